Background: an optimization exercise with open tools, aiming at small area, a short achievable clock period and few clock cycles per item. Do not read the settings as production practice.
At most, simulation tests tie the RTL to the original design; equivalence was not proved.
Order is by start time. A run may have started before the one above it ended, and the first run may already hold edits.
Not every run is shown, and edits may drop behaviour that the tests do not exercise.
Function not checked in runs 2, 3, 7, 10, 15, 17, 18, 21, 25, 26, 29, 30 and 34: the RTL went through the layout flow alone.
Power figures rest on the tool's default switching activity, not on a simulated workload.

==> design/flow/design.v <==
module permutation_multi_round #(
  parameter int UNROLL = 1
) (
  input  logic         clock,
  input  logic         reset_n,
  input  logic         i_sys_enable,
  input  logic         i_start,
  input  logic [3:0]   i_num_rounds,
  input  logic [319:0] i_state,
  output logic         o_busy,
  output logic         o_done,
  output logic         o_error,
  output logic [319:0] o_state
);
  if (!(UNROLL == 1 || UNROLL == 2 || UNROLL == 3 ||
        UNROLL == 4 || UNROLL == 6 || UNROLL == 12)) begin : g_bad_unroll
    $error("permutation_multi_round: UNROLL must be one of 1,2,3,4,6,12");
  end
  typedef enum logic [0:0] {
    ST_IDLE = 1'b0,
    ST_RUN  = 1'b1
  } t_fsm;
  function automatic logic [63:0] ror64(input logic [63:0] x, input integer n);
    logic [127:0] w_dbl;
    w_dbl = {x, x} >> n;
    ror64 = w_dbl[63:0];
  endfunction
  function automatic logic [319:0] ascon_round(input logic [319:0] s, input logic [3:0] idx);
    logic [63:0] x0, x1, x2, x3, x4;
    logic [63:0] t0, t1, t2, t3, t4;
    x0 = s[319:256];
    x1 = s[255:192];
    x2 = s[191:128];
    x3 = s[127:64];
    x4 = s[63:0];
    x2 = x2 ^ {56'd0, 4'hF - idx, idx};
    x0 = x0 ^ x4;
    x4 = x4 ^ x3;
    x2 = x2 ^ x1;
    t0 = ~x0 & x1;
    t1 = ~x1 & x2;
    t2 = ~x2 & x3;
    t3 = ~x3 & x4;
    t4 = ~x4 & x0;
    x0 = x0 ^ t1;
    x1 = x1 ^ t2;
    x2 = x2 ^ t3;
    x3 = x3 ^ t4;
    x4 = x4 ^ t0;
    x1 = x1 ^ x0;
    x0 = x0 ^ x4;
    x3 = x3 ^ x2;
    x2 = ~x2;
    x0 = x0 ^ ror64(x0, 19) ^ ror64(x0, 28);
    x1 = x1 ^ ror64(x1, 61) ^ ror64(x1, 39);
    x2 = x2 ^ ror64(x2, 1)  ^ ror64(x2, 6);
    x3 = x3 ^ ror64(x3, 10) ^ ror64(x3, 17);
    x4 = x4 ^ ror64(x4, 7)  ^ ror64(x4, 41);
    ascon_round = {x0, x1, x2, x3, x4};
  endfunction
  t_fsm         r_fsm;
  logic [3:0]   r_idx;
  logic [319:0] r_state;
  logic         r_busy;
  logic         r_done;
  logic         r_error;
  t_fsm         w_fsm_nxt;
  logic [3:0]   w_idx_nxt;
  logic [319:0] w_state_nxt;
  logic         w_busy_nxt;
  logic         w_done_nxt;
  logic         w_error_nxt;
  logic [319:0] w_base_state;
  logic [3:0]   w_base_idx;
  logic [3:0]   w_chain_idx;
  logic [319:0] w_chain;
  logic         w_legal;
  logic         w_abort;
  assign w_abort = 1'b0;
  assign w_legal = (i_num_rounds >= 4'd1) && (i_num_rounds <= 4'd12) &&
                   ((int'(i_num_rounds) % UNROLL) == 0);
  always_comb begin
    if (r_fsm == ST_IDLE) begin
      w_base_state = i_state;
      w_base_idx   = 4'd12 - i_num_rounds;
    end else begin
      w_base_state = r_state;
      w_base_idx   = r_idx;
    end
  end
  always_comb begin
    w_chain     = w_base_state;
    w_chain_idx = w_base_idx;
    for (int k = 0; k < UNROLL; k++) begin
      w_chain     = ascon_round(w_chain, w_chain_idx);
      w_chain_idx = w_chain_idx + 4'd1;
    end
  end
  always_comb begin
    w_fsm_nxt   = r_fsm;
    w_idx_nxt   = r_idx;
    w_state_nxt = r_state;
    w_busy_nxt  = 1'b0;
    w_done_nxt  = 1'b0;
    w_error_nxt = 1'b0;
    case (r_fsm)
      ST_IDLE: begin
        if (i_start) begin
          if (w_legal) begin
            w_state_nxt = w_chain;
            if (w_chain_idx == 4'd12) begin
              w_done_nxt = 1'b1;
              w_idx_nxt  = 4'd0;
            end else begin
              w_fsm_nxt  = ST_RUN;
              w_idx_nxt  = w_chain_idx;
              w_busy_nxt = 1'b1;
            end
          end else begin
            w_error_nxt = 1'b1;
          end
        end else begin
          w_error_nxt = 1'b0;
        end
      end
      ST_RUN: begin
        if (w_abort) begin
          w_fsm_nxt = ST_IDLE;
          w_idx_nxt = 4'd0;
        end else begin
          w_state_nxt = w_chain;
          if (w_chain_idx == 4'd12) begin
            w_fsm_nxt  = ST_IDLE;
            w_idx_nxt  = 4'd0;
            w_done_nxt = 1'b1;
          end else begin
            w_idx_nxt  = w_chain_idx;
            w_busy_nxt = 1'b1;
          end
        end
      end
      default: begin
        w_fsm_nxt = ST_IDLE;
        w_idx_nxt = 4'd0;
      end
    endcase
  end
  always_ff @(posedge clock or negedge reset_n) begin
    if (!reset_n) begin
      r_fsm   <= ST_IDLE;
      r_idx   <= 4'd0;
      r_state <= 320'd0;
      r_busy  <= 1'b0;
      r_done  <= 1'b0;
      r_error <= 1'b0;
    end else if (!i_sys_enable) begin
      r_fsm   <= ST_IDLE;
      r_idx   <= 4'd0;
      r_state <= 320'd0;
      r_busy  <= 1'b0;
      r_done  <= 1'b0;
      r_error <= 1'b0;
    end else begin
      r_fsm   <= w_fsm_nxt;
      r_idx   <= w_idx_nxt;
      r_state <= w_state_nxt;
      r_busy  <= w_busy_nxt;
      r_done  <= w_done_nxt;
      r_error <= w_error_nxt;
    end
  end
  assign o_busy  = r_busy;
  assign o_done  = r_done;
  assign o_error = r_error;
  assign o_state = r_state;
endmodule
==> design/flow/run.sh <==
#!/bin/bash
# synth_recipe.tcl (not shown) runs the flow's synth.tcl, then flattens the netlist and writes it again
# the make line also repeats each setting of config.mk as NAME=value (left out here)
make -C /OpenROAD-flow-scripts/flow DESIGN_CONFIG=/design/flow/config.mk WORK_HOME=/design/flow/orfs CLKGATE_MAP_FILE= SYNTH_SCRIPT=/design/flow/synth_recipe.tcl finish
==> design/flow/config.mk <==
export PLATFORM = sky130hd
export DESIGN_NAME = permutation_multi_round
export DESIGN_NICKNAME = permutation_multi_round
export VERILOG_FILES = /design/flow/design.v
export SDC_FILE = /design/flow/constraint.sdc
export NUM_CORES = 4
export LEC_CHECK = 0
export CAP_MARGIN = 20
export CORE_MARGIN = 2
export CORE_UTILIZATION = 40
export SLEW_MARGIN = 20
==> design/flow/constraint.sdc <==
create_clock -name core_clock -period 5.0 [get_ports {clock}]
set_input_delay 1.0000 -clock core_clock [delete_from_list [all_inputs] [get_ports {clock}]]
set_output_delay 1.0000 -clock core_clock [all_outputs]
set_load 0.01 [all_outputs]
==> flow_metrics.tcl, run 1 <==
set metrics [dict create \
    crit_chain "inv_4, mux2i_1, ha_1, xor2_1, xnor2_2, xor2_1, xnor2_1, o21ai_1" \
    critPathBufInv 1 \
    ys_top_cells_by_area "dfrtp_1, xnor2_1, xor2_1, mux2i_1, ha_1" \
    nFillCells 7290 \
    synth_fp_nets 3659 \
    grt_use_total_pct 36.1 \
    pwr-share-clk_pct 10.7 \
    cp.required_ps 5450 \
    grt_setup_unrepaired "no" \
    power_leakage_nw 17.3 \
    die_w_um 284 \
    drt-vias-per-instance 5.40 \
    die_area_um2 80900 \
    crit_arrival_ps 4810 \
    timing.fmax_mhz 229 \
    syn_avg_cell_area_um2 9.82 \
    synthArstFlopShare_pct 100 \
    rr_worst_depth 8 \
    wl_mm 150 \
    status "timing/DRC/antenna clean" \
    grt_pass1_vias 26778 \
    yosysSeqAreaShare_pct 26.0 \
    power.switching_w 0.0156 \
    cts_buffers 41 \
    core_region_area_um2 77600 \
    portBuffers 650 \
    synth-seq-cells 327 \
    grt_max_degree 100 \
    fin_crit_ps 4360 \
    synth_edf_count 0 \
    ant_nets 0 \
    finClkSkew_ps 18.8 \
    cts_tree "done" \
    synth_top_area_share_pct 26.0 \
    grt_pass1_wl_mm 207 \
    tns_ps 0 \
    synth_top_area_cell "dfrtp_1" \
    drtPass1Iterations 5 \
    critical_path_class "reg -> reg" \
    ir_drop_mv 0.288 \
    synthTopCellsByCount "xnor2_1, xor2_1, dfrtp_1, nand2_1, mux2i_1" \
    start_kind "flip-flop" \
    cp_num_cells 8 \
    dp_hpwl_mm 125 \
    gr-total-overflow 0 \
    drc 0 \
    combPwrFrac_pct 73.3 \
    final_max_slew_viol_count 0 \
    maxCapViolCount 0 \
    clk_pin_slew_worst_paths_ps 60 \
    gp_congestion 1.05 \
    via_count 27262 \
    clock_sink_count 327 \
    syn_inst 3201 \
    setup_viol 0 \
    powerDensity_nw_per_um2 745 \
    yosysMostFrequentCell "xnor2_1" \
    ys.flop_type "dfrtp_1" \
    cts_root_buffer "clkbuf_16" \
    slowest_stage "dfrtp_4" \
    p_int_w 0.0155 \
    cp-end-kind "flip-flop" \
    min_period_over_period_pct 87.1 \
    swShare_pct 50.2 \
    wire_per_inst_um 29.8 \
    nets 4430 \
    path_delay_family "XOR/XNOR gates" \
    hold_buffers 0 \
    io_pins 651 \
    yosysWarningCount 1 \
    die_y_um 284 \
    slew_headroom_pct 17.9 \
    cts_resized 0 \
    initial_core_util_pct 40.5 \
    seq_power_share_pct 16.1 \
    antenna_found_initial 7 \
    clk_latency_ps 590 \
    drive_above_1_share_pct 12.7 \
    critPathMaxStageDelay_ps 1110 \
    synth_area_um2 31400 \
    crit_top_cell "xor2_1" \
    cts_buffer_depth 3 \
    area_delta_synth_final_pct 32.7 \
    cts_setup_buffers 0 \
    ys_types 45 \
    rows 102 \
    first_iter_violations 2856 \
    finalHoldViolations 0 \
    totalPowerFinal_w 0.0311 \
    critPathMaxFanout 47 \
    hp-class "in -> async" \
    cts_max_level 2 \
    tightest_slew_ps 1220 \
]
==> flip-flops by register name (all words and copies together) (netlist names) <==
signal and count:
r_state 320, r_idx 4, r_done 1, r_error 1, r_fsm 1
==> cell type report <==
cell class | instances | area, µm² | share of cell area (%)
clock inverter | 15 | 262 | 0.627
sequential | 327 | 8190 | 19.6
antenna | 2 | 5.00 | 0.0120
clock buffer | 58 | 1180 | 2.83
multi-input combinational | 2701 | 22300 | 53.5
tap | 1040 | 1300 | 3.12
timing repair buffer | 847 | 8240 | 19.8
inverter | 54 | 205 | 0.492
==> worst register-to-register path: stages (launching register included) <==
cell and delay, ps:
dfrtp_4 1110, inv_4 480, mux2i_1 530, ha_1 320, xor2_1 860, xnor2_2 330, xor2_1 250, xnor2_1 260
o21ai_1 90
==> per-layer routing <==
| layer | part of all wire, % | vias to the layer above | GRT usage (%) |
|---|---|---|---|
| li1 | - | 12129 | - |
| met1 | 39 | 13382 | 46.2 |
| met2 | 46 | 1426 | 57.8 |
| met3 | 9.4 | 317 | 8.03 |
| met4 | 5.4 | 8 | 16.9 |
| met5 | 0.038 | - | 0 |
==> layout by cell type, fill, tap and decap left out, types with 6 or more instances in the layout <==
master           instances
xnor2_1                771
clkdlybuf4s50_1        649
xor2_1                 398
nand2_1                326
dfrtp_1                326
mux2i_1                293
o21ai_0                230
buf_4                  177
ha_1                   130
mux2_2                 118
nor2_1                 109
o21ai_1                 80
xnor2_2                 75
maj3_1                  57
inv_1                   53
clkbuf_16               41
mux2i_2                 29
buf_12                  20
a22o_1                  14
nor2b_1                 13
mux2i_4                  9
clkbuf_8                 9
clkbuf_1                 8
maj3_2                   7
bufinv_16                7
a211oi_1                 6
==> cells by family (layout without fill, tap and decap cells) <==
family / after synthesis / after routing / synth area share [%]
xor+xnor: 1245 / 1245 / 36.5
simple gates: 466 / 466 / 5.86
mux: 452 / 452 / 15.6
compound gates: 344 / 344 / 5.78
flops: 327 / 327 / 26.0
fa+ha+maj: 194 / 194 / 7.24
buf+inv: 173 / 974 / 3.00
other cells: 0 / 2 / 0
==> final timing paths <==
path	startpoint	endpoint	slack [ps]
min	reset_n	r_state[153]	430
max in group asynchronous	reset_n	r_state[118]	3440
max	r_fsm	r_state[64]	640
min reg2reg	r_state[150]	r_state[150]	510
min in group core_clock	r_state[150]	r_state[150]	510
max reg2reg	r_fsm	r_state[64]	640
==> power groups by stage <==
stage	sequential [W]	combinational (W)	clock (W)
2_1_floorplan	0.00456	0.0130	0
3_3_place_gp	0.00500	0.0221	0
3_5_place_dp	0.00499	0.0222	0
4_1_cts	0.00496	0.0223	0.00333
5_1_grt	0.00502	0.0237	0.00341
6_report	0.00500	0.0228	0.00332
==> through the flow <==
stage,cells,worst slack (ps),hold slack (ps),area (µm²),utilization [%]
6_report,5044,643,434,41700,53.8
4_1_cts,5042,704,497,41700,53.8
5_1_grt,5043,643,527,41700,53.8
3_5_place_dp,4969,682,497,40300,51.9
3_3_place_gp,4969,637,496,40300,51.9
2_1_floorplan,3201,1830,525,31400,-
Testbench counts, summed over its fixed seeds: cycles 22,998, items 2,400.
==> inputs of run 2 (changes only) <==
==> design/flow/design.v (replaced) <==
module permutation_multi_round (
  input  logic         clock,
  input  logic         reset_n,
  input  logic         i_sys_enable,
  input  logic         i_start,
  input  logic [3:0]   i_num_rounds,
  input  logic [319:0] i_state,
  output logic         o_busy,
  output logic         o_done,
  output logic         o_error,
  output logic [319:0] o_state
);
  function automatic logic [63:0] ror64(input logic [63:0] x, input integer n);
    logic [127:0] w_dbl;
    w_dbl = {x, x} >> n;
    ror64 = w_dbl[63:0];
  endfunction
  function automatic logic [319:0] round_tail(input logic [319:0] r);
    logic [63:0] z0, z1, z2, z3, z4;
    z0 = r[319:256] ^ r[63:0];
    z1 = r[255:192] ^ r[319:256];
    z2 = r[191:128];
    z3 = r[127:64] ^ r[191:128];
    z4 = r[63:0];
    z0 = z0 ^ ror64(z0, 19) ^ ror64(z0, 28);
    z1 = z1 ^ ror64(z1, 61) ^ ror64(z1, 39);
    z2 = z2 ^ ror64(z2, 1)  ^ ror64(z2, 6);
    z3 = z3 ^ ror64(z3, 10) ^ ror64(z3, 17);
    z4 = z4 ^ ror64(z4, 7)  ^ ror64(z4, 41);
    round_tail = {z0, z1, z2, z3, z4};
  endfunction
  function automatic logic [319:0] round_head(input logic [319:0] s, input logic [3:0] idx);
    logic [63:0] a0, a1, a2, a3, a4;
    logic [63:0] y0, y1, y2, y3, y4;
    a0 = s[319:256] ^ s[63:0];
    a1 = s[255:192];
    a2 = s[191:128] ^ s[255:192] ^ {56'd0, 4'hF - idx, idx};
    a3 = s[127:64];
    a4 = s[63:0] ^ s[127:64];
    y0 = a0 ^ (~a1 & a2);
    y1 = a1 ^ (~a2 & a3);
    y2 = a2 ^ (~a3 & a4);
    y3 = a3 ^ (~a4 & a0);
    y4 = a4 ^ (~a0 & a1);
    round_head = {y0, y1, ~y2, ~y3, y4};
  endfunction
  logic         r_run;
  logic [3:0]   r_idx;
  logic [319:0] r_state;
  logic         r_done;
  logic         r_error;
  logic [319:0] w_tail;
  logic [319:0] w_src;
  logic [3:0]   w_src_idx;
  logic [319:0] w_head;
  logic         w_legal;
  logic         w_load;
  logic         w_last;
  assign w_legal = (i_num_rounds >= 4'd1) && (i_num_rounds <= 4'd12);
  assign w_load  = !r_run && i_start && w_legal;
  assign w_tail    = round_tail(r_state);
  assign w_src     = r_run ? w_tail : i_state;
  assign w_src_idx = r_run ? r_idx + 4'd1 : 4'd12 - i_num_rounds;
  assign w_head    = round_head(w_src, w_src_idx);
  assign w_last    = (w_src_idx == 4'd11);
  always_ff @(posedge clock or negedge reset_n) begin
    if (!reset_n) begin
      r_run   <= 1'b0;
      r_idx   <= 4'd0;
      r_state <= 320'd0;
      r_done  <= 1'b0;
      r_error <= 1'b0;
    end else if (!i_sys_enable) begin
      r_run   <= 1'b0;
      r_idx   <= 4'd0;
      r_state <= 320'd0;
      r_done  <= 1'b0;
      r_error <= 1'b0;
    end else begin
      if (r_run || w_load) begin
        r_state <= w_head;
        r_idx   <= w_src_idx;
        r_run   <= !w_last;
        r_done  <= w_last;
      end else begin
          r_done  <= 1'b0;
      end
      r_error <= !r_run && i_start && !w_legal;
    end
  end
  assign o_busy  = r_run;
  assign o_done  = r_done;
  assign o_error = r_error;
  assign o_state = round_tail(r_state);
endmodule
==> run 2 against run 1 <==
Wire length rose by 1.2%. Core utilization fell by 2.2 points. Clock skew fell by 3.9 ps. Register-to-register slack improved by 930 ps. Cell area fell by 6.0%. First-iteration DRC count rose by 6.0%. Cell count fell by 4.5%. Maximum frequency rose by 1.6%. Die area fell by 2.2%. Sequential cell count did not move. Highest routed layer unchanged.
==> flow_metrics.tcl, run 2 <==
set metrics [dict create \
    top_regs "r_state: 320 flops, r_idx: 4 flops" \
    ys.flop_type "dfrtp_1" \
    reg2reg_from "r_state[132]" \
    final_cells 4815 \
    drt-vias-per-instance 5.58 \
    cts_buffer_depth 3 \
    timing.fmax_mhz 233 \
    drtPass1Iterations 5 \
    gr-total-overflow 0 \
    synthTopCellsByCount "xnor2_1, dfrtp_1, nand2_1, xor2_1, mux2i_1" \
    cts_setup_buffers 0 \
    die_w_um 281 \
    dr_wl_met2_mm 69.2 \
    synth_area_um2 30700 \
    cts_max_level 2 \
    wl_met1_mm 62.9 \
    final_cell_mix "clkdlybuf4s50_1, xnor2_1, dfrtp_1" \
    antenna_found_initial 3 \
    synth_edf_count 0 \
    final_max_slew_viol_count 0 \
    slowest_stage "xnor2_1" \
    dp_hpwl_mm 126 \
    grt_pass1_vias 25447 \
    crit_arrival_ps 3290 \
    ant_nets 0 \
    hp-class "in -> async" \
    grt_use_total_pct 37.4 \
    ys_top_cells_by_area "dfrtp_1, xnor2_1, mux2i_1, xor2_1, xnor3_1" \
    portBuffers 650 \
    nets 4207 \
    min_period_over_period_pct 85.7 \
    r2r_setup_slack_ps 1570 \
    critPathBufInv 1 \
    yosysMostFrequentCell "xnor2_1" \
    wl_mm 152 \
    critPathMaxFanout 5 \
    tns_ps 0 \
    area_delta_synth_final_pct 27.6 \
    status "timing/DRC/antenna clean" \
    grt_setup_unrepaired "no" \
    slew_headroom_pct 19.3 \
    initial_core_util_pct 40.4 \
    synthArstFlopShare_pct 100 \
    finClkSkew_ps 14.9 \
    post-route-util_pct 51.6 \
    cts_root_buffer "clkbuf_16" \
    drc 0 \
    crit_top_cell "xnor2_1" \
    ys_types 44 \
    grt_pass1_wl_mm 204 \
    io_pins 651 \
    setup_viol 0 \
    tightest_slew_ps 1200 \
    top_layer "met5" \
    first_iter_violations 3027 \
    final_common_cell "clkdlybuf4s50_1" \
    cts_buffers 43 \
    grt_max_degree 113 \
    clock_sink_count 327 \
    gp_congestion 1.03 \
    synth-seq-cells 327 \
    synth_fp_nets 3701 \
    syn_inst 3249 \
    core_region_area_um2 76100 \
    start_kind "flip-flop" \
    maxCapViolCount 0 \
    wl_met3_mm 12.9 \
    cts_resized 0 \
    die_area_um2 79100 \
    wire_per_inst_um 31.6 \
    hold_buffers 0 \
    dp.cells 4740 \
    syn_avg_cell_area_um2 9.46 \
    largest_reg_flops 320 \
    synth_top_area_cell "dfrtp_1" \
    finalHoldViolations 0 \
    drive_above_1_share_pct 6.95 \
    regMostFlops "r_state" \
    clk_pin_slew_worst_paths_ps 60 \
    critical_path_class "reg -> out" \
    synth_top_area_share_pct 26.6 \
    critPathMaxStageDelay_ps 810 \
    yosysWarningCount 1 \
    cp-end-kind "primary output" \
    cp-startpoint "r_state[153]" \
    cp.required_ps 4000 \
    via_count 26876 \
    die_y_um 281 \
    yosysSeqAreaShare_pct 26.6 \
    clk_latency_ps 580 \
    rows 101 \
    cts_tree "done" \
    crit_chain "xnor2_1, xnor2_1, xnor2_1, clkdlybuf4s50_1" \
    fin_crit_ps 4290 \
    path_delay_family "XOR/XNOR gates" \
]
==> run 2: area by class of cell <==
class	instances	area (µm²)
multi-input combinational	2437	20400
antenna	2	5.00
inverter	229	860
clock inverter	8	65.1
timing repair buffer	717	7190
tap	1030	1290
clock buffer	65	1270
sequential	327	8190
fill	7215	36900
==> run 2: final timing paths <==
path	to	cells after the start
max	o_state[79]	4
min	r_state[186]	1
max reg2reg	r_state[4]	7
min reg2reg	r_state[252]	2
max in group asynchronous	r_state[26]	2
min in group core_clock	r_state[252]	2
==> run 2: layer usage <==
layer,global-route usage [%],up-vias
met4,14.9,2
met3,6.44,221
met1,50.1,13433
met5,0,-
met2,59.8,1436
li1,-,11784
==> run 2: cell families (layout without fill, tap and decap cells) <==
group                      Yosys count  in the layout  share of synthesized area [%]
AOI/OAI and AO/OA                  578            578                           11.0
xor gates and xnor gates           975            975                           32.7
adders and majority gates          126            126                           5.11
buffers and inverters              485           1019                           7.18
DFF                                327            327                           26.6
muxes                              330            330                           11.6
other                                0              2                              0
and+or+nand+nor                    428            428                           5.88
==> run 2: stage by stage <==
stage / instance area (µm²) / hold slack (ps) / worst slack [ps]
4_1_cts: 39200 / 458 / 733
2_1_floorplan: 30700 / 475 / 2030
5_1_grt: 39200 / 495 / 723
3_3_place_gp: 37900 / 489 / 1210
3_5_place_dp: 37900 / 496 / 1140
6_report: 39200 / 440 / 713
Power of run 2 is not shown: default switching activity piles up to over one toggle a cycle in this logic, so the estimate is an artifact.
==> inputs of run 3 (changes only) <==
--- a/design/flow/design.v
+++ b/design/flow/design.v
@@ -10,18 +10,19 @@
   output logic         o_error,
   output logic [319:0] o_state
 );
+  localparam int CUT = 0;
   function automatic logic [63:0] ror64(input logic [63:0] x, input integer n);
     logic [127:0] w_dbl;
     w_dbl = {x, x} >> n;
     ror64 = w_dbl[63:0];
   endfunction
-  function automatic logic [319:0] round_tail(input logic [319:0] r);
+  function automatic logic [319:0] round_tail(input logic [319:0] z);
     logic [63:0] z0, z1, z2, z3, z4;
-    z0 = r[319:256] ^ r[63:0];
-    z1 = r[255:192] ^ r[319:256];
-    z2 = r[191:128];
-    z3 = r[127:64] ^ r[191:128];
-    z4 = r[63:0];
+    z0 = z[319:256];
+    z1 = z[255:192];
+    z2 = z[191:128];
+    z3 = z[127:64];
+    z4 = z[63:0];
     z0 = z0 ^ ror64(z0, 19) ^ ror64(z0, 28);
     z1 = z1 ^ ror64(z1, 61) ^ ror64(z1, 39);
     z2 = z2 ^ ror64(z2, 1)  ^ ror64(z2, 6);
@@ -29,12 +30,12 @@
     z4 = z4 ^ ror64(z4, 7)  ^ ror64(z4, 41);
     round_tail = {z0, z1, z2, z3, z4};
   endfunction
-  function automatic logic [319:0] round_head(input logic [319:0] s, input logic [3:0] idx);
+  function automatic logic [319:0] round_head(input logic [319:0] s, input logic [7:0] rc);
     logic [63:0] a0, a1, a2, a3, a4;
     logic [63:0] y0, y1, y2, y3, y4;
     a0 = s[319:256] ^ s[63:0];
     a1 = s[255:192];
-    a2 = s[191:128] ^ s[255:192] ^ {56'd0, 4'hF - idx, idx};
+    a2 = s[191:128] ^ s[255:192] ^ {56'd0, rc};
     a3 = s[127:64];
     a4 = s[63:0] ^ s[127:64];
     y0 = a0 ^ (~a1 & a2);
@@ -42,7 +43,10 @@
     y2 = a2 ^ (~a3 & a4);
     y3 = a3 ^ (~a4 & a0);
     y4 = a4 ^ (~a0 & a1);
-    round_head = {y0, y1, ~y2, ~y3, y4};
+    round_head = {y0 ^ y4, y1 ^ y0, ~y2, y3 ^ y2, y4};
+  endfunction
+  function automatic logic [7:0] rconst(input logic [3:0] i);
+    rconst = {4'hF - i, i};
   endfunction
   logic         r_run;
   logic [3:0]   r_idx;
@@ -56,13 +60,21 @@
   logic         w_legal;
   logic         w_load;
   logic         w_last;
-  assign w_legal = (i_num_rounds >= 4'd1) && (i_num_rounds <= 4'd12);
+  assign w_legal = (i_num_rounds != 4'd0) &&
+                   !(i_num_rounds[3] && i_num_rounds[2] && (i_num_rounds[1] || i_num_rounds[0]));
   assign w_load  = !r_run && i_start && w_legal;
   assign w_tail    = round_tail(r_state);
-  assign w_src     = r_run ? w_tail : i_state;
   assign w_src_idx = r_run ? r_idx + 4'd1 : 4'd12 - i_num_rounds;
-  assign w_head    = round_head(w_src, w_src_idx);
   assign w_last    = (w_src_idx == 4'd11);
+  if (CUT == 0) begin : g_cut0
+    assign w_src   = r_run ? r_state : i_state;
+    assign w_head  = round_tail(round_head(w_src, rconst(w_src_idx)));
+    assign o_state = r_state;
+  end else begin : g_cut1
+    assign w_src   = r_run ? w_tail : i_state;
+    assign w_head  = round_head(w_src, rconst(w_src_idx));
+    assign o_state = w_tail;
+  end
   always_ff @(posedge clock or negedge reset_n) begin
     if (!reset_n) begin
       r_run   <= 1'b0;
@@ -83,7 +95,7 @@
         r_run   <= !w_last;
         r_done  <= w_last;
       end else begin
-          r_done  <= 1'b0;
+        r_done  <= 1'b0;
       end
       r_error <= !r_run && i_start && !w_legal;
     end
@@ -91,5 +103,4 @@
   assign o_busy  = r_run;
   assign o_done  = r_done;
   assign o_error = r_error;
-  assign o_state = round_tail(r_state);
 endmodule
--- a/design/flow/config.mk
+++ b/design/flow/config.mk
@@ -8,4 +8,5 @@
 export CAP_MARGIN = 20
 export CORE_MARGIN = 2
 export CORE_UTILIZATION = 40
+export SETUP_SLACK_MARGIN = 1.5
 export SLEW_MARGIN = 20
==> run 3 against run 2 <==
Still clean. Cell count grew 3.6%. Area after synthesis grew 1.4%. Global-route usage shrank 0.34 points. Setup slack gained 750 ps. First-iteration DRC count shrank 5.0%. Non-clock buffer count grew 108. Critical path depth grew 5. Critical endpoint is now r_state[199].
==> flow_metrics.tcl, run 3 <==
set metrics [dict create \
    setup_slack_ps 1470 \
    cts_buffer_depth 3 \
    yosysMostFrequentCell "xnor2_1" \
    synthArstFlopShare_pct 100 \
    wire_per_inst_um 30.6 \
    ys_types 45 \
    regMostFlops "r_state" \
    critPathMaxFanout 29 \
    clk_pin_slew_worst_paths_ps 60 \
    cp-startpoint "r_run" \
    r2r_setup_slack_ps 1470 \
    cp.required_ps 5470 \
    nets 4367 \
    min_period_over_period_pct 70.7 \
    hold_buffers 0 \
    via_count 27159 \
    synth_comb_area_leader "XOR/XNOR gates" \
    portBuffers 650 \
    timing.fmax_mhz 283 \
    synth_xor_xnor_area_share_pct 37.0 \
    synth-compound-area-share_pct 6.05 \
    final_max_slew_viol_count 0 \
    grt_max_degree 102 \
    die_y_um 283 \
    gr-total-overflow 0 \
    critical_path_class "reg -> reg" \
    final_cell_mix "xnor2_1, clkdlybuf4s50_1, xor2_1" \
    grt_use_total_pct 37.1 \
    synth_edf_count 0 \
    grt_pass1_wl_mm 211 \
    powerDensity_nw_per_um2 753 \
    status "timing/DRC/antenna clean" \
    drive_above_1_share_pct 13.1 \
    r2r_end "r_state[199]" \
    fin_crit_ps 3530 \
    cts_tree "done" \
    cts_buffers 43 \
    rows 102 \
    cts_root_buffer "clkbuf_16" \
    grt_pass1_vias 26572 \
    muxShareOfSynthArea_pct 15.1 \
    grt_setup_unrepaired "yes" \
    dp_hpwl_mm 128 \
    ant_nets 0 \
    drt-vias-per-instance 5.44 \
    ir_drop_mv 0.336 \
    first_iter_violations 2876 \
    finalHoldViolations 0 \
    largest_reg_flops 320 \
    initial_core_util_pct 40.3 \
    cp-end-kind "flip-flop" \
    cts_max_level 2 \
    ys_top_cells_by_area "dfrtp_1, xnor2_1, xor2_1, mux2i_1, ha_1" \
    syn_avg_cell_area_um2 9.85 \
    finClkSkew_ps 19.6 \
    synthTopCellsByCount "xnor2_1, xor2_1, dfrtp_1, nand2_1, mux2i_1" \
    syn_inst 3166 \
    ys.flop_type "dfrtp_1" \
    io_pins 651 \
    die_w_um 283 \
    totalPowerFinal_w 0.0313 \
    area_delta_synth_final_pct 33.4 \
    wl_mm 153 \
    rr_worst_depth 9 \
    setup_viol 0 \
    nFillCells 7171 \
    tns_ps 0 \
    start_kind "flip-flop" \
    synth-seq-cells 327 \
    post-route-util_pct 53.8 \
    antenna_found_initial 5 \
    yosysSeqAreaShare_pct 26.2 \
    synthSimpleGateAreaFrac_pct 5.67 \
    core_region_area_um2 77300 \
    synth_top_area_cell "dfrtp_1" \
    drtPass1Iterations 7 \
    power_leakage_nw 17.3 \
    hp-class "in -> async" \
    pre_cts_ws_ps 789 \
    clock_sink_count 327 \
    drc 0 \
    maxCapViolCount 0 \
    synth_area_um2 31200 \
    final_common_cell "xnor2_1" \
    crit_arrival_ps 4000 \
    synth_fp_nets 3616 \
    gp_congestion 1.03 \
    clk_latency_ps 600 \
    die_area_um2 80200 \
    synth_adder_area_share_pct 7.01 \
    yosysWarningCount 1 \
    tightest_slew_ps 1290 \
    slew_headroom_pct 13.5 \
    reg2reg_from "r_run" \
    top_regs "r_state: 320 flops, r_idx: 4 flops" \
    synth_top_area_share_pct 26.2 \
]
run 3: changes by cell type after synthesis, moves of 59 or more:
cell	before	now
a21oi_1	115	8
a32oi_1	62	0
buf_2	153	12
inv_1	229	49
nor2_1	59	118
o21ai_0	72	231
o21ai_1	247	73
xnor2_1	590	761
xnor3_1	74	15
xor2_1	261	401
run 3: stage by stage:
step	hold WS (ps)	cell area, µm²	std cells
6_report	376	41600	4988
5_1_grt	454	41600	4986
4_1_cts	453	41300	4982
3_5_place_dp	492	39700	4904
3_3_place_gp	483	39700	4904
2_1_floorplan	476	31200	3166
run 3: cell families after synthesis:
| family | after synthesis |
|---|---|
| xor+xnor | 1239 |
| simple gates | 454 |
| fa+ha+maj | 186 |
| buf+inv | 169 |
| flops | 327 |
| compound gates | 351 |
| mux | 440 |
run 3: repair_timing:
action,4_1_cts,5_1_grt
resized for setup,12,32
setup buffers,4,4
pin swaps,0,2
endpoints found under the setup margin,176,57
run 3: layout make-up:
class	instances	area (µm²)	share of cell area, %
clock buffers	58	1210	2.91
multi-input cells	2670	22400	53.9
diodes	2	5.00	0.0120
inverters	50	193	0.463
well taps	1040	1300	3.13
repair buffers	825	8060	19.4
flip-flops and latches	327	8190	19.7
clock inverters	16	224	0.538
run 3: report_power, final:
group / switching, W / total [W] / internal [W] / leakage (nW)
Sequential: 0.00143 / 0.00491 / 0.00348 / 4.34
Combinational: 0.0132 / 0.0231 / 0.00995 / 12.3
Clock: 0.00135 / 0.00330 / 0.00195 / 0.700
run 3: metal layers:
layer | vias up | wire, µm | track usage, %
li1 | 11983 | - | -
met1 | 13430 | 60600 | 47.8
met2 | 1421 | 70200 | 59.9
met3 | 319 | 14000 | 7.71
met4 | 6 | 8030 | 16.3
met5 | - | 37 | 0
run 3: worst max-delay path: stages, from the launching register on:
cell and delay [ps]:
dfrtp_4 510, buf_12 170, inv_6 290, buf_12 300
mux2_2 430, xor2_1 290, nand2_1 190, xnor2_4 450
xnor3_1 410, a22o_1 190
run 3: worst max path at each step:
stage / endpoint / slack (ps) / cells after the start
after detailed placement: r_state[199] / 790 / 8
after global placement: r_state[199] / 820 / 8
after CTS: r_state[199] / 1490 / 9
after global routing: r_state[99] / 1440 / 10
after floorplan: r_state[118] / 1980 / 8
final: r_state[199] / 1470 / 9
==> inputs of run 4 (changes only) <==
--- a/design/flow/design.v
+++ b/design/flow/design.v
@@ -10,7 +10,7 @@
   output logic         o_error,
   output logic [319:0] o_state
 );
-  localparam int CUT = 0;
+  localparam int CUT = 1;
   function automatic logic [63:0] ror64(input logic [63:0] x, input integer n);
     logic [127:0] w_dbl;
     w_dbl = {x, x} >> n;
==> run 4 against run 3 <==
Cell count shrank 10%. Clock skew grew 1.0 ps. Die area shrank 1.6%. Count of clock-buffer cells in the layout is the same. First-iteration DRC count shrank 14%. Critical path depth shrank 6. Non-clock buffer count shrank 139. Via count shrank 6.6%.
==> flow_metrics.tcl, run 4 <==
set metrics [dict create \
    timing.fmax_mhz 284 \
    antenna_found_initial 5 \
    hp-class "in -> async" \
    first_iter_violations 2485 \
    critical_path_class "reg -> out" \
    die_w_um 281 \
    reg2reg_from "r_run" \
    final_max_slew_viol_count 0 \
    yosysMostFrequentCell "xnor2_1" \
    synth_fp_nets 3282 \
    design_area_um2 39800 \
    core_region_area_um2 75900 \
    hold_buffers 0 \
    cp.required_ps 4000 \
    wl_mm 153 \
    area_delta_synth_final_pct 29.9 \
    finClkSkew_ps 20.7 \
    grt_pass1_vias 24954 \
    synth_area_um2 30700 \
    maxCapViolCount 0 \
    cts_buffer_depth 3 \
    synth_top_area_share_pct 26.7 \
    drt-vias-per-instance 5.66 \
    diodes 0 \
    setup_viol 0 \
    grt_max_degree 150 \
    nFillCells 6716 \
    clock_sink_count 327 \
    final_common_cell "clkdlybuf4s50_1" \
    grt_pass1_wl_mm 205 \
    nets 3876 \
    final_cells 4482 \
    slew_headroom_pct 32.8 \
    dp.cells 4409 \
    grt_use_total_pct 37.9 \
    postPlaceCellArea_um2 38200 \
    yosysWarningCount 1 \
    r2r_end "r_state[280]" \
    ys_types 46 \
    largest_reg_flops 320 \
    synth_top_area_cell "dfrtp_1" \
    regMostFlops "r_state" \
    critPathMaxFanout 4 \
    grt_setup_unrepaired "no" \
    cp-end-kind "primary output" \
    crit_arrival_ps 2520 \
    synthTopCellsByCount "xnor2_1, nand2_1, dfrtp_1, o21ai_0, mux2i_1" \
    status "timing/DRC/antenna clean" \
    drtPass1Iterations 7 \
    wire_per_inst_um 34.1 \
    finalHoldViolations 0 \
    top_regs "r_state: 320 flops, r_idx: 4 flops" \
    die_y_um 281 \
    io_pins 651 \
    cts_tree "done" \
    tightest_slew_ps 1010 \
    rr_worst_depth 6 \
    via_count 25364 \
    syn_avg_cell_area_um2 10.8 \
    synthArstFlopShare_pct 100 \
    drive_above_1_share_pct 8.31 \
    ys.flop_type "dfrtp_1" \
    dp_hpwl_mm 128 \
    ys_top_cells_by_area "dfrtp_1, xnor2_1, xor3_1, mux2i_1, mux2_2" \
    yosysSeqAreaShare_pct 26.7 \
    drc 0 \
    syn_inst 2832 \
    portBuffers 650 \
    synth_edf_count 0 \
    multi_input_area_um2 22100 \
    ant_nets 0 \
    die_area_um2 78900 \
    synth-seq-cells 327 \
    min_period_over_period_pct 70.3 \
    cts_root_buffer "clkbuf_16" \
    clk_pin_slew_worst_paths_ps 60 \
    ff_latch_area_um2 8190 \
    final_cell_mix "clkdlybuf4s50_1, xnor2_1, nand2_1" \
    cts_max_level 2 \
    r2r_setup_slack_ps 1730 \
    gr-total-overflow 0 \
    tns_ps 0 \
    rows 101 \
    gp_congestion 1.01 \
    initial_core_util_pct 40.4 \
    clk_latency_ps 580 \
    cts_buffers 42 \
    start_kind "flip-flop" \
    post-route-util_pct 52.5 \
    fin_crit_ps 3520 \
]
run 4: changes by cell type in the layout (fill, tap and decap cells not counted), moves of 47 or more:
cell     previous run  this run
xor2_1            389       128
xor3_1              4       207
xnor2_1           740       585
buf_4             156        26
nor2_1            118        28
o21ai_1            73        13
xnor2_2            78        23
mux2i_1           275       223
o21ai_0           230       277
run 4: metal layers:
| layer | share of wire, % | GRT usage [%] |
|---|---|---|
| met1 | 40 | 49.5 |
| met2 | 46 | 61.5 |
| met3 | 8.5 | 7.40 |
| met4 | 4.7 | 15.6 |
| met5 | 0.022 | 0 |
run 4: how the worst max path moves through the flow:
stage | startpoint | endpoint | slack, ps
global placement | i_num_rounds[0] | r_state[170] | 1110
CTS | r_state[204] | o_state[204] | 1380
floorplan | i_num_rounds[0] | r_state[63] | 2120
detailed placement | i_num_rounds[0] | r_state[52] | 1010
global route | i_num_rounds[0] | r_state[109] | 1490
finish | r_state[115] | o_state[105] | 1480
run 4: cell families (layout without fill, tap and decap cells):
| kind of cell | count (synthesis) | count (layout) | synth area share, % |
|---|---|---|---|
| and+or+nand+nor | 475 | 475 | 6.69 |
| AOI/OAI and AO/OA | 374 | 374 | 6.90 |
| muxes | 375 | 375 | 12.9 |
| DFF | 327 | 327 | 26.7 |
| buffers and inverters | 143 | 763 | 2.08 |
| adders and majority gates | 186 | 186 | 7.06 |
| xor gates and xnor gates | 952 | 952 | 37.7 |
run 4: repair_timing:
| action | in CTS | in global routing |
|---|---|---|
| resized for setup | 21 | 9 |
| endpoints found under the setup margin | 22 | 250 |
| setup buffers | 1 | 2 |
| pin swaps | 1 | 2 |
run 4: through the flow:
stage               hold slack [ps]  worst slack (ps)
global placement                503              1110
floorplan                       468              2120
detailed placement              528              1010
global route                    544              1490
finish                          461              1480
CTS                             543              1380
run 4: layout make-up:
| cell class | instances | share of cell area (%) |
|---|---|---|
| clock buffer | 58 | 3.02 |
| clock inverter | 12 | 0.367 |
| inverter | 7 | 0.0660 |
| multi-input combinational | 2362 | 55.4 |
| sequential | 327 | 20.6 |
| tap | 1030 | 3.23 |
| timing repair buffer | 686 | 17.4 |
run 4: critical path, cell delays in order, from the launching register on:
cell             delay [ps]
dfrtp_1                 690
xnor2_1                 170
xnor2_1                 420
clkdlybuf4s50_1         640
Testbench counts for the RTL of run 4, summed over its fixed seeds: cycles 22,998, items 2,400.
Power of run 4 is not shown: the default activity estimate is doubtful for this run.
==> inputs of run 5 (changes only) <==
--- a/design/flow/config.mk
+++ b/design/flow/config.mk
@@ -8,5 +8,5 @@
 export CAP_MARGIN = 20
 export CORE_MARGIN = 2
 export CORE_UTILIZATION = 40
-export SETUP_SLACK_MARGIN = 1.5
+export SETUP_SLACK_MARGIN = 2.0
 export SLEW_MARGIN = 20
==> run 5 against run 4 <==
Cell count increased by 5.1%. Count of clock-buffer cells in the layout unchanged. Area after synthesis unchanged. Cell area increased by 7.7%. Maximum frequency increased by 13%. Register-to-register slack improved by 250 ps. Via count increased by 5.5%. Largest cell class unchanged. Highest routed layer unchanged.
==> flow_metrics.tcl, run 5 <==
set metrics [dict create \
    crit_chain "xnor2_2, xnor2_2, clkdlybuf4s50_1" \
    fin_crit_ps 3120 \
    final_common_cell "xnor2_1" \
    status "timing/DRC/antenna clean" \
    syn_avg_cell_area_um2 10.8 \
    drtPass1Iterations 5 \
    post-route-util_pct 56.5 \
    drt-vias-per-instance 5.68 \
    finClkSkew_ps 16.2 \
    wl_mm 160 \
    r2r_end "r_state[270]" \
    tightest_slew_ps 1070 \
    core_region_area_um2 75900 \
    regMostFlops "r_state" \
    rows 101 \
    cts_buffers 42 \
    maxCapViolCount 0 \
    first_iter_violations 2623 \
    grt_use_total_pct 40.0 \
    rr_worst_depth 7 \
    synth_top_area_share_pct 26.7 \
    cp.required_ps 4000 \
    top_regs "r_state: 320 flops, r_idx: 4 flops" \
    clk_latency_ps 580 \
    gr-total-overflow 0 \
    synth_area_um2 30700 \
    portBuffers 650 \
    crit_arrival_ps 2120 \
    final_max_slew_viol_count 0 \
    yosysMostFrequentCell "xnor2_1" \
    timing.fmax_mhz 320 \
    wire_per_inst_um 34.0 \
    grt_pass1_vias 26395 \
    critical_path_class "reg -> out" \
    die_y_um 281 \
    final_cell_mix "xnor2_1, nand2_1, clkdlybuf4s50_1" \
    via_count 26747 \
    critPathBufInv 1 \
    finalHoldViolations 0 \
    dp_hpwl_mm 128 \
    grtUsageMet3_pct 9.00 \
    synth_fp_nets 3282 \
    path_delay_family "buffers and inverters" \
    die_area_um2 78900 \
    synth-seq-cells 327 \
    grt_pass1_wl_mm 216 \
    synth_top_area_cell "dfrtp_1" \
    start_kind "flip-flop" \
    use_met1_pct 51.4 \
    syn_inst 2832 \
    clk_pin_slew_worst_paths_ps 60 \
    largest_reg_flops 320 \
    antenna_found_initial 14 \
    clock_sink_count 327 \
    yosysWarningCount 1 \
    grt_setup_unrepaired "yes" \
    io_pins 651 \
    ys_types 46 \
    tns_ps 0 \
    r2r_setup_slack_ps 1980 \
    reg2reg_from "r_state[289]" \
    cts_max_level 2 \
    ant_nets 0 \
    synthTopCellsByCount "xnor2_1, nand2_1, dfrtp_1, o21ai_0, mux2i_1" \
    synth_edf_count 0 \
    cts_tree "done" \
    grt_max_degree 110 \
    final_cells 4710 \
    slew_headroom_pct 28.8 \
    gp_congestion 1.01 \
    cts_buffer_depth 3 \
    drive_above_1_share_pct 29.1 \
    hold_buffers 0 \
    setup_viol 0 \
    synthArstFlopShare_pct 100 \
    cp-end-kind "primary output" \
    critPathMaxFanout 4 \
    slowest_stage "clkdlybuf4s50_1" \
    use_met2_pct 63.4 \
    nets 4100 \
    ys.flop_type "dfrtp_1" \
    dp.cells 4409 \
    yosysSeqAreaShare_pct 26.7 \
    ys_top_cells_by_area "dfrtp_1, xnor2_1, xor3_1, mux2i_1, mux2_2" \
    die_w_um 281 \
    crit_top_cell "xnor2_2" \
    drc 0 \
    initial_core_util_pct 40.4 \
    area_delta_synth_final_pct 39.9 \
    min_period_over_period_pct 62.4 \
    hp-class "in -> async" \
    cts_root_buffer "clkbuf_16" \
    globalRoute.busiestLayer "met2" \
    critPathMaxStageDelay_ps 580 \
]
[run 5: stage by stage]
| stage | hold WS, ps | instance area (µm²) | worst slack (ps) |
|---|---|---|---|
| 5_1_grt | 535 | 42900 | 1840 |
| 6_report | 427 | 42900 | 1880 |
| 2_1_floorplan | 468 | 30700 | 2120 |
| 3_3_place_gp | 503 | 38200 | 1110 |
| 4_1_cts | 543 | 42600 | 1750 |
| 3_5_place_dp | 528 | 38200 | 1010 |
[run 5: worst max path at each step]
stage	start	slack, ps	cells past startpoint	endpoint
finish	r_state[116]	1880	3	o_state[106]
global route	r_state[116]	1840	3	o_state[106]
CTS	r_state[117]	1750	3	o_state[107]
detailed placement	i_num_rounds[0]	1010	8	r_state[52]
global placement	i_num_rounds[0]	1110	8	r_state[170]
floorplan	i_num_rounds[0]	2120	8	r_state[63]
[run 5: kinds of logic (layout without fill, tap and decap cells)]
family                   count (synthesis)  in the layout  synth area share, %
buffers and inverters                  143            985                 2.08
XOR/XNOR                               952            952                 37.7
AND/OR/NAND/NOR                        475            477                 6.69
multiplexers                           375            375                 12.9
other                                    0              4                    0
flip-flops                             327            327                 26.7
adder cells (fa/ha/maj)                186            186                 7.06
AO/OA/AOI/OAI                          374            374                 6.90
[run 5: metal layers]
layer  wire length, µm  up-vias  share of wire (%)
li1                  -    11394                  -
met1             62500    13473                 39
met2             72800     1524                 45
met3             15400      334                9.6
met4              9380       22                5.9
met5               188        -               0.12
[run 5: worst reg2reg max path: stages (launching register included)]
cell,delay (ps)
dfrtp_1,450
xor3_2,540
buf_4,170
mux2i_1,570
xor2_1,340
nand2_1,110
xnor2_1,520
o21ai_0,170
[run 5: timing repair]
item / CTS / global route
resized for setup: 910 / 43
pin swaps: 261 / 44
gates cloned: 6 / 0
setup buffers: 201 / 20
endpoints found under the setup margin: 638 / 81
endpoints found under the hold margin: 0 / 0
[run 5: area by class of cell]
cell class,instances,area (µm²)
timing repair buffer,908,8500
tap,1030,1290
multi-input combinational,2364,23200
fill,6608,33100
clock inverter,12,146
clock buffer,58,1200
antenna,4,10.0
inverter,7,26.3
sequential,327,8520
Power of run 5 is not shown: the default activity estimate is doubtful for this run.
==> inputs of run 6 (changes only) <==
==> design/flow/flow/run.sh (new file) <==
#!/bin/bash
# Standard layout, with the port buffers made from plain buffers.
bash standard.sh BUFFER_PORTS_ARGS="-buffer_cell sky130_fd_sc_hd__buf_1" finish > standard.log 2>&1
==> design/flow/standard.sh (new file) <==
#!/bin/bash
# synth_recipe.tcl (not shown) runs the flow's synth.tcl, then flattens the netlist and writes it again
# the make line also repeats each setting of config.mk as NAME=value (left out here)
make -C /OpenROAD-flow-scripts/flow DESIGN_CONFIG=/design/flow/config.mk WORK_HOME=/design/flow/orfs CLKGATE_MAP_FILE= SYNTH_SCRIPT=/design/flow/synth_recipe.tcl "${@:-finish}"
--- a/design/flow/config.mk
+++ b/design/flow/config.mk
@@ -8,5 +8,5 @@
 export CAP_MARGIN = 20
 export CORE_MARGIN = 2
 export CORE_UTILIZATION = 40
-export SETUP_SLACK_MARGIN = 2.0
+export SETUP_SLACK_MARGIN = 1.5
 export SLEW_MARGIN = 20
removed: design/flow/run.sh
==> run 6 against run 5 <==
Still clean on timing, DRC and antenna. Register-to-register slack worse by 200 ps. Core utilization is 9.9 points lower. Die area stayed put. Sequential cell count stayed put. Non-clock buffer count is 234 lower. Maximum frequency is 7.0% lower. Area after synthesis stayed put. Critical path depth stayed put. Global-route usage is 4.7 points lower. Setup slack worse by 230 ps. Critical path type unchanged. Largest cell class unchanged. Highest routed layer unchanged.
==> flow_metrics.tcl, run 6 <==
set metrics [dict create \
    status "timing/DRC/antenna clean" \
    diodes 0 \
    regMostFlops "r_state" \
    final_common_cell "buf_1" \
    core_region_area_um2 75900 \
    final_cell_mix "buf_1, xnor2_1, nand2_1" \
    cts_tree "done" \
    synth_top_area_share_pct 26.7 \
    wl_mm 142 \
    synth_xor_xnor_area_share_pct 37.7 \
    synth-compound-area-share_pct 6.90 \
    crit_arrival_ps 2360 \
    final_max_slew_viol_count 0 \
    clock_sink_count 327 \
    wire_per_inst_um 31.9 \
    slew_headroom_pct 37.0 \
    drive_above_1_share_pct 7.18 \
    finClkSkew_ps 24.6 \
    nFillCells 7419 \
    muxShareOfSynthArea_pct 12.9 \
    area_delta_synth_final_pct 15.5 \
    ant_nets 0 \
    path_delay_family "XOR/XNOR gates" \
    synth_fp_nets 3282 \
    crit_chain "xnor2_1, xnor2_1, buf_1" \
    synth-seq-cells 327 \
    die_y_um 281 \
    io_pins 651 \
    cp.required_ps 4000 \
    clk_pin_slew_worst_paths_ps 60 \
    ys.flop_type "dfrtp_1" \
    via_count 25171 \
    grt_pass1_wl_mm 191 \
    hold_buffers 0 \
    synth_comb_area_leader "XOR/XNOR gates" \
    portBuffers 650 \
    yosysMostFrequentCell "xnor2_1" \
    dp_hpwl_mm 120 \
    setup_viol 0 \
    crit_top_cell "xnor2_1" \
    timing.fmax_mhz 298 \
    syn_avg_cell_area_um2 10.8 \
    postPlaceCellArea_um2 34100 \
    synth_edf_count 0 \
    antenna_found_initial 7 \
    synthSimpleGateAreaFrac_pct 6.69 \
    setup_slack_ps 1640 \
    synthTopCellsByCount "xnor2_1, nand2_1, dfrtp_1, o21ai_0, mux2i_1" \
    start_kind "flip-flop" \
    syn_inst 2832 \
    cts_root_buffer "clkbuf_16" \
    maxCapViolCount 0 \
    drc 0 \
    pre_cts_ws_ps 1200 \
    die_w_um 281 \
    tns_ps 0 \
    critPathMaxStageDelay_ps 720 \
    top_regs "r_state: 320 flops, r_idx: 4 flops" \
    critical_path_class "reg -> out" \
    hp-class "reg -> reg" \
    grt_setup_unrepaired "no" \
    yosysWarningCount 1 \
    nets 3862 \
    critPathMaxFanout 4 \
    finalHoldViolations 0 \
    drt-vias-per-instance 5.63 \
    cts_max_level 2 \
    cts_setup_buffers 0 \
    synth_top_area_cell "dfrtp_1" \
    cp-end-kind "primary output" \
    design_area_um2 35400 \
    gr-total-overflow 0 \
    critPathBufInv 1 \
    slowest_stage "xnor2_1" \
    fin_crit_ps 3360 \
    initial_core_util_pct 40.4 \
    min_period_over_period_pct 67.1 \
    clk_latency_ps 590 \
    first_iter_violations 2653 \
    ys_types 46 \
    ys_top_cells_by_area "dfrtp_1, xnor2_1, xor3_1, mux2i_1, mux2_2" \
    yosysSeqAreaShare_pct 26.7 \
    synthArstFlopShare_pct 100 \
    cts_buffers 40 \
    cts_buffer_depth 3 \
    tightest_slew_ps 945 \
    largest_reg_flops 320 \
    dp.cells 4399 \
    synth_adder_area_share_pct 7.06 \
    final_cells 4470 \
    synth_area_um2 30700 \
    die_area_um2 78900 \
    grt_use_total_pct 35.3 \
    drtPass1Iterations 7 \
    grt_max_degree 148 \
    cts_resized 0 \
    gp_congestion 1.05 \
    grt_pass1_vias 23845 \
    rows 101 \
]
## run 6: cell families (layout without fill, tap and decap cells)
| kind of cell | Yosys count | count (layout) |
|---|---|---|
| flops | 327 | 327 |
| mux | 375 | 375 |
| compound gates | 374 | 374 |
| buf+inv | 143 | 751 |
| fa+ha+maj | 186 | 186 |
| xor+xnor | 952 | 952 |
| simple gates | 475 | 475 |
## run 6: path summary, 6_finish.rpt
check | startpoint | end | slack, ps | depth (start not counted)
setup / recovery | r_state[228] | o_state[228] | 1640 | 3
hold / removal | r_idx[1] | r_idx[1] | 510 | 2
setup reg to reg | r_run | r_state[272] | 1780 | 6
hold reg to reg | r_idx[1] | r_idx[1] | 510 | 2
max in group asynchronous | reset_n | r_state[307] | 3290 | 2
min in group asynchronous | reset_n | r_state[138] | 580 | 1
## run 6: layout make-up
cell class	count	area, µm²	share of cell area [%]
timing repair buffer	674	2770	7.83
multi-input combinational	2362	21900	61.8
clock inverter	13	82.6	0.233
sequential	327	8190	23.1
inverter	7	26.3	0.0742
clock buffer	57	1180	3.32
tap	1030	1290	3.64
## run 6: tightest hold or removal path, delay by kind of cell (launching register included)
family | cells | cell delay (ps)
flops | 1 | 360
simple gates | 1 | 50
compound gates | 1 | 60
## run 6: stage by stage
step	hold WS [ps]	util, %
global route	586	46.6
detailed placement	508	45.0
global placement	509	45.0
floorplan	468	-
finish	514	46.6
CTS	520	46.6
## run 6: metal layers
metal	wire length (µm)	part of all wire, %	GRT usage (%)
met1	55600	39	45.5
met2	63700	45	54.8
met3	13500	9.5	7.42
met4	9620	6.8	20.1
met5	50	0.035	0
Power of run 6 is not shown: the default activity estimate is doubtful for this run.
==> inputs of run 7 (changes only) <==
--- a/design/flow/design.v
+++ b/design/flow/design.v
@@ -10,7 +10,7 @@
   output logic         o_error,
   output logic [319:0] o_state
 );
-  localparam int CUT = 1;
+  localparam int CUT = 0;
   function automatic logic [63:0] ror64(input logic [63:0] x, input integer n);
     logic [127:0] w_dbl;
     w_dbl = {x, x} >> n;
==> design/flow/run.sh (new file) <==
#!/bin/bash
# synth_recipe.tcl (not shown) runs the flow's synth.tcl, then flattens the netlist and writes it again
# the make line also repeats each setting of config.mk as NAME=value (left out here)
make -C /OpenROAD-flow-scripts/flow DESIGN_CONFIG=/design/flow/config.mk WORK_HOME=/design/flow/orfs CLKGATE_MAP_FILE= SYNTH_SCRIPT=/design/flow/synth_recipe.tcl finish
--- a/design/flow/config.mk
+++ b/design/flow/config.mk
@@ -8,5 +8,5 @@
 export CAP_MARGIN = 20
 export CORE_MARGIN = 2
 export CORE_UTILIZATION = 40
-export SETUP_SLACK_MARGIN = 1.5
+export SETUP_SLACK_MARGIN = 2.0
 export SLEW_MARGIN = 20
removed: design/flow/flow/run.sh
removed: design/flow/standard.sh
==> run 7 against run 6 <==
Still clean. Sequential cell count unchanged. Global-route usage rose by 3.4 points. Non-clock buffer count is 411 higher. Setup slack gained 240 ps. Via count up 16%. Maximum frequency grew 7.7%. Clock skew is 0.52 ps higher.
==> flow_metrics.tcl, run 7 <==
set metrics [dict create \
    status "timing/DRC/antenna clean" \
    cp-endpoint "r_state[314]" \
    ys.flop_type "dfrtp_1" \
    slew_headroom_pct 38.0 \
    hp-class "in -> async" \
    critical_path_class "reg -> reg" \
    min_period_over_period_pct 62.3 \
    top_regs "r_state: 320 flops, r_idx: 4 flops" \
    initial_core_util_pct 40.3 \
    gr-total-overflow 0 \
    maxCapViolCount 0 \
    reg2reg_from "r_run" \
    final_max_slew_viol_count 0 \
    tightest_slew_ps 930 \
    synth_top_area_cell "dfrtp_1" \
    combPwrFrac_pct 77.1 \
    cts_buffer_depth 3 \
    final_cell_mix "clkdlybuf4s50_1, xnor2_1, buf_4" \
    die_area_um2 80200 \
    nets 4626 \
    ys_top_cells_by_area "dfrtp_1, xnor2_1, xor2_1, mux2i_1, ha_1" \
    timing.fmax_mhz 321 \
    gp_congestion 1.08 \
    cp-startpoint "r_run" \
    synth_edf_count 0 \
    synth_top_area_share_pct 26.2 \
    yosysWarningCount 1 \
    io_pins 651 \
    grt_max_degree 100 \
    rr_worst_depth 13 \
    synth_fp_nets 3616 \
    area_delta_synth_final_pct 54.3 \
    syn_inst 3166 \
    drtPass1Iterations 5 \
    slowest_stage "dfrtp_4" \
    synth_area_um2 31200 \
    ys_types 45 \
    seq_power_share_pct 13.7 \
    largest_reg_flops 320 \
    grt_setup_unrepaired "yes" \
    critPathBufInv 6 \
    critPathMaxFanout 7 \
    yosysMostFrequentCell "xnor2_1" \
    power.switching_w 0.0177 \
    dp.cells 4936 \
    hold_buffers 0 \
    nFillCells 6462 \
    grt_use_total_pct 38.6 \
    finalHoldViolations 0 \
    synth-seq-cells 327 \
    p_int_w 0.0188 \
    rows 102 \
    path_delay_family "buffers and inverters" \
    grt_pass1_vias 28301 \
    final_cells 5259 \
    synthArstFlopShare_pct 100 \
    setup_viol 0 \
    cts_root_buffer "clkbuf_16" \
    synthTopCellsByCount "xnor2_1, xor2_1, dfrtp_1, nand2_1, mux2i_1" \
    critPathMaxStageDelay_ps 450 \
    clk_pin_slew_worst_paths_ps 60 \
    cts_max_level 2 \
    swShare_pct 48.5 \
    syn_avg_cell_area_um2 9.85 \
    via_count 29120 \
    cts_tree "done" \
    wl_mm 164 \
    ant_nets 0 \
    drt-vias-per-instance 5.54 \
    clk_latency_ps 600 \
    portBuffers 650 \
    power_leakage_nw 19.9 \
    cp-end-kind "flip-flop" \
    drc 0 \
    grt_pass1_wl_mm 220 \
    r2r_setup_slack_ps 1880 \
    start_kind "flip-flop" \
    antenna_found_initial 13 \
    crit_chain "buf_12, buf_12, buf_6, buf_12, mux2_2, ha_4, xor2_1, xnor2_1, buf_4, buf_4, xnor2_1, xnor2_1, o21ai_0" \
    yosysSeqAreaShare_pct 26.2 \
    powerDensity_nw_per_um2 759 \
    ir_drop_mv 0.325 \
    dp_hpwl_mm 127 \
    cp.required_ps 5460 \
    wire_per_inst_um 31.1 \
    tns_ps 0 \
    die_y_um 283 \
    cts_buffers 42 \
    fin_crit_ps 3120 \
    core_region_area_um2 77300 \
    cp_num_cells 13 \
    r2r_end "r_state[314]" \
    pwr-share-clk_pct 9.3 \
    final_common_cell "clkdlybuf4s50_1" \
    drive_above_1_share_pct 26.7 \
    first_iter_violations 2732 \
    clock_sink_count 327 \
    finClkSkew_ps 25.1 \
    regMostFlops "r_state" \
    die_w_um 283 \
    crit_arrival_ps 3570 \
]
==> run 7: cell types whose count changed after synthesis, sizes merged, moves of 10 or more <==
cell / change
a211o: -18
a21oi: -13
inv: +43
mux2: -26
mux2i: +91
nand2: -33
nand2b: -44
nor2: +89
o21ai: +14
xnor2: +210
xnor3: +10
xor2: +272
xor3: -205
==> run 7: area by class of cell <==
class | instances | area (µm²) | area share [%]
clock buffer | 58 | 1250 | 2.61
antenna | 9 | 22.5 | 0.0468
tap | 1040 | 1300 | 2.70
inverter | 50 | 200 | 0.416
clock inverter | 20 | 230 | 0.478
multi-input combinational | 2670 | 26000 | 54.1
sequential | 327 | 8190 | 17.0
timing repair buffer | 1085 | 10900 | 22.6
==> run 7: kinds of logic (layout without fill, tap and decap cells) <==
group / Yosys count / in the layout / share of synthesized area (%)
AO/OA/AOI/OAI: 351 / 351 / 6.05
XOR/XNOR: 1239 / 1239 / 37.0
adder cells (fa/ha/maj): 186 / 186 / 7.01
buffers and inverters: 169 / 1213 / 2.88
flip-flops: 327 / 327 / 26.2
multiplexers: 440 / 440 / 15.1
other: 0 / 9 / 0
AND/OR/NAND/NOR: 454 / 454 / 5.67
==> run 7: stage by stage <==
step / hold slack (ps) / util [%] / cell area, µm² / power (W) / worst slack [ps]
2_1_floorplan: 476 / - / 31200 / 0.0175 / 2030
5_1_grt: 529 / 62.2 / 48100 / 0.0373 / 1860
3_3_place_gp: 489 / 51.8 / 40000 / 0.0275 / 870
6_report: 488 / 62.2 / 48100 / 0.0365 / 1880
4_1_cts: 510 / 58.2 / 45000 / 0.0334 / 1870
3_5_place_dp: 494 / 51.8 / 40000 / 0.0275 / 857
==> run 7: metal layers <==
metal | track usage [%] | share of wire (%) | up-vias | routed length [µm]
met4 | 19.2 | 6.3 | 4 | 10200
li1 | - | - | 12491 | -
met3 | 8.82 | 10 | 440 | 16600
met1 | 48.4 | 38 | 14503 | 61400
met2 | 62.7 | 46 | 1682 | 75200
met5 | 0.0595 | 0.014 | - | 23
==> run 7: worst register-to-register path, stage by stage, from the launching register on <==
cell     delay, ps
dfrtp_4        450
buf_12         170
buf_12         180
buf_6          160
buf_12         150
mux2_2         380
ha_4           300
xor2_1         200
xnor2_1        180
buf_4          200
buf_4          160
xnor2_1         80
xnor2_1        270
o21ai_0        110
==> run 7: power by group through the flow <==
stage / clock, W / combinational [W] / sequential, W
2_1_floorplan: 0 / 0.0130 / 0.00452
3_3_place_gp: 0 / 0.0225 / 0.00493
3_5_place_dp: 0 / 0.0226 / 0.00492
4_1_cts: 0.00337 / 0.0252 / 0.00489
5_1_grt: 0.00347 / 0.0289 / 0.00499
6_report: 0.00339 / 0.0281 / 0.00499
==> run 7: what timing repair did <==
item	4_1_cts	5_1_grt
pin swaps	59	78
resized for setup	306	291
gates cloned	12	8
endpoints found under the hold margin	0	0
endpoints found under the setup margin	324	308
setup buffers	99	117
==> run 7: how the worst min path moves through the flow <==
stage                         endpoint  slack [ps]  depth (start not counted)
after floorplan               r_idx[1]         480                          2
after global placement    r_state[141]         490                          2
after detailed placement  r_state[166]         490                          2
after CTS                 r_state[183]         510                          2
after global routing      r_state[183]         530                          2
final                     r_state[175]         490                          1
==> inputs of run 8 (changes only) <==
--- a/design/flow/design.v
+++ b/design/flow/design.v
@@ -10,7 +10,7 @@
   output logic         o_error,
   output logic [319:0] o_state
 );
-  localparam int CUT = 0;
+  localparam int CUT = 1;
   function automatic logic [63:0] ror64(input logic [63:0] x, input integer n);
     logic [127:0] w_dbl;
     w_dbl = {x, x} >> n;
==> design/flow/flow/run.sh (new file) <==
#!/bin/bash
# Standard layout, with the port buffers made from plain buffers.
bash standard.sh BUFFER_PORTS_ARGS="-buffer_cell sky130_fd_sc_hd__buf_1" finish > standard.log 2>&1
==> design/flow/standard.sh (new file) <==
#!/bin/bash
# synth_recipe.tcl (not shown) runs the flow's synth.tcl, then flattens the netlist and writes it again
# the make line also repeats each setting of config.mk as NAME=value (left out here)
make -C /OpenROAD-flow-scripts/flow DESIGN_CONFIG=/design/flow/config.mk WORK_HOME=/design/flow/orfs CLKGATE_MAP_FILE= SYNTH_SCRIPT=/design/flow/synth_recipe.tcl "${@:-finish}"
--- a/design/flow/config.mk
+++ b/design/flow/config.mk
@@ -8,5 +8,5 @@
 export CAP_MARGIN = 20
 export CORE_MARGIN = 2
 export CORE_UTILIZATION = 40
-export SETUP_SLACK_MARGIN = 2.0
+export SETUP_SLACK_MARGIN = 2.3
 export SLEW_MARGIN = 20
removed: design/flow/run.sh
==> run 8 against run 7 <==
Core utilization down 6.4 points. Setup slack better by 200 ps. Sequential cell count unchanged. Global-route usage down 0.70 points. Via count down 6.0%. Wire length down 4.3%. Critical path depth down 10. Area after synthesis down 1.6%. Clock skew up 1.3 ps. Die area down 1.6%.
==> flow_metrics.tcl, run 8 <==
set metrics [dict create \
    nets 4174 \
    wire_per_inst_um 32.7 \
    wl_met1_mm 57.5 \
    top_layer "met5" \
    clock_sink_count 327 \
    largest_reg_flops 320 \
    reg2reg_from "r_run" \
    hold_buffers 0 \
    critPathMaxStageDelay_ps 560 \
    initial_core_util_pct 40.4 \
    ys_top_cells_by_area "dfrtp_1, xnor2_1, xor3_1, mux2i_1, mux2_2" \
    first_iter_violations 2892 \
    cts_max_level 2 \
    dp_hpwl_mm 122 \
    gp_congestion 1.01 \
    drive_above_1_share_pct 38.2 \
    cp_num_cells 3 \
    clk_pin_slew_worst_paths_ps 60 \
    regMostFlops "r_state" \
    maxCapViolCount 0 \
    die_y_um 281 \
    cts_buffers 41 \
    hp-class "in -> async" \
    dr_wl_met2_mm 68.9 \
    rr_worst_depth 9 \
    cp-end-kind "primary output" \
    yosysWarningCount 1 \
    slowest_stage "dfrtp_2" \
    rows 101 \
    synth-seq-cells 327 \
    ant_nets 0 \
    crit_chain "xnor2_4, xnor2_2, buf_2" \
    antenna_found_initial 3 \
    gr-total-overflow 0 \
    synth_area_um2 30700 \
    cts_tree "done" \
    synth_top_area_cell "dfrtp_1" \
    yosysMostFrequentCell "xnor2_1" \
    critPathBufInv 1 \
    fin_crit_ps 2910 \
    synthTopCellsByCount "xnor2_1, nand2_1, dfrtp_1, o21ai_0, mux2i_1" \
    final_common_cell "buf_1" \
    yosysSeqAreaShare_pct 26.7 \
    drt-vias-per-instance 5.72 \
    grt_use_total_pct 37.9 \
    min_period_over_period_pct 58.3 \
    critPathMaxFanout 4 \
    status "timing/DRC/antenna clean" \
    via_count 27379 \
    synthArstFlopShare_pct 100 \
    wl_met3_mm 18.5 \
    timing.fmax_mhz 343 \
    die_w_um 281 \
    die_area_um2 78900 \
    syn_inst 2832 \
    ys.flop_type "dfrtp_1" \
    setup_viol 0 \
    wl_mm 156 \
    final_cell_mix "buf_1, xnor2_1, nand2_1" \
    area_delta_synth_final_pct 38.2 \
    cts_buffer_depth 3 \
    finalHoldViolations 0 \
    crit_arrival_ps 1910 \
    top_regs "r_state: 320 flops, r_idx: 4 flops" \
    start_kind "flip-flop" \
    clk_latency_ps 590 \
    portBuffers 650 \
    critical_path_class "reg -> out" \
    r2r_end "r_state[111]" \
    synth_edf_count 0 \
    slew_headroom_pct 44.2 \
    drtPass1Iterations 5 \
    core_region_area_um2 75900 \
    drc 0 \
    cts_root_buffer "clkbuf_16" \
    path_delay_family "XOR/XNOR gates" \
    cp.required_ps 4000 \
    r2r_setup_slack_ps 2270 \
    tightest_slew_ps 814 \
    syn_avg_cell_area_um2 10.8 \
    grt_pass1_vias 25690 \
    finClkSkew_ps 26.4 \
    grt_setup_unrepaired "yes" \
    synth_top_area_share_pct 26.7 \
    final_max_slew_viol_count 0 \
    ys_types 46 \
    grt_max_degree 108 \
    grt_pass1_wl_mm 204 \
    tns_ps 0 \
    io_pins 651 \
    synth_fp_nets 3282 \
]
-- run 8: what timing repair did --
action	in CTS	in global routing
pin swaps	185	135
hold endpoints to repair	0	0
gates resized for setup	830	291
setup buffers	177	106
setup endpoints to repair	632	526
gates cloned	6	7
-- run 8: area by class of cell --
type	instances	area [µm²]
Tap cell	1030	1290
Fill cell	6581	33600
Timing Repair Buffer	980	6760
Multi-Input combinational cell	2367	24400
Inverter	7	26.3
Sequential cell	327	8570
Antenna cell	1	2.50
Clock buffer	61	1220
Clock inverter	13	149
-- run 8: layer usage --
layer / GRT usage [%] / vias to the layer above
met3: 11.6 / 453
met5: 0.375 / -
met2: 58.3 / 1864
li1: - / 11550
met4: 21.6 / 4
met1: 47.2 / 13508
-- run 8: worst register-to-register path, stage by stage (launching register included) --
cell	delay, ps
dfrtp_4	510
buf_12	150
buf_12	140
buf_12	180
nor2b_1	530
a21oi_1	180
ha_1	340
xor2_1	320
xnor2_1	160
o21ai_0	80
-- run 8: cell families after synthesis --
kind of cell | share of synthesized area (%)
muxes | 12.9
DFF | 26.7
adders and majority gates | 7.06
AOI/OAI and AO/OA | 6.90
xor gates and xnor gates | 37.7
buffers and inverters | 2.08
and+or+nand+nor | 6.69
-- run 8: through the flow --
step / utilization [%] / area [µm²] / setup slack, ps / hold WS, ps / std cells
3_5_place_dp: 45.2 / 34300 / 1270 / 519 / 4415
3_3_place_gp: 45.2 / 34300 / 1280 / 511 / 4415
2_1_floorplan: - / 30700 / 2320 / 468 / 2832
5_1_grt: 55.8 / 42400 / 2100 / 464 / 4786
4_1_cts: 52.8 / 40100 / 2160 / 435 / 4672
6_report: 55.8 / 42400 / 2090 / 423 / 4786
-- run 8: worst max-delay path by stage --
stage	end	from
after floorplan	r_state[227]	i_num_rounds[0]
after global placement	r_state[310]	i_num_rounds[0]
after detailed placement	r_state[110]	i_num_rounds[0]
after CTS	o_state[207]	r_state[207]
after global routing	o_state[228]	r_state[228]
final	o_state[232]	r_state[207]
Testbench counts for the RTL of run 8, summed over its fixed seeds: cycles 22,998, items 2,400.
Power of run 8 is not shown: the default activity estimate is doubtful for this run.
==> inputs of run 9 (changes only) <==
--- a/design/flow/config.mk
+++ b/design/flow/config.mk
@@ -8,5 +8,5 @@
 export CAP_MARGIN = 20
 export CORE_MARGIN = 2
 export CORE_UTILIZATION = 40
-export SETUP_SLACK_MARGIN = 2.3
+export SETUP_SLACK_MARGIN = 2.6
 export SLEW_MARGIN = 20
==> run 9 against run 8 <==
Clock skew decreased by 4.6 ps. Via count increased by 4.8%. Non-clock buffer count increased by 132. Cell area increased by 11%. Maximum frequency decreased by 3.4%. Wire length increased by 5.8%. Die area unchanged. Register-to-register slack improved by 180 ps. Global-route usage increased by 1.3 points. Sequential cell count unchanged. Largest cell class unchanged.
==> flow_metrics.tcl, run 9 <==
set metrics [dict create \
    synthSimpleGateAreaFrac_pct 6.69 \
    drive_above_1_share_pct 50.6 \
    min_period_over_period_pct 60.3 \
    ys.flop_type "dfrtp_1" \
    hold_buffers 0 \
    grt_setup_unrepaired "yes" \
    largest_reg_flops 320 \
    tightest_slew_ps 658 \
    area_delta_synth_final_pct 53.8 \
    io_pins 651 \
    cts_root_buffer "clkbuf_16" \
    synth_xor_xnor_area_share_pct 37.7 \
    drc 0 \
    synth_comb_area_leader "XOR/XNOR gates" \
    cts_tree "done" \
    finClkSkew_ps 21.8 \
    drt-vias-per-instance 5.83 \
    die_y_um 281 \
    synth_edf_count 0 \
    synth_top_area_cell "dfrtp_1" \
    maxCapViolCount 0 \
    die_area_um2 78900 \
    ant_nets 0 \
    synthArstFlopShare_pct 100 \
    ys_types 46 \
    syn_inst 2832 \
    setup_viol 0 \
    slew_headroom_pct 56.2 \
    nets 4306 \
    final_cell_mix "buf_1, nand2_1, buf_4" \
    portBuffers 650 \
    via_count 28694 \
    wl_mm 166 \
    critPathMaxFanout 2 \
    regMostFlops "r_state" \
    crit_arrival_ps 2020 \
    synth_fp_nets 3282 \
    ys_top_cells_by_area "dfrtp_1, xnor2_1, xor3_1, mux2i_1, mux2_2" \
    gr-total-overflow 0 \
    synth_top_area_share_pct 26.7 \
    cp-startpoint "r_state[255]" \
    rows 101 \
    synth-seq-cells 327 \
    synth_area_um2 30700 \
    final_common_cell "buf_1" \
    yosysMostFrequentCell "xnor2_1" \
    critical_path_class "reg -> out" \
    gp_congestion 1.03 \
    synth-compound-area-share_pct 6.90 \
    grt_max_degree 95 \
    syn_avg_cell_area_um2 10.8 \
    yosysSeqAreaShare_pct 26.7 \
    finalHoldViolations 0 \
    grt_pass1_vias 26367 \
    cts_buffer_depth 3 \
    antenna_found_initial 5 \
    synth_adder_area_share_pct 7.06 \
    wire_per_inst_um 33.6 \
    tns_ps 0 \
    clk_latency_ps 600 \
    synthTopCellsByCount "xnor2_1, nand2_1, dfrtp_1, o21ai_0, mux2i_1" \
    cts_buffers 42 \
    clk_pin_slew_worst_paths_ps 60 \
    drtPass1Iterations 5 \
    clock_sink_count 327 \
    cp-end-kind "primary output" \
    initial_core_util_pct 40.4 \
    fin_crit_ps 3020 \
    hp-class "in -> async" \
    dp_hpwl_mm 122 \
    core_region_area_um2 75900 \
    cts_max_level 2 \
    final_max_slew_viol_count 0 \
    reg2reg_from "r_state[5]" \
    timing.fmax_mhz 331 \
    muxShareOfSynthArea_pct 12.9 \
    first_iter_violations 3658 \
    grt_use_total_pct 39.3 \
    status "timing/DRC/antenna clean" \
    top_regs "r_state: 320 flops, r_idx: 4 flops" \
    grt_pass1_wl_mm 211 \
    start_kind "flip-flop" \
    die_w_um 281 \
    cp.required_ps 4000 \
    yosysWarningCount 1 \
]
run 9: per-layer routing:
layer  up-vias  global-route usage (%)  wire (µm)
li1      11803                       -          -
met1     14196                    49.0      58200
met2      2150                    59.6      71900
met3       539                    11.1      21400
met4         6                    25.1      14000
met5         -                       0         42
run 9: timing repair:
item                        CTS  global route
gates cloned                 14            10
setup buffers               270           140
setup endpoints to repair   647           624
gates resized for setup    1170           517
pin swaps                   268           245
run 9: stage by stage:
step / hold slack [ps] / cell area [µm²] / setup slack [ps] / cells / util (%)
2_1_floorplan: 477 / 31300 / 2410 / 2832 / -
3_5_place_dp: 518 / 34300 / 1350 / 4408 / 45.1
5_1_grt: 425 / 47200 / 2010 / 4921 / 62.1
4_1_cts: 398 / 42800 / 2150 / 4770 / 56.3
3_3_place_gp: 508 / 34300 / 1380 / 4408 / 45.1
6_report: 391 / 47200 / 1980 / 4922 / 62.1
run 9: area by class of cell:
cell class | instances | area [µm²]
clock buffers | 58 | 1270
clock inverters | 20 | 239
repair buffers | 1112 | 8490
well taps | 1030 | 1290
flip-flops and latches | 327 | 8590
inverters | 7 | 48.8
multi-input cells | 2366 | 27300
diodes | 2 | 5.00
fillers | 5869 | 28800
run 9: worst paths after layout:
kind / end / slack, ps / depth (start not counted)
min: r_state[157] / 390 / 1
max reg2reg: r_state[261] / 2450 / 10
min in group core_clock: r_idx[2] / 530 / 2
max: o_state[216] / 1980 / 4
max in group asynchronous: r_state[296] / 3510 / 2
min reg2reg: r_idx[2] / 530 / 2
run 9: worst max-delay path, cell delays in order, from the launching register on:
cell	delay (ps)
dfrtp_2	430
buf_12	150
xnor2_2	140
xnor2_2	460
buf_2	240
run 9: cell families (layout without fill, tap and decap cells):
kind of cell	after synthesis	in the layout
adders and majority gates	186	186
xor gates and xnor gates	952	952
other	0	2
and+or+nand+nor	475	479
buffers and inverters	143	1197
AOI/OAI and AO/OA	374	374
DFF	327	327
muxes	375	375
Power of run 9 is not shown: the default activity estimate is doubtful for this run.
==> inputs of run 10 (changes only) <==
--- a/design/flow/design.v
+++ b/design/flow/design.v
@@ -10,7 +10,7 @@
   output logic         o_error,
   output logic [319:0] o_state
 );
-  localparam int CUT = 1;
+  localparam int CUT = 0;
   function automatic logic [63:0] ror64(input logic [63:0] x, input integer n);
     logic [127:0] w_dbl;
     w_dbl = {x, x} >> n;
--- a/design/flow/config.mk
+++ b/design/flow/config.mk
@@ -8,5 +8,5 @@
 export CAP_MARGIN = 20
 export CORE_MARGIN = 2
 export CORE_UTILIZATION = 40
-export SETUP_SLACK_MARGIN = 2.6
+export SETUP_SLACK_MARGIN = 2.0
 export SLEW_MARGIN = 20
==> run 10 against run 9 <==
Area after synthesis rose by 1.7%. Count of clock-buffer cells in the layout increased by 5. Sequential cell count unchanged. Critical path type is now reg -> reg. Critical endpoint is now r_state[311]. The layout now fails its checks (slew limit). Register-to-register slack got worse by 560 ps. Die area is 1.6% higher. Wire length down 2.9%. Clock skew grew 12 ps.
==> flow_metrics.tcl, run 10 <==
set metrics [dict create \
    r2r_setup_slack_ps 1890 \
    yosysSeqAreaShare_pct 26.2 \
    ff_latch_area_um2 8190 \
    so.violations "slew limit" \
    critical_path_class "reg -> reg" \
    cp.required_ps 5430 \
    ys_types 45 \
    clock_sink_count 327 \
    cts_buffer_depth 3 \
    cp-end-kind "flip-flop" \
    synth_top_area_cell "dfrtp_1" \
    start_kind "flip-flop" \
    grt_use_total_pct 38.1 \
    drt-vias-per-instance 5.59 \
    status "failed layout checks" \
    dp_hpwl_mm 126 \
    largest_reg_flops 320 \
    initial_core_util_pct 40.3 \
    tightest_slew_ps 1540 \
    syn_avg_cell_area_um2 9.85 \
    cts_tree "done" \
    synth-seq-cells 327 \
    die_w_um 283 \
    clk_pin_slew_worst_paths_ps 60 \
    synthTopCellsByCount "xnor2_1, xor2_1, dfrtp_1, nand2_1, mux2i_1" \
    min_period_over_period_pct 62.2 \
    drtPass1Iterations 5 \
    wl_mm 161 \
    via_count 28878 \
    final_common_cell "buf_1" \
    final_max_slew_viol_count 54 \
    synthArstFlopShare_pct 100 \
    hp-class "reg -> reg" \
    synth_area_um2 31200 \
    portBuffers 650 \
    ant_nets 0 \
    critPathMaxFanout 7 \
    finClkSkew_ps 34.2 \
    grt_pass1_vias 27353 \
    top_regs "r_state: 320 flops, r_idx: 4 flops" \
    final_cells 5169 \
    ys.flop_type "dfrtp_1" \
    slew_headroom_pct -2.85 \
    dp.cells 4925 \
    grt_setup_unrepaired "yes" \
    cts_buffers 44 \
    grt_pass1_wl_mm 216 \
    fin_crit_ps 3110 \
    tns_ps 0 \
    yosysMostFrequentCell "xnor2_1" \
    finalHoldViolations 0 \
    drc 0 \
    core_region_area_um2 77300 \
    io_pins 651 \
    drive_above_1_share_pct 24.9 \
    gp_congestion 1.02 \
    timing.fmax_mhz 322 \
    regMostFlops "r_state" \
    first_iter_violations 2973 \
    rows 102 \
    yosysWarningCount 1 \
    hold_buffers 0 \
    synth_fp_nets 3616 \
    area_delta_synth_final_pct 39.5 \
    grt_max_degree 228 \
    crit_arrival_ps 3540 \
    die_area_um2 80200 \
    final_cell_mix "buf_1, xnor2_1, dfrtp_1" \
    setup_viol 0 \
    antenna_found_initial 6 \
    maxCapViolCount 0 \
    cts_max_level 2 \
    syn_inst 3166 \
    pre_cts_ws_ps 839 \
    cts_root_buffer "clkbuf_16" \
    nFillCells 6944 \
    die_y_um 283 \
    setup_slack_ps 1890 \
    ys_top_cells_by_area "dfrtp_1, xnor2_1, xor2_1, mux2i_1, ha_1" \
    multi_input_area_um2 26400 \
    gr-total-overflow 0 \
    synth_top_area_share_pct 26.2 \
    wire_per_inst_um 31.1 \
    synth_edf_count 0 \
    clk_latency_ps 600 \
    nets 4542 \
]
-- run 10: cell types whose count changed after synthesis, moves of 46 or more --
cell	change
xnor2_2	+57
xor3_1	-204
o21ai_1	+60
buf_2	-46
o21ai_0	-46
mux2i_1	+56
nor2_1	+89
xor2_1	+273
xnor2_1	+153
-- run 10: layout make-up --
cell class	instances	share of cell area [%]
multi-input combinational	2670	60.6
sequential	327	18.8
timing repair buffer	999	13.6
clock buffer	63	3.00
tap	1040	2.99
clock inverter	15	0.472
inverter	50	0.460
antenna	5	0.0288
-- run 10: per-stage QoR --
step,area [µm²],hold WS (ps),utilization [%]
4_1_cts,40500,502,52.4
2_1_floorplan,31200,476,-
5_1_grt,43500,535,56.2
6_report,43500,505,56.2
3_5_place_dp,35800,489,46.4
3_3_place_gp,35800,484,46.3
-- run 10: routing by layer --
layer	part of all wire [%]	track usage, %
met1	38	49.2
met2	45	60.8
met3	9.4	7.44
met4	7.1	19.2
met5	0.0081	0
-- run 10: critical path, stage by stage (launching register included) --
cell and delay [ps]:
dfrtp_4 440, buf_12 160, buf_16 200, buf_16 190
buf_4 190, mux2_2 370, ha_1 330, xor2_1 170
xnor2_1 240, buf_4 210, xnor2_2 100, xnor2_2 230
o21ai_0 120
-- run 10: kinds of logic (layout without fill, tap and decap cells) --
| kind of cell | count (synthesis) | count (layout) | share of synthesized area [%] |
|---|---|---|---|
| adders and majority gates | 186 | 186 | 7.01 |
| AOI/OAI and AO/OA | 351 | 351 | 6.05 |
| buffers and inverters | 169 | 1127 | 2.88 |
| and+or+nand+nor | 454 | 454 | 5.67 |
| other | 0 | 5 | 0 |
| muxes | 440 | 440 | 15.1 |
| xor gates and xnor gates | 1239 | 1239 | 37.0 |
| DFF | 327 | 327 | 26.2 |
-- run 10: worst paths after layout --
path | from | endpoint | depth (start not counted)
max | r_run | r_state[311] | 12
max in group asynchronous | reset_n | r_state[76] | 2
min in group asynchronous | reset_n | r_state[176] | 1
max reg2reg | r_run | r_state[311] | 12
min | r_state[178] | r_state[178] | 2
min reg2reg | r_state[178] | r_state[178] | 2
-- run 10: what timing repair did --
| item | 4_1_cts | 5_1_grt |
|---|---|---|
| setup buffers | 55 | 97 |
| gates cloned | 3 | 6 |
| pin swaps | 42 | 68 |
| resized for setup | 320 | 274 |
| endpoints found under the setup margin | 321 | 220 |
Power of run 10 is not shown: the default activity estimate is doubtful for this run.
==> inputs of run 11 (changes only) <==
--- a/design/flow/design.v
+++ b/design/flow/design.v
@@ -10,7 +10,7 @@
   output logic         o_error,
   output logic [319:0] o_state
 );
-  localparam int CUT = 0;
+  localparam int CUT = 1;
   function automatic logic [63:0] ror64(input logic [63:0] x, input integer n);
     logic [127:0] w_dbl;
     w_dbl = {x, x} >> n;
==> run 11 against run 10 <==
The run now finishes clean. Global-route usage is 2.6 points lower. Via count down 12%. Area after synthesis decreased by 1.6%. Count of clock-buffer cells in the layout shrank 6. Worst hold slack improved by 28 ps. Clock skew fell by 8.3 ps. Critical path type is now reg -> out. Largest cell class unchanged. Highest routed layer unchanged.
==> flow_metrics.tcl, run 11 <==
set metrics [dict create \
    top_regs "r_state: 320 flops, r_idx: 4 flops" \
    ys_types 46 \
    critical_path_class "reg -> out" \
    setup_viol 0 \
    clk_latency_ps 600 \
    cts_max_level 2 \
    finalHoldViolations 0 \
    syn_inst 2832 \
    synth_top_area_cell "dfrtp_1" \
    cts_buffers 40 \
    yosysWarningCount 1 \
    grtUsageMet3_pct 8.47 \
    antenna_found_initial 12 \
    initial_core_util_pct 40.4 \
    largest_reg_flops 320 \
    wire_per_inst_um 32.1 \
    grt_use_total_pct 35.5 \
    io_pins 651 \
    drt-vias-per-instance 5.64 \
    slew_headroom_pct 35.9 \
    portBuffers 650 \
    wl_mm 144 \
    ant_nets 0 \
    crit_arrival_ps 2050 \
    grt_max_degree 148 \
    timing.fmax_mhz 328 \
    multi_input_area_um2 22200 \
    maxCapViolCount 0 \
    synth_area_um2 30700 \
    ff_latch_area_um2 8200 \
    drtPass1Iterations 5 \
    synthTopCellsByCount "xnor2_1, nand2_1, dfrtp_1, o21ai_0, mux2i_1" \
    hold_buffers 0 \
    core_region_area_um2 75900 \
    die_w_um 281 \
    drc 0 \
    grt_pass1_wl_mm 191 \
    r2r_setup_slack_ps 2070 \
    gp_congestion 1.05 \
    nets 3871 \
    nFillCells 7378 \
    status "timing/DRC/antenna clean" \
    min_to "r_idx[2]" \
    fin_crit_ps 3050 \
    first_iter_violations 2571 \
    synth_top_area_share_pct 26.7 \
    rows 101 \
    grt_pass1_vias 23937 \
    cp.required_ps 4000 \
    globalRoute.busiestLayer "met2" \
    grt_setup_unrepaired "yes" \
    finClkSkew_ps 25.9 \
    final_common_cell "buf_1" \
    yosysMostFrequentCell "xnor2_1" \
    via_count 25305 \
    ys.flop_type "dfrtp_1" \
    final_max_slew_viol_count 0 \
    final_cell_mix "buf_1, xnor2_1, nand2_1" \
    reg2reg_from "r_state[300]" \
    gr-total-overflow 0 \
    start_kind "flip-flop" \
    min_period_over_period_pct 61.0 \
    regMostFlops "r_state" \
    syn_avg_cell_area_um2 10.8 \
    synthArstFlopShare_pct 100 \
    hold-path-cell-count 2 \
    min_from "r_idx[2]" \
    drive_above_1_share_pct 9.25 \
    die_area_um2 78900 \
    yosysSeqAreaShare_pct 26.7 \
    hp-class "reg -> reg" \
    clock_sink_count 327 \
    use_met1_pct 45.1 \
    cp-end-kind "primary output" \
    rr_worst_depth 6 \
    clk_pin_slew_worst_paths_ps 60 \
    critPathMaxFanout 4 \
    tightest_slew_ps 961 \
    synth_fp_nets 3282 \
    r2r_end "r_state[281]" \
    synth-seq-cells 327 \
    cts_root_buffer "clkbuf_16" \
    die_y_um 281 \
    tns_ps 0 \
    cts_buffer_depth 3 \
    dp_hpwl_mm 120 \
    area_delta_synth_final_pct 17.1 \
    cts_tree "done" \
    use_met2_pct 54.8 \
    synth_edf_count 0 \
    ys_top_cells_by_area "dfrtp_1, xnor2_1, xor3_1, mux2i_1, mux2_2" \
]
## run 11: per-stage QoR
stage                     utilization [%]  area [µm²]  instances  setup slack, ps  hold WS [ps]
after floorplan                         -       30700       2832             2120           468
after global placement               45.0       34100       4399             1260           509
after detailed placement             45.0       34100       4399             1200           508
after CTS                            47.0       35700       4472             1850           520
after global routing                 47.3       35900       4480             2000           586
final                                47.3       35900       4486             1950           533
## run 11: worst max-delay path by stage
stage / startpoint / endpoint / cells after the start / slack, ps
4_1_cts: r_state[223] / o_state[226] / 3 / 1850
5_1_grt: i_num_rounds[0] / r_state[261] / 10 / 2000
6_report: r_state[36] / o_state[36] / 2 / 1950
3_5_place_dp: i_num_rounds[0] / r_state[261] / 10 / 1200
2_1_floorplan: i_num_rounds[0] / r_state[63] / 8 / 2120
3_3_place_gp: i_num_rounds[0] / r_state[256] / 10 / 1260
## run 11: cell families (layout without fill, tap and decap cells)
| logic type | Yosys count | after routing | share of synthesized area (%) |
|---|---|---|---|
| flops | 327 | 327 | 26.7 |
| compound gates | 374 | 374 | 6.90 |
| buf+inv | 143 | 760 | 2.08 |
| xor+xnor | 952 | 952 | 37.7 |
| other cells | 0 | 7 | 0 |
| mux | 375 | 375 | 12.9 |
| fa+ha+maj | 186 | 186 | 7.06 |
| simple gates | 475 | 475 | 6.69 |
## run 11: cell type report
class / count / area share (%)
clock inverter: 13 / 0.230
multi-input combinational: 2362 / 61.8
clock buffer: 57 / 3.27
sequential: 327 / 22.8
tap: 1030 / 3.59
antenna: 7 / 0.0488
inverter: 7 / 0.0732
timing repair buffer: 683 / 8.19
## run 11: critical path: stages, from the launching register on
cell     delay [ps]
dfrtp_1         590
xor3_2          630
buf_1           220
## run 11: what timing repair did
item,CTS,global route
pin swaps,2,1
hold endpoints to repair,0,0
setup buffers,3,5
cloned,0,1
gates resized for setup,45,26
endpoints found under the setup margin,191,155
## run 11: routing by layer
layer  routed length, µm  vias up
met5                  84        -
li1                    -    10925
met4                9780       12
met2               64300     1463
met3               14300      313
met1               55700    12592
Testbench counts for the RTL of run 11, summed over its fixed seeds: cycles 22,998, items 2,400.
Power of run 11 is not shown: the default activity estimate is doubtful for this run.
==> inputs of run 12 (changes only) <==
--- a/design/flow/config.mk
+++ b/design/flow/config.mk
@@ -7,6 +7,6 @@
 export LEC_CHECK = 0
 export CAP_MARGIN = 20
 export CORE_MARGIN = 2
-export CORE_UTILIZATION = 40
+export CORE_UTILIZATION = 60
 export SETUP_SLACK_MARGIN = 2.0
 export SLEW_MARGIN = 20
==> run 12 against run 11 <==
Critical path depth rose by 6. Die area fell by 33%. Area after synthesis did not move. Critical path type is now reg -> reg. Clock skew fell by 0.97 ps.
==> flow_metrics.tcl, run 12 <==
set metrics [dict create \
    grt_setup_unrepaired "yes" \
    hold_buffers 0 \
    crit_arrival_ps 3570 \
    antenna_found_initial 9 \
    area_delta_synth_final_pct 15.5 \
    cp-end-kind "flip-flop" \
    synth-seq-cells 327 \
    cts_buffers 38 \
    slew_headroom_pct 33.0 \
    io_pins 651 \
    cts_max_level 2 \
    ys_types 46 \
    synth_top_area_cell "dfrtp_1" \
    nFillCells 3754 \
    tns_ps 0 \
    timing.fmax_mhz 325 \
    synth_edf_count 0 \
    status "timing/DRC/antenna clean" \
    final_max_slew_viol_count 0 \
    drt-vias-per-instance 6.43 \
    dp_hpwl_mm 111 \
    cts_tree "done" \
    synth_area_um2 30700 \
    synth_top_area_share_pct 26.7 \
    synthArstFlopShare_pct 100 \
    grt_pass1_vias 25823 \
    cts_root_buffer "clkbuf_16" \
    maxCapViolCount 0 \
    finalHoldViolations 0 \
    drc 0 \
    clk_pin_slew_worst_paths_ps 60 \
    die_w_um 230 \
    via_count 26527 \
    fin_crit_ps 3080 \
    wl_mm 137 \
    setup_viol 0 \
    die_area_um2 52900 \
    critical_path_class "reg -> reg" \
    ys_top_cells_by_area "dfrtp_1, xnor2_1, xor3_1, mux2i_1, mux2_2" \
    critPathMaxFanout 38 \
    drive_above_1_share_pct 8.48 \
    synthTopCellsByCount "xnor2_1, nand2_1, dfrtp_1, o21ai_0, mux2i_1" \
    syn_avg_cell_area_um2 10.8 \
    yosysSeqAreaShare_pct 26.7 \
    die_y_um 230 \
    start_kind "flip-flop" \
    regMostFlops "r_state" \
    ant_nets 0 \
    rows 82 \
    top_regs "r_state: 320 flops, r_idx: 4 flops" \
    nets 3876 \
    synth_fp_nets 3282 \
    min_period_over_period_pct 61.6 \
    ys.flop_type "dfrtp_1" \
    cp.required_ps 5490 \
    wire_per_inst_um 33.2 \
    clk_latency_ps 560 \
    portBuffers 650 \
    syn_inst 2832 \
    gp_congestion 1.10 \
    dp.cells 4046 \
    finClkSkew_ps 24.9 \
    first_iter_violations 3329 \
    initial_core_util_pct 61.0 \
    grt_use_total_pct 50.3 \
    grt_max_degree 131 \
    clock_sink_count 327 \
    largest_reg_flops 320 \
    core_region_area_um2 50300 \
    drtPass1Iterations 8 \
    tightest_slew_ps 976 \
    final_cells 4128 \
    gr-total-overflow 0 \
    grt_pass1_wl_mm 187 \
    hp-class "reg -> reg" \
    cts_buffer_depth 3 \
    final_common_cell "buf_1" \
    yosysMostFrequentCell "xnor2_1" \
    final_cell_mix "buf_1, xnor2_1, nand2_1" \
    r2r_setup_slack_ps 1920 \
    yosysWarningCount 1 \
]
run 12: cell types whose count changed in the layout (fill, tap and decap cells not counted), moves of 3 or more:
cell / before / now
xor3_1: 195 / 208
buf_4: 15 / 21
xnor2_1: 575 / 586
diode_2: 7 / 2
inv_6: 3 / 0
buf_6: 0 / 4
buf_12: 13 / 9
dfrtp_1: 314 / 321
xnor2_2: 33 / 23
dfrtp_2: 12 / 5
xor3_2: 14 / 1
clkinv_2: 8 / 4
bufinv_16: 0 / 4
run 12: worst max-delay path, cell delays in order (launching register included):
cell and delay, ps:
dfrtp_4 720, buf_4 200, buf_6 320, mux2_2 490
ha_1 420, inv_1 90, or4_1 540, o2111a_1 140
nand2_1 60
run 12: cell families (layout without fill, tap and decap cells):
logic type | count (synthesis) | in the layout | share of synthesized area [%]
buffers and inverters | 143 | 763 | 2.08
and+or+nand+nor | 475 | 477 | 6.69
other | 0 | 2 | 0
DFF | 327 | 327 | 26.7
adders and majority gates | 186 | 186 | 7.06
xor gates and xnor gates | 952 | 952 | 37.7
AOI/OAI and AO/OA | 374 | 374 | 6.90
muxes | 375 | 375 | 12.9
run 12: per-stage QoR:
step,area (µm²),worst slack [ps],util [%],hold slack [ps]
finish,35400,1920,70.5,578
global route,35400,1910,70.5,607
CTS,35200,1970,70.0,561
detailed placement,33700,1350,67.0,536
global placement,33700,1410,67.0,482
floorplan,30700,2120,-,468
run 12: path summary, 6_finish.rpt:
check,from,to,cells after the start
worst max-delay path,r_run,r_state[261],8
worst min-delay path,r_idx[2],r_idx[2],2
worst max register to register,r_run,r_state[261],8
worst min register to register,r_idx[2],r_idx[2],2
max in group asynchronous,reset_n,r_state[223],2
min in group asynchronous,reset_n,r_state[138],1
run 12: what timing repair did:
| action | in CTS | in global routing |
|---|---|---|
| resized for setup | 13 | 26 |
| pin swaps | 0 | 2 |
| cloned | 1 | 3 |
| setup buffers | 2 | 6 |
| setup endpoints to repair | 226 | 171 |
run 12: area by class of cell:
cell class	count	area [µm²]	area share (%)
Clock buffer	57	1190	3.35
Timing Repair Buffer	688	2930	8.28
Antenna cell	2	5.00	0.0141
Tap cell	672	841	2.37
Clock inverter	11	163	0.459
Multi-Input combinational cell	2364	22100	62.3
Sequential cell	327	8190	23.1
Inverter	7	26.3	0.0742
run 12: metal layers:
layer | track usage (%) | routed length (µm)
met5 | 0 | 77
met4 | 34.3 | 11800
met3 | 15.3 | 18100
met2 | 75.5 | 59000
met1 | 62.5 | 48200
Power of run 12 is not shown: the default activity estimate is doubtful for this run.
==> inputs of run 13 (changes only) <==
--- a/design/flow/config.mk
+++ b/design/flow/config.mk
@@ -7,6 +7,6 @@
 export LEC_CHECK = 0
 export CAP_MARGIN = 20
 export CORE_MARGIN = 2
-export CORE_UTILIZATION = 60
-export SETUP_SLACK_MARGIN = 2.0
+export CORE_UTILIZATION = 40
+export SETUP_SLACK_MARGIN = 2.2
 export SLEW_MARGIN = 20
==> run 13 against run 12 <==
Non-clock buffer count up 88. Critical path depth down 5. Global-route usage down 13 points. Largest cell class unchanged. Setup slack better by 210 ps. Worst hold slack worse by 67 ps. Cell area up 8.0%. Clock skew down 5.5 ps. Highest routed layer is now met4. Sequential cell count unchanged. Critical endpoint is now o_state[223]. Sequential share of layout area down 1.0 points. Area after synthesis unchanged. Cell count up 11%. Die area up 49%.
==> flow_metrics.tcl, run 13 <==
set metrics [dict create \
    status "timing/DRC/antenna clean" \
    gp_congestion 1.03 \
    ys_types 46 \
    use_met1_pct 46.7 \
    die_w_um 281 \
    rows 101 \
    nFillCells 7065 \
    yosysSeqAreaShare_pct 26.7 \
    synthArstFlopShare_pct 100 \
    finalHoldViolations 0 \
    antenna_found_initial 6 \
    grtUsageMet3_pct 10.8 \
    top_regs "r_state: 320 flops, r_idx: 4 flops" \
    tightest_slew_ps 776 \
    synth-seq-cells 327 \
    critical_path_class "reg -> out" \
    crit_top_cell "xnor2_2" \
    cp-endpoint "o_state[223]" \
    regMostFlops "r_state" \
    multi_input_area_um2 23100 \
    hold_buffers 0 \
    yosysMostFrequentCell "xnor2_1" \
    clock_sink_count 327 \
    final_cell_mix "buf_1, xnor2_1, nand2_1" \
    io_pins 651 \
    die_y_um 281 \
    first_iter_violations 2819 \
    start_kind "flip-flop" \
    cp_num_cells 3 \
    synthTopCellsByCount "xnor2_1, nand2_1, dfrtp_1, o21ai_0, mux2i_1" \
    critPathMaxStageDelay_ps 530 \
    cts_buffers 41 \
    critPathBufInv 1 \
    synth_top_area_share_pct 26.7 \
    portBuffers 650 \
    grt_pass1_wl_mm 198 \
    drive_above_1_share_pct 25.5 \
    synth_fp_nets 3282 \
    ff_latch_area_um2 8470 \
    cts_buffer_depth 3 \
    drc 0 \
    syn_inst 2832 \
    syn_avg_cell_area_um2 10.8 \
    synth_edf_count 0 \
    cp.required_ps 4000 \
    slew_headroom_pct 46.8 \
    drtPass1Iterations 6 \
    final_max_slew_viol_count 0 \
    grt_setup_unrepaired "yes" \
    cts_root_buffer "clkbuf_16" \
    largest_reg_flops 320 \
    dp_hpwl_mm 122 \
    globalRoute.busiestLayer "met2" \
    wl_mm 150 \
    dp.cells 4399 \
    initial_core_util_pct 40.4 \
    die_area_um2 78900 \
    clk_pin_slew_worst_paths_ps 60 \
    final_cells 4578 \
    setup_viol 0 \
    fin_crit_ps 2870 \
    synth_top_area_cell "dfrtp_1" \
    wire_per_inst_um 32.8 \
    core_region_area_um2 75900 \
    nets 3967 \
    ys.flop_type "dfrtp_1" \
    finClkSkew_ps 19.3 \
    cts_tree "done" \
    r2r_setup_slack_ps 2220 \
    crit_chain "xnor2_2, xnor2_2, buf_2" \
    via_count 25919 \
    critPathMaxFanout 4 \
    drt-vias-per-instance 5.66 \
    maxCapViolCount 0 \
    yosysWarningCount 1 \
    r2r_end "r_state[107]" \
    area_delta_synth_final_pct 24.7 \
    ys_top_cells_by_area "dfrtp_1, xnor2_1, xor3_1, mux2i_1, mux2_2" \
    grt_use_total_pct 36.9 \
    use_met2_pct 57.1 \
    grt_pass1_vias 24418 \
    min_period_over_period_pct 57.5 \
    grt_max_degree 131 \
    synth_area_um2 30700 \
    ant_nets 0 \
    cp-startpoint "r_state[198]" \
    gr-total-overflow 0 \
    hp-class "in -> async" \
    clk_latency_ps 590 \
    slowest_stage "dfrtp_2" \
    cp-end-kind "primary output" \
    final_common_cell "buf_1" \
    reg2reg_from "r_run" \
    tns_ps 0 \
    cts_max_level 2 \
    crit_arrival_ps 1870 \
    rr_worst_depth 7 \
    path_delay_family "XOR/XNOR gates" \
    timing.fmax_mhz 348 \
]
-- run 13: layout make-up --
class,count,area share [%]
Clock inverter,16,0.451
Multi-Input combinational cell,2364,60.5
Antenna cell,5,0.0327
Inverter,7,0.0687
Timing Repair Buffer,776,10.4
Tap cell,1030,3.37
Clock buffer,53,3.04
Sequential cell,327,22.1
-- run 13: per-stage QoR --
stage	setup WS [ps]	instance area, µm²	hold slack (ps)	utilization [%]
2_1_floorplan	2190	30700	468	-
3_3_place_gp	1320	34200	493	45.0
3_5_place_dp	1330	34200	502	45.0
4_1_cts	1990	37700	516	49.6
5_1_grt	2100	38300	561	50.4
6_report	2130	38300	511	50.4
-- run 13: cell families (layout without fill, tap and decap cells) --
group                      after synthesis  after routing  synth area share [%]
DFF                                    327            327                  26.7
and+or+nand+nor                        475            477                  6.69
muxes                                  375            375                  12.9
AOI/OAI and AO/OA                      374            374                  6.90
adders and majority gates              186            186                  7.06
buffers and inverters                  143            852                  2.08
xor gates and xnor gates               952            952                  37.7
other                                    0              5                     0
-- run 13: repair_timing --
| action | 4_1_cts | 5_1_grt |
|---|---|---|
| cloned | 3 | 1 |
| setup endpoints to repair | 551 | 121 |
| resized for setup | 493 | 103 |
| pin swaps | 94 | 42 |
| setup buffers | 77 | 24 |
-- run 13: worst min path at each step --
stage	start	end	slack, ps	depth (start not counted)
3_5_place_dp	r_idx[1]	r_idx[1]	500	2
2_1_floorplan	r_idx[1]	r_idx[1]	470	2
4_1_cts	reset_n	r_state[158]	520	1
5_1_grt	reset_n	r_state[157]	560	1
3_3_place_gp	r_idx[1]	r_idx[1]	490	2
6_report	reset_n	r_state[157]	510	1
-- run 13: routing by layer --
layer / vias to the layer above / part of all wire (%)
li1: 11130 / -
met1: 12891 / 38
met2: 1574 / 45
met3: 324 / 11
met4: 0 / 6.1
met5: - / 0
Power of run 13 is not shown: the default activity estimate is doubtful for this run.
==> inputs of run 14 (changes only) <==
--- a/design/flow/config.mk
+++ b/design/flow/config.mk
@@ -8,5 +8,5 @@
 export CAP_MARGIN = 20
 export CORE_MARGIN = 2
 export CORE_UTILIZATION = 40
-export SETUP_SLACK_MARGIN = 2.2
+export SETUP_SLACK_MARGIN = 2.1
 export SLEW_MARGIN = 20
==> run 14 against run 13 <==
Area after synthesis is the same. Maximum frequency shrank 2.5%. Synthesized cell count is the same. Register-to-register slack lost 70 ps.
==> flow_metrics.tcl, run 14 <==
set metrics [dict create \
    critical_path_class "reg -> out" \
    die_area_um2 78900 \
    critPathBufInv 1 \
    synth-seq-cells 327 \
    crit_arrival_ps 1950 \
    fin_crit_ps 2950 \
    die_w_um 281 \
    final_cells 4496 \
    gp_congestion 1.05 \
    die_y_um 281 \
    final_cell_mix "buf_1, xnor2_1, nand2_1" \
    area_delta_synth_final_pct 19.1 \
    synthArstFlopShare_pct 100 \
    rows 101 \
    crit_chain "xor3_2, buf_1" \
    min_period_over_period_pct 58.9 \
    ant_nets 0 \
    ys.flop_type "dfrtp_1" \
    syn_avg_cell_area_um2 10.8 \
    slowest_stage "xor3_2" \
    cp-startpoint "r_state[48]" \
    r2r_setup_slack_ps 2150 \
    grt_use_total_pct 35.8 \
    pre_cts_ws_ps 1200 \
    critPathMaxFanout 4 \
    wl_met3_mm 14.5 \
    critPathMaxStageDelay_ps 630 \
    first_iter_violations 2545 \
    dp_hpwl_mm 120 \
    syn_inst 2832 \
    core_region_area_um2 75900 \
    gr-total-overflow 0 \
    tightest_slew_ps 974 \
    drive_above_1_share_pct 13.6 \
    cp-endpoint "o_state[41]" \
    synth_edf_count 0 \
    dr_wl_met2_mm 64.5 \
    via_count 25487 \
    wl_mm 146 \
    synth_area_um2 30700 \
    tns_ps 0 \
    cp-end-kind "primary output" \
    status "timing/DRC/antenna clean" \
    drc 0 \
    clock_sink_count 327 \
    setup_viol 0 \
    cts_max_level 2 \
    rr_worst_depth 7 \
    grt_setup_unrepaired "yes" \
    yosysSeqAreaShare_pct 26.7 \
    hp-class "reg -> reg" \
    finalHoldViolations 0 \
    cp.required_ps 4000 \
    top_layer "met5" \
    post-route-util_pct 48.1 \
    clk_latency_ps 590 \
    start_kind "flip-flop" \
    r2r_end "r_state[289]" \
    cts_buffers 40 \
    slew_headroom_pct 35.1 \
    yosysMostFrequentCell "xnor2_1" \
    final_common_cell "buf_1" \
    ys_top_cells_by_area "dfrtp_1, xnor2_1, xor3_1, mux2i_1, mux2_2" \
    cp_num_cells 2 \
    drtPass1Iterations 5 \
    synth_fp_nets 3282 \
    setup_slack_ps 2050 \
    synth_top_area_share_pct 26.7 \
    finClkSkew_ps 19.2 \
    dp.cells 4399 \
    wl_met1_mm 56.7 \
    wire_per_inst_um 32.6 \
    top_regs "r_state: 320 flops, r_idx: 4 flops" \
    antenna_found_initial 10 \
    reg2reg_from "r_state[222]" \
    ys_types 46 \
    synthTopCellsByCount "xnor2_1, nand2_1, dfrtp_1, o21ai_0, mux2i_1" \
    io_pins 651 \
    clk_pin_slew_worst_paths_ps 60 \
    path_delay_family "XOR/XNOR gates" \
    grt_pass1_wl_mm 193 \
    cts_tree "done" \
    final_max_slew_viol_count 0 \
    hold_buffers 0 \
    drt-vias-per-instance 5.67 \
    grt_pass1_vias 24158 \
    cts_buffer_depth 3 \
    largest_reg_flops 320 \
    maxCapViolCount 0 \
    cts_root_buffer "clkbuf_16" \
    synth_top_area_cell "dfrtp_1" \
    timing.fmax_mhz 339 \
    portBuffers 650 \
    initial_core_util_pct 40.4 \
    nets 3884 \
    regMostFlops "r_state" \
    yosysWarningCount 1 \
    grt_max_degree 145 \
]
run 14: cell counts after synthesis:
No cell type changed its count.
run 14: how the worst min path moves through the flow:
| stage | startpoint | endpoint | slack, ps | depth (start not counted) |
|---|---|---|---|---|
| 2_1_floorplan | r_idx[1] | r_idx[1] | 470 | 2 |
| 3_3_place_gp | r_idx[1] | r_idx[1] | 510 | 2 |
| 3_5_place_dp | r_idx[1] | r_idx[1] | 510 | 2 |
| 4_1_cts | r_idx[1] | r_idx[1] | 520 | 2 |
| 5_1_grt | r_idx[1] | r_idx[1] | 590 | 2 |
| 6_report | r_idx[1] | r_idx[1] | 520 | 2 |
run 14: cell families (layout without fill, tap and decap cells):
kind of cell / Yosys count / in the layout / share of synthesized area [%]
fa+ha+maj: 186 / 186 / 7.06
flops: 327 / 327 / 26.7
compound gates: 374 / 374 / 6.90
other cells: 0 / 4 / 0
simple gates: 475 / 475 / 6.69
buf+inv: 143 / 773 / 2.08
mux: 375 / 375 / 12.9
xor+xnor: 952 / 952 / 37.7
run 14: what timing repair did:
| item | in CTS | in global routing |
|---|---|---|
| pin swaps | 16 | 6 |
| setup buffers | 12 | 5 |
| gates resized for setup | 183 | 35 |
| cloned | 1 | 4 |
| endpoints found under the setup margin | 379 | 203 |
run 14: layout make-up:
cell class	count	area, µm²
clock buffers	57	1180
repair buffers	696	3150
flip-flops and latches	327	8280
inverters	7	26.3
fillers	7307	39400
diodes	4	10.0
clock inverters	13	82.6
multi-input cells	2362	22500
well taps	1030	1290
run 14: stage by stage:
stage                     cell area [µm²]  hold slack, ps
after global placement              34100             509
after CTS                           36200             520
after detailed placement            34100             508
after global routing                36500             586
after floorplan                     30700             468
final                               36500             524
run 14: tightest hold or removal path, stage by stage (launching register included):
cell	delay, ps
dfrtp_1	360
nand2_1	50
o21ai_0	70
run 14: metal layers:
metal,track usage [%],up-vias
met5,0.500,-
met4,22.0,6
li1,-,10968
met3,8.26,341
met1,45.8,12626
met2,54.9,1546
Power of run 14 is not shown: the default activity estimate is doubtful for this run.
==> inputs of run 15 (changes only) <==
--- a/design/flow/design.v
+++ b/design/flow/design.v
@@ -10,7 +10,7 @@
   output logic         o_error,
   output logic [319:0] o_state
 );
-  localparam int CUT = 1;
+  localparam int CUT = 2;
   function automatic logic [63:0] ror64(input logic [63:0] x, input integer n);
     logic [127:0] w_dbl;
     w_dbl = {x, x} >> n;
@@ -45,6 +45,25 @@
     y4 = a4 ^ (~a0 & a1);
     round_head = {y0 ^ y4, y1 ^ y0, ~y2, y3 ^ y2, y4};
   endfunction
+  function automatic logic [319:0] sbox_in(input logic [319:0] s);
+    sbox_in = {s[319:256] ^ s[63:0], s[255:192], s[191:128] ^ s[255:192],
+               s[127:64], s[63:0] ^ s[127:64]};
+  endfunction
+  function automatic logic [319:0] sbox_rest(input logic [319:0] s, input logic [7:0] rc);
+    logic [63:0] a0, a1, a2, a3, a4;
+    logic [63:0] y0, y1, y2, y3, y4;
+    a0 = s[319:256];
+    a1 = s[255:192];
+    a2 = s[191:128] ^ {56'd0, rc};
+    a3 = s[127:64];
+    a4 = s[63:0];
+    y0 = a0 ^ (~a1 & a2);
+    y1 = a1 ^ (~a2 & a3);
+    y2 = a2 ^ (~a3 & a4);
+    y3 = a3 ^ (~a4 & a0);
+    y4 = a4 ^ (~a0 & a1);
+    sbox_rest = {y0 ^ y4, y1 ^ y0, ~y2, y3 ^ y2, y4};
+  endfunction
   function automatic logic [7:0] rconst(input logic [3:0] i);
     rconst = {4'hF - i, i};
   endfunction
@@ -69,6 +88,10 @@
   if (CUT == 0) begin : g_cut0
     assign w_src   = r_run ? r_state : i_state;
     assign w_head  = round_tail(round_head(w_src, rconst(w_src_idx)));
+    assign o_state = r_state;
+  end else if (CUT == 2) begin : g_cut2
+    assign w_src   = r_run ? sbox_in(r_state) : sbox_in(i_state);
+    assign w_head  = round_tail(sbox_rest(w_src, rconst(w_src_idx)));
     assign o_state = r_state;
   end else begin : g_cut1
     assign w_src   = r_run ? w_tail : i_state;
--- a/design/flow/config.mk
+++ b/design/flow/config.mk
@@ -8,5 +8,5 @@
 export CAP_MARGIN = 20
 export CORE_MARGIN = 2
 export CORE_UTILIZATION = 40
-export SETUP_SLACK_MARGIN = 2.1
+export SETUP_SLACK_MARGIN = 2.0
 export SLEW_MARGIN = 20
==> run 15 against run 14 <==
Setup slack worse by 84 ps. Area after synthesis is 7.7% higher. Sequential share of layout area is 2.3 points lower. Core utilization is 0.86 points higher. Count of clock-buffer cells in the layout is 3 higher. Sequential cell count stayed put. Wire length is 5.8% higher. Clock skew is 1.8 ps higher. Register-to-register slack worse by 180 ps. Largest cell class unchanged.
==> flow_metrics.tcl, run 15 <==
set metrics [dict create \
    status "timing/DRC/antenna clean" \
    via_count 28595 \
    power_leakage_nw 15.9 \
    synth_edf_count 0 \
    synth_top_area_cell "xnor2_1" \
    cp.required_ps 5510 \
    die_w_um 291 \
    ys_types 43 \
    ant_nets 0 \
    top_regs "r_state: 320 flops, r_idx: 4 flops" \
    synth_area_um2 33000 \
    initial_core_util_pct 40.3 \
    hold_buffers 0 \
    gr-total-overflow 0 \
    synthArstFlopShare_pct 100 \
    tns_ps 0 \
    powerDensity_nw_per_um2 744 \
    nets 4450 \
    fin_crit_ps 3030 \
    core_region_area_um2 82000 \
    post-route-util_pct 49.0 \
    drt-vias-per-instance 5.47 \
    drc 0 \
    wl_met1_mm 60.6 \
    whs_ps 438 \
    start_kind "flip-flop" \
    area_delta_synth_final_pct 21.5 \
    cp-end-kind "flip-flop" \
    critPathMaxFanout 15 \
    timing.fmax_mhz 330 \
    rows 105 \
    final_common_cell "xnor2_1" \
    clk_latency_ps 590 \
    min_period_over_period_pct 60.6 \
    cts_max_level 2 \
    synth_fp_nets 3721 \
    dp.cells 5132 \
    tightest_slew_ps 1240 \
    yosysWarningCount 1 \
    portBuffers 650 \
    crit_arrival_ps 3540 \
    yosysMostFrequentCell "xnor2_1" \
    hp-class "in -> async" \
    gp_congestion 1.04 \
    grt_pass1_wl_mm 214 \
    synth_top_area_share_pct 26.7 \
    ys.flop_type "dfrtp_1" \
    clk_pin_slew_worst_paths_ps 70 \
    critical_path_class "reg -> reg" \
    wire_per_inst_um 29.7 \
    dp_hpwl_mm 127 \
    syn_inst 3391 \
    synth-seq-cells 327 \
    drtPass1Iterations 5 \
    clock_sink_count 327 \
    synthTopCellsByCount "xnor2_1, nand2_1, mux2i_1, xor2_1, dfrtp_1" \
    top_layer "met5" \
    final_cell_mix "xnor2_1, buf_1, nand2_1" \
    grt_setup_unrepaired "yes" \
    syn_avg_cell_area_um2 9.74 \
    ys_top_cells_by_area "xnor2_1, dfrtp_1, mux2i_1, xnor3_1, xor2_1" \
    finClkSkew_ps 21.0 \
    cts_buffer_depth 3 \
    slew_headroom_pct 17.3 \
    first_iter_violations 2685 \
    wl_mm 155 \
    io_pins 651 \
    dr_wl_met2_mm 69.3 \
    wl_met3_mm 14.8 \
    maxCapViolCount 0 \
    final_cells 5223 \
    final_max_slew_viol_count 0 \
    setup_viol 0 \
    die_y_um 291 \
    cts_buffers 41 \
    cts_root_buffer "clkbuf_16" \
    antenna_found_initial 6 \
    grt_pass1_vias 27766 \
    regMostFlops "r_state" \
    grt_max_degree 158 \
    die_area_um2 84900 \
    finalHoldViolations 0 \
    cts_tree "done" \
    nFillCells 8001 \
    drive_above_1_share_pct 11.1 \
    grt_use_total_pct 35.6 \
    ir_drop_mv 0.302 \
    yosysSeqAreaShare_pct 24.8 \
    largest_reg_flops 320 \
]
==> run 15: cell types whose count changed after synthesis, moves of 32 or more <==
cell     before   now
xnor2_1     608  1007
xor2_1      128   343
xor3_1      208     2
nor2_1       29   187
mux2_2      148     8
xnor3_1       5   135
mux2i_1     224   346
ha_1        122     2
nand2_1     345   424
maj3_1       64     0
o21ai_1      13    75
buf_2        58     4
o21ai_0     277   241
buf_6         0    32
==> run 15: path summary, 6_finish.rpt <==
kind / to / start / depth (start not counted) / slack [ps]
hold / removal: r_state[211] / reset_n / 1 / 440
hold reg to reg: r_idx[3] / r_idx[3] / 1 / 520
min in group core_clock: r_idx[3] / r_idx[3] / 1 / 520
setup reg to reg: r_state[292] / r_run / 8 / 1970
setup / recovery: r_state[292] / r_run / 8 / 1970
max in group asynchronous: r_state[35] / reset_n / 2 / 3470
==> run 15: area by class of cell <==
class / count / area (µm²) / area share, %
Multi-Input combinational cell: 2929 / 25300 / 63.0
Sequential cell: 327 / 8190 / 20.4
Timing Repair Buffer: 807 / 3870 / 9.64
Tap cell: 1070 / 1340 / 3.34
Clock buffer: 60 / 1260 / 3.14
Clock inverter: 13 / 144 / 0.359
Inverter: 14 / 52.6 / 0.131
Antenna cell: 3 / 7.51 / 0.0187
==> run 15: kinds of logic after synthesis <==
group                    synth area share [%]
flip-flops                               24.8
AND/OR/NAND/NOR                          7.94
multiplexers                             12.2
buffers and inverters                    2.52
XOR/XNOR                                 46.4
adder cells (fa/ha/maj)                0.0758
AO/OA/AOI/OAI                            6.05
==> run 15: worst max-delay path: stages (launching register included) <==
cell	delay, ps
dfrtp_4	450
buf_4	160
buf_12	200
mux2i_1	600
xnor2_1	190
nand2_1	100
xnor2_2	540
xnor3_1	530
o21ai_0	150
==> run 15: report_power, final <==
part	total (W)	internal, W	leakage, nW	switching (W)
clock	0.00323	0.00190	0.704	0.00134
sequential	0.00524	0.00346	4.34	0.00178
combinational	0.0214	0.00971	10.8	0.0117
total	0.0299	0.0151	15.9	0.0148
==> run 15: metal layers <==
metal	up-vias	GRT usage, %
met4	4	19.2
met2	1462	55.8
met5	-	0
met3	380	8.37
met1	14232	45.3
li1	12517	-
==> run 15: stage by stage <==
step | power [W] | worst slack, ps | instance area, µm²
floorplan | 0.0177 | 1990 | 33000
global placement | 0.0251 | 968 | 37300
detailed placement | 0.0252 | 980 | 37300
CTS | 0.0289 | 1890 | 39400
global route | 0.0308 | 1860 | 40100
finish | 0.0299 | 1970 | 40100
==> run 15: timing repair <==
action / 4_1_cts / 5_1_grt
setup endpoints to repair: 320 / 146
setup buffers: 7 / 7
pin swaps: 0 / 2
resized for setup: 83 / 97
==> inputs of run 16 (changes only) <==
--- a/design/flow/design.v
+++ b/design/flow/design.v
@@ -10,7 +10,7 @@
   output logic         o_error,
   output logic [319:0] o_state
 );
-  localparam int CUT = 2;
+  localparam int CUT = 1;
   function automatic logic [63:0] ror64(input logic [63:0] x, input integer n);
     logic [127:0] w_dbl;
     w_dbl = {x, x} >> n;
@@ -45,25 +45,6 @@
     y4 = a4 ^ (~a0 & a1);
     round_head = {y0 ^ y4, y1 ^ y0, ~y2, y3 ^ y2, y4};
   endfunction
-  function automatic logic [319:0] sbox_in(input logic [319:0] s);
-    sbox_in = {s[319:256] ^ s[63:0], s[255:192], s[191:128] ^ s[255:192],
-               s[127:64], s[63:0] ^ s[127:64]};
-  endfunction
-  function automatic logic [319:0] sbox_rest(input logic [319:0] s, input logic [7:0] rc);
-    logic [63:0] a0, a1, a2, a3, a4;
-    logic [63:0] y0, y1, y2, y3, y4;
-    a0 = s[319:256];
-    a1 = s[255:192];
-    a2 = s[191:128] ^ {56'd0, rc};
-    a3 = s[127:64];
-    a4 = s[63:0];
-    y0 = a0 ^ (~a1 & a2);
-    y1 = a1 ^ (~a2 & a3);
-    y2 = a2 ^ (~a3 & a4);
-    y3 = a3 ^ (~a4 & a0);
-    y4 = a4 ^ (~a0 & a1);
-    sbox_rest = {y0 ^ y4, y1 ^ y0, ~y2, y3 ^ y2, y4};
-  endfunction
   function automatic logic [7:0] rconst(input logic [3:0] i);
     rconst = {4'hF - i, i};
   endfunction
@@ -88,10 +69,6 @@
   if (CUT == 0) begin : g_cut0
     assign w_src   = r_run ? r_state : i_state;
     assign w_head  = round_tail(round_head(w_src, rconst(w_src_idx)));
-    assign o_state = r_state;
-  end else if (CUT == 2) begin : g_cut2
-    assign w_src   = r_run ? sbox_in(r_state) : sbox_in(i_state);
-    assign w_head  = round_tail(sbox_rest(w_src, rconst(w_src_idx)));
     assign o_state = r_state;
   end else begin : g_cut1
     assign w_src   = r_run ? w_tail : i_state;
--- a/design/flow/config.mk
+++ b/design/flow/config.mk
@@ -8,5 +8,6 @@
 export CAP_MARGIN = 20
 export CORE_MARGIN = 2
 export CORE_UTILIZATION = 40
-export SETUP_SLACK_MARGIN = 2.0
+export GPL_ROUTABILITY_DRIVEN = 0
+export SETUP_SLACK_MARGIN = 2.1
 export SLEW_MARGIN = 20
==> run 16 against run 15 <==
Still clean. Synthesized cell count down 16%. Area after synthesis down 7.1%. Core utilization down 0.63 points. Count of clock-buffer cells in the layout down 11. Wire length down 6.6%. Highest routed layer unchanged. Sequential share of layout area up 2.2 points. Largest cell class unchanged.
==> flow_metrics.tcl, run 16 <==
set metrics [dict create \
    postPlaceCellArea_um2 34200 \
    yosysMostFrequentCell "xnor2_1" \
    slew_headroom_pct 36.5 \
    min_from "r_idx[1]" \
    gr-total-overflow 0 \
    r2r_end "r_state[259]" \
    antenna_found_initial 8 \
    finClkSkew_ps 36.6 \
    final_cells 4500 \
    die_w_um 281 \
    ys_types 46 \
    design_area_um2 36700 \
    nets 3889 \
    grt_max_degree 103 \
    drt-vias-per-instance 5.63 \
    die_y_um 281 \
    reg2reg_from "r_state[67]" \
    crit_arrival_ps 1960 \
    largest_reg_flops 320 \
    cp.required_ps 4000 \
    io_pins 651 \
    cts_tree "done" \
    initial_core_util_pct 40.4 \
    dp.cells 4402 \
    drive_above_1_share_pct 14.5 \
    critPathBufInv 1 \
    clk_latency_ps 600 \
    dp_hpwl_mm 120 \
    pre_cts_ws_ps 1150 \
    synthTopCellsByCount "xnor2_1, nand2_1, dfrtp_1, o21ai_0, mux2i_1" \
    hp-class "reg -> reg" \
    start_kind "flip-flop" \
    rr_worst_depth 5 \
    grt_use_total_pct 35.7 \
    regMostFlops "r_state" \
    cts_buffer_depth 3 \
    timing.fmax_mhz 338 \
    final_common_cell "buf_1" \
    r2r_setup_slack_ps 2220 \
    wire_per_inst_um 32.1 \
    cts_max_level 2 \
    ys.flop_type "dfrtp_1" \
    critPathMaxStageDelay_ps 590 \
    synth_area_um2 30700 \
    grt_setup_unrepaired "yes" \
    wl_mm 145 \
    portBuffers 650 \
    synthArstFlopShare_pct 100 \
    final_max_slew_viol_count 0 \
    finalHoldViolations 0 \
    die_area_um2 78900 \
    tightest_slew_ps 953 \
    area_delta_synth_final_pct 19.6 \
    critical_path_class "reg -> out" \
    setup_slack_ps 2040 \
    path_delay_family "flip-flops" \
    grt_pass1_vias 23907 \
    synth_fp_nets 3282 \
    ant_nets 0 \
    hold_buffers 0 \
    fin_crit_ps 2960 \
    setup_viol 0 \
    drtPass1Iterations 5 \
    ys_top_cells_by_area "dfrtp_1, xnor2_1, xor3_1, mux2i_1, mux2_2" \
    via_count 25343 \
    tns_ps 0 \
    first_iter_violations 2562 \
    final_cell_mix "buf_1, xnor2_1, nand2_1" \
    top_regs "r_state: 320 flops, r_idx: 4 flops" \
    slowest_stage "dfrtp_1" \
    crit_chain "xor3_1, buf_1" \
    cts_buffers 40 \
    critPathMaxFanout 4 \
    yosysWarningCount 1 \
    rows 101 \
    min_to "r_idx[1]" \
    cts_root_buffer "clkbuf_16" \
    min_period_over_period_pct 59.1 \
    synth_top_area_cell "dfrtp_1" \
    clk_pin_slew_worst_paths_ps 70 \
    syn_inst 2832 \
    hold-path-cell-count 2 \
    syn_avg_cell_area_um2 10.8 \
    nFillCells 7257 \
    core_region_area_um2 75900 \
    status "timing/DRC/antenna clean" \
    grt_pass1_wl_mm 193 \
    drc 0 \
    synth_top_area_share_pct 26.7 \
    synth_edf_count 0 \
    cp-end-kind "primary output" \
    cp_num_cells 2 \
    clock_sink_count 327 \
    synth-seq-cells 327 \
    maxCapViolCount 0 \
    yosysSeqAreaShare_pct 26.7 \
]
run 16: cell count changes in the layout (fill, tap and decap cells not counted), sizes merged, moves of 120 or more:
cell,before,now
xnor2,1022,609
ha,2,122
mux2i,378,227
nor2,188,29
xnor3,135,5
xor3,2,209
xor2,354,129
mux2,8,148
run 16: final cells by class:
| class | instances | area [µm²] | share of cell area, % |
|---|---|---|---|
| tap | 1030 | 1290 | 3.51 |
| timing repair buffer | 699 | 3150 | 8.58 |
| clock buffer | 49 | 1110 | 3.01 |
| clock inverter | 23 | 255 | 0.695 |
| sequential | 327 | 8280 | 22.6 |
| antenna | 1 | 2.50 | 0.00682 |
| inverter | 7 | 26.3 | 0.0716 |
| multi-input combinational | 2364 | 22600 | 61.6 |
run 16: what timing repair did:
| item | CTS | global route |
|---|---|---|
| setup buffers | 14 | 8 |
| pin swaps | 14 | 7 |
| cloned | 3 | 0 |
| gates resized for setup | 184 | 49 |
| endpoints found under the setup margin | 446 | 322 |
run 16: worst max path at each step:
stage	startpoint	to	slack, ps
after floorplan	i_num_rounds[0]	r_state[63]	2120
after global placement	i_num_rounds[0]	r_state[119]	1250
after detailed placement	i_num_rounds[0]	r_state[312]	1150
after CTS	r_state[220]	o_state[223]	2020
after global routing	r_state[232]	o_state[193]	2070
final	r_state[118]	o_state[118]	2040
run 16: cells by family (layout without fill, tap and decap cells):
kind of cell / after synthesis / after routing / synth area share, %
compound gates: 374 / 374 / 6.90
fa+ha+maj: 186 / 186 / 7.06
buf+inv: 143 / 778 / 2.08
mux: 375 / 375 / 12.9
other cells: 0 / 1 / 0
xor+xnor: 952 / 952 / 37.7
simple gates: 475 / 477 / 6.69
flops: 327 / 327 / 26.7
run 16: layer usage:
layer	wire length (µm)	track usage (%)	share of wire, %	vias to the layer above
met5	81	0	0.056	-
met4	10700	21.6	7.4	12
met2	63300	54.5	44	1531
met1	56100	46.1	39	12479
li1	-	-	-	10971
met3	14500	8.16	10	350
run 16: worst register-to-register path, stage by stage, from the launching register on:
cell and delay [ps]:
dfrtp_1 640, xor3_1 470, mux2i_1 580, ha_1 400, or4_1 540, nand3_1 80
run 16: stage by stage:
step	utilization [%]	hold WS, ps
finish	48.3	509
global route	48.3	534
CTS	48.0	507
detailed placement	45.1	493
global placement	45.1	503
floorplan	-	468
Testbench counts for the RTL of run 16, summed over its fixed seeds: cycles 22,998, items 2,400.
Power of run 16 is not shown: the default activity estimate is doubtful for this run.
==> inputs of run 17 (changes only) <==
--- a/design/flow/design.v
+++ b/design/flow/design.v
@@ -10,7 +10,6 @@
   output logic         o_error,
   output logic [319:0] o_state
 );
-  localparam int CUT = 1;
   function automatic logic [63:0] ror64(input logic [63:0] x, input integer n);
     logic [127:0] w_dbl;
     w_dbl = {x, x} >> n;
@@ -49,32 +48,36 @@
     rconst = {4'hF - i, i};
   endfunction
   logic         r_run;
-  logic [3:0]   r_idx;
+  logic [3:0]   r_idx;      
   logic [319:0] r_state;
   logic         r_done;
   logic         r_error;
   logic [319:0] w_tail;
   logic [319:0] w_src;
-  logic [3:0]   w_src_idx;
+  logic [7:0]   w_rc;
   logic [319:0] w_head;
   logic         w_legal;
   logic         w_load;
   logic         w_last;
+  logic [3:0]   w_idx_nxt;
   assign w_legal = (i_num_rounds != 4'd0) &&
                    !(i_num_rounds[3] && i_num_rounds[2] && (i_num_rounds[1] || i_num_rounds[0]));
   assign w_load  = !r_run && i_start && w_legal;
-  assign w_tail    = round_tail(r_state);
-  assign w_src_idx = r_run ? r_idx + 4'd1 : 4'd12 - i_num_rounds;
-  assign w_last    = (w_src_idx == 4'd11);
-  if (CUT == 0) begin : g_cut0
-    assign w_src   = r_run ? r_state : i_state;
-    assign w_head  = round_tail(round_head(w_src, rconst(w_src_idx)));
-    assign o_state = r_state;
-  end else begin : g_cut1
-    assign w_src   = r_run ? w_tail : i_state;
-    assign w_head  = round_head(w_src, rconst(w_src_idx));
-    assign o_state = w_tail;
+  assign w_tail = round_tail(r_state);
+  always_comb begin
+    if (r_run) begin
+      w_rc      = rconst(r_idx);
+      w_last    = (r_idx == 4'd11);
+      w_idx_nxt = r_idx + 4'd1;
+    end else begin
+      w_rc      = {4'd3 + i_num_rounds, 4'd12 - i_num_rounds};
+      w_last    = (i_num_rounds == 4'd1);
+      w_idx_nxt = 4'd13 - i_num_rounds;
+    end
   end
+  assign w_src   = r_run ? w_tail : i_state;
+  assign w_head  = round_head(w_src, w_rc);
+  assign o_state = w_tail;
   always_ff @(posedge clock or negedge reset_n) begin
     if (!reset_n) begin
       r_run   <= 1'b0;
@@ -91,7 +94,7 @@
     end else begin
       if (r_run || w_load) begin
         r_state <= w_head;
-        r_idx   <= w_src_idx;
+        r_idx   <= w_idx_nxt;
         r_run   <= !w_last;
         r_done  <= w_last;
       end else begin
--- a/design/flow/config.mk
+++ b/design/flow/config.mk
@@ -8,6 +8,5 @@
 export CAP_MARGIN = 20
 export CORE_MARGIN = 2
 export CORE_UTILIZATION = 40
-export GPL_ROUTABILITY_DRIVEN = 0
-export SETUP_SLACK_MARGIN = 2.1
+export SETUP_SLACK_MARGIN = 2.2
 export SLEW_MARGIN = 20
==> run 17 against run 16 <==
Area after synthesis is 3.9% lower. Worst hold slack worse by 22 ps. Via count is 9.4% higher. Count of clock-buffer cells in the layout is 14 higher. Critical path type unchanged. Cell count is 8.3% higher. Die area is 3.8% lower. Clock skew is 24 ps lower. Non-clock buffer count is 157 higher. Setup slack better by 74 ps. Register-to-register slack worse by 70 ps. Synthesized cell count is 9.1% higher.
==> flow_metrics.tcl, run 17 <==
set metrics [dict create \
    gr-total-overflow 0 \
    gp_congestion 1.06 \
    synth_top_area_share_pct 27.8 \
    cp-end-kind "primary output" \
    yosysSeqAreaShare_pct 27.8 \
    io_pins 651 \
    maxCapViolCount 0 \
    top_regs "r_state: 320 flops, r_idx: 4 flops" \
    critical_path_class "reg -> out" \
    multi_input_area_um2 24500 \
    final_common_cell "buf_1" \
    wire_per_inst_um 31.6 \
    drt-vias-per-instance 5.69 \
    cts_root_buffer "clkbuf_16" \
    synth-seq-cells 327 \
    nFillCells 6450 \
    clk_pin_slew_worst_paths_ps 60 \
    regMostFlops "r_state" \
    initial_core_util_pct 40.4 \
    synth_top_area_cell "xnor2_1" \
    ys.flop_type "dfrtp_1" \
    synth_area_um2 29500 \
    status "timing/DRC/antenna clean" \
    dp_hpwl_mm 122 \
    nets 4329 \
    first_iter_violations 3266 \
    finalHoldViolations 0 \
    wl_mm 154 \
    yosysMostFrequentCell "xnor2_1" \
    ff_latch_area_um2 8460 \
    tns_ps 0 \
    reg2reg_from "r_run" \
    ys_top_cells_by_area "xnor2_1, dfrtp_1, mux2i_1, o21ai_0, xor2_1" \
    syn_avg_cell_area_um2 9.54 \
    largest_reg_flops 320 \
    final_max_slew_viol_count 0 \
    die_y_um 275 \
    finClkSkew_ps 12.9 \
    die_area_um2 75900 \
    crit_arrival_ps 1880 \
    start_kind "flip-flop" \
    slew_headroom_pct 39.6 \
    drc 0 \
    yosysWarningCount 1 \
    cts_tree "done" \
    grt_pass1_wl_mm 199 \
    setup_viol 0 \
    r2r_end "r_state[229]" \
    synth_edf_count 0 \
    synth_fp_nets 3545 \
    timing.fmax_mhz 347 \
    cts_buffer_depth 3 \
    r2r_setup_slack_ps 2150 \
    grt_use_total_pct 38.4 \
    core_region_area_um2 73000 \
    min_period_over_period_pct 57.7 \
    drtPass1Iterations 5 \
    die_w_um 275 \
    cp.required_ps 4000 \
    antenna_found_initial 9 \
    clock_sink_count 327 \
    drive_above_1_share_pct 30.0 \
    cts_max_level 2 \
    portBuffers 650 \
    grt_pass1_vias 25699 \
    synthArstFlopShare_pct 100 \
    fin_crit_ps 2880 \
    final_cell_mix "buf_1, xnor2_1, nand2_1" \
    ys_types 45 \
    grt_max_degree 150 \
    rr_worst_depth 7 \
    cp-endpoint "o_state[301]" \
    critPathMaxFanout 4 \
    ant_nets 0 \
    clk_latency_ps 580 \
    grt_setup_unrepaired "yes" \
    synthTopCellsByCount "xnor2_1, nand2_1, o21ai_0, dfrtp_1, mux2i_1" \
    hp-class "in -> async" \
    via_count 27733 \
    rows 99 \
    area_delta_synth_final_pct 37.3 \
    cts_buffers 41 \
    cp-startpoint "r_state[301]" \
    tightest_slew_ps 896 \
    hold_buffers 0 \
    syn_inst 3091 \
]
run 17: cell count changes in the layout (fill, tap and decap cells not counted), sizes merged, moves of 39 or more:
cell and delta:
buf +133, clkbuf +39, xor3 -190, o21ai +56
nor2 +52, xnor2 +327, nand2 +70, xor2 +64
run 17: what timing repair did:
| item | CTS | global route |
|---|---|---|
| pin swaps | 130 | 95 |
| setup buffers | 132 | 48 |
| resized for setup | 637 | 255 |
| gates cloned | 2 | 7 |
| setup endpoints to repair | 362 | 485 |
run 17: layer usage:
metal	track usage [%]	wire (µm)
met5	0	39
met4	23.7	11200
met3	9.17	18200
met2	57.3	66500
met1	50.2	58300
run 17: worst min path at each step:
| stage | start | to | slack (ps) | depth (start not counted) |
|---|---|---|---|---|
| 2_1_floorplan | r_state[7] | r_state[7] | 530 | 2 |
| 3_3_place_gp | r_state[60] | r_state[60] | 570 | 2 |
| 3_5_place_dp | r_state[289] | r_state[289] | 580 | 2 |
| 4_1_cts | reset_n | r_idx[0] | 510 | 1 |
| 5_1_grt | reset_n | r_idx[0] | 550 | 1 |
| 6_report | reset_n | r_idx[0] | 490 | 1 |
run 17: per-stage QoR:
step	worst slack (ps)	area, µm²	instances	util (%)	hold WS (ps)
after detailed placement	1610	32900	4602	45.0	577
after CTS	2110	38800	4812	53.1	508
after floorplan	2450	29500	3091	-	527
final	2120	40500	4873	55.5	487
after global routing	2100	40500	4869	55.5	549
after global placement	1600	32900	4602	45.0	566
run 17: layout make-up:
type	instances	share of cell area, %
tap	959	2.96
clock buffer	63	3.09
clock inverter	13	0.677
timing repair buffer	856	11.9
sequential	327	20.9
inverter	4	0.0371
antenna	6	0.0371
multi-input combinational	2645	60.4
run 17: cell families (layout without fill, tap and decap cells):
family / Yosys count / count (layout) / synth area share, %
DFF: 327 / 327 / 27.8
other: 0 / 6 / 0
buffers and inverters: 120 / 936 / 1.97
muxes: 375 / 375 / 13.3
AOI/OAI and AO/OA: 378 / 379 / 6.72
xor gates and xnor gates: 1154 / 1154 / 35.6
and+or+nand+nor: 583 / 583 / 8.34
adders and majority gates: 154 / 154 / 6.30
run 17: critical path: stages (launching register included):
cell and delay (ps):
dfrtp_2 510, buf_4 200, xnor2_4 180, xnor2_2 140
buf_6 160, buf_6 110
Power of run 17 is not shown: the default activity estimate is doubtful for this run.
==> inputs of run 18 (changes only) <==
--- a/design/flow/config.mk
+++ b/design/flow/config.mk
@@ -8,5 +8,5 @@
 export CAP_MARGIN = 20
 export CORE_MARGIN = 2
 export CORE_UTILIZATION = 40
-export SETUP_SLACK_MARGIN = 2.2
+export SETUP_SLACK_MARGIN = 2.1
 export SLEW_MARGIN = 20
==> run 18 against run 17 <==
Highest routed layer unchanged. Critical path depth is 2 lower. Cell area decreased by 9.0%. Sequential cell count unchanged. Cell count is 2.9% lower. Setup slack worse by 88 ps. First-iteration DRC count is 11% lower. Synthesized cell count unchanged. Core utilization fell by 5.0 points. Maximum frequency decreased by 3.0%. Area after synthesis unchanged. Clock skew increased by 6.6 ps.
==> flow_metrics.tcl, run 18 <==
set metrics [dict create \
    status "timing/DRC/antenna clean" \
    synth_edf_count 0 \
    hold_buffers 0 \
    clk_pin_slew_worst_paths_ps 60 \
    wire_per_inst_um 30.8 \
    via_count 26567 \
    grt_setup_unrepaired "yes" \
    ys_top_cells_by_area "xnor2_1, dfrtp_1, mux2i_1, o21ai_0, xor2_1" \
    slew_headroom_pct 26.6 \
    initial_core_util_pct 40.4 \
    largest_reg_flops 320 \
    antenna_found_initial 6 \
    drive_above_1_share_pct 16.0 \
    setup_viol 0 \
    die_y_um 275 \
    synth_fp_nets 3545 \
    regMostFlops "r_state" \
    crit_arrival_ps 1970 \
    timing.fmax_mhz 337 \
    synth_area_um2 29500 \
    gp_congestion 1.06 \
    critical_path_class "reg -> out" \
    clock_sink_count 327 \
    post-route-util_pct 50.5 \
    fin_crit_ps 2970 \
    yosysSeqAreaShare_pct 27.8 \
    synth-seq-cells 327 \
    multi_input_area_um2 22600 \
    ys_types 45 \
    grt_use_total_pct 37.2 \
    die_area_um2 75900 \
    grt_max_degree 156 \
    clk_latency_ps 580 \
    cts_max_level 2 \
    nets 4190 \
    cts_tree "done" \
    final_cells 4732 \
    grt_pass1_vias 24748 \
    portBuffers 650 \
    final_cell_mix "xnor2_1, buf_1, nand2_1" \
    drc 0 \
    yosysMostFrequentCell "xnor2_1" \
    grt_pass1_wl_mm 193 \
    dp_hpwl_mm 122 \
    drtPass1Iterations 5 \
    drt-vias-per-instance 5.61 \
    top_regs "r_state: 320 flops, r_idx: 4 flops" \
    rows 99 \
    final_common_cell "xnor2_1" \
    finalHoldViolations 0 \
    ff_latch_area_um2 8290 \
    synth_top_area_cell "xnor2_1" \
    syn_inst 3091 \
    tns_ps 0 \
    cts_root_buffer "clkbuf_16" \
    min_period_over_period_pct 59.4 \
    ant_nets 0 \
    finClkSkew_ps 19.5 \
    die_w_um 275 \
    yosysWarningCount 1 \
    cts_buffer_depth 3 \
    first_iter_violations 2914 \
    hp-class "in -> async" \
    synth_top_area_share_pct 27.8 \
    critPathMaxFanout 4 \
    gr-total-overflow 0 \
    reg2reg_from "r_run" \
    cp-startpoint "r_state[65]" \
    io_pins 651 \
    wl_mm 146 \
    cp.required_ps 4000 \
    core_region_area_um2 73000 \
    start_kind "flip-flop" \
    tightest_slew_ps 1100 \
    cp-end-kind "primary output" \
    syn_avg_cell_area_um2 9.54 \
    synthTopCellsByCount "xnor2_1, nand2_1, o21ai_0, dfrtp_1, mux2i_1" \
    area_delta_synth_final_pct 25.0 \
    dp.cells 4602 \
    cts_buffers 41 \
    maxCapViolCount 0 \
    synthArstFlopShare_pct 100 \
    ys.flop_type "dfrtp_1" \
    final_max_slew_viol_count 0 \
    nFillCells 6951 \
]
-- run 18: cell count changes in the layout (fill, tap and decap cells not counted), sizes merged --
| cell | previous run | this run |
|---|---|---|
| o21ai | 346 | 345 |
| buf | 829 | 714 |
| clkbuf | 90 | 67 |
| diode | 6 | 4 |
-- run 18: cells by family (layout without fill, tap and decap cells) --
family          count (synthesis)  in the layout  share of synthesized area [%]
flops                         327            327                           27.8
buf+inv                       120            798                           1.97
other cells                     0              4                              0
fa+ha+maj                     154            154                           6.30
xor+xnor                     1154           1154                           35.6
simple gates                  583            583                           8.34
mux                           375            375                           13.3
compound gates                378            378                           6.72
-- run 18: per-layer routing --
metal	GRT usage (%)	vias up	routed length [µm]
met2	56.9	1600	63700
met1	49.0	13089	58300
met3	8.05	285	14900
met4	20.0	4	8780
li1	-	11589	-
met5	0	-	26
-- run 18: area by class of cell --
cell class	instances	share of cell area, %
diodes	4	0.0272
clock buffers	63	3.40
clock inverters	13	0.744
inverters	4	0.0408
multi-input cells	2644	61.3
flip-flops and latches	327	22.5
well taps	959	3.26
repair buffers	718	8.71
-- run 18: path summary, 6_finish.rpt --
check / slack, ps / end / depth (start not counted)
max: 2030 / o_state[119] / 3
min: 490 / r_idx[0] / 1
max reg2reg: 2080 / r_state[289] / 6
min reg2reg: 590 / r_state[289] / 2
max in group asynchronous: 3460 / r_state[242] / 2
min in group core_clock: 590 / r_state[289] / 2
-- run 18: what timing repair did --
item / in CTS / in global routing
gates resized for setup: 260 / 100
pin swaps: 30 / 21
setup buffers: 35 / 15
setup endpoints to repair: 231 / 268
-- run 18: critical path, stage by stage (launching register included) --
cell     delay, ps
dfrtp_1        600
xnor2_1        160
xnor2_1        430
buf_1          210
-- run 18: through the flow --
| stage | hold WS (ps) | worst slack [ps] | instance area, µm² |
|---|---|---|---|
| after global routing | 546 | 2000 | 36800 |
| after global placement | 566 | 1600 | 32900 |
| after CTS | 509 | 1900 | 36300 |
| final | 492 | 2030 | 36800 |
| after floorplan | 527 | 2450 | 29500 |
| after detailed placement | 577 | 1610 | 32900 |
Power of run 18 is not shown: the default activity estimate is doubtful for this run.
==> inputs of run 19 (changes only) <==
--- a/design/flow/design.v
+++ b/design/flow/design.v
@@ -10,6 +10,7 @@
   output logic         o_error,
   output logic [319:0] o_state
 );
+  localparam int CUT = 1;
   function automatic logic [63:0] ror64(input logic [63:0] x, input integer n);
     logic [127:0] w_dbl;
     w_dbl = {x, x} >> n;
@@ -48,36 +49,32 @@
     rconst = {4'hF - i, i};
   endfunction
   logic         r_run;
-  logic [3:0]   r_idx;      
+  logic [3:0]   r_idx;
   logic [319:0] r_state;
   logic         r_done;
   logic         r_error;
   logic [319:0] w_tail;
   logic [319:0] w_src;
-  logic [7:0]   w_rc;
+  logic [3:0]   w_src_idx;
   logic [319:0] w_head;
   logic         w_legal;
   logic         w_load;
   logic         w_last;
-  logic [3:0]   w_idx_nxt;
   assign w_legal = (i_num_rounds != 4'd0) &&
                    !(i_num_rounds[3] && i_num_rounds[2] && (i_num_rounds[1] || i_num_rounds[0]));
   assign w_load  = !r_run && i_start && w_legal;
-  assign w_tail = round_tail(r_state);
-  always_comb begin
-    if (r_run) begin
-      w_rc      = rconst(r_idx);
-      w_last    = (r_idx == 4'd11);
-      w_idx_nxt = r_idx + 4'd1;
-    end else begin
-      w_rc      = {4'd3 + i_num_rounds, 4'd12 - i_num_rounds};
-      w_last    = (i_num_rounds == 4'd1);
-      w_idx_nxt = 4'd13 - i_num_rounds;
-    end
+  assign w_tail    = round_tail(r_state);
+  assign w_src_idx = r_run ? r_idx + 4'd1 : 4'd12 - i_num_rounds;
+  assign w_last    = (w_src_idx == 4'd11);
+  if (CUT == 0) begin : g_cut0
+    assign w_src   = r_run ? r_state : i_state;
+    assign w_head  = round_tail(round_head(w_src, rconst(w_src_idx)));
+    assign o_state = r_state;
+  end else begin : g_cut1
+    assign w_src   = r_run ? w_tail : i_state;
+    assign w_head  = round_head(w_src, rconst(w_src_idx));
+    assign o_state = w_tail;
   end
-  assign w_src   = r_run ? w_tail : i_state;
-  assign w_head  = round_head(w_src, w_rc);
-  assign o_state = w_tail;
   always_ff @(posedge clock or negedge reset_n) begin
     if (!reset_n) begin
       r_run   <= 1'b0;
@@ -94,7 +91,7 @@
     end else begin
       if (r_run || w_load) begin
         r_state <= w_head;
-        r_idx   <= w_idx_nxt;
+        r_idx   <= w_src_idx;
         r_run   <= !w_last;
         r_done  <= w_last;
       end else begin
--- a/design/flow/config.mk
+++ b/design/flow/config.mk
@@ -8,5 +8,6 @@
 export CAP_MARGIN = 20
 export CORE_MARGIN = 2
 export CORE_UTILIZATION = 40
-export SETUP_SLACK_MARGIN = 2.1
+export SETUP_SLACK_MARGIN = 2.2
 export SLEW_MARGIN = 20
+export TNS_END_PERCENT = 20
==> run 19 against run 18 <==
Cell area up 0.94%. Maximum frequency fell by 0.31%. Sequential share of layout area shrank 0.064 points. Still clean.
==> flow_metrics.tcl, run 19 <==
set metrics [dict create \
    hold_buffers 0 \
    largest_reg_flops 320 \
    critical_path_class "reg -> out" \
    synthTopCellsByCount "xnor2_1, nand2_1, dfrtp_1, o21ai_0, mux2i_1" \
    cp.required_ps 4000 \
    nets 3932 \
    yosysWarningCount 1 \
    top_regs "r_state: 320 flops, r_idx: 4 flops" \
    cts_max_level 2 \
    via_count 25756 \
    grt_max_degree 131 \
    final_cell_mix "buf_1, xnor2_1, nand2_1" \
    globalRoute.busiestLayer "met2" \
    antenna_found_initial 2 \
    gp_congestion 1.03 \
    use_met2_pct 56.9 \
    finalHoldViolations 0 \
    initial_core_util_pct 40.4 \
    postPlaceCellArea_um2 34200 \
    ys_types 46 \
    timing.fmax_mhz 336 \
    final_common_cell "buf_1" \
    cts_buffers 41 \
    fin_crit_ps 2980 \
    crit_chain "xor3_1, buf_1" \
    area_delta_synth_final_pct 21.2 \
    die_y_um 281 \
    rows 101 \
    synth-seq-cells 327 \
    r2r_setup_slack_ps 2170 \
    wire_per_inst_um 32.7 \
    cts_root_buffer "clkbuf_16" \
    critPathMaxFanout 4 \
    tightest_slew_ps 792 \
    yosysSeqAreaShare_pct 26.7 \
    die_area_um2 78900 \
    drive_above_1_share_pct 17.3 \
    status "timing/DRC/antenna clean" \
    synth_top_area_share_pct 26.7 \
    ys_top_cells_by_area "dfrtp_1, xnor2_1, xor3_1, mux2i_1, mux2_2" \
    finClkSkew_ps 20.3 \
    die_w_um 281 \
    final_max_slew_viol_count 0 \
    use_met1_pct 47.7 \
    tns_ps 0 \
    yosysMostFrequentCell "xnor2_1" \
    min_period_over_period_pct 59.6 \
    core_region_area_um2 75900 \
    drc 0 \
    maxCapViolCount 0 \
    grt_setup_unrepaired "yes" \
    hp-class "in -> async" \
    critPathMaxStageDelay_ps 670 \
    first_iter_violations 2749 \
    nFillCells 7174 \
    setup_viol 0 \
    slew_headroom_pct 47.2 \
    synth_area_um2 30700 \
    portBuffers 650 \
    grt_use_total_pct 36.6 \
    slowest_stage "dfrtp_1" \
    crit_arrival_ps 1980 \
    grtUsageMet3_pct 8.40 \
    cts_buffer_depth 3 \
    dp_hpwl_mm 122 \
    io_pins 651 \
    wl_mm 148 \
    synthArstFlopShare_pct 100 \
    synth_edf_count 0 \
    clk_latency_ps 590 \
    ant_nets 0 \
    clock_sink_count 327 \
    syn_inst 2832 \
    cts_tree "done" \
    start_kind "flip-flop" \
    synth_fp_nets 3282 \
    clk_pin_slew_worst_paths_ps 70 \
    drt-vias-per-instance 5.67 \
    design_area_um2 37200 \
    syn_avg_cell_area_um2 10.8 \
    ys.flop_type "dfrtp_1" \
    drtPass1Iterations 5 \
    cp-end-kind "primary output" \
    grt_pass1_vias 24137 \
    regMostFlops "r_state" \
    grt_pass1_wl_mm 196 \
    synth_top_area_cell "dfrtp_1" \
    gr-total-overflow 0 \
]
==> run 19: changes by cell type after synthesis, sizes merged, moves of 17 or more <==
| cell | change |
|---|---|
| o21ai | -55 |
| maj3 | +36 |
| nand2b | +17 |
| nor2b | +19 |
| nor2 | -52 |
| nand3b | -33 |
| xor3 | +190 |
| mux2i | -28 |
| a211o | +18 |
| mux2 | +28 |
| clkbuf | +29 |
| xor2 | -64 |
| nand2 | -70 |
| xnor2 | -327 |
==> run 19: final cells by class <==
type / count / area [µm²] / share of cell area [%]
Clock inverter: 16 / 173 / 0.464
Sequential cell: 327 / 8340 / 22.4
Clock buffer: 53 / 1160 / 3.13
Inverter: 7 / 26.3 / 0.0707
Tap cell: 1030 / 1290 / 3.47
Antenna cell: 1 / 2.50 / 0.00673
Multi-Input combinational cell: 2364 / 22600 / 60.9
Timing Repair Buffer: 741 / 3550 / 9.54
==> run 19: final timing paths <==
path,start,endpoint,cells past startpoint
worst min register to register,r_idx[1],r_idx[1],2
min in group core_clock,r_idx[1],r_idx[1],2
worst min-delay path,reset_n,r_state[157],1
worst max register to register,r_run,r_state[280],7
worst max-delay path,r_state[16],o_state[9],2
max in group asynchronous,reset_n,r_state[76],2
==> run 19: kinds of logic (layout without fill, tap and decap cells) <==
kind of cell / count (synthesis) / in the layout / share of synthesized area [%]
other: 0 / 1 / 0
muxes: 375 / 375 / 12.9
and+or+nand+nor: 475 / 477 / 6.69
adders and majority gates: 186 / 186 / 7.06
buffers and inverters: 143 / 817 / 2.08
AOI/OAI and AO/OA: 374 / 374 / 6.90
DFF: 327 / 327 / 26.7
xor gates and xnor gates: 952 / 952 / 37.7
==> run 19: metrics by stage <==
step	hold slack, ps	utilization, %	setup WS, ps	cells
2_1_floorplan	468	-	2190	2832
3_3_place_gp	493	45.0	1320	4399
3_5_place_dp	502	45.0	1330	4399
4_1_cts	516	48.2	1980	4514
5_1_grt	560	49.0	2080	4539
6_report	520	49.0	2020	4539
==> run 19: layer usage <==
| layer | vias up | routed length, µm |
|---|---|---|
| li1 | 11053 | - |
| met1 | 12842 | 58000 |
| met2 | 1535 | 66000 |
| met3 | 324 | 15100 |
| met4 | 2 | 9200 |
| met5 | - | 13 |
==> run 19: critical path, delay by kind of cell (launching register included) <==
family / cells / cell delay [ps]
flip-flops: 1 / 670
buffers and inverters: 1 / 180
XOR/XNOR: 1 / 550
==> run 19: repair_timing <==
| action | 4_1_cts | 5_1_grt |
|---|---|---|
| setup buffers | 43 | 24 |
| setup endpoints to repair | 551 | 266 |
| pin swaps | 37 | 28 |
| resized for setup | 149 | 170 |
| cloned | 3 | 0 |
Testbench counts for the RTL of run 19, summed over its fixed seeds: cycles 22,998, items 2,400.
Power of run 19 is not shown: the default activity estimate is doubtful for this run.
==> inputs of run 20 (changes only) <==
==> design/flow/config.mk (replaced) <==
export PLATFORM = sky130hd
export DESIGN_NAME = permutation_multi_round
export DESIGN_NICKNAME = permutation_multi_round
export VERILOG_FILES = /design/flow/design.v
export SDC_FILE = /design/flow/constraint.sdc
export NUM_CORES = 4
export LEC_CHECK = 0
export CAP_MARGIN = 5
export CORE_MARGIN = 2
export CORE_UTILIZATION = 40
export SETUP_SLACK_MARGIN = 2.1
export SLEW_MARGIN = 5
==> run 20 against run 19 <==
Still clean. Setup slack better by 37 ps. Worst hold slack better by 1.5 ps. Sequential share of layout area up 0.23 points. Maximum frequency up 1.2%. Critical path depth unchanged. Core utilization down 0.89 points. Area after synthesis unchanged. Critical path type unchanged. Critical endpoint is now o_state[249]. Largest cell class unchanged.
==> flow_metrics.tcl, run 20 <==
set metrics [dict create \
    cts_buffer_depth 3 \
    clock_sink_count 327 \
    start_kind "flip-flop" \
    final_common_cell "buf_1" \
    ys_top_cells_by_area "dfrtp_1, xnor2_1, xor3_1, mux2i_1, mux2_2" \
    grt_pass1_vias 24158 \
    die_y_um 281 \
    synthSimpleGateAreaFrac_pct 6.69 \
    core_region_area_um2 75900 \
    synth_top_area_cell "dfrtp_1" \
    cts_tree "done" \
    grt_max_degree 145 \
    cp-end-kind "primary output" \
    synth-compound-area-share_pct 6.90 \
    r2r_setup_slack_ps 2160 \
    critical_path_class "reg -> out" \
    hold-path-cell-count 2 \
    initial_core_util_pct 40.4 \
    ant_nets 0 \
    antenna_found_initial 10 \
    drive_above_1_share_pct 13.6 \
    synth-seq-cells 327 \
    grt_pass1_wl_mm 193 \
    cts_max_level 2 \
    reg2reg_from "r_state[251]" \
    drc 0 \
    synth_adder_area_share_pct 7.06 \
    timing.fmax_mhz 340 \
    drtPass1Iterations 6 \
    yosysMostFrequentCell "xnor2_1" \
    regMostFlops "r_state" \
    cp-startpoint "r_state[224]" \
    min_to "r_idx[1]" \
    post-route-util_pct 48.1 \
    tns_ps 0 \
    area_delta_synth_final_pct 19.0 \
    syn_avg_cell_area_um2 10.8 \
    dp_hpwl_mm 120 \
    yosysWarningCount 1 \
    gp_congestion 1.05 \
    final_max_slew_viol_count 0 \
    cp.required_ps 4000 \
    grt_use_total_pct 35.8 \
    wire_per_inst_um 32.6 \
    clk_latency_ps 590 \
    cts_buffers 40 \
    tightest_slew_ps 951 \
    finalHoldViolations 0 \
    rr_worst_depth 6 \
    ys.flop_type "dfrtp_1" \
    synth_fp_nets 3282 \
    rows 101 \
    status "timing/DRC/antenna clean" \
    via_count 25481 \
    min_period_over_period_pct 58.9 \
    r2r_end "r_state[126]" \
    die_w_um 281 \
    muxShareOfSynthArea_pct 12.9 \
    hp-class "reg -> reg" \
    synth_area_um2 30700 \
    ys_types 46 \
    synth_top_area_share_pct 26.7 \
    cts_root_buffer "clkbuf_16" \
    first_iter_violations 2652 \
    io_pins 651 \
    grt_setup_unrepaired "yes" \
    setup_slack_ps 2060 \
    slew_headroom_pct 36.6 \
    gr-total-overflow 0 \
    clk_pin_slew_worst_paths_ps 60 \
    synthTopCellsByCount "xnor2_1, nand2_1, dfrtp_1, o21ai_0, mux2i_1" \
    yosysSeqAreaShare_pct 26.7 \
    nets 3883 \
    synth_comb_area_leader "XOR/XNOR gates" \
    crit_arrival_ps 1940 \
    synth_xor_xnor_area_share_pct 37.7 \
    critPathMaxFanout 4 \
    synthArstFlopShare_pct 100 \
    die_area_um2 78900 \
    wl_mm 147 \
    final_cell_mix "buf_1, xnor2_1, nand2_1" \
    hold_buffers 0 \
    pre_cts_ws_ps 1200 \
    largest_reg_flops 320 \
    min_from "r_idx[1]" \
    maxCapViolCount 0 \
    synth_edf_count 0 \
    top_regs "r_state: 320 flops, r_idx: 4 flops" \
    setup_viol 0 \
    drt-vias-per-instance 5.67 \
    portBuffers 650 \
    syn_inst 2832 \
    finClkSkew_ps 15.2 \
    fin_crit_ps 2940 \
]
-- run 20: cell counts after synthesis --
No cell type changed its count.
-- run 20: what timing repair did --
item / 4_1_cts / 5_1_grt
setup buffers: 12 / 5
pin swaps: 16 / 6
resized for setup: 183 / 36
setup endpoints to repair: 379 / 204
cloned: 1 / 4
endpoints found under the hold margin: 0 / 0
-- run 20: layer usage --
layer / up-vias / global-route usage (%) / share of wire, %
met5: - / 0.500 / 0.063
met1: 12670 / 45.8 / 39
met4: 8 / 22.0 / 7.3
met3: 347 / 8.26 / 9.7
met2: 1502 / 54.9 / 44
li1: 10954 / - / -
-- run 20: worst max-delay path by stage --
stage,endpoint,slack [ps],depth (start not counted)
6_report,o_state[249],2060,2
5_1_grt,o_state[235],2060,4
4_1_cts,o_state[226],1960,3
3_5_place_dp,r_state[261],1200,10
3_3_place_gp,r_state[256],1260,10
2_1_floorplan,r_state[63],2120,8
-- run 20: cell families (layout without fill, tap and decap cells) --
| logic type | Yosys count | after routing |
|---|---|---|
| AO/OA/AOI/OAI | 374 | 374 |
| XOR/XNOR | 952 | 952 |
| adder cells (fa/ha/maj) | 186 | 186 |
| buffers and inverters | 143 | 772 |
| flip-flops | 327 | 327 |
| multiplexers | 375 | 375 |
| other | 0 | 1 |
| AND/OR/NAND/NOR | 475 | 475 |
-- run 20: stage by stage --
step | instances | hold WS (ps) | cell area, µm²
final | 4492 | 522 | 36500
after global placement | 4399 | 509 | 34100
after CTS | 4482 | 520 | 36200
after detailed placement | 4399 | 508 | 34100
after global routing | 4492 | 586 | 36500
after floorplan | 2832 | 468 | 30700
-- run 20: worst max-delay path, cell delays in order (launching register included) --
cell     delay, ps
dfrtp_1        740
xor3_1         430
buf_1          170
-- run 20: layout make-up --
type                       instances  area (µm²)
clock buffer                      57        1180
fill                            7307       39400
sequential                       327        8280
tap                             1030        1290
inverter                           7        26.3
multi-input combinational       2362       22500
clock inverter                    13        82.6
timing repair buffer             695        3150
antenna                            1        2.50
Power of run 20 is not shown: the default activity estimate is doubtful for this run.
==> inputs of run 21 (changes only) <==
--- a/design/flow/design.v
+++ b/design/flow/design.v
@@ -10,7 +10,6 @@
   output logic         o_error,
   output logic [319:0] o_state
 );
-  localparam int CUT = 1;
   function automatic logic [63:0] ror64(input logic [63:0] x, input integer n);
     logic [127:0] w_dbl;
     w_dbl = {x, x} >> n;
@@ -49,32 +48,36 @@
     rconst = {4'hF - i, i};
   endfunction
   logic         r_run;
-  logic [3:0]   r_idx;
+  logic [3:0]   r_idx;      
   logic [319:0] r_state;
   logic         r_done;
   logic         r_error;
   logic [319:0] w_tail;
   logic [319:0] w_src;
-  logic [3:0]   w_src_idx;
+  logic [7:0]   w_rc;
   logic [319:0] w_head;
   logic         w_legal;
   logic         w_load;
   logic         w_last;
+  logic [3:0]   w_idx_nxt;
   assign w_legal = (i_num_rounds != 4'd0) &&
                    !(i_num_rounds[3] && i_num_rounds[2] && (i_num_rounds[1] || i_num_rounds[0]));
   assign w_load  = !r_run && i_start && w_legal;
-  assign w_tail    = round_tail(r_state);
-  assign w_src_idx = r_run ? r_idx + 4'd1 : 4'd12 - i_num_rounds;
-  assign w_last    = (w_src_idx == 4'd11);
-  if (CUT == 0) begin : g_cut0
-    assign w_src   = r_run ? r_state : i_state;
-    assign w_head  = round_tail(round_head(w_src, rconst(w_src_idx)));
-    assign o_state = r_state;
-  end else begin : g_cut1
-    assign w_src   = r_run ? w_tail : i_state;
-    assign w_head  = round_head(w_src, rconst(w_src_idx));
-    assign o_state = w_tail;
+  assign w_tail = round_tail(r_state);
+  always_comb begin
+    if (r_run) begin
+      w_rc      = rconst(r_idx);
+      w_last    = (r_idx == 4'd11);
+      w_idx_nxt = r_idx + 4'd1;
+    end else begin
+      w_rc      = {4'd3 + i_num_rounds, 4'd12 - i_num_rounds};
+      w_last    = (i_num_rounds == 4'd1);
+      w_idx_nxt = 4'd13 - i_num_rounds;
+    end
   end
+  assign w_src   = r_run ? w_tail : i_state;
+  assign w_head  = round_head(w_src, w_rc);
+  assign o_state = w_tail;
   always_ff @(posedge clock or negedge reset_n) begin
     if (!reset_n) begin
       r_run   <= 1'b0;
@@ -91,7 +94,7 @@
     end else begin
       if (r_run || w_load) begin
         r_state <= w_head;
-        r_idx   <= w_src_idx;
+        r_idx   <= w_idx_nxt;
         r_run   <= !w_last;
         r_done  <= w_last;
       end else begin
--- a/design/flow/config.mk
+++ b/design/flow/config.mk
@@ -5,8 +5,8 @@
 export SDC_FILE = /design/flow/constraint.sdc
 export NUM_CORES = 4
 export LEC_CHECK = 0
-export CAP_MARGIN = 5
+export CAP_MARGIN = 20
 export CORE_MARGIN = 2
 export CORE_UTILIZATION = 40
-export SETUP_SLACK_MARGIN = 2.1
-export SLEW_MARGIN = 5
+export SETUP_SLACK_MARGIN = 2.0
+export SLEW_MARGIN = 20
==> run 21 against run 20 <==
Clock skew up 7.6 ps. Area after synthesis down 3.9%. Register-to-register slack worse by 170 ps. First-iteration DRC count up 9.8%. Core utilization up 0.76 points.
==> flow_metrics.tcl, run 21 <==
set metrics [dict create \
    maxCapViolCount 0 \
    drtPass1Iterations 5 \
    initial_core_util_pct 40.4 \
    critical_path_class "reg -> out" \
    slowest_stage "dfrtp_1" \
    nFillCells 7118 \
    ant_nets 0 \
    post-route-util_pct 48.8 \
    multi_input_area_um2 21800 \
    die_area_um2 75900 \
    die_y_um 275 \
    reg2reg_from "r_run" \
    drive_above_1_share_pct 10.4 \
    tns_ps 0 \
    drc 0 \
    grt_use_total_pct 36.9 \
    syn_inst 3091 \
    critPathMaxFanout 4 \
    yosysWarningCount 1 \
    finClkSkew_ps 22.8 \
    final_common_cell "xnor2_1" \
    die_w_um 275 \
    ff_latch_area_um2 8200 \
    fin_crit_ps 3120 \
    synth_area_um2 29500 \
    regMostFlops "r_state" \
    synth_edf_count 0 \
    clk_pin_slew_worst_paths_ps 60 \
    cts_buffer_depth 3 \
    dp_hpwl_mm 122 \
    area_delta_synth_final_pct 20.9 \
    cp-end-kind "primary output" \
    synth_top_area_share_pct 27.8 \
    wl_mm 145 \
    syn_avg_cell_area_um2 9.54 \
    hold_buffers 0 \
    grt_max_degree 156 \
    cts_tree "done" \
    cp.required_ps 4000 \
    rows 99 \
    cts_root_buffer "clkbuf_16" \
    path_delay_family "XOR/XNOR gates" \
    final_cell_mix "xnor2_1, buf_1, nand2_1" \
    io_pins 651 \
    top_regs "r_state: 320 flops, r_idx: 4 flops" \
    gr-total-overflow 0 \
    cts_buffers 41 \
    r2r_setup_slack_ps 1990 \
    min_period_over_period_pct 62.5 \
    yosysMostFrequentCell "xnor2_1" \
    synthArstFlopShare_pct 100 \
    grt_setup_unrepaired "yes" \
    crit_arrival_ps 2120 \
    tightest_slew_ps 1130 \
    timing.fmax_mhz 320 \
    r2r_end "r_state[289]" \
    nets 4159 \
    cts_max_level 2 \
    final_max_slew_viol_count 0 \
    synth_top_area_cell "xnor2_1" \
    rr_worst_depth 6 \
    critPathMaxStageDelay_ps 660 \
    wire_per_inst_um 30.8 \
    clk_latency_ps 590 \
    yosysSeqAreaShare_pct 27.8 \
    synth_fp_nets 3545 \
    grt_pass1_vias 24432 \
    whs_ps 489 \
    grt_pass1_wl_mm 192 \
    synth-seq-cells 327 \
    ys_types 45 \
    synthTopCellsByCount "xnor2_1, nand2_1, o21ai_0, dfrtp_1, mux2i_1" \
    crit_chain "xnor2_1, xnor2_2, buf_1" \
    clock_sink_count 327 \
    antenna_found_initial 2 \
    slew_headroom_pct 24.4 \
    core_region_area_um2 73000 \
    gp_congestion 1.06 \
    setup_viol 0 \
    finalHoldViolations 0 \
    hp-class "in -> async" \
    critPathBufInv 1 \
    start_kind "flip-flop" \
    via_count 26266 \
    drt-vias-per-instance 5.59 \
    status "timing/DRC/antenna clean" \
    ys.flop_type "dfrtp_1" \
    ys_top_cells_by_area "xnor2_1, dfrtp_1, mux2i_1, o21ai_0, xor2_1" \
    portBuffers 650 \
    first_iter_violations 2913 \
    largest_reg_flops 320 \
]
==> run 21: routing by layer <==
layer | vias to the layer above | global-route usage [%] | routed length, µm
li1 | 11518 | - | -
met4 | 0 | 19.5 | 8850
met5 | - | 0 | 0
met1 | 12941 | 49.5 | 58100
met2 | 1543 | 56.5 | 62900
met3 | 264 | 6.99 | 15000
==> run 21: repair_timing <==
action / in CTS / in global routing
setup buffers: 12 / 7
pin swaps: 8 / 7
setup endpoints to repair: 122 / 49
hold endpoints to repair: 0 / 0
resized for setup: 111 / 44
==> run 21: final cells by class <==
type                       instances  share of cell area (%)
clock buffer                      63                    3.51
inverter                           4                  0.0421
antenna                            2                  0.0140
tap                              959                    3.37
multi-input combinational       2644                    61.1
timing repair buffer             687                    8.20
clock inverter                    13                   0.769
sequential                       327                    23.0
==> run 21: worst max-delay path by stage <==
stage / to / slack [ps] / cells after the start / from
after floorplan: r_state[198] / 2450 / 9 / i_num_rounds[1]
after global placement: r_state[164] / 1600 / 9 / i_num_rounds[0]
after detailed placement: r_state[287] / 1610 / 9 / i_num_rounds[0]
after CTS: o_state[244] / 1770 / 3 / r_state[241]
after global routing: o_state[244] / 1910 / 3 / r_state[241]
final: o_state[244] / 1880 / 3 / r_state[241]
==> run 21: per-stage QoR <==
stage	cell area (µm²)	std cells	worst slack [ps]
finish	35600	4699	1880
global route	35600	4697	1910
detailed placement	32900	4602	1610
CTS	35300	4690	1770
floorplan	29500	3091	2450
global placement	32900	4602	1600
==> run 21: cell families after synthesis <==
kind of cell | Yosys count | synth area share (%)
xor gates and xnor gates | 1154 | 35.6
AOI/OAI and AO/OA | 378 | 6.72
and+or+nand+nor | 583 | 8.34
muxes | 375 | 13.3
DFF | 327 | 27.8
buffers and inverters | 120 | 1.97
adders and majority gates | 154 | 6.30
==> run 21: worst reg2reg max path, stage by stage (launching register included) <==
cell     delay, ps
dfrtp_4        710
buf_16         440
mux2_2         610
ha_1           340
xnor2_1        150
xnor2_1        480
o21ai_0        140
Power of run 21 is not shown: the default activity estimate is doubtful for this run.
==> inputs of run 22 (changes only) <==
--- a/design/flow/design.v
+++ b/design/flow/design.v
@@ -10,6 +10,7 @@
   output logic         o_error,
   output logic [319:0] o_state
 );
+  localparam int CUT = 1;
   function automatic logic [63:0] ror64(input logic [63:0] x, input integer n);
     logic [127:0] w_dbl;
     w_dbl = {x, x} >> n;
@@ -48,36 +49,32 @@
     rconst = {4'hF - i, i};
   endfunction
   logic         r_run;
-  logic [3:0]   r_idx;      
+  logic [3:0]   r_idx;
   logic [319:0] r_state;
   logic         r_done;
   logic         r_error;
   logic [319:0] w_tail;
   logic [319:0] w_src;
-  logic [7:0]   w_rc;
+  logic [3:0]   w_src_idx;
   logic [319:0] w_head;
   logic         w_legal;
   logic         w_load;
   logic         w_last;
-  logic [3:0]   w_idx_nxt;
   assign w_legal = (i_num_rounds != 4'd0) &&
                    !(i_num_rounds[3] && i_num_rounds[2] && (i_num_rounds[1] || i_num_rounds[0]));
   assign w_load  = !r_run && i_start && w_legal;
-  assign w_tail = round_tail(r_state);
-  always_comb begin
-    if (r_run) begin
-      w_rc      = rconst(r_idx);
-      w_last    = (r_idx == 4'd11);
-      w_idx_nxt = r_idx + 4'd1;
-    end else begin
-      w_rc      = {4'd3 + i_num_rounds, 4'd12 - i_num_rounds};
-      w_last    = (i_num_rounds == 4'd1);
-      w_idx_nxt = 4'd13 - i_num_rounds;
-    end
+  assign w_tail    = round_tail(r_state);
+  assign w_src_idx = r_run ? r_idx + 4'd1 : 4'd12 - i_num_rounds;
+  assign w_last    = (w_src_idx == 4'd11);
+  if (CUT == 0) begin : g_cut0
+    assign w_src   = r_run ? r_state : i_state;
+    assign w_head  = round_tail(round_head(w_src, rconst(w_src_idx)));
+    assign o_state = r_state;
+  end else begin : g_cut1
+    assign w_src   = r_run ? w_tail : i_state;
+    assign w_head  = round_head(w_src, rconst(w_src_idx));
+    assign o_state = w_tail;
   end
-  assign w_src   = r_run ? w_tail : i_state;
-  assign w_head  = round_head(w_src, w_rc);
-  assign o_state = w_tail;
   always_ff @(posedge clock or negedge reset_n) begin
     if (!reset_n) begin
       r_run   <= 1'b0;
@@ -94,7 +91,7 @@
     end else begin
       if (r_run || w_load) begin
         r_state <= w_head;
-        r_idx   <= w_idx_nxt;
+        r_idx   <= w_src_idx;
         r_run   <= !w_last;
         r_done  <= w_last;
       end else begin
--- a/design/flow/config.mk
+++ b/design/flow/config.mk
@@ -8,5 +8,6 @@
 export CAP_MARGIN = 20
 export CORE_MARGIN = 2
 export CORE_UTILIZATION = 40
-export SETUP_SLACK_MARGIN = 2.0
+export PLACE_DENSITY = 0.75
+export SETUP_SLACK_MARGIN = 2.1
 export SLEW_MARGIN = 20
==> run 22 against run 21 <==
Clock skew is 4.0 ps higher. Sequential share of layout area is 0.30 points lower. Largest cell class unchanged. First-iteration DRC count is 0.86% higher. Synthesized cell count is 8.4% lower. Worst hold slack worse by 12 ps. Highest routed layer is now met5. Core utilization decreased by 0.98 points. Sequential cell count unchanged. Setup slack improved by 180 ps. Via count fell by 1.7%. Wire length rose by 3.7%. Register-to-register slack better by 140 ps. Die area grew 4.0%.
==> flow_metrics.tcl, run 22 <==
set metrics [dict create \
    status "timing/DRC/antenna clean" \
    synth_top_area_share_pct 26.7 \
    ys_top_cells_by_area "dfrtp_1, xnor2_1, xor3_1, mux2i_1, mux2_2" \
    yosysWarningCount 1 \
    start_kind "flip-flop" \
    critical_path_class "reg -> out" \
    synth_fp_nets 3282 \
    area_delta_synth_final_pct 18.5 \
    min_period_over_period_pct 58.8 \
    io_pins 651 \
    synth_top_area_cell "dfrtp_1" \
    rows 101 \
    die_w_um 281 \
    largest_reg_flops 320 \
    tightest_slew_ps 782 \
    yosysMostFrequentCell "xnor2_1" \
    drt-vias-per-instance 5.74 \
    first_iter_violations 2938 \
    setup_viol 0 \
    wl_mm 150 \
    synthArstFlopShare_pct 100 \
    cts_buffer_depth 3 \
    yosysSeqAreaShare_pct 26.7 \
    finClkSkew_ps 26.8 \
    tns_ps 0 \
    final_cell_mix "buf_1, xnor2_1, nand2_1" \
    hp-class "in -> async" \
    fin_crit_ps 2940 \
    drc 0 \
    clk_latency_ps 580 \
    die_area_um2 78900 \
    critPathMaxFanout 4 \
    maxCapViolCount 0 \
    synth_area_um2 30700 \
    finalHoldViolations 0 \
    cts_tree "done" \
    gp_congestion 1.04 \
    crit_arrival_ps 1940 \
    clock_sink_count 327 \
    dp_hpwl_mm 124 \
    final_max_slew_viol_count 0 \
    cts_buffers 40 \
    drive_above_1_share_pct 12.8 \
    synth-seq-cells 327 \
    grt_pass1_wl_mm 199 \
    wire_per_inst_um 33.4 \
    grt_setup_unrepaired "yes" \
    slew_headroom_pct 46.4 \
    initial_core_util_pct 40.4 \
    grt_use_total_pct 37.1 \
    syn_avg_cell_area_um2 10.8 \
    via_count 25813 \
    gr-total-overflow 0 \
    clk_pin_slew_worst_paths_ps 60 \
    cp.required_ps 4000 \
    die_y_um 281 \
    final_common_cell "buf_1" \
    regMostFlops "r_state" \
    nets 3890 \
    synthTopCellsByCount "xnor2_1, nand2_1, dfrtp_1, o21ai_0, mux2i_1" \
    cp-end-kind "primary output" \
    portBuffers 650 \
    synth_edf_count 0 \
    drtPass1Iterations 6 \
    ant_nets 0 \
    ys.flop_type "dfrtp_1" \
    syn_inst 2832 \
    core_region_area_um2 75900 \
    cts_max_level 2 \
    grt_pass1_vias 24731 \
    grt_max_degree 114 \
    timing.fmax_mhz 340 \
    top_regs "r_state: 320 flops, r_idx: 4 flops" \
    ys_types 46 \
    nFillCells 7116 \
    antenna_found_initial 5 \
    cts_root_buffer "clkbuf_16" \
]
## run 22: worst max-delay path: stages (launching register included)
cell and delay, ps:
dfrtp_1 580, xor3_1 610, buf_1 170
## run 22: area by class of cell
class	count	area, µm²	share of cell area, %
inverter	7	26.3	0.0723
clock buffer	55	1150	3.16
antenna	2	5.00	0.0138
tap	1030	1290	3.55
timing repair buffer	699	3050	8.40
multi-input combinational	2365	22400	61.6
clock inverter	12	166	0.458
sequential	327	8260	22.7
## run 22: routing by layer
layer | wire length (µm) | vias up | GRT usage [%]
met5 | 11 | - | 0
met1 | 55600 | 12706 | 45.4
li1 | - | 10970 | -
met4 | 11100 | 2 | 22.7
met3 | 17600 | 381 | 11.6
met2 | 65800 | 1754 | 56.8
## run 22: repair_timing
action | in CTS | in global routing
setup endpoints to repair | 435 | 285
setup buffers | 9 | 7
pin swaps | 11 | 6
gates cloned | 3 | 2
gates resized for setup | 140 | 40
hold buffers | 0 | 0
hold endpoints to repair | 0 | 0
## run 22: stage by stage
stage / util [%] / hold WS (ps) / cells / setup WS [ps] / area [µm²]
floorplan: - / 468 / 2832 / 2120 / 30700
global placement: 45.1 / 497 / 4407 / 1210 / 34200
detailed placement: 45.1 / 503 / 4407 / 1130 / 34200
CTS: 47.6 / 488 / 4486 / 2030 / 36100
global route: 47.9 / 524 / 4497 / 2080 / 36300
finish: 47.9 / 477 / 4497 / 2060 / 36300
## run 22: cells by family (layout without fill, tap and decap cells)
kind of cell	count (synthesis)	after routing	share of synthesized area (%)
compound gates	374	374	6.90
xor+xnor	952	952	37.7
fa+ha+maj	186	186	7.06
buf+inv	143	773	2.08
flops	327	327	26.7
mux	375	375	12.9
other cells	0	2	0
simple gates	475	478	6.69
## run 22: worst paths after layout
| path | cells after the start | endpoint | start | slack [ps] |
|---|---|---|---|---|
| worst max register to register | 6 | r_state[252] | r_state[77] | 2130 |
| worst max-delay path | 2 | o_state[67] | r_state[77] | 2060 |
| worst min-delay path | 1 | r_state[64] | reset_n | 480 |
| min in group core_clock | 2 | r_idx[1] | r_idx[1] | 520 |
| worst min register to register | 2 | r_idx[1] | r_idx[1] | 520 |
| max in group asynchronous | 2 | r_state[28] | reset_n | 3440 |
Testbench counts for the RTL of run 22, summed over its fixed seeds: cycles 22,998, items 2,400.
Power of run 22 is not shown: the default activity estimate is doubtful for this run.
==> inputs of run 23 (changes only) <==
--- a/design/flow/config.mk
+++ b/design/flow/config.mk
@@ -7,7 +7,7 @@
 export LEC_CHECK = 0
 export CAP_MARGIN = 20
 export CORE_MARGIN = 2
-export CORE_UTILIZATION = 40
-export PLACE_DENSITY = 0.75
+export CORE_UTILIZATION = 70
+export PLACE_DENSITY = 0.85
 export SETUP_SLACK_MARGIN = 2.1
 export SLEW_MARGIN = 20
==> run 23 against run 22 <==
Sequential share of layout area is 0.41 points higher. Critical path type unchanged. Via count is 7.8% higher. Worst hold slack better by 58 ps. First-iteration DRC count is 50% higher. Critical path depth is 1 higher. Global-route usage is 22 points higher. Cell area is 2.2% lower. Still clean on timing, DRC and antenna.
==> flow_metrics.tcl, run 23 <==
set metrics [dict create \
    grt_max_degree 151 \
    finClkSkew_ps 16.8 \
    clk_latency_ps 550 \
    hold_buffers 0 \
    start_kind "flip-flop" \
    slew_headroom_pct 31.7 \
    clock_sink_count 327 \
    cts_tree "done" \
    reg2reg_from "r_run" \
    crit_chain "xnor2_1, xnor2_2, buf_1" \
    cp-end-kind "primary output" \
    initial_core_util_pct 71.1 \
    synth_top_area_share_pct 26.7 \
    top_regs "r_state: 320 flops, r_idx: 4 flops" \
    die_y_um 213 \
    critPathMaxFanout 4 \
    cp.required_ps 4000 \
    via_count 27820 \
    ys.flop_type "dfrtp_1" \
    synthSimpleGateAreaFrac_pct 6.69 \
    yosysMostFrequentCell "xnor2_1" \
    drive_above_1_share_pct 10.3 \
    fin_crit_ps 3020 \
    drtPass1Iterations 8 \
    die_area_um2 45500 \
    synth_top_area_cell "dfrtp_1" \
    dp_hpwl_mm 107 \
    synth-seq-cells 327 \
    whs_ps 536 \
    synth_xor_xnor_area_share_pct 37.7 \
    min_from "r_idx[1]" \
    cts_buffer_depth 3 \
    timing.fmax_mhz 331 \
    tightest_slew_ps 1020 \
    nets 3882 \
    gr-total-overflow 0 \
    cts_root_buffer "clkbuf_16" \
    pre_cts_ws_ps 1230 \
    drt-vias-per-instance 6.87 \
    syn_inst 2832 \
    ant_nets 0 \
    synth_edf_count 0 \
    status "timing/DRC/antenna clean" \
    wire_per_inst_um 33.8 \
    grt_pass1_wl_mm 185 \
    cts_buffers 38 \
    maxCapViolCount 0 \
    critPathMaxStageDelay_ps 590 \
    final_max_slew_viol_count 0 \
    regMostFlops "r_state" \
    io_pins 651 \
    grt_use_total_pct 59.0 \
    syn_avg_cell_area_um2 10.8 \
    synth_adder_area_share_pct 7.06 \
    grt_pass1_vias 26568 \
    drc 0 \
    yosysWarningCount 1 \
    ys_types 46 \
    antenna_found_initial 13 \
    ys_top_cells_by_area "dfrtp_1, xnor2_1, xor3_1, mux2i_1, mux2_2" \
    cp-startpoint "r_state[210]" \
    wl_mm 137 \
    rr_worst_depth 6 \
    synth_comb_area_leader "XOR/XNOR gates" \
    area_delta_synth_final_pct 15.9 \
    synth-compound-area-share_pct 6.90 \
    cts_max_level 2 \
    muxShareOfSynthArea_pct 12.9 \
    setup_slack_ps 1980 \
    synth_fp_nets 3282 \
    tns_ps 0 \
    synthArstFlopShare_pct 100 \
    finalHoldViolations 0 \
    hp-class "reg -> reg" \
    yosysSeqAreaShare_pct 26.7 \
    critical_path_class "reg -> out" \
    synthTopCellsByCount "xnor2_1, nand2_1, dfrtp_1, o21ai_0, mux2i_1" \
    crit_arrival_ps 2020 \
    final_cell_mix "buf_1, xnor2_1, nand2_1" \
    clk_pin_slew_worst_paths_ps 60 \
    largest_reg_flops 320 \
    min_period_over_period_pct 60.5 \
    die_w_um 213 \
    synth_area_um2 30700 \
    setup_viol 0 \
    grt_setup_unrepaired "yes" \
    hold-path-cell-count 2 \
    final_common_cell "buf_1" \
    first_iter_violations 4421 \
    rows 76 \
    slowest_stage "dfrtp_1" \
    gp_congestion 1.13 \
    portBuffers 650 \
    core_region_area_um2 43200 \
]
run 23: cell counts after synthesis:
Identical to the previous run, type by type.
run 23: metal layers:
| layer | global-route usage [%] | wire length, µm |
|---|---|---|
| met1 | 66.4 | 42500 |
| met2 | 82.1 | 55200 |
| met3 | 28.4 | 22900 |
| met4 | 54.6 | 16100 |
| met5 | 0 | 69 |
run 23: worst max-delay path: cells and delay by family, from the launching register on:
kind      cells  cell delay, ps
xor+xnor      2             670
buf+inv       1             210
flops         1             590
run 23: through the flow:
step / utilization, % / cell area, µm² / instances
final: 82.3 / 35500 / 4049
after global routing: 82.3 / 35500 / 4044
after CTS: 81.5 / 35200 / 4028
after detailed placement: 77.8 / 33600 / 3958
after global placement: 77.8 / 33600 / 3958
after floorplan: - / 30700 / 2832
run 23: kinds of logic after synthesis:
logic type	after synthesis
AO/OA/AOI/OAI	374
XOR/XNOR	952
adder cells (fa/ha/maj)	186
buffers and inverters	143
flip-flops	327
multiplexers	375
AND/OR/NAND/NOR	475
run 23: repair_timing:
action,4_1_cts,5_1_grt
setup buffers,2,12
endpoints found under the hold margin,0,0
resized for setup,48,54
pin swaps,0,7
gates cloned,3,2
endpoints found under the setup margin,337,343
run 23: worst paths after layout:
| path | end | slack [ps] |
|---|---|---|
| setup / recovery | o_state[213] | 1980 |
| hold reg to reg | r_idx[1] | 540 |
| hold / removal | r_idx[1] | 540 |
| setup reg to reg | r_state[92] | 1980 |
| max in group asynchronous | r_state[198] | 3280 |
| min in group asynchronous | r_state[142] | 640 |
run 23: cell type report:
cell class	instances	area (µm²)
timing repair buffer	694	3030
multi-input combinational	2364	22200
clock inverter	8	151
clock buffer	57	1140
tap	585	732
antenna	7	17.5
sequential	327	8220
fill	2558	7630
inverter	7	26.3
Power of run 23 is not shown: the default activity estimate is doubtful for this run.
==> inputs of run 24 (changes only) <==
--- a/design/flow/config.mk
+++ b/design/flow/config.mk
@@ -7,7 +7,7 @@
 export LEC_CHECK = 0
 export CAP_MARGIN = 20
 export CORE_MARGIN = 2
-export CORE_UTILIZATION = 70
-export PLACE_DENSITY = 0.85
+export CORE_UTILIZATION = 50
+export PLACE_DENSITY = 0.8
 export SETUP_SLACK_MARGIN = 2.1
 export SLEW_MARGIN = 20
==> run 24 against run 23 <==
Sequential cell count stayed put. Non-clock buffer count is 2 higher. Critical path type unchanged. Count of clock-buffer cells in the layout is 6 lower. Highest routed layer is now met4. Wire length is 0.93% higher. Cell count is 4.8% higher. Sequential share of layout area is 0.12 points lower. Via count is 6.3% lower. Largest cell class unchanged.
==> flow_metrics.tcl, run 24 <==
set metrics [dict create \
    nFillCells 5135 \
    area_delta_synth_final_pct 16.9 \
    timing.fmax_mhz 337 \
    clk_pin_slew_worst_paths_ps 60 \
    critical_path_class "reg -> out" \
    die_area_um2 63300 \
    slew_headroom_pct 37.5 \
    clock_sink_count 327 \
    yosysWarningCount 1 \
    gr-total-overflow 0 \
    via_count 26065 \
    hold_buffers 0 \
    grt_use_total_pct 42.7 \
    drive_above_1_share_pct 11.9 \
    initial_core_util_pct 50.7 \
    antenna_found_initial 4 \
    ant_nets 0 \
    synthTopCellsByCount "xnor2_1, nand2_1, dfrtp_1, o21ai_0, mux2i_1" \
    synth_edf_count 0 \
    synth_area_um2 30700 \
    cts_max_level 2 \
    whs_ps 526 \
    grt_setup_unrepaired "yes" \
    regMostFlops "r_state" \
    crit_arrival_ps 1970 \
    grt_max_degree 106 \
    synthArstFlopShare_pct 100 \
    finClkSkew_ps 19.9 \
    drc 0 \
    finalHoldViolations 0 \
    yosysMostFrequentCell "xnor2_1" \
    die_y_um 252 \
    drtPass1Iterations 6 \
    start_kind "flip-flop" \
    post-route-util_pct 59.3 \
    synth_fp_nets 3282 \
    core_region_area_um2 60500 \
    cp.required_ps 4000 \
    wl_mm 138 \
    io_pins 651 \
    ys.flop_type "dfrtp_1" \
    fin_crit_ps 2970 \
    hp-class "in -> async" \
    grt_pass1_wl_mm 187 \
    ys_top_cells_by_area "dfrtp_1, xnor2_1, xor3_1, mux2i_1, mux2_2" \
    dp_hpwl_mm 114 \
    tns_ps 0 \
    ys_types 46 \
    largest_reg_flops 320 \
    first_iter_violations 3475 \
    gp_congestion 1.05 \
    final_common_cell "buf_1" \
    die_w_um 252 \
    clk_latency_ps 570 \
    synth-seq-cells 327 \
    yosysSeqAreaShare_pct 26.7 \
    status "timing/DRC/antenna clean" \
    cts_tree "done" \
    portBuffers 650 \
    top_regs "r_state: 320 flops, r_idx: 4 flops" \
    cp-end-kind "primary output" \
    cts_buffer_depth 3 \
    tightest_slew_ps 912 \
    rows 90 \
    synth_top_area_cell "dfrtp_1" \
    cts_buffers 37 \
    drt-vias-per-instance 6.14 \
    maxCapViolCount 0 \
    syn_inst 2832 \
    final_max_slew_viol_count 0 \
    cts_root_buffer "clkbuf_16" \
    setup_viol 0 \
    nets 3883 \
    wire_per_inst_um 32.5 \
    min_period_over_period_pct 59.3 \
    syn_avg_cell_area_um2 10.8 \
    final_cell_mix "buf_1, xnor2_1, nand2_1" \
    critPathMaxFanout 4 \
    grt_pass1_vias 24494 \
    synth_top_area_share_pct 26.7 \
]
run 24: cell counts after synthesis:
No cell type changed its count.
run 24: timing repair:
item                                   CTS  global route
gates cloned                             2             0
setup endpoints to repair              391           305
setup buffers                           15             1
endpoints found under the hold margin    0             0
pin swaps                                5             6
gates resized for setup                 96            53
run 24: final timing paths:
kind                                   from            to  slack, ps  cells past startpoint
worst min-delay path                reset_n         r_run        530                      1
max in group asynchronous           reset_n  r_state[206]       3380                      2
worst max-delay path            r_state[77]   o_state[67]       2030                      2
min in group core_clock            r_idx[1]      r_idx[1]        530                      2
worst max register to register        r_run   r_state[23]       2190                      7
worst min register to register     r_idx[1]      r_idx[1]        530                      2
run 24: metal layers:
| layer | up-vias | global-route usage, % | share of wire [%] | routed length (µm) |
|---|---|---|---|---|
| li1 | 10932 | - | - | - |
| met1 | 12758 | 52.7 | 35 | 48600 |
| met2 | 1949 | 65.2 | 44 | 60400 |
| met3 | 426 | 12.6 | 13 | 17800 |
| met4 | 0 | 28.0 | 8.1 | 11200 |
| met5 | - | 0 | 0 | 0 |
run 24: area by class of cell:
| cell class | count | area, µm² | area share [%] |
|---|---|---|---|
| repair buffers | 696 | 3030 | 8.44 |
| flip-flops and latches | 327 | 8250 | 23.0 |
| diodes | 3 | 7.51 | 0.0209 |
| clock inverters | 15 | 166 | 0.464 |
| inverters | 7 | 26.3 | 0.0733 |
| multi-input cells | 2364 | 22300 | 62.2 |
| well taps | 782 | 978 | 2.73 |
| clock buffers | 51 | 1090 | 3.04 |
run 24: logic make-up after synthesis:
family                     synth area share [%]
AOI/OAI and AO/OA                          6.90
adders and majority gates                  7.06
xor gates and xnor gates                   37.7
buffers and inverters                      2.08
and+or+nand+nor                            6.69
muxes                                      12.9
DFF                                        26.7
run 24: critical path, stage by stage, from the launching register on:
cell     delay (ps)
dfrtp_1         580
xor3_1          630
buf_1           180
run 24: metrics by stage:
stage / instances / worst slack, ps / instance area [µm²]
2_1_floorplan: 2832 / 2120 / 30700
3_3_place_gp: 4158 / 1260 / 33900
3_5_place_dp: 4158 / 1160 / 33900
4_1_cts: 4241 / 2060 / 35700
5_1_grt: 4242 / 2060 / 35900
6_report: 4245 / 2030 / 35900
Power of run 24 is not shown: the default activity estimate is doubtful for this run.
==> inputs of run 25 (changes only) <==
--- a/design/flow/design.v
+++ b/design/flow/design.v
@@ -10,7 +10,6 @@
   output logic         o_error,
   output logic [319:0] o_state
 );
-  localparam int CUT = 1;
   function automatic logic [63:0] ror64(input logic [63:0] x, input integer n);
     logic [127:0] w_dbl;
     w_dbl = {x, x} >> n;
@@ -49,32 +48,15 @@
     rconst = {4'hF - i, i};
   endfunction
   logic         r_run;
-  logic [3:0]   r_idx;
+  logic [3:0]   r_idx;      
   logic [319:0] r_state;
   logic         r_done;
   logic         r_error;
-  logic [319:0] w_tail;
-  logic [319:0] w_src;
-  logic [3:0]   w_src_idx;
-  logic [319:0] w_head;
   logic         w_legal;
-  logic         w_load;
-  logic         w_last;
+  logic [319:0] w_round;
   assign w_legal = (i_num_rounds != 4'd0) &&
                    !(i_num_rounds[3] && i_num_rounds[2] && (i_num_rounds[1] || i_num_rounds[0]));
-  assign w_load  = !r_run && i_start && w_legal;
-  assign w_tail    = round_tail(r_state);
-  assign w_src_idx = r_run ? r_idx + 4'd1 : 4'd12 - i_num_rounds;
-  assign w_last    = (w_src_idx == 4'd11);
-  if (CUT == 0) begin : g_cut0
-    assign w_src   = r_run ? r_state : i_state;
-    assign w_head  = round_tail(round_head(w_src, rconst(w_src_idx)));
-    assign o_state = r_state;
-  end else begin : g_cut1
-    assign w_src   = r_run ? w_tail : i_state;
-    assign w_head  = round_head(w_src, rconst(w_src_idx));
-    assign o_state = w_tail;
-  end
+  assign w_round = round_tail(round_head(r_state, rconst(r_idx)));
   always_ff @(posedge clock or negedge reset_n) begin
     if (!reset_n) begin
       r_run   <= 1'b0;
@@ -89,17 +71,27 @@
       r_done  <= 1'b0;
       r_error <= 1'b0;
     end else begin
-      if (r_run || w_load) begin
-        r_state <= w_head;
-        r_idx   <= w_src_idx;
-        r_run   <= !w_last;
-        r_done  <= w_last;
-      end else begin
-        r_done  <= 1'b0;
+      r_done  <= 1'b0;
+      r_error <= 1'b0;
+      if (r_run) begin
+        r_state <= w_round;
+        r_idx   <= r_idx + 4'd1;
+        if (r_idx == 4'd11) begin
+          r_run  <= 1'b0;
+          r_done <= 1'b1;
+        end
+      end else if (i_start) begin
+        if (w_legal) begin
+          r_state <= i_state;
+          r_idx   <= 4'd12 - i_num_rounds;
+          r_run   <= 1'b1;
+        end else begin
+          r_error <= 1'b1;
+        end
       end
-      r_error <= !r_run && i_start && !w_legal;
     end
   end
+  assign o_state = r_state;
   assign o_busy  = r_run;
   assign o_done  = r_done;
   assign o_error = r_error;
--- a/design/flow/config.mk
+++ b/design/flow/config.mk
@@ -7,7 +7,6 @@
 export LEC_CHECK = 0
 export CAP_MARGIN = 20
 export CORE_MARGIN = 2
-export CORE_UTILIZATION = 50
-export PLACE_DENSITY = 0.8
-export SETUP_SLACK_MARGIN = 2.1
+export CORE_UTILIZATION = 40
+export SETUP_SLACK_MARGIN = 2.4
 export SLEW_MARGIN = 20
==> run 25 against run 24 <==
Count of clock-buffer cells in the layout rose by 9. Largest cell class unchanged. Area after synthesis fell by 1.5%. Critical path type is now reg -> reg. Synthesized cell count rose by 19%. Highest routed layer is now met5. Non-clock buffer count rose by 30. Wire length rose by 18%. Global-route usage fell by 2.7 points. Critical endpoint is now r_state[79]. Sequential share of layout area fell by 1.1 points.
==> flow_metrics.tcl, run 25 <==
set metrics [dict create \
    status "timing/DRC/antenna clean" \
    reg2reg_from "r_state[224]" \
    grt_setup_unrepaired "yes" \
    die_w_um 279 \
    critPathMaxFanout 5 \
    synth_fp_nets 3821 \
    drt-vias-per-instance 5.94 \
    drive_above_1_share_pct 11.6 \
    cp.required_ps 5430 \
    die_y_um 279 \
    tns_ps 0 \
    antenna_found_initial 2 \
    area_delta_synth_final_pct 23.6 \
    drc 0 \
    r2r_end "r_state[79]" \
    core_region_area_um2 74600 \
    synth_top_area_share_pct 27.1 \
    setup_viol 0 \
    cts_tree "done" \
    synth-seq-cells 327 \
    nets 4429 \
    cts_max_level 2 \
    r2r_setup_slack_ps 2280 \
    first_iter_violations 3782 \
    yosysSeqAreaShare_pct 27.1 \
    synth_area_um2 30200 \
    clock_sink_count 327 \
    ys.flop_type "dfrtp_1" \
    rr_worst_depth 7 \
    synthArstFlopShare_pct 100 \
    min_period_over_period_pct 54.5 \
    gr-total-overflow 0 \
    wl_mm 163 \
    grt_max_degree 203 \
    io_pins 651 \
    cts_buffers 43 \
    ys_types 48 \
    syn_avg_cell_area_um2 8.96 \
    grt_pass1_vias 27349 \
    synthTopCellsByCount "xnor2_1, nand2_1, xor2_1, dfrtp_1, nor2_1" \
    cp-end-kind "flip-flop" \
    timing.fmax_mhz 367 \
    ys_top_cells_by_area "dfrtp_1, xnor2_1, xor2_1, nand2_1, ha_1" \
    synth_edf_count 0 \
    critPathBufInv 1 \
    gp_congestion 1.06 \
    regMostFlops "r_state" \
    path_delay_family "XOR/XNOR gates" \
    ant_nets 0 \
    dp_hpwl_mm 126 \
    die_area_um2 77800 \
    cts_buffer_depth 3 \
    fin_crit_ps 2720 \
    start_kind "flip-flop" \
    drtPass1Iterations 5 \
    cts_root_buffer "clkbuf_16" \
    tightest_slew_ps 1240 \
    synth_top_area_cell "dfrtp_1" \
    top_regs "r_state: 320 flops, r_idx: 4 flops" \
    syn_inst 3371 \
    yosysMostFrequentCell "xnor2_1" \
    wire_per_inst_um 32.8 \
    crit_arrival_ps 3150 \
    rows 100 \
    crit_top_cell "xnor2_1" \
    initial_core_util_pct 40.5 \
    maxCapViolCount 0 \
    finClkSkew_ps 26.4 \
    grt_pass1_wl_mm 217 \
    grt_use_total_pct 40.0 \
    critPathMaxStageDelay_ps 810 \
    largest_reg_flops 320 \
    final_common_cell "buf_1" \
    critical_path_class "reg -> reg" \
    yosysWarningCount 1 \
    slew_headroom_pct 16.6 \
    hold_buffers 0 \
    slowest_stage "xnor2_1" \
    crit_chain "inv_1, ha_1, xnor2_2, xnor2_1, xnor2_1, xnor2_1, a21oi_1" \
    final_cell_mix "buf_1, xnor2_1, nand2_1" \
    final_max_slew_viol_count 0 \
    hp-class "in -> async" \
    via_count 29554 \
    finalHoldViolations 0 \
    clk_latency_ps 610 \
    portBuffers 650 \
    clk_pin_slew_worst_paths_ps 60 \
]
## run 25: layout make-up
cell class	instances	area, µm²
Clock buffer	60	1240
Fill cell	7223	37200
Multi-Input combinational cell	2690	22300
Tap cell	969	1210
Antenna cell	1	2.50
Sequential cell	327	8190
Inverter	191	752
Timing Repair Buffer	726	3500
Clock inverter	13	151
## run 25: worst max path at each step
stage,from,to,slack (ps),depth (start not counted)
floorplan,i_num_rounds[1],r_state[109],2350,11
global placement,i_num_rounds[1],r_state[9],1370,10
detailed placement,i_num_rounds[1],r_state[9],1340,10
CTS,r_state[213],r_state[75],2200,7
global route,r_state[300],r_state[197],2350,6
finish,r_state[224],r_state[79],2280,7
## run 25: routing by layer
metal  track usage (%)  vias to the layer above  routed length, µm
met5                 0                        -                  7
met4              26.1                        2              13800
met3              10.5                      547              19800
met2              60.0                     2013              69100
met1              50.9                    14506              60600
li1                  -                    12486                  -
## run 25: stage by stage
stage	worst slack [ps]	hold slack [ps]	cell area, µm²	utilization (%)	std cells
floorplan	2350	576	30400	-	3371
global placement	1370	579	33700	45.3	4874
detailed placement	1340	586	33700	45.3	4874
CTS	2200	461	36400	48.8	4962
global route	2350	500	37300	50.1	4976
finish	2280	471	37300	50.1	4977
## run 25: logic make-up after synthesis
logic type,synth area share [%]
and+or+nand+nor,9.90
buffers and inverters,4.76
xor gates and xnor gates,35.1
muxes,3.65
AOI/OAI and AO/OA,12.5
DFF,27.1
adders and majority gates,7.01
## run 25: what timing repair did
action | in CTS | in global routing
gates cloned | 8 | 6
gates resized for setup | 129 | 115
endpoints found under the setup margin | 298 | 291
setup buffers | 7 | 8
pin swaps | 4 | 7
Power of run 25 is left out: the tool's default activity adds up to more than one toggle a clock period on the data nets, which glitch-free logic cannot reach.
==> inputs of run 26 (changes only) <==
--- a/design/flow/config.mk
+++ b/design/flow/config.mk
@@ -8,5 +8,5 @@
 export CAP_MARGIN = 20
 export CORE_MARGIN = 2
 export CORE_UTILIZATION = 40
-export SETUP_SLACK_MARGIN = 2.4
+export SETUP_SLACK_MARGIN = 2.2
 export SLEW_MARGIN = 20
==> run 26 against run 25 <==
Via count fell by 1.6%. Still clean on timing, DRC and antenna. Worst hold slack improved by 9.7 ps. Cell count rose by 0.20%. Sequential cell count did not move. Maximum frequency fell by 7.1%. Highest routed layer unchanged. Count of clock-buffer cells in the layout fell by 2. Register-to-register slack got worse by 210 ps. Non-clock buffer count rose by 2. First-iteration DRC count fell by 5.9%. Critical endpoint is now r_state[258]. Core utilization fell by 1.7 points. Sequential share of layout area rose by 0.75 points. Setup slack got worse by 210 ps.
==> flow_metrics.tcl, run 26 <==
set metrics [dict create \
    grt_pass1_vias 26917 \
    synth_top_area_cell "dfrtp_1" \
    fin_crit_ps 2930 \
    first_iter_violations 3559 \
    ys_types 48 \
    core_region_area_um2 74600 \
    rows 100 \
    yosysMostFrequentCell "xnor2_1" \
    synthTopCellsByCount "xnor2_1, nand2_1, xor2_1, dfrtp_1, nor2_1" \
    gp_congestion 1.07 \
    hp-class "in -> async" \
    cp.required_ps 5460 \
    cts_max_level 2 \
    tightest_slew_ps 1280 \
    tns_ps 0 \
    initial_core_util_pct 40.5 \
    grt_setup_unrepaired "yes" \
    clk_pin_slew_worst_paths_ps 60 \
    cts_buffer_depth 3 \
    timing.fmax_mhz 341 \
    ant_nets 0 \
    crit_top_cell "xnor2_1" \
    crit_chain "ha_1, xor2_1, xnor2_1, xnor2_1, xnor2_1, a211oi_1" \
    nFillCells 7359 \
    nets 4433 \
    wire_per_inst_um 31.8 \
    critical_path_class "reg -> reg" \
    status "timing/DRC/antenna clean" \
    area_delta_synth_final_pct 19.4 \
    path_delay_family "XOR/XNOR gates" \
    synth_top_area_share_pct 27.1 \
    r2r_setup_slack_ps 2070 \
    grt_use_total_pct 39.2 \
    finalHoldViolations 0 \
    antenna_found_initial 8 \
    crit_arrival_ps 3390 \
    final_max_slew_viol_count 0 \
    drive_above_1_share_pct 8.55 \
    grt_max_degree 101 \
    regMostFlops "r_state" \
    yosysWarningCount 1 \
    multi_input_area_um2 21200 \
    ys.flop_type "dfrtp_1" \
    maxCapViolCount 0 \
    portBuffers 650 \
    synth-seq-cells 327 \
    dp_hpwl_mm 127 \
    via_count 29089 \
    rr_worst_depth 6 \
    cts_root_buffer "clkbuf_16" \
    ys_top_cells_by_area "dfrtp_1, xnor2_1, xor2_1, nand2_1, ha_1" \
    gr-total-overflow 0 \
    whs_ps 481 \
    synthArstFlopShare_pct 100 \
    cts_buffers 43 \
    slowest_stage "xnor2_1" \
    final_common_cell "buf_1" \
    cp-end-kind "flip-flop" \
    die_y_um 279 \
    setup_viol 0 \
    start_kind "flip-flop" \
    hold_buffers 0 \
    die_area_um2 77800 \
    io_pins 651 \
    min_period_over_period_pct 58.6 \
    drt-vias-per-instance 5.83 \
    critPathMaxFanout 5 \
    yosysSeqAreaShare_pct 27.1 \
    grt_pass1_wl_mm 213 \
    syn_avg_cell_area_um2 8.96 \
    synth_fp_nets 3821 \
    slew_headroom_pct 14.0 \
    post-route-util_pct 48.4 \
    critPathMaxStageDelay_ps 640 \
    syn_inst 3371 \
    final_cell_mix "buf_1, xnor2_1, nand2_1" \
    largest_reg_flops 320 \
    top_regs "r_state: 320 flops, r_idx: 4 flops" \
    drc 0 \
    wl_mm 158 \
    clock_sink_count 327 \
    synth_area_um2 30200 \
    drtPass1Iterations 5 \
    finClkSkew_ps 26.4 \
    die_w_um 279 \
    critPathBufInv 0 \
    cts_tree "done" \
    cp_num_cells 6 \
    design_area_um2 36100 \
    synth_edf_count 0 \
    clk_latency_ps 620 \
    postPlaceCellArea_um2 33800 \
    ff_latch_area_um2 8190 \
]
==> run 26: worst reg2reg max path: cells and delay by family, from the launching register on <==
family / cells / cell delay [ps]
flip-flops: 1 / 500
AO/OA/AOI/OAI: 1 / 150
XOR/XNOR: 4 / 1750
adder cells (fa/ha/maj): 1 / 400
==> run 26: cell families after synthesis <==
family	share of synthesized area (%)
xor+xnor	35.1
compound gates	12.5
flops	27.1
simple gates	9.90
fa+ha+maj	7.01
buf+inv	4.76
mux	3.65
==> run 26: worst paths after layout <==
kind	start	end
max	r_state[21]	r_state[258]
min	reset_n	r_state[139]
max reg2reg	r_state[21]	r_state[258]
min reg2reg	r_state[260]	r_state[260]
max in group asynchronous	reset_n	r_state[239]
min in group core_clock	r_state[260]	r_state[260]
==> run 26: stage by stage <==
stage,setup WS [ps],instances
2_1_floorplan,2160,3371
3_3_place_gp,1290,4895
4_1_cts,2200,4976
3_5_place_dp,1230,4895
5_1_grt,2140,4985
6_report,2070,4987
==> run 26: cell type report <==
class	instances	share of cell area, %
sequential	327	22.7
timing repair buffer	728	9.04
inverter	191	2.02
multi-input combinational	2692	58.6
tap	969	3.36
clock inverter	18	0.770
clock buffer	58	3.45
antenna	4	0.0277
==> run 26: what timing repair did <==
item,4_1_cts,5_1_grt
cloned,2,3
resized for setup,35,47
pin swaps,1,0
setup buffers,3,3
endpoints found under the setup margin,231,111
==> run 26: metal layers <==
layer	vias up	wire length (µm)	track usage, %
li1	12501	-	-
met1	14335	61800	51.1
met2	1854	69500	60.3
met3	397	16200	8.23
met4	2	11000	22.0
met5	-	11	0
Power of run 26 is left out for the same reason.
==> inputs of run 27 (changes only) <==
==> design/flow/design.v: back to that of run 4 <==
--- a/design/flow/config.mk
+++ b/design/flow/config.mk
@@ -8,5 +8,6 @@
 export CAP_MARGIN = 20
 export CORE_MARGIN = 2
 export CORE_UTILIZATION = 40
-export SETUP_SLACK_MARGIN = 2.2
+export PLACE_DENSITY = 0.75
+export SETUP_SLACK_MARGIN = 2.15
 export SLEW_MARGIN = 20
==> run 27 against run 26 <==
Area after synthesis grew 1.5%. Die area up 1.5%. Cell area is 3.8% higher. Core utilization up 0.92 points. Worst hold slack worse by 31 ps. Sequential share of layout area decreased by 0.30 points. Synthesized cell count decreased by 16%. Register-to-register slack better by 20 ps. Wire length decreased by 5.2%. Global-route usage shrank 2.5 points. Critical path type is now reg -> out. Critical endpoint is now o_state[227].
==> flow_metrics.tcl, run 27 <==
set metrics [dict create \
    status "timing/DRC/antenna clean" \
    drt-vias-per-instance 5.73 \
    synth-seq-cells 327 \
    cp.required_ps 4000 \
    grt_setup_unrepaired "yes" \
    min_period_over_period_pct 58.9 \
    regMostFlops "r_state" \
    grt_max_degree 104 \
    syn_inst 2832 \
    drive_above_1_share_pct 19.5 \
    setup_viol 0 \
    drtPass1Iterations 5 \
    tightest_slew_ps 852 \
    die_w_um 281 \
    synth_edf_count 0 \
    final_cells 4531 \
    nFillCells 6962 \
    die_area_um2 78900 \
    synth_fp_nets 3282 \
    design_area_um2 37500 \
    wl_mm 150 \
    slew_headroom_pct 41.6 \
    cts_buffers 40 \
    rr_worst_depth 7 \
    rows 101 \
    cp-end-kind "primary output" \
    synth_top_area_cell "dfrtp_1" \
    nets 3920 \
    cts_root_buffer "clkbuf_16" \
    use_met2_pct 56.7 \
    postPlaceCellArea_um2 34200 \
    die_y_um 281 \
    top_regs "r_state: 320 flops, r_idx: 4 flops" \
    drc 0 \
    cts_buffer_depth 3 \
    grtUsageMet3_pct 10.6 \
    io_pins 651 \
    tns_ps 0 \
    critPathMaxFanout 4 \
    largest_reg_flops 320 \
    critical_path_class "reg -> out" \
    ys.flop_type "dfrtp_1" \
    globalRoute.busiestLayer "met2" \
    ys_types 46 \
    yosysSeqAreaShare_pct 26.7 \
    start_kind "flip-flop" \
    r2r_setup_slack_ps 2090 \
    grt_pass1_vias 24457 \
    dp_hpwl_mm 123 \
    timing.fmax_mhz 340 \
    synth_area_um2 30700 \
    gr-total-overflow 0 \
    yosysWarningCount 1 \
    cts_max_level 2 \
    grt_pass1_wl_mm 197 \
    use_met1_pct 46.1 \
    first_iter_violations 3108 \
    syn_avg_cell_area_um2 10.8 \
    r2r_end "r_state[279]" \
    finClkSkew_ps 26.3 \
    maxCapViolCount 0 \
    ant_nets 0 \
    finalHoldViolations 0 \
    clk_latency_ps 590 \
    portBuffers 650 \
    core_region_area_um2 75900 \
    synthArstFlopShare_pct 100 \
    cts_tree "done" \
    area_delta_synth_final_pct 22.1 \
    clock_sink_count 327 \
    synthTopCellsByCount "xnor2_1, nand2_1, dfrtp_1, o21ai_0, mux2i_1" \
    synth_top_area_share_pct 26.7 \
    via_count 25959 \
    wire_per_inst_um 33.2 \
    clk_pin_slew_worst_paths_ps 60 \
    hp-class "in -> async" \
    fin_crit_ps 2940 \
    hold_buffers 0 \
    reg2reg_from "r_run" \
    yosysMostFrequentCell "xnor2_1" \
    grt_use_total_pct 36.7 \
    final_common_cell "buf_1" \
    dp.cells 4408 \
    antenna_found_initial 9 \
    final_max_slew_viol_count 0 \
    final_cell_mix "buf_1, xnor2_1, nand2_1" \
    crit_arrival_ps 1940 \
    ys_top_cells_by_area "dfrtp_1, xnor2_1, xor3_1, mux2i_1, mux2_2" \
    gp_congestion 1.00 \
    initial_core_util_pct 40.4 \
]
run 27: final cells by class:
class	count	area (µm²)	share of cell area [%]
clock inverters	15	243	0.648
diodes	3	7.51	0.0200
clock buffers	55	1150	3.07
inverters	7	26.3	0.0701
flip-flops and latches	327	8380	22.4
repair buffers	730	3520	9.39
multi-input cells	2364	22800	61.0
well taps	1030	1290	3.44
run 27: worst max-delay path, cell delays in order, from the launching register on:
cell and delay [ps]:
dfrtp_2 550, xnor2_2 300, xnor2_2 140, buf_4 210, buf_1 170
run 27: worst max-delay path by stage:
stage,end,from
2_1_floorplan,r_idx[2],i_num_rounds[0]
3_3_place_gp,r_state[277],i_num_rounds[0]
3_5_place_dp,r_state[2],i_num_rounds[0]
4_1_cts,o_state[227],r_state[227]
5_1_grt,o_state[227],r_state[227]
6_report,o_state[227],r_state[227]
run 27: routing by layer:
layer	share of wire [%]	up-vias
met2	44	1743
met3	11	366
met5	0.061	-
met4	6.6	14
li1	-	11044
met1	38	12792
run 27: repair_timing:
item / 4_1_cts / 5_1_grt
setup buffers: 23 / 19
pin swaps: 32 / 33
setup endpoints to repair: 488 / 258
resized for setup: 282 / 123
gates cloned: 4 / 4
run 27: metrics by stage:
stage | hold WS [ps] | util (%) | setup WS [ps]
after global placement | 503 | 45.1 | 1380
after global routing | 482 | 49.3 | 2030
after floorplan | 468 | - | 2180
after detailed placement | 501 | 45.1 | 1320
after CTS | 469 | 48.5 | 2030
final | 450 | 49.3 | 2060
run 27: logic make-up (layout without fill, tap and decap cells):
group / Yosys count / count (layout) / synth area share (%)
xor gates and xnor gates: 952 / 952 / 37.7
other: 0 / 3 / 0
and+or+nand+nor: 475 / 477 / 6.69
muxes: 375 / 375 / 12.9
buffers and inverters: 143 / 807 / 2.08
DFF: 327 / 327 / 26.7
adders and majority gates: 186 / 186 / 7.06
AOI/OAI and AO/OA: 374 / 374 / 6.90
Testbench counts for the RTL of run 27, summed over its fixed seeds: cycles 22,998, items 2,400.
Power of run 27 is not shown: the default activity estimate is doubtful for this run.
==> inputs of run 28 (changes only) <==
--- a/design/flow/config.mk
+++ b/design/flow/config.mk
@@ -9,5 +9,5 @@
 export CORE_MARGIN = 2
 export CORE_UTILIZATION = 40
 export PLACE_DENSITY = 0.75
-export SETUP_SLACK_MARGIN = 2.15
+export SETUP_SLACK_MARGIN = 2.05
 export SLEW_MARGIN = 20
==> run 28 against run 27 <==
Still clean. Sequential cell count did not move. Count of clock-buffer cells in the layout did not move. Register-to-register slack improved by 30 ps.
==> flow_metrics.tcl, run 28 <==
set metrics [dict create \
    via_count 25883 \
    crit_arrival_ps 2010 \
    synth_top_area_cell "dfrtp_1" \
    syn_inst 2832 \
    grt_max_degree 114 \
    core_region_area_um2 75900 \
    die_y_um 281 \
    synthSimpleGateAreaFrac_pct 6.69 \
    critPathBufInv 1 \
    area_delta_synth_final_pct 17.7 \
    yosysWarningCount 1 \
    regMostFlops "r_state" \
    synthTopCellsByCount "xnor2_1, nand2_1, dfrtp_1, o21ai_0, mux2i_1" \
    gp_congestion 1.04 \
    synth_comb_area_leader "XOR/XNOR gates" \
    initial_core_util_pct 40.4 \
    synth_area_um2 30700 \
    synth-seq-cells 327 \
    status "timing/DRC/antenna clean" \
    syn_avg_cell_area_um2 10.8 \
    path_delay_family "XOR/XNOR gates" \
    synth_fp_nets 3282 \
    synthArstFlopShare_pct 100 \
    synth_top_area_share_pct 26.7 \
    cts_tree "done" \
    grt_pass1_wl_mm 198 \
    yosysMostFrequentCell "xnor2_1" \
    critical_path_class "reg -> out" \
    nets 3885 \
    ys.flop_type "dfrtp_1" \
    clk_latency_ps 580 \
    yosysSeqAreaShare_pct 26.7 \
    ys_types 46 \
    clk_pin_slew_worst_paths_ps 60 \
    drc 0 \
    grt_pass1_vias 24654 \
    largest_reg_flops 320 \
    start_kind "flip-flop" \
    synth_adder_area_share_pct 7.06 \
    grt_setup_unrepaired "no" \
    cp.required_ps 4000 \
    drtPass1Iterations 6 \
    whs_ps 490 \
    ff_latch_area_um2 8220 \
    finClkSkew_ps 20.8 \
    min_period_over_period_pct 60.3 \
    cp_num_cells 2 \
    io_pins 651 \
    grt_use_total_pct 36.9 \
    die_area_um2 78900 \
    muxShareOfSynthArea_pct 12.9 \
    cts_buffer_depth 3 \
    setup_viol 0 \
    dp_hpwl_mm 124 \
    critPathMaxFanout 4 \
    cp-end-kind "primary output" \
    first_iter_violations 2858 \
    tns_ps 0 \
    wire_per_inst_um 33.3 \
    rows 101 \
    top_regs "r_state: 320 flops, r_idx: 4 flops" \
    rr_worst_depth 6 \
    ant_nets 0 \
    antenna_found_initial 6 \
    cts_root_buffer "clkbuf_16" \
    clock_sink_count 327 \
    hp-class "in -> async" \
    drt-vias-per-instance 5.76 \
    cts_max_level 2 \
    wl_mm 150 \
    synth_xor_xnor_area_share_pct 37.7 \
    final_max_slew_viol_count 0 \
    finalHoldViolations 0 \
    die_w_um 281 \
    fin_crit_ps 3010 \
    multi_input_area_um2 22200 \
    ys_top_cells_by_area "dfrtp_1, xnor2_1, xor3_1, mux2i_1, mux2_2" \
    synth_edf_count 0 \
    portBuffers 650 \
    synth-compound-area-share_pct 6.90 \
    tightest_slew_ps 779 \
    hold_buffers 0 \
    critPathMaxStageDelay_ps 600 \
    final_common_cell "buf_1" \
    slowest_stage "xor3_1" \
    nFillCells 7142 \
    final_cell_mix "buf_1, xnor2_1, nand2_1" \
    cts_buffers 40 \
    gr-total-overflow 0 \
    slew_headroom_pct 46.6 \
    maxCapViolCount 0 \
    timing.fmax_mhz 332 \
    drive_above_1_share_pct 10.4 \
    crit_chain "xor3_1, buf_1" \
]
[run 28: cell count changes in the layout (fill, tap and decap cells not counted), sizes merged]
cell    delta
nand2b     +1
diode      +3
bufinv     -2
bufbuf     -1
clkbuf     -8
clkinv     +1
buf       -27
inv        -2
[run 28: cell type report]
type,count,share of cell area (%)
flip-flops and latches,327,22.8
inverters,7,0.0728
multi-input cells,2365,61.6
repair buffers,694,8.34
diodes,6,0.0416
clock buffers,55,3.18
well taps,1030,3.57
clock inverters,12,0.461
[run 28: timing repair]
action	in CTS	in global routing
setup buffers	7	4
gates cloned	2	3
pin swaps	1	4
setup endpoints to repair	385	260
gates resized for setup	73	24
[run 28: cell families after synthesis]
family	Yosys count
muxes	375
buffers and inverters	143
xor gates and xnor gates	952
AOI/OAI and AO/OA	374
adders and majority gates	186
DFF	327
and+or+nand+nor	475
[run 28: per-stage QoR]
stage	setup slack, ps	util, %	std cells	area (µm²)
global placement	1210	45.1	4407	34200
detailed placement	1130	45.1	4407	34200
global route	2050	47.5	4491	36100
floorplan	2120	-	2832	30700
CTS	2030	47.3	4483	36000
finish	1990	47.6	4496	36100
[run 28: routing by layer]
| layer | wire [µm] | track usage, % | part of all wire [%] |
|---|---|---|---|
| met5 | 119 | 0 | 0.079 |
| met4 | 11000 | 23.0 | 7.3 |
| met3 | 17000 | 10.4 | 11 |
| met2 | 66000 | 56.5 | 44 |
| met1 | 55700 | 45.9 | 37 |
[run 28: final timing paths]
kind	slack, ps	endpoint	startpoint
setup / recovery	1990	o_state[254]	r_state[251]
hold / removal	490	r_state[64]	reset_n
setup reg to reg	2120	r_state[127]	r_state[73]
hold reg to reg	520	r_idx[1]	r_idx[1]
max in group asynchronous	3440	r_state[275]	reset_n
min in group core_clock	520	r_idx[1]	r_idx[1]
Power of run 28 is not shown: the default activity estimate is doubtful for this run.
==> inputs of run 29 (changes only) <==
--- a/design/flow/design.v
+++ b/design/flow/design.v
@@ -49,6 +49,7 @@
     rconst = {4'hF - i, i};
   endfunction
   logic         r_run;
+  logic         r_idle;     
   logic [3:0]   r_idx;
   logic [319:0] r_state;
   logic         r_done;
@@ -71,19 +72,22 @@
     assign w_head  = round_tail(round_head(w_src, rconst(w_src_idx)));
     assign o_state = r_state;
   end else begin : g_cut1
-    assign w_src   = r_run ? w_tail : i_state;
+    assign w_src   = {r_run  ? w_tail[319:128] : i_state[319:128],
+                      r_idle ? i_state[127:0]  : w_tail[127:0]};
     assign w_head  = round_head(w_src, rconst(w_src_idx));
     assign o_state = w_tail;
   end
   always_ff @(posedge clock or negedge reset_n) begin
     if (!reset_n) begin
       r_run   <= 1'b0;
+      r_idle  <= 1'b1;
       r_idx   <= 4'd0;
       r_state <= 320'd0;
       r_done  <= 1'b0;
       r_error <= 1'b0;
     end else if (!i_sys_enable) begin
       r_run   <= 1'b0;
+      r_idle  <= 1'b1;
       r_idx   <= 4'd0;
       r_state <= 320'd0;
       r_done  <= 1'b0;
@@ -93,6 +97,7 @@
         r_state <= w_head;
         r_idx   <= w_src_idx;
         r_run   <= !w_last;
+        r_idle  <= w_last;
         r_done  <= w_last;
       end else begin
         r_done  <= 1'b0;
--- a/design/flow/config.mk
+++ b/design/flow/config.mk
@@ -9,5 +9,5 @@
 export CORE_MARGIN = 2
 export CORE_UTILIZATION = 40
 export PLACE_DENSITY = 0.75
-export SETUP_SLACK_MARGIN = 2.05
+export SETUP_SLACK_MARGIN = 2.1
 export SLEW_MARGIN = 20
==> run 29 against run 28 <==
Non-clock buffer count up 7. Cell area up 1.1%. Synthesized cell count did not move. Register-to-register slack better by 70 ps.
==> flow_metrics.tcl, run 29 <==
set metrics [dict create \
    status "timing/DRC/antenna clean" \
    cp.required_ps 4000 \
    dp_hpwl_mm 122 \
    drt-vias-per-instance 5.69 \
    ys.flop_type "dfrtp_1" \
    crit_arrival_ps 1930 \
    use_met2_pct 56.7 \
    fin_crit_ps 2930 \
    grt_use_total_pct 36.5 \
    ant_nets 0 \
    syn_avg_cell_area_um2 10.9 \
    io_pins 651 \
    globalRoute.busiestLayer "met2" \
    yosysMostFrequentCell "xnor2_1" \
    critPathMaxFanout 4 \
    synth_fp_nets 3282 \
    slew_headroom_pct 44.1 \
    final_cell_mix "buf_1, xnor2_1, nand2_1" \
    synth_top_area_share_pct 26.6 \
    rows 101 \
    nets 3889 \
    cts_buffer_depth 3 \
    synthArstFlopShare_pct 100 \
    final_common_cell "buf_1" \
    yosysWarningCount 1 \
    wl_mm 148 \
    cts_max_level 2 \
    crit_top_cell "xnor2_1" \
    min_period_over_period_pct 58.5 \
    use_met1_pct 47.0 \
    syn_inst 2832 \
    synthTopCellsByCount "xnor2_1, nand2_1, dfrtp_1, o21ai_0, mux2i_1" \
    synth_edf_count 0 \
    start_kind "flip-flop" \
    synth_top_area_cell "dfrtp_1" \
    drtPass1Iterations 5 \
    die_y_um 281 \
    gr-total-overflow 0 \
    yosysSeqAreaShare_pct 26.7 \
    ys_top_cells_by_area "dfrtp_1, xnor2_1, xor3_1, mux2i_1, mux2_2" \
    cts_tree "done" \
    gp_congestion 1.06 \
    wire_per_inst_um 32.9 \
    portBuffers 650 \
    initial_core_util_pct 40.5 \
    drc 0 \
    final_max_slew_viol_count 0 \
    hold_buffers 0 \
    grtUsageMet3_pct 7.97 \
    cts_root_buffer "clkbuf_16" \
    slowest_stage "dfrtp_1" \
    setup_viol 0 \
    die_w_um 281 \
    crit_chain "xnor2_1, xnor2_1, buf_1" \
    finClkSkew_ps 21.3 \
    grt_max_degree 120 \
    cts_buffers 39 \
    drive_above_1_share_pct 14.1 \
    critPathBufInv 1 \
    critical_path_class "reg -> out" \
    regMostFlops "r_state" \
    core_region_area_um2 75900 \
    top_regs "r_state: 320 flops, r_idx: 4 flops" \
    finalHoldViolations 0 \
    tns_ps 0 \
    maxCapViolCount 0 \
    clk_pin_slew_worst_paths_ps 60 \
    hp-class "reg -> reg" \
    first_iter_violations 2983 \
    clock_sink_count 328 \
    via_count 25600 \
    tightest_slew_ps 815 \
    synth_area_um2 30700 \
    path_delay_family "XOR/XNOR gates" \
    synth-seq-cells 328 \
    antenna_found_initial 6 \
    cp-end-kind "primary output" \
    clk_latency_ps 570 \
    die_area_um2 79100 \
    timing.fmax_mhz 342 \
    grt_pass1_vias 24395 \
    grt_setup_unrepaired "yes" \
    area_delta_synth_final_pct 18.8 \
    largest_reg_flops 320 \
    grt_pass1_wl_mm 196 \
    critPathMaxStageDelay_ps 530 \
    ys_types 49 \
]
==> run 29: worst register-to-register path, stage by stage (launching register included) <==
cell and delay [ps]:
dfrtp_1 520, xor3_2 630, mux2_2 380, ha_1 380
inv_1 90, or4b_1 520, o2111a_1 160, nand2_1 60
==> run 29: repair_timing <==
item,4_1_cts,5_1_grt
pin swaps,11,7
setup buffers,18,7
endpoints found under the setup margin,461,108
gates cloned,3,0
resized for setup,172,43
==> run 29: logic make-up after synthesis <==
group | share of synthesized area, %
AO/OA/AOI/OAI | 6.95
buffers and inverters | 2.03
adder cells (fa/ha/maj) | 7.05
XOR/XNOR | 37.7
flip-flops | 26.7
AND/OR/NAND/NOR | 6.71
multiplexers | 12.8
==> run 29: routing by layer <==
metal,routed length [µm],part of all wire (%)
met5,41,0.028
met4,10000,6.8
met3,14700,10
met2,66000,45
met1,57300,39
==> run 29: path summary, 6_finish.rpt <==
path                                end        start  cells after the start  slack (ps)
max                         o_state[83]  r_state[93]                      3        2070
min                            r_idx[1]     r_idx[1]                      2         530
max reg2reg                r_state[260]  r_state[45]                      7        2190
min reg2reg                    r_idx[1]     r_idx[1]                      2         530
max in group asynchronous  r_state[107]      reset_n                      2        3280
min in group asynchronous  r_state[147]      reset_n                      1         550
==> run 29: metrics by stage <==
| stage | worst slack, ps | std cells | area [µm²] | util [%] | hold WS, ps |
|---|---|---|---|---|---|
| final | 2070 | 4500 | 36500 | 48.1 | 529 |
| after global placement | 1330 | 4400 | 34200 | 45.1 | 495 |
| after CTS | 2070 | 4490 | 36300 | 47.8 | 513 |
| after global routing | 2080 | 4497 | 36500 | 48.1 | 553 |
| after floorplan | 2120 | 2832 | 30700 | - | 468 |
| after detailed placement | 1210 | 4400 | 34200 | 45.1 | 504 |
==> run 29: area by class of cell <==
type | instances | area (µm²)
well taps | 1030 | 1290
clock buffers | 60 | 1210
fillers | 7144 | 39400
flip-flops and latches | 328 | 8310
diodes | 3 | 7.51
repair buffers | 701 | 3060
multi-input cells | 2361 | 22500
inverters | 8 | 37.5
clock inverters | 9 | 125
Power of run 29 is not shown: the default activity estimate is doubtful for this run.
==> inputs of run 30 (changes only) <==
--- a/design/flow/config.mk
+++ b/design/flow/config.mk
@@ -9,5 +9,5 @@
 export CORE_MARGIN = 2
 export CORE_UTILIZATION = 40
 export PLACE_DENSITY = 0.75
-export SETUP_SLACK_MARGIN = 2.1
+export SETUP_SLACK_MARGIN = 2.2
 export SLEW_MARGIN = 20
==> run 30 against run 29 <==
Still clean. Clock skew is 1.2 ps lower. Cell area is 4.9% higher. Core utilization is 2.3 points higher. Largest cell class unchanged.
==> flow_metrics.tcl, run 30 <==
set metrics [dict create \
    synth_fp_nets 3282 \
    cp-startpoint "r_state[256]" \
    synth_top_area_share_pct 26.6 \
    drc 0 \
    final_max_slew_viol_count 0 \
    final_common_cell "buf_1" \
    synth_top_area_cell "dfrtp_1" \
    gp_congestion 1.05 \
    initial_core_util_pct 40.5 \
    die_y_um 281 \
    antenna_found_initial 6 \
    grt_pass1_vias 25191 \
    dp_hpwl_mm 122 \
    grt_setup_unrepaired "yes" \
    portBuffers 650 \
    synth_area_um2 30700 \
    grt_max_degree 108 \
    rows 101 \
    drt-vias-per-instance 5.79 \
    io_pins 651 \
    globalRoute.busiestLayer "met2" \
    critPathMaxFanout 4 \
    drtPass1Iterations 8 \
    timing.fmax_mhz 345 \
    tightest_slew_ps 831 \
    tns_ps 0 \
    synth-seq-cells 328 \
    cts_buffers 41 \
    syn_inst 2832 \
    clk_latency_ps 590 \
    min_period_over_period_pct 58.0 \
    die_area_um2 79100 \
    ys_top_cells_by_area "dfrtp_1, xnor2_1, xor3_1, mux2i_1, mux2_2" \
    fin_crit_ps 2900 \
    syn_avg_cell_area_um2 10.9 \
    nets 3971 \
    start_kind "flip-flop" \
    finClkSkew_ps 20.2 \
    drive_above_1_share_pct 25.6 \
    cp.required_ps 4000 \
    nFillCells 6933 \
    critical_path_class "reg -> out" \
    cts_buffer_depth 3 \
    largest_reg_flops 320 \
    crit_arrival_ps 1900 \
    synthArstFlopShare_pct 100 \
    wl_mm 151 \
    via_count 26560 \
    gr-total-overflow 0 \
    use_met1_pct 45.8 \
    ant_nets 0 \
    ys_types 49 \
    yosysSeqAreaShare_pct 26.7 \
    yosysMostFrequentCell "xnor2_1" \
    slew_headroom_pct 43.0 \
    hold_buffers 0 \
    cts_tree "done" \
    yosysWarningCount 1 \
    reg2reg_from "r_state[42]" \
    regMostFlops "r_state" \
    finalHoldViolations 0 \
    status "timing/DRC/antenna clean" \
    clock_sink_count 328 \
    top_regs "r_state: 320 flops, r_idx: 4 flops" \
    maxCapViolCount 0 \
    first_iter_violations 2897 \
    die_w_um 281 \
    area_delta_synth_final_pct 24.6 \
    setup_viol 0 \
    hp-class "in -> async" \
    cts_root_buffer "clkbuf_16" \
    cp-end-kind "primary output" \
    synth_edf_count 0 \
    grtUsageMet3_pct 11.3 \
    wire_per_inst_um 33.0 \
    grt_pass1_wl_mm 201 \
    cts_max_level 2 \
    final_cell_mix "buf_1, xnor2_1, nand2_1" \
    ys.flop_type "dfrtp_1" \
    synthTopCellsByCount "xnor2_1, nand2_1, dfrtp_1, o21ai_0, mux2i_1" \
    core_region_area_um2 75900 \
    use_met2_pct 56.8 \
    grt_use_total_pct 37.2 \
    clk_pin_slew_worst_paths_ps 60 \
]
-- run 30: layout make-up --
| class | instances | area, µm² | share of cell area [%] |
|---|---|---|---|
| clock inverter | 19 | 289 | 0.755 |
| tap | 1030 | 1290 | 3.37 |
| multi-input combinational | 2361 | 23000 | 60.2 |
| clock buffer | 55 | 1180 | 3.08 |
| timing repair buffer | 781 | 3940 | 10.3 |
| antenna | 2 | 5.00 | 0.0131 |
| sequential | 328 | 8490 | 22.2 |
| inverter | 8 | 46.3 | 0.121 |
-- run 30: routing by layer --
metal	wire length (µm)	vias to the layer above	part of all wire, %
met5	46	-	0.030
met4	12100	6	8.0
met3	18100	431	12
met2	65600	1821	43
met1	55400	13157	37
li1	-	11145	-
-- run 30: logic make-up (layout without fill, tap and decap cells) --
kind of cell | count (synthesis) | after routing | synth area share, %
AOI/OAI and AO/OA | 377 | 377 | 6.95
xor gates and xnor gates | 946 | 946 | 37.7
adders and majority gates | 186 | 186 | 7.05
buffers and inverters | 145 | 863 | 2.03
DFF | 328 | 328 | 26.7
muxes | 373 | 373 | 12.8
other | 0 | 2 | 0
and+or+nand+nor | 477 | 479 | 6.71
-- run 30: final timing paths --
path	end	slack (ps)	cells after the start
hold / removal	r_error	490	1
min in group core_clock	r_idx[1]	520	2
max in group asynchronous	r_state[96]	3380	2
setup / recovery	o_state[301]	2100	2
setup reg to reg	r_state[1]	2200	6
hold reg to reg	r_idx[1]	520	2
-- run 30: repair_timing --
action	CTS	global route
endpoints found under the setup margin	547	286
setup buffers	68	39
gates cloned	4	2
hold endpoints to repair	0	0
gates resized for setup	471	126
pin swaps	95	55
-- run 30: worst max-delay path: stages (launching register included) --
cell,delay [ps]
dfrtp_2,520
xor3_2,630
buf_6,170
-- run 30: per-stage QoR --
step	setup WS [ps]	utilization (%)	hold slack, ps	area [µm²]	instances
6_report	2100	50.4	493	38300	4584
5_1_grt	2110	50.4	542	38300	4582
4_1_cts	2060	49.4	504	37600	4541
3_5_place_dp	1450	45.0	504	34200	4395
3_3_place_gp	1480	45.0	499	34200	4395
2_1_floorplan	2160	-	468	30800	2832
Power of run 30 is not shown: the default activity estimate is doubtful for this run.
==> inputs of run 31 (changes only) <==
--- a/design/flow/design.v
+++ b/design/flow/design.v
@@ -49,7 +49,6 @@
     rconst = {4'hF - i, i};
   endfunction
   logic         r_run;
-  logic         r_idle;     
   logic [3:0]   r_idx;
   logic [319:0] r_state;
   logic         r_done;
@@ -72,22 +71,19 @@
     assign w_head  = round_tail(round_head(w_src, rconst(w_src_idx)));
     assign o_state = r_state;
   end else begin : g_cut1
-    assign w_src   = {r_run  ? w_tail[319:128] : i_state[319:128],
-                      r_idle ? i_state[127:0]  : w_tail[127:0]};
+    assign w_src   = r_run ? w_tail : i_state;
     assign w_head  = round_head(w_src, rconst(w_src_idx));
     assign o_state = w_tail;
   end
   always_ff @(posedge clock or negedge reset_n) begin
     if (!reset_n) begin
       r_run   <= 1'b0;
-      r_idle  <= 1'b1;
       r_idx   <= 4'd0;
       r_state <= 320'd0;
       r_done  <= 1'b0;
       r_error <= 1'b0;
     end else if (!i_sys_enable) begin
       r_run   <= 1'b0;
-      r_idle  <= 1'b1;
       r_idx   <= 4'd0;
       r_state <= 320'd0;
       r_done  <= 1'b0;
@@ -97,7 +93,6 @@
         r_state <= w_head;
         r_idx   <= w_src_idx;
         r_run   <= !w_last;
-        r_idle  <= w_last;
         r_done  <= w_last;
       end else begin
         r_done  <= 1'b0;
--- a/design/flow/config.mk
+++ b/design/flow/config.mk
@@ -6,8 +6,9 @@
 export NUM_CORES = 4
 export LEC_CHECK = 0
 export CAP_MARGIN = 20
+export CORE_ASPECT_RATIO = 2.0
 export CORE_MARGIN = 2
 export CORE_UTILIZATION = 40
 export PLACE_DENSITY = 0.75
-export SETUP_SLACK_MARGIN = 2.2
+export SETUP_SLACK_MARGIN = 2.1
 export SLEW_MARGIN = 20
==> run 31 against run 30 <==
Count of clock-buffer cells in the layout is 8 lower. Via count is 1.7% lower. First-iteration DRC count is 3.9% lower. Setup slack worse by 67 ps.
==> flow_metrics.tcl, run 31 <==
set metrics [dict create \
    status "timing/DRC/antenna clean" \
    grt_pass1_vias 24921 \
    r2r_end "r_state[301]" \
    final_cells 4477 \
    ff_latch_area_um2 8280 \
    final_common_cell "buf_1" \
    critical_path_class "reg -> out" \
    grt_setup_unrepaired "yes" \
    nFillCells 7194 \
    hp-class "in -> async" \
    cts_buffers 34 \
    die_y_um 396 \
    final_max_slew_viol_count 0 \
    antenna_found_initial 6 \
    ys.flop_type "dfrtp_1" \
    yosysWarningCount 1 \
    largest_reg_flops 320 \
    multi_input_area_um2 22500 \
    yosysMostFrequentCell "xnor2_1" \
    synth_area_um2 30700 \
    tightest_slew_ps 826 \
    dp.cells 4393 \
    via_count 26113 \
    finClkSkew_ps 25.2 \
    drive_above_1_share_pct 13.7 \
    ys_top_cells_by_area "dfrtp_1, xnor2_1, xor3_1, mux2i_1, mux2_2" \
    timing.fmax_mhz 337 \
    nets 3890 \
    diodes 0 \
    syn_inst 2832 \
    grt_use_total_pct 38.5 \
    crit_arrival_ps 1970 \
    cp.required_ps 4000 \
    gp_congestion 1.09 \
    maxCapViolCount 0 \
    die_area_um2 79100 \
    r2r_setup_slack_ps 2110 \
    tns_ps 0 \
    wl_mm 155 \
    cp-end-kind "primary output" \
    yosysSeqAreaShare_pct 26.7 \
    start_kind "flip-flop" \
    clk_pin_slew_worst_paths_ps 70 \
    rows 143 \
    globalRoute.busiestLayer "met2" \
    hold_buffers 0 \
    pre_cts_ws_ps 1250 \
    first_iter_violations 2784 \
    ys_types 46 \
    io_pins 651 \
    slew_headroom_pct 43.4 \
    initial_core_util_pct 40.3 \
    use_met2_pct 59.6 \
    cts_max_level 2 \
    clk_latency_ps 570 \
    portBuffers 650 \
    ant_nets 0 \
    cts_tree "done" \
    synth_edf_count 0 \
    regMostFlops "r_state" \
    gr-total-overflow 0 \
    fin_crit_ps 2970 \
    synth_fp_nets 3282 \
    synthArstFlopShare_pct 100 \
    top_regs "r_state: 320 flops, r_idx: 4 flops" \
    drt-vias-per-instance 5.83 \
    min_period_over_period_pct 59.3 \
    post-route-util_pct 47.8 \
    die_w_um 200 \
    setup_viol 0 \
    cts_buffer_depth 3 \
    rr_worst_depth 6 \
    synthTopCellsByCount "xnor2_1, nand2_1, dfrtp_1, o21ai_0, mux2i_1" \
    drc 0 \
    cts_root_buffer "clkbuf_16" \
    finalHoldViolations 0 \
    final_cell_mix "buf_1, xnor2_1, nand2_1" \
    setup_slack_ps 2030 \
    synth_top_area_cell "dfrtp_1" \
    critPathMaxFanout 4 \
    grt_max_degree 163 \
    dp_hpwl_mm 128 \
    wire_per_inst_um 34.7 \
    grt_pass1_wl_mm 203 \
    reg2reg_from "r_state[265]" \
    drtPass1Iterations 6 \
    area_delta_synth_final_pct 18.5 \
    clock_sink_count 327 \
    grtUsageMet3_pct 7.72 \
    core_region_area_um2 76000 \
    use_met1_pct 43.7 \
    synth_top_area_share_pct 26.7 \
    syn_avg_cell_area_um2 10.8 \
    synth-seq-cells 327 \
]
## run 31: cell types whose count changed in the layout (fill, tap and decap cells not counted), sizes merged, moves of 6 or more
cell,before,now
xnor2,597,609
clkbuf,70,52
buf,765,700
bufinv,7,1
xor3,215,209
## run 31: how the worst max path moves through the flow
stage / from / to / slack, ps / cells after the start
after global placement: i_num_rounds[0] / r_state[262] / 1320 / 10
after global routing: r_state[75] / o_state[65] / 2070 / 2
after detailed placement: i_num_rounds[0] / r_state[262] / 1250 / 10
final: r_state[75] / o_state[65] / 2030 / 2
after CTS: r_state[232] / o_state[235] / 1990 / 3
after floorplan: i_num_rounds[0] / r_state[63] / 2120 / 8
## run 31: cells by family (layout without fill, tap and decap cells)
family                   after synthesis  count (layout)  share of synthesized area [%]
XOR/XNOR                             952             952                           37.7
AND/OR/NAND/NOR                      475             478                           6.69
multiplexers                         375             375                           12.9
AO/OA/AOI/OAI                        374             374                           6.90
flip-flops                           327             327                           26.7
adder cells (fa/ha/maj)              186             186                           7.06
buffers and inverters                143             770                           2.08
## run 31: worst max-delay path: stages, from the launching register on
cell,delay (ps)
dfrtp_1,630
xor3_1,600
buf_1,170
## run 31: area by class of cell
cell class                 instances  area share [%]
multi-input combinational       2365            61.9
clock buffer                      47            2.64
timing repair buffer             705            8.88
sequential                       327            22.8
clock inverter                    11           0.282
tap                             1015            3.49
inverter                           7          0.0723
## run 31: stage by stage
step	hold slack (ps)	area, µm²
final	490	36300
after global routing	517	36300
after CTS	491	35900
after detailed placement	497	34200
after global placement	491	34200
after floorplan	468	30700
## run 31: routing by layer
metal	wire (µm)	share of wire (%)
met5	37	0.024
met1	53100	34
met2	68900	44
met4	19400	12
met3	14000	9.0
## run 31: repair_timing
item,in CTS,in global routing
pin swaps,10,9
gates cloned,2,4
resized for setup,162,55
endpoints found under the setup margin,437,348
setup buffers,9,11
Testbench counts for the RTL of run 31, summed over its fixed seeds: cycles 22,998, items 2,400.
Power of run 31 is not shown: the default activity estimate is doubtful for this run.
==> inputs of run 32 (changes only) <==
--- a/design/flow/config.mk
+++ b/design/flow/config.mk
@@ -6,7 +6,7 @@
 export NUM_CORES = 4
 export LEC_CHECK = 0
 export CAP_MARGIN = 20
-export CORE_ASPECT_RATIO = 2.0
+export CORE_ASPECT_RATIO = 0.5
 export CORE_MARGIN = 2
 export CORE_UTILIZATION = 40
 export PLACE_DENSITY = 0.75
==> run 32 against run 31 <==
Core utilization up 0.60 points. Clock skew down 3.7 ps. First-iteration DRC count up 9.6%. Maximum frequency decreased by 1.6%. Non-clock buffer count rose by 4. Setup slack lost 48 ps. Via count increased by 2.0%. Global-route usage decreased by 2.9 points. Die area unchanged. Critical path depth is 2 higher.
==> flow_metrics.tcl, run 32 <==
set metrics [dict create \
    status "timing/DRC/antenna clean" \
    synthArstFlopShare_pct 100 \
    hold_buffers 0 \
    hp-class "in -> async" \
    drtPass1Iterations 7 \
    tightest_slew_ps 777 \
    drc 0 \
    finalHoldViolations 0 \
    first_iter_violations 3050 \
    regMostFlops "r_state" \
    gp_congestion 1.16 \
    min_period_over_period_pct 60.3 \
    io_pins 651 \
    clock_sink_count 327 \
    setup_viol 0 \
    yosysSeqAreaShare_pct 26.7 \
    via_count 26637 \
    syn_avg_cell_area_um2 10.8 \
    cts_buffer_depth 3 \
    grt_use_total_pct 35.7 \
    timing.fmax_mhz 332 \
    cp-end-kind "primary output" \
    synthTopCellsByCount "xnor2_1, nand2_1, dfrtp_1, o21ai_0, mux2i_1" \
    synth_top_area_share_pct 26.7 \
    grt_pass1_wl_mm 194 \
    cts_root_buffer "clkbuf_16" \
    top_layer "met5" \
    final_cell_mix "buf_1, xnor2_1, nand2_1" \
    cts_tree "done" \
    tns_ps 0 \
    rr_worst_depth 8 \
    rows 71 \
    start_kind "flip-flop" \
    gr-total-overflow 0 \
    cts_max_level 2 \
    wl_mm 148 \
    yosysMostFrequentCell "xnor2_1" \
    drive_above_1_share_pct 13.6 \
    grt_setup_unrepaired "yes" \
    die_area_um2 79100 \
    clk_pin_slew_worst_paths_ps 70 \
    synth_top_area_cell "dfrtp_1" \
    ys.flop_type "dfrtp_1" \
    final_max_slew_viol_count 0 \
    ys_types 46 \
    slew_headroom_pct 46.7 \
    drt-vias-per-instance 5.91 \
    die_w_um 396 \
    critPathMaxFanout 4 \
    dp_hpwl_mm 123 \
    r2r_end "r_state[256]" \
    crit_arrival_ps 2010 \
    synth_edf_count 0 \
    wl_met3_mm 20.4 \
    clk_latency_ps 560 \
    ys_top_cells_by_area "dfrtp_1, xnor2_1, xor3_1, mux2i_1, mux2_2" \
    area_delta_synth_final_pct 19.1 \
    finClkSkew_ps 21.5 \
    wire_per_inst_um 32.9 \
    maxCapViolCount 0 \
    grt_max_degree 106 \
    grt_pass1_vias 25194 \
    portBuffers 650 \
    nFillCells 6944 \
    final_common_cell "buf_1" \
    r2r_setup_slack_ps 2120 \
    die_y_um 200 \
    synth_area_um2 30700 \
    reg2reg_from "r_state[0]" \
    cp.required_ps 4000 \
    syn_inst 2832 \
    core_region_area_um2 75500 \
    initial_core_util_pct 40.6 \
    top_regs "r_state: 320 flops, r_idx: 4 flops" \
    fin_crit_ps 3010 \
    nets 3894 \
    critical_path_class "reg -> out" \
    wl_met1_mm 53.1 \
    cts_buffers 35 \
    largest_reg_flops 320 \
    yosysWarningCount 1 \
    synth_fp_nets 3282 \
    synth-seq-cells 327 \
    antenna_found_initial 15 \
    dr_wl_met2_mm 64.5 \
    ant_nets 0 \
]
-- run 32: cell counts after synthesis --
Identical to the previous run, type by type.
-- run 32: area by class of cell --
cell class | count | area [µm²] | share of cell area [%]
sequential | 327 | 8280 | 22.7
clock inverter | 16 | 225 | 0.616
inverter | 7 | 26.3 | 0.0719
antenna | 12 | 30.0 | 0.0822
multi-input combinational | 2364 | 22500 | 61.5
clock buffer | 47 | 1000 | 2.74
tap | 1022 | 1280 | 3.50
timing repair buffer | 709 | 3220 | 8.81
-- run 32: critical path: stages (launching register included) --
cell,delay [ps]
dfrtp_1,710
xnor2_2,180
xnor2_2,230
buf_12,170
buf_1,170
-- run 32: per-layer routing --
layer	GRT usage [%]	up-vias
li1	-	10992
met5	3.99	-
met4	20.0	20
met3	16.8	461
met2	53.9	1734
met1	41.6	13430
-- run 32: metrics by stage --
stage	cell area [µm²]	worst slack, ps	hold WS (ps)	util (%)	std cells
final	36500	1990	539	48.4	4504
after global routing	36500	1990	572	48.4	4492
after global placement	34200	1230	499	45.3	4397
after CTS	36100	2010	539	47.9	4481
after detailed placement	34200	1120	524	45.3	4397
after floorplan	30700	2120	468	-	2832
-- run 32: cells by family after synthesis --
family	synth area share (%)
xor gates and xnor gates	37.7
and+or+nand+nor	6.69
muxes	12.9
AOI/OAI and AO/OA	6.90
DFF	26.7
adders and majority gates	7.06
buffers and inverters	2.08
-- run 32: worst max path at each step --
stage / start / endpoint / cells after the start
6_report: r_state[221] / o_state[224] / 4
5_1_grt: r_state[221] / o_state[224] / 4
4_1_cts: r_state[221] / o_state[224] / 4
3_5_place_dp: i_num_rounds[0] / r_state[42] / 9
3_3_place_gp: i_num_rounds[0] / r_state[263] / 9
2_1_floorplan: i_num_rounds[0] / r_state[63] / 8
-- run 32: timing repair --
| item | CTS | global route |
|---|---|---|
| cloned | 3 | 2 |
| gates resized for setup | 128 | 83 |
| pin swaps | 15 | 14 |
| endpoints found under the setup margin | 384 | 264 |
| setup buffers | 18 | 9 |
Power of run 32 is not shown: the default activity estimate is doubtful for this run.
==> inputs of run 33 (changes only) <==
--- a/design/flow/config.mk
+++ b/design/flow/config.mk
@@ -6,9 +6,9 @@
 export NUM_CORES = 4
 export LEC_CHECK = 0
 export CAP_MARGIN = 20
-export CORE_ASPECT_RATIO = 0.5
 export CORE_MARGIN = 2
 export CORE_UTILIZATION = 40
+export GPL_TIMING_DRIVEN = 0
 export PLACE_DENSITY = 0.75
 export SETUP_SLACK_MARGIN = 2.1
 export SLEW_MARGIN = 20
==> run 33 against run 32 <==
Core utilization rose by 1.4 points. Wire length rose by 11%. Maximum frequency fell by 1.0%. Area after synthesis did not move. Worst hold slack got worse by 80 ps. Non-clock buffer count rose by 107. Cell area rose by 3.5%. Sequential share of layout area fell by 0.77 points. Critical path depth fell by 1. Synthesized cell count did not move. Clock skew rose by 19 ps. Die area fell by 0.17%. Highest routed layer unchanged.
==> flow_metrics.tcl, run 33 <==
set metrics [dict create \
    synth_top_area_cell "dfrtp_1" \
    synth-seq-cells 327 \
    wire_per_inst_um 35.5 \
    timing.fmax_mhz 328 \
    ys_types 46 \
    grt_pass1_wl_mm 214 \
    nets 4005 \
    drc 0 \
    r2r_setup_slack_ps 2090 \
    setup_viol 0 \
    hp-class "in -> async" \
    use_met1_pct 51.3 \
    rows 101 \
    synth_area_um2 30700 \
    min_period_over_period_pct 60.9 \
    slew_headroom_pct 49.0 \
    synth_edf_count 0 \
    status "timing/DRC/antenna clean" \
    drt-vias-per-instance 5.90 \
    critical_path_class "reg -> out" \
    area_delta_synth_final_pct 23.3 \
    core_region_area_um2 75900 \
    dp_hpwl_mm 139 \
    synth_fp_nets 3282 \
    yosysMostFrequentCell "xnor2_1" \
    ys_top_cells_by_area "dfrtp_1, xnor2_1, xor3_1, mux2i_1, mux2_2" \
    final_common_cell "buf_1" \
    cts_max_level 2 \
    critPathMaxFanout 4 \
    synthTopCellsByCount "xnor2_1, nand2_1, dfrtp_1, o21ai_0, mux2i_1" \
    clk_latency_ps 600 \
    use_met2_pct 61.3 \
    cts_buffers 41 \
    cp-startpoint "r_state[103]" \
    cp-end-kind "primary output" \
    first_iter_violations 3218 \
    grt_max_degree 32 \
    maxCapViolCount 0 \
    ant_nets 0 \
    tightest_slew_ps 764 \
    yosysWarningCount 1 \
    rr_worst_depth 10 \
    ff_latch_area_um2 8290 \
    clock_sink_count 327 \
    drive_above_1_share_pct 19.3 \
    largest_reg_flops 320 \
    start_kind "flip-flop" \
    initial_core_util_pct 40.4 \
    via_count 27234 \
    fin_crit_ps 3050 \
    drtPass1Iterations 6 \
    synthArstFlopShare_pct 100 \
    gr-total-overflow 0 \
    grt_use_total_pct 40.5 \
    grt_setup_unrepaired "yes" \
    synth_top_area_share_pct 26.7 \
    cp-endpoint "o_state[93]" \
    syn_avg_cell_area_um2 10.8 \
    cts_root_buffer "clkbuf_16" \
    final_max_slew_viol_count 0 \
    die_y_um 281 \
    crit_arrival_ps 2050 \
    syn_inst 2832 \
    yosysSeqAreaShare_pct 26.7 \
    io_pins 651 \
    grt_pass1_vias 25811 \
    final_cell_mix "buf_1, xnor2_1, nand2_1" \
    wl_mm 164 \
    finClkSkew_ps 40.1 \
    regMostFlops "r_state" \
    r2r_end "r_state[75]" \
    gp_congestion 1.06 \
    tns_ps 0 \
    ys.flop_type "dfrtp_1" \
    cts_buffer_depth 3 \
    finalHoldViolations 0 \
    cts_tree "done" \
    nFillCells 6972 \
    portBuffers 650 \
    die_w_um 281 \
    whs_ps 459 \
    top_regs "r_state: 320 flops, r_idx: 4 flops" \
    cp.required_ps 4000 \
    clk_pin_slew_worst_paths_ps 70 \
    antenna_found_initial 6 \
    multi_input_area_um2 23000 \
    globalRoute.busiestLayer "met2" \
    grtUsageMet3_pct 10.9 \
    reg2reg_from "r_run" \
    die_area_um2 78900 \
]
==> run 33: cell counts after synthesis <==
No cell type changed its count.
==> run 33: per-layer routing <==
metal  vias up  wire length, µm
li1      11204                -
met1     13642            61400
met2      1921            70500
met3       465            19200
met4         2            13000
met5         -               11
==> run 33: layout make-up <==
class / count / area share (%)
inverter: 7 / 0.0695
tap: 1030 / 3.41
antenna: 3 / 0.0198
clock buffer: 54 / 3.05
clock inverter: 19 / 0.453
sequential: 327 / 21.9
timing repair buffer: 680 / 7.73
multi-input combinational: 2362 / 60.8
buffer: 136 / 2.52
==> run 33: how the worst min path moves through the flow <==
stage	start	to	slack, ps	cells after the start
CTS	reset_n	r_state[190]	460	1
finish	reset_n	r_error	460	1
global route	reset_n	r_error	500	1
floorplan	r_idx[1]	r_idx[1]	470	2
global placement	r_idx[2]	r_idx[2]	510	2
detailed placement	r_idx[1]	r_idx[1]	510	2
==> run 33: logic make-up (layout without fill, tap and decap cells) <==
logic type | after synthesis | after routing | synth area share [%]
xor+xnor | 952 | 952 | 37.7
simple gates | 475 | 475 | 6.69
mux | 375 | 375 | 12.9
compound gates | 374 | 374 | 6.90
flops | 327 | 327 | 26.7
fa+ha+maj | 186 | 186 | 7.06
buf+inv | 143 | 896 | 2.08
other cells | 0 | 3 | 0
==> run 33: timing repair <==
item                       in CTS  in global routing
pin swaps                      16                 10
hold buffers                    0                  0
cloned                          0                  0
setup endpoints to repair     498                344
setup buffers                   8                  8
resized for setup             331                169
==> run 33: worst max-delay path, cell delays in order, from the launching register on <==
cell and delay, ps:
dfrtp_1 640, xnor2_1 160, xnor2_1 460, buf_1 210
==> run 33: metrics by stage <==
stage	setup WS, ps	std cells	area [µm²]	utilization (%)
after global placement	-14900	4512	34400	45.3
after detailed placement	583	4526	34700	45.7
after CTS	2020	4607	37200	48.9
after global routing	2010	4615	37800	49.8
after floorplan	2120	2832	30700	-
final	1950	4618	37800	49.8
Power of run 33 is not shown: the default activity estimate is doubtful for this run.
==> inputs of run 34 (changes only) <==
--- a/design/flow/design.v
+++ b/design/flow/design.v
@@ -72,7 +72,20 @@
     assign o_state = r_state;
   end else begin : g_cut1
     assign w_src   = r_run ? w_tail : i_state;
-    assign w_head  = round_head(w_src, rconst(w_src_idx));
+    logic [7:0] w_rc;
+    assign w_rc = rconst(w_src_idx);
+    for (genvar j = 0; j < 64; j++) begin : g_col
+      if (j < 8) begin : g_rc
+        ascon_sbox_rc u_sbox (
+          .i_x ({w_src[256+j], w_src[192+j], w_src[128+j], w_src[64+j], w_src[j]}),
+          .i_rc(w_rc[j]),
+          .o_z ({w_head[256+j], w_head[192+j], w_head[128+j], w_head[64+j], w_head[j]}));
+      end else begin : g_norc
+        ascon_sbox u_sbox (
+          .i_x ({w_src[256+j], w_src[192+j], w_src[128+j], w_src[64+j], w_src[j]}),
+          .o_z ({w_head[256+j], w_head[192+j], w_head[128+j], w_head[64+j], w_head[j]}));
+      end
+    end
     assign o_state = w_tail;
   end
   always_ff @(posedge clock or negedge reset_n) begin
@@ -104,3 +117,27 @@
   assign o_done  = r_done;
   assign o_error = r_error;
 endmodule
+module ascon_sbox (
+  input  logic [4:0] i_x,
+  output logic [4:0] o_z
+);
+  logic a0, a1, a2, a3, a4, y0, y1, y2, y3, y4;
+  assign a0 = i_x[4] ^ i_x[0];
+  assign a1 = i_x[3];
+  assign a2 = i_x[2] ^ i_x[3];
+  assign a3 = i_x[1];
+  assign a4 = i_x[0] ^ i_x[1];
+  assign y0 = a0 ^ (~a1 & a2);
+  assign y1 = a1 ^ (~a2 & a3);
+  assign y2 = a2 ^ (~a3 & a4);
+  assign y3 = a3 ^ (~a4 & a0);
+  assign y4 = a4 ^ (~a0 & a1);
+  assign o_z = {y0 ^ y4, y1 ^ y0, ~y2, y3 ^ y2, y4};
+endmodule
+module ascon_sbox_rc (
+  input  logic [4:0] i_x,
+  input  logic       i_rc,
+  output logic [4:0] o_z
+);
+  ascon_sbox u_sbox (.i_x(i_x ^ {2'b00, i_rc, 2'b00}), .o_z(o_z));
+endmodule
--- a/design/flow/config.mk
+++ b/design/flow/config.mk
@@ -8,7 +8,8 @@
 export CAP_MARGIN = 20
 export CORE_MARGIN = 2
 export CORE_UTILIZATION = 40
-export GPL_TIMING_DRIVEN = 0
 export PLACE_DENSITY = 0.75
 export SETUP_SLACK_MARGIN = 2.1
 export SLEW_MARGIN = 20
+export SYNTH_HIERARCHICAL = 1
+export SYNTH_MINIMUM_KEEP_SIZE = 0
==> run 34 against run 33 <==
Still clean. Register-to-register slack better by 40 ps. Setup slack improved by 54 ps. Maximum frequency up 1.8%. Count of clock-buffer cells in the layout rose by 7. Cell area down 0.33%. Worst hold slack better by 25 ps. Core utilization fell by 0.16 points. Global-route usage down 4.2 points. Area after synthesis barely moved. Via count down 4.3%. Wire length down 10%. Critical endpoint is now o_state[5]. Highest routed layer unchanged.
==> flow_metrics.tcl, run 34 <==
set metrics [dict create \
    synthTopCellsByCount "xnor2_1, dfrtp_1, a22o_1, mux2_2, xor2_1" \
    synth_fp_nets 3435 \
    cp-startpoint "r_state[12]" \
    top_regs "r_state: 320 flops, r_idx: 4 flops" \
    yosysWarningCount 7 \
    cts_tree "done" \
    rows 101 \
    nets 4037 \
    hp-class "in -> async" \
    first_iter_violations 2878 \
    largest_reg_flops 320 \
    drt-vias-per-instance 5.62 \
    wl_met3_mm 14.1 \
    synthArstFlopShare_pct 100 \
    grt_max_degree 119 \
    ys.flop_type "dfrtp_1" \
    finClkSkew_ps 12.6 \
    via_count 26058 \
    post-route-util_pct 49.6 \
    synth_area_um2 30700 \
    rr_worst_depth 8 \
    clock_sink_count 327 \
    wire_per_inst_um 31.8 \
    grt_pass1_vias 24804 \
    initial_core_util_pct 40.4 \
    start_kind "flip-flop" \
    crit_arrival_ps 1990 \
    nFillCells 7104 \
    cts_root_buffer "clkbuf_16" \
    clk_latency_ps 570 \
    timing.fmax_mhz 334 \
    area_delta_synth_final_pct 22.8 \
    maxCapViolCount 0 \
    wl_met1_mm 58.8 \
    cts_buffer_depth 3 \
    portBuffers 650 \
    cts_max_level 2 \
    ys_top_cells_by_area "dfrtp_1, xnor2_1, mux2_2, a22o_1, xor2_1" \
    tightest_slew_ps 790 \
    drive_above_1_share_pct 26.8 \
    yosysSeqAreaShare_pct 26.7 \
    die_y_um 281 \
    synth_top_area_cell "dfrtp_1" \
    reg2reg_from "r_run" \
    dp_hpwl_mm 123 \
    diodes 0 \
    syn_avg_cell_area_um2 10.3 \
    fin_crit_ps 2990 \
    cp.required_ps 4000 \
    synth_edf_count 0 \
    antenna_found_initial 5 \
    synth-seq-cells 327 \
    wl_mm 147 \
    grt_pass1_wl_mm 197 \
    status "timing/DRC/antenna clean" \
    min_period_over_period_pct 59.8 \
    drc 0 \
    final_common_cell "xnor2_1" \
    tns_ps 0 \
    cts_buffers 41 \
    dr_wl_met2_mm 64.6 \
    syn_inst 2977 \
    gp_congestion 1.04 \
    setup_viol 0 \
    drtPass1Iterations 6 \
    critical_path_class "reg -> out" \
    grt_use_total_pct 36.3 \
    finalHoldViolations 0 \
    yosysMostFrequentCell "xnor2_1" \
    ant_nets 0 \
    grt_setup_unrepaired "yes" \
    clk_pin_slew_worst_paths_ps 60 \
    die_area_um2 79000 \
    io_pins 651 \
    r2r_end "r_state[319]" \
    ys_types 30 \
    gr-total-overflow 0 \
    synth_top_area_share_pct 26.7 \
    cp-end-kind "primary output" \
    core_region_area_um2 75900 \
    critPathMaxFanout 4 \
    regMostFlops "r_state" \
    slew_headroom_pct 47.0 \
    r2r_setup_slack_ps 2130 \
    final_max_slew_viol_count 0 \
    die_w_um 281 \
    final_cell_mix "xnor2_1, buf_1, a22o_1" \
    top_layer "met5" \
]
-- run 34: changes by cell type after synthesis, moves of 191 or more --
cell / delta
a22o_1: +297
inv_1: +191
mux2i_1: -223
o21ai_0: -212
xnor2_1: +290
xor3_1: -208
-- run 34: layout make-up --
| class | instances | area, µm² | area share [%] |
|---|---|---|---|
| Clock inverter | 8 | 140 | 0.372 |
| Timing Repair Buffer | 731 | 3280 | 8.69 |
| Clock buffer | 61 | 1220 | 3.24 |
| Sequential cell | 327 | 8310 | 22.0 |
| Tap cell | 1030 | 1290 | 3.42 |
| Multi-Input combinational cell | 2280 | 22700 | 60.3 |
| Inverter | 198 | 743 | 1.97 |
-- run 34: repair_timing --
action,4_1_cts,5_1_grt
setup buffers,41,18
pin swaps,36,17
endpoints found under the setup margin,322,110
resized for setup,278,109
hold buffers,0,0
-- run 34: stage by stage --
stage / hold slack [ps] / setup WS (ps) / cell area, µm² / cells
floorplan: 487 / 2150 / 30700 / 2977
global placement: 518 / 1700 / 33600 / 4507
detailed placement: 531 / 1670 / 33600 / 4507
CTS: 487 / 1930 / 37100 / 4617
global route: 506 / 2020 / 37700 / 4635
finish: 483 / 2010 / 37700 / 4635
-- run 34: critical path, cell delays in order (launching register included) --
cell     delay [ps]
dfrtp_1         530
xnor2_1         440
xnor2_2         250
buf_1           200
-- run 34: modules after synthesis, one instance, submodules excluded --
module / flops+latches / cell area [µm²]
ascon_sbox_rc: 0 / 8.76
permutation_multi_round: 327 / 21100
ascon_sbox: 0 / 149
-- run 34: cell families (layout without fill, tap and decap cells) --
| logic type | Yosys count | after routing | synth area share [%] |
|---|---|---|---|
| and+or+nand+nor | 203 | 203 | 2.55 |
| DFF | 327 | 327 | 26.7 |
| buffers and inverters | 370 | 998 | 6.09 |
| xor gates and xnor gates | 1164 | 1164 | 34.8 |
| muxes | 322 | 322 | 11.8 |
| AOI/OAI and AO/OA | 397 | 397 | 10.5 |
| adders and majority gates | 194 | 194 | 7.65 |
-- run 34: worst max path at each step --
| stage | cells past startpoint | slack (ps) | endpoint |
|---|---|---|---|
| detailed placement | 12 | 1670 | r_state[66] |
| global placement | 12 | 1700 | r_state[66] |
| global route | 3 | 2020 | o_state[32] |
| finish | 3 | 2010 | o_state[5] |
| floorplan | 11 | 2150 | r_state[66] |
| CTS | 3 | 1930 | o_state[5] |
-- run 34: per-layer routing --
layer  global-route usage (%)  vias to the layer above
met5                        0                        -
met4                     21.0                        8
met3                     6.74                      309
met2                     55.3                     1636
met1                     48.1                    12959
li1                         -                    11146
Power of run 34 is not shown: the default activity estimate is doubtful for this run.
==> inputs of run 35 (changes only) <==
--- a/design/flow/design.v
+++ b/design/flow/design.v
@@ -72,20 +72,7 @@
     assign o_state = r_state;
   end else begin : g_cut1
     assign w_src   = r_run ? w_tail : i_state;
-    logic [7:0] w_rc;
-    assign w_rc = rconst(w_src_idx);
-    for (genvar j = 0; j < 64; j++) begin : g_col
-      if (j < 8) begin : g_rc
-        ascon_sbox_rc u_sbox (
-          .i_x ({w_src[256+j], w_src[192+j], w_src[128+j], w_src[64+j], w_src[j]}),
-          .i_rc(w_rc[j]),
-          .o_z ({w_head[256+j], w_head[192+j], w_head[128+j], w_head[64+j], w_head[j]}));
-      end else begin : g_norc
-        ascon_sbox u_sbox (
-          .i_x ({w_src[256+j], w_src[192+j], w_src[128+j], w_src[64+j], w_src[j]}),
-          .o_z ({w_head[256+j], w_head[192+j], w_head[128+j], w_head[64+j], w_head[j]}));
-      end
-    end
+    assign w_head  = round_head(w_src, rconst(w_src_idx));
     assign o_state = w_tail;
   end
   always_ff @(posedge clock or negedge reset_n) begin
@@ -117,27 +104,3 @@
   assign o_done  = r_done;
   assign o_error = r_error;
 endmodule
-module ascon_sbox (
-  input  logic [4:0] i_x,
-  output logic [4:0] o_z
-);
-  logic a0, a1, a2, a3, a4, y0, y1, y2, y3, y4;
-  assign a0 = i_x[4] ^ i_x[0];
-  assign a1 = i_x[3];
-  assign a2 = i_x[2] ^ i_x[3];
-  assign a3 = i_x[1];
-  assign a4 = i_x[0] ^ i_x[1];
-  assign y0 = a0 ^ (~a1 & a2);
-  assign y1 = a1 ^ (~a2 & a3);
-  assign y2 = a2 ^ (~a3 & a4);
-  assign y3 = a3 ^ (~a4 & a0);
-  assign y4 = a4 ^ (~a0 & a1);
-  assign o_z = {y0 ^ y4, y1 ^ y0, ~y2, y3 ^ y2, y4};
-endmodule
-module ascon_sbox_rc (
-  input  logic [4:0] i_x,
-  input  logic       i_rc,
-  output logic [4:0] o_z
-);
-  ascon_sbox u_sbox (.i_x(i_x ^ {2'b00, i_rc, 2'b00}), .o_z(o_z));
-endmodule
--- a/design/flow/config.mk
+++ b/design/flow/config.mk
@@ -7,9 +7,7 @@
 export LEC_CHECK = 0
 export CAP_MARGIN = 20
 export CORE_MARGIN = 2
-export CORE_UTILIZATION = 40
-export PLACE_DENSITY = 0.75
+export CORE_UTILIZATION = 50
+export PLACE_DENSITY = 0.85
 export SETUP_SLACK_MARGIN = 2.1
 export SLEW_MARGIN = 20
-export SYNTH_HIERARCHICAL = 1
-export SYNTH_MINIMUM_KEEP_SIZE = 0
==> run 35 against run 34 <==
Core utilization grew 9.6 points. Synthesized cell count shrank 4.9%. Critical path type unchanged. Wire length decreased by 3.6%. Clock skew rose by 1.7 ps. Highest routed layer unchanged. Setup slack gained 36 ps. Count of clock-buffer cells in the layout is 1 lower. Worst hold slack better by 20 ps. Area after synthesis about the same.
==> flow_metrics.tcl, run 35 <==
set metrics [dict create \
    status "timing/DRC/antenna clean" \
    core_region_area_um2 60500 \
    gr-total-overflow 0 \
    finalHoldViolations 0 \
    synth_top_area_cell "dfrtp_1" \
    finClkSkew_ps 14.3 \
    nets 3889 \
    cp-end-kind "primary output" \
    critical_path_class "reg -> out" \
    cts_tree "done" \
    clk_pin_slew_worst_paths_ps 60 \
    grt_pass1_wl_mm 191 \
    syn_avg_cell_area_um2 10.8 \
    tightest_slew_ps 840 \
    drtPass1Iterations 8 \
    grt_setup_unrepaired "yes" \
    drt-vias-per-instance 6.19 \
    largest_reg_flops 320 \
    setup_viol 0 \
    final_cell_mix "buf_1, xnor2_1, nand2_1" \
    nFillCells 5201 \
    synth_top_area_share_pct 26.7 \
    die_area_um2 63300 \
    min_period_over_period_pct 59.1 \
    hp-class "in -> async" \
    tns_ps 0 \
    cts_root_buffer "clkbuf_16" \
    dp_hpwl_mm 116 \
    wire_per_inst_um 33.4 \
    r2r_setup_slack_ps 2050 \
    final_common_cell "buf_1" \
    drive_above_1_share_pct 10.7 \
    synth-seq-cells 327 \
    synth_edf_count 0 \
    rows 90 \
    cts_max_level 2 \
    wl_mm 142 \
    timing.fmax_mhz 338 \
    yosysWarningCount 1 \
    via_count 26296 \
    crit_arrival_ps 1960 \
    maxCapViolCount 0 \
    grt_max_degree 95 \
    synthTopCellsByCount "xnor2_1, nand2_1, dfrtp_1, o21ai_0, mux2i_1" \
    area_delta_synth_final_pct 16.8 \
    synthArstFlopShare_pct 100 \
    yosysMostFrequentCell "xnor2_1" \
    initial_core_util_pct 50.7 \
    clk_latency_ps 560 \
    antenna_found_initial 6 \
    cp.required_ps 4000 \
    yosysSeqAreaShare_pct 26.7 \
    top_regs "r_state: 320 flops, r_idx: 4 flops" \
    ys.flop_type "dfrtp_1" \
    ys_types 46 \
    die_y_um 252 \
    final_max_slew_viol_count 0 \
    ys_top_cells_by_area "dfrtp_1, xnor2_1, xor3_1, mux2i_1, mux2_2" \
    synth_area_um2 30700 \
    portBuffers 650 \
    grt_use_total_pct 43.6 \
    grt_pass1_vias 25254 \
    ant_nets 0 \
    fin_crit_ps 2960 \
    die_w_um 252 \
    io_pins 651 \
    start_kind "flip-flop" \
    gp_congestion 1.06 \
    cts_buffer_depth 3 \
    synth_fp_nets 3282 \
    whs_ps 503 \
    critPathMaxFanout 4 \
    drc 0 \
    clock_sink_count 327 \
    syn_inst 2832 \
    slew_headroom_pct 42.4 \
    post-route-util_pct 59.3 \
    first_iter_violations 3616 \
    cts_buffers 39 \
    regMostFlops "r_state" \
]
## run 35: cell count changes after synthesis, moves of 64 or more
cell | before | now
xor2_1 | 202 | 128
o21ai_0 | 65 | 277
a22o_1 | 323 | 26
inv_1 | 198 | 7
nand2_1 | 194 | 345
maj3_1 | 0 | 64
mux2i_1 | 1 | 224
maj3_2 | 64 | 0
xnor2_1 | 898 | 608
mux2_2 | 321 | 148
xor3_1 | 0 | 208
## run 35: cell type report
type | count | area (µm²) | area share [%]
multi-input cells | 2364 | 22200 | 62.1
clock inverters | 3 | 15.0 | 0.0419
diodes | 5 | 12.5 | 0.0349
well taps | 782 | 978 | 2.73
clock buffers | 60 | 1200 | 3.34
repair buffers | 700 | 3130 | 8.73
inverters | 7 | 26.3 | 0.0733
flip-flops and latches | 327 | 8240 | 23.0
## run 35: cells by family after synthesis
kind of cell | Yosys count | share of synthesized area (%)
multiplexers | 375 | 12.9
XOR/XNOR | 952 | 37.7
AND/OR/NAND/NOR | 475 | 6.69
AO/OA/AOI/OAI | 374 | 6.90
adder cells (fa/ha/maj) | 186 | 7.06
flip-flops | 327 | 26.7
buffers and inverters | 143 | 2.08
## run 35: stage by stage
| step | setup slack (ps) | cell area (µm²) | instances |
|---|---|---|---|
| finish | 2040 | 35800 | 4248 |
| global route | 2070 | 35800 | 4244 |
| CTS | 2030 | 35600 | 4239 |
| detailed placement | 1140 | 33900 | 4162 |
| global placement | 1160 | 33900 | 4162 |
| floorplan | 2120 | 30700 | 2832 |
## run 35: repair_timing
action / 4_1_cts / 5_1_grt
setup buffers: 11 / 2
pin swaps: 2 / 3
endpoints found under the hold margin: 0 / 0
endpoints found under the setup margin: 380 / 307
gates resized for setup: 80 / 34
hold buffers: 0 / 0
cloned: 3 / 2
## run 35: final timing paths
check | from | end | cells past startpoint
max | r_state[181] | o_state[175] | 2
min | reset_n | r_done | 1
max reg2reg | r_state[267] | r_state[11] | 6
min reg2reg | r_idx[2] | r_idx[2] | 2
max in group asynchronous | reset_n | r_state[275] | 2
min in group core_clock | r_idx[2] | r_idx[2] | 2
## run 35: critical path, stage by stage (launching register included)
cell,delay (ps)
dfrtp_1,630
xor3_1,590
buf_1,170
## run 35: routing by layer
metal | vias to the layer above | wire length (µm) | global-route usage [%]
met5 | - | 40 | 0
met2 | 2014 | 60100 | 64.6
li1 | 10951 | - | -
met4 | 6 | 13400 | 33.0
met3 | 522 | 18100 | 13.2
met1 | 12803 | 50300 | 53.5
Testbench counts for the RTL of run 35, summed over its fixed seeds: cycles 22,998, items 2,400.
Power of run 35 is not shown: the default activity estimate is doubtful for this run.
==> inputs of run 36 (changes only) <==
--- a/design/flow/config.mk
+++ b/design/flow/config.mk
@@ -7,7 +7,7 @@
 export LEC_CHECK = 0
 export CAP_MARGIN = 20
 export CORE_MARGIN = 2
-export CORE_UTILIZATION = 50
-export PLACE_DENSITY = 0.85
+export CORE_UTILIZATION = 40
+export PLACE_DENSITY = 0.9
 export SETUP_SLACK_MARGIN = 2.1
 export SLEW_MARGIN = 20
==> run 36 against run 35 <==
Wire length is 7.1% higher. Maximum frequency fell by 1.7%. Synthesized cell count did not move. Critical path type unchanged. Critical endpoint is now o_state[225]. Largest cell class unchanged.
==> flow_metrics.tcl, run 36 <==
set metrics [dict create \
    status "timing/DRC/antenna clean" \
    syn_avg_cell_area_um2 10.8 \
    crit_chain "xnor2_1, xnor2_2, buf_1" \
    cts_root_buffer "clkbuf_16" \
    drive_above_1_share_pct 13.3 \
    core_region_area_um2 75900 \
    design_area_um2 36500 \
    synthTopCellsByCount "xnor2_1, nand2_1, dfrtp_1, o21ai_0, mux2i_1" \
    final_cells 4490 \
    postPlaceCellArea_um2 34100 \
    clock_sink_count 327 \
    dp.cells 4403 \
    synth_comb_area_leader "XOR/XNOR gates" \
    final_max_slew_viol_count 0 \
    synth-seq-cells 327 \
    cts_max_level 2 \
    tns_ps 0 \
    ant_nets 0 \
    synth_fp_nets 3282 \
    nets 3883 \
    antenna_found_initial 8 \
    synth_adder_area_share_pct 7.06 \
    crit_arrival_ps 2010 \
    gp_congestion 1.03 \
    top_regs "r_state: 320 flops, r_idx: 4 flops" \
    critPathMaxFanout 4 \
    gr-total-overflow 0 \
    die_w_um 281 \
    cp-end-kind "primary output" \
    synthArstFlopShare_pct 100 \
    ys_types 46 \
    critPathMaxStageDelay_ps 600 \
    die_y_um 281 \
    grt_setup_unrepaired "yes" \
    yosysMostFrequentCell "xnor2_1" \
    yosysWarningCount 1 \
    drt-vias-per-instance 5.85 \
    die_area_um2 78900 \
    synth_xor_xnor_area_share_pct 37.7 \
    nFillCells 6964 \
    first_iter_violations 2941 \
    ys_top_cells_by_area "dfrtp_1, xnor2_1, xor3_1, mux2i_1, mux2_2" \
    synthSimpleGateAreaFrac_pct 6.69 \
    synth_top_area_share_pct 26.7 \
    clk_pin_slew_worst_paths_ps 60 \
    slew_headroom_pct 41.2 \
    setup_viol 0 \
    critical_path_class "reg -> out" \
    area_delta_synth_final_pct 18.9 \
    rows 101 \
    start_kind "flip-flop" \
    drc 0 \
    finClkSkew_ps 22.1 \
    syn_inst 2832 \
    synth_edf_count 0 \
    synth_area_um2 30700 \
    wl_mm 152 \
    cp.required_ps 4000 \
    clk_latency_ps 580 \
    finalHoldViolations 0 \
    portBuffers 650 \
    cts_buffer_depth 3 \
    largest_reg_flops 320 \
    grt_max_degree 193 \
    timing.fmax_mhz 333 \
    dp_hpwl_mm 125 \
    tightest_slew_ps 858 \
    wire_per_inst_um 33.9 \
    io_pins 651 \
    hp-class "in -> async" \
    slowest_stage "dfrtp_1" \
    regMostFlops "r_state" \
    muxShareOfSynthArea_pct 12.9 \
    initial_core_util_pct 40.4 \
    cts_tree "done" \
    grt_pass1_vias 25100 \
    synth-compound-area-share_pct 6.90 \
    rr_worst_depth 6 \
    via_count 26280 \
    cts_buffers 38 \
    synth_top_area_cell "dfrtp_1" \
    reg2reg_from "r_state[124]" \
    r2r_end "r_state[114]" \
    final_cell_mix "buf_1, xnor2_1, nand2_1" \
    grt_pass1_wl_mm 199 \
    r2r_setup_slack_ps 2030 \
    yosysSeqAreaShare_pct 26.7 \
    maxCapViolCount 0 \
    min_period_over_period_pct 60.1 \
    final_common_cell "buf_1" \
    fin_crit_ps 3010 \
    grt_use_total_pct 37.0 \
    drtPass1Iterations 8 \
    ys.flop_type "dfrtp_1" \
]
run 36: cell counts after synthesis:
No cell type changed its count.
run 36: worst max-delay path, delay by kind of cell, from the launching register on:
family / cells / cell delay, ps
flip-flops: 1 / 600
XOR/XNOR: 2 / 610
buffers and inverters: 1 / 210
run 36: per-layer routing:
layer  global-route usage [%]  wire length (µm)  share of wire, %  vias to the layer above
li1                         -                 -                 -                    10944
met3                     9.99             18300                12                      490
met2                     55.4             64800                43                     1956
met1                     45.5             55000                36                    12882
met5                        0                60             0.039                        -
met4                     27.9             13900               9.1                        8
run 36: cell families (layout without fill, tap and decap cells):
kind of cell / count (synthesis) / after routing
fa+ha+maj: 186 / 186
xor+xnor: 952 / 952
flops: 327 / 327
simple gates: 475 / 475
compound gates: 374 / 374
other cells: 0 / 1
mux: 375 / 375
buf+inv: 143 / 770
run 36: area by class of cell:
cell class	count	area, µm²	area share [%]
Inverter	7	26.3	0.0720
Multi-Input combinational cell	2362	22400	61.5
Clock buffer	54	1170	3.22
Tap cell	1030	1290	3.53
Sequential cell	327	8280	22.7
Clock inverter	12	216	0.593
Antenna cell	1	2.50	0.00686
Timing Repair Buffer	697	3070	8.43
run 36: worst max-delay path by stage:
stage | startpoint | slack [ps] | cells after the start | to
after floorplan | i_num_rounds[0] | 2120 | 8 | r_state[63]
after global placement | i_num_rounds[0] | 1420 | 10 | r_state[256]
after detailed placement | i_num_rounds[0] | 1360 | 10 | r_state[262]
after CTS | r_run | 1930 | 2 | o_busy
after global routing | r_state[213] | 2040 | 4 | o_state[216]
final | r_state[222] | 1990 | 3 | o_state[225]
run 36: stage by stage:
step	worst slack (ps)	util, %	hold WS, ps
final	1990	48.0	404
after floorplan	2120	-	468
after global routing	2040	48.0	421
after CTS	1930	47.6	398
after detailed placement	1360	44.9	520
after global placement	1420	44.9	538
run 36: timing repair:
action | CTS | global route
gates cloned | 0 | 3
hold buffers | 0 | 0
endpoints found under the hold margin | 0 | 0
gates resized for setup | 160 | 44
setup buffers | 5 | 12
pin swaps | 5 | 5
setup endpoints to repair | 353 | 350
Power of run 36 is not shown: the default activity estimate is doubtful for this run.

==> re-timing with driven ports <==
The flow's constraints put no driver on any port. The routed layouts listed below were extracted and timed again, unchanged, in two steps. Step 1, drivers: a clkbuf_16 drives clock and a buf_2 each remaining input, both assumed. Step 2 adds t to the input delays and takes it off the output delays; t is the mean of the earliest and latest rising clock arrival at the registers after step 1. Input paths then give back, and output paths get back, about the clock's delay inside the block. Three values: ideal, step 1, step 2; two values: the first two.
run	t, ns	setup WS [ns]	worst setup path after step 2
run 1	0.647	0.643 / 0.643 / 0.561	input to register
run 2	0.639	0.713 / 0.644 / 1.095	input to register
run 3	0.659	1.467 / 1.467 / 1.070	input to register
run 4	0.643	1.484 / 1.413 / 1.057	input to register
run 5	0.639	1.878 / 1.807 / 1.413	input to register
run 6	0.654	1.644 / 1.569 / 1.174	input to register
run 7	0.666	1.884 / 1.883 / 1.368	input to register
run 8	0.653	2.086 / 2.015 / 1.737	input to register
run 9	0.661	1.983 / 1.909 / 2.007	input to register
run 10	0.651	1.890 / 1.890 / 1.352	input to register
run 11	0.658	1.952 / 1.878 / 1.530	input to register
run 12	0.613	1.919 / 1.896 / 1.559	input to register
run 13	0.649	2.127 / 2.056 / 1.699	input to register
run 14	0.656	2.054 / 1.976 / 1.609	input to register
run 15	0.661	1.969 / 1.969 / 1.370	input to register
run 16	0.653	2.044 / 1.973 / 1.597	input to register
run 17	0.649	2.117 / 2.047 / 1.703	input to register
run 18	0.642	2.030 / 1.962 / 1.559	input to register
run 19	0.649	2.021 / 1.950 / 1.630	input to register
run 20	0.655	2.057 / 1.980 / 1.600	input to register
run 21	0.647	1.875 / 1.803 / 1.553	input to register
run 22	0.637	2.058 / 1.992 / 1.594	input to register
run 23	0.611	1.975 / 1.910 / 1.535	input to register
run 24	0.633	2.034 / 1.966 / 1.589	input to register
run 25	0.669	2.277 / 2.277 / 1.730	input to register
run 26	0.675	2.068 / 2.068 / 1.676	input to register
run 27	0.645	2.057 / 1.993 / 1.691	input to register
run 28	0.629	1.985 / 1.922 / 1.579	input to register
run 29	0.629	2.073 / 2.005 / 1.573	input to register
run 30	0.642	2.102 / 2.036 / 1.643	input to register
run 31	0.627	2.034 / 1.964 / 1.670	input to register
run 32	0.614	1.986 / 1.925 / 1.570	input to register
run 33	0.645	1.955 / 1.888 / 1.545	input to register
run 34	0.633	2.009 / 1.943 / 1.717	input to register
run 35	0.615	2.044 / 1.986 / 1.570	input to register
run 36	0.629	1.993 / 1.930 / 1.559	input to register
For run 15, which loses most, drivers alone change the setup slack by 0.000 ns; drivers and shift together by -0.599 ns.
